From an optimization exercise on the open Yosys and OpenROAD flow, aimed at small area, a short achievable clock period and few clock cycles per item; shortcuts taken in it are not production practice.
At most, simulation tests tie the RTL to the original design; equivalence was not proved.
Runs are listed by start time; runs that overlapped did not see each other's results, and the first one shown may already differ from the original design.
The series may have gaps, and a smaller design here may also do less where the tests do not look.
For runs 2 to 6, only the layout was checked, not whether the RTL still works.
Power figures rest on the tool's default switching activity, not on a simulated workload.

$ cat design.v
`timescale 1ns/100ps
`default_nettype none
package rv_pkg;
    typedef enum logic [4:0] {
        LOAD     = 5'b00000,
        MISC_MEM = 5'b00011,
        OP_IMM   = 5'b00100,
        AUIPC    = 5'b00101,
        STORE    = 5'b01000,
        OP       = 5'b01100,
        LUI      = 5'b01101,
        BRANCH   = 5'b11000,
        JALR     = 5'b11001,
        JAL      = 5'b11011,
        SYSTEM   = 5'b11100
    } opcode_e;
    typedef enum logic [3:0] {
        ADD  = 4'd0,
        SUB  = 4'd1,
        SLL  = 4'd2,
        SLT  = 4'd3,
        SLTU = 4'd4,
        XOR  = 4'd5,
        SRL  = 4'd6,
        SRA  = 4'd7,
        OR   = 4'd8,
        AND  = 4'd9
    } alu_op_e;
    typedef enum logic [2:0] {
        CLS_ALU     = 3'd0,
        CLS_LUI     = 3'd1,
        CLS_AUIPC   = 3'd2,
        CLS_JAL     = 3'd3,
        CLS_JALR    = 3'd4,
        CLS_BRANCH  = 3'd5,
        CLS_ILLEGAL = 3'd6
    } inst_class_e;
    typedef enum logic [2:0] {
        ST_FETCH_ADDR = 3'd0,
        ST_FETCH_DATA = 3'd1,
        ST_EXECUTE    = 3'd2,
        ST_HALT       = 3'd3
    } core_state_e;
    typedef enum logic [1:0] {
        TRAP_NONE       = 2'd0,
        TRAP_ILLEGAL    = 2'd1,
        TRAP_MISALIGNED = 2'd2,
        TRAP_BUS        = 2'd3
    } trap_cause_e;
    localparam logic [1:0] AXI_RESP_OKAY = 2'b00;
endpackage
`default_nettype wire
`timescale 1ns/100ps
`default_nettype none
import rv_pkg::*;
module instr_decoder (
    input  wire logic [31:0]    inst,
    output logic [4:0]          rd,
    output logic [4:0]          rs1,
    output logic [4:0]          rs2,
    output logic [31:0]         imm,
    output rv_pkg::alu_op_e     alu_op,
    output rv_pkg::inst_class_e inst_class,
    output logic [2:0]          branch_func
);
    rv_pkg::opcode_e     opcode;
    logic [2:0]  funct3;
    logic [6:0]  funct7;
    logic [31:0] imm_i;
    logic [31:0] imm_u;
    logic [31:0] imm_j;
    logic [31:0] imm_b;
    function automatic rv_pkg::alu_op_e alu_dec(input logic [2:0] f3, input logic alt);
        case (f3)
            3'b000:  alu_dec = alt ? SUB : ADD;
            3'b001:  alu_dec = SLL;
            3'b010:  alu_dec = SLT;
            3'b011:  alu_dec = SLTU;
            3'b100:  alu_dec = XOR;
            3'b101:  alu_dec = alt ? SRA : SRL;
            3'b110:  alu_dec = OR;
            default: alu_dec = AND;
        endcase
    endfunction
    assign opcode = rv_pkg::opcode_e'(inst[6:2]);
    assign funct3 = inst[14:12];
    assign funct7 = inst[31:25];
    assign imm_i = {{20{inst[31]}}, inst[31:20]};
    assign imm_u = {inst[31:12], 12'b0};
    assign imm_j = {{12{inst[31]}}, inst[19:12], inst[20], inst[30:21], 1'b0};
    assign imm_b = {{20{inst[31]}}, inst[7], inst[30:25], inst[11:8], 1'b0};
    assign rd          = inst[11:7];
    assign rs1         = inst[19:15];
    assign rs2         = inst[24:20];
    assign branch_func = funct3;
    always_comb begin
        imm        = imm_i;
        alu_op     = ADD;
        inst_class = CLS_ILLEGAL;
        case (opcode)
            OP: begin
                if (funct7 == 7'b0000000 ||
                    (funct7 == 7'b0100000 && (funct3 == 3'b000 || funct3 == 3'b101))) begin
                    inst_class = CLS_ALU;
                    alu_op     = alu_dec(funct3, inst[30]);
                end
            end
            OP_IMM: begin
                alu_op     = alu_dec(funct3, funct3 == 3'b101 && inst[30]);
                if (funct3 == 3'b001) begin
                    if (funct7 == 7'b0000000)
                        inst_class = CLS_ALU;
                end else if (funct3 == 3'b101) begin
                    if (funct7 == 7'b0000000 || funct7 == 7'b0100000)
                        inst_class = CLS_ALU;
                end else begin
                    inst_class = CLS_ALU;
                end
            end
            LUI: begin
                imm        = imm_u;
                inst_class = CLS_LUI;
            end
            AUIPC: begin
                imm        = imm_u;
                inst_class = CLS_AUIPC;
            end
            JAL: begin
                imm        = imm_j;
                inst_class = CLS_JAL;
            end
            JALR: begin
                if (funct3 == 3'b000)
                    inst_class = CLS_JALR;
            end
            BRANCH: begin
                imm = imm_b;
                if (funct3 != 3'b010 && funct3 != 3'b011)
                    inst_class = CLS_BRANCH;
            end
            LOAD, STORE, SYSTEM, MISC_MEM: inst_class = CLS_ILLEGAL;  
            default: inst_class = CLS_ILLEGAL;
        endcase
        if (inst[1:0] != 2'b11)
            inst_class = CLS_ILLEGAL;  
    end
endmodule
`default_nettype wire
`timescale 1ns/100ps
`default_nettype none
import rv_pkg::*;
module alu (
    input  wire logic [31:0]     a,
    input  wire logic [31:0]     b,
    input  wire rv_pkg::alu_op_e alu_op,
    input  wire logic [2:0]      branch_func,
    output logic [31:0]          result,
    output logic                 branch_taken
);
    logic [4:0] shamt;
    logic       lt_s;
    logic       lt_u;
    logic       eq;
    assign shamt = b[4:0];
    assign lt_s  = $signed(a) < $signed(b);
    assign lt_u  = a < b;
    assign eq    = a == b;
    always_comb begin
        case (alu_op)
            ADD:     result = a + b;
            SUB:     result = a - b;
            SLL:     result = a << shamt;
            SLT:     result = {31'b0, lt_s};
            SLTU:    result = {31'b0, lt_u};
            XOR:     result = a ^ b;
            SRL:     result = a >> shamt;
            SRA:     result = $unsigned($signed(a) >>> shamt);
            OR:      result = a | b;
            AND:     result = a & b;
            default: result = 32'b0;
        endcase
    end
    always_comb begin
        case (branch_func)
            3'b000:  branch_taken = eq;     
            3'b001:  branch_taken = !eq;    
            3'b100:  branch_taken = lt_s;   
            3'b101:  branch_taken = !lt_s;  
            3'b110:  branch_taken = lt_u;   
            3'b111:  branch_taken = !lt_u;  
            default: branch_taken = 1'b0;
        endcase
    end
endmodule
`default_nettype wire
`timescale 1ns/100ps
`default_nettype none
module reg_file (
    input  wire logic        clk,
    input  wire logic        rst_n,
    input  wire logic [4:0]  rs1,
    input  wire logic [4:0]  rs2,
    output logic [31:0]      rs1_data,
    output logic [31:0]      rs2_data,
    input  wire logic        we,
    input  wire logic [4:0]  rd,
    input  wire logic [31:0] wdata
);
    logic [31:0] regs [32];
    always_ff @(posedge clk or negedge rst_n) begin
        if (!rst_n) begin
            for (int i = 0; i < 32; i++)
                regs[i] <= 32'b0;
        end else if (we && rd != 5'd0) begin
            regs[rd] <= wdata;  
        end
    end
    assign rs1_data = regs[rs1];
    assign rs2_data = regs[rs2];
endmodule
`default_nettype wire
`timescale 1ns/100ps
`default_nettype none
import rv_pkg::*;
module pc_unit #(
    parameter logic [31:0] reset_pc = 32'h0000_0000
) (
    input  wire logic                 clk,
    input  wire logic                 rst_n,
    input  wire logic                 pc_update,
    input  wire rv_pkg::inst_class_e  inst_class,
    input  wire logic                 branch_taken,
    input  wire logic [31:0]          imm,
    input  wire logic [31:0]          rs1_data,
    output logic [31:0]               pc,
    output logic [31:0]               link,
    output logic                      misaligned
);
    logic [31:0] target;
    logic        take;
    logic [31:0] next_pc;
    assign link   = pc + 32'd4;
    assign target = (inst_class == CLS_JALR) ? ((rs1_data + imm) & ~32'd1) : pc + imm;
    assign take   = (inst_class == CLS_JAL) || (inst_class == CLS_JALR) ||
                    (inst_class == CLS_BRANCH && branch_taken);
    assign next_pc    = take ? target : link;
    assign misaligned = take && target[1];  
    always_ff @(posedge clk or negedge rst_n) begin
        if (!rst_n)
            pc <= reset_pc;
        else if (pc_update)
            pc <= next_pc;
    end
endmodule
`default_nettype wire
`timescale 1ns/100ps
`default_nettype none
import rv_pkg::*;
module core_ctrl (
    input  wire logic                clk,
    input  wire logic                rst_n,
    output logic                     arvalid,
    input  wire logic                arready,
    input  wire logic                rvalid,
    output logic                     rready,
    input  wire logic [31:0]         rdata,
    input  wire logic [1:0]          rresp,
    output logic [31:0]              inst,
    input  wire rv_pkg::inst_class_e inst_class,
    input  wire logic [4:0]          rd,
    input  wire logic [31:0]         wdata,
    input  wire logic                misaligned,
    input  wire logic [31:0]         pc,
    output logic                     pc_update,
    output logic                     reg_we,
    output logic                     retire_valid,
    output logic [31:0]              retire_pc,
    output logic [4:0]               retire_rd,
    output logic [31:0]              retire_wdata,
    output logic                     halted,
    output rv_pkg::trap_cause_e      trap_cause,
    output logic [31:0]              trap_pc
);
    rv_pkg::core_state_e state;
    logic        writes_rd;
    logic        commit;
    assign writes_rd = (inst_class == CLS_ALU) || (inst_class == CLS_LUI) || (inst_class == CLS_AUIPC) ||
                       (inst_class == CLS_JAL) || (inst_class == CLS_JALR);
    assign commit    = (state == ST_EXECUTE) && (inst_class != CLS_ILLEGAL) && !misaligned;
    assign pc_update = commit;
    assign reg_we    = commit && writes_rd;
    assign rready    = (state == ST_FETCH_DATA);
    assign halted    = (state == ST_HALT);
    always_ff @(posedge clk or negedge rst_n) begin
        if (!rst_n) begin
            state        <= ST_FETCH_ADDR;
            arvalid      <= 1'b0;
            retire_valid <= 1'b0;
            trap_cause   <= TRAP_NONE;
            trap_pc      <= 32'b0;
        end else begin
            retire_valid <= 1'b0;
            case (state)
                ST_FETCH_ADDR: begin
                    if (arvalid && arready) begin
                        arvalid <= 1'b0;
                        state   <= ST_FETCH_DATA;
                    end else begin
                        arvalid <= 1'b1;  
                    end
                end
                ST_FETCH_DATA: begin
                    if (rvalid) begin
                        if (rresp != AXI_RESP_OKAY) begin
                            trap_cause <= TRAP_BUS;
                            trap_pc    <= pc;
                            state      <= ST_HALT;
                        end else begin
                            state <= ST_EXECUTE;
                        end
                    end
                end
                ST_EXECUTE: begin
                    if (inst_class == CLS_ILLEGAL) begin
                        trap_cause <= TRAP_ILLEGAL;
                        trap_pc    <= pc;
                        state      <= ST_HALT;
                    end else if (misaligned) begin
                        trap_cause <= TRAP_MISALIGNED;
                        trap_pc    <= pc;  
                        state      <= ST_HALT;
                    end else begin
                        retire_valid <= 1'b1;
                        arvalid      <= 1'b1;  
                        state        <= ST_FETCH_ADDR;
                    end
                end
                ST_HALT: state <= ST_HALT;
                default: state <= ST_HALT;
            endcase
        end
    end
    always_ff @(posedge clk) begin
        if (rready && rvalid)
            inst <= rdata;
    end
    always_ff @(posedge clk) begin
        if (commit) begin
            retire_pc    <= pc;
            retire_rd    <= writes_rd ? rd : 5'd0;
            retire_wdata <= (writes_rd && rd != 5'd0) ? wdata : 32'b0;
        end
    end
endmodule
`default_nettype wire
`timescale 1ns/100ps
`default_nettype none
import rv_pkg::*;
module rv_exec_top #(
    parameter logic [31:0] reset_pc = 32'h0000_0000
) (
    input  wire logic           clk,
    input  wire logic           rst_n,
    output logic                arvalid,
    input  wire logic           arready,
    output logic [31:0]         araddr,
    output logic [2:0]          arprot,
    input  wire logic           rvalid,
    output logic                rready,
    input  wire logic [31:0]    rdata,
    input  wire logic [1:0]     rresp,
    output logic                retire_valid,
    output logic [31:0]         retire_pc,
    output logic [4:0]          retire_rd,
    output logic [31:0]         retire_wdata,
    output logic                halted,
    output logic [1:0]          trap_cause,
    output logic [31:0]         trap_pc
);
    logic [31:0] inst;
    logic [4:0]  rd;
    logic [4:0]  rs1;
    logic [4:0]  rs2;
    logic [31:0] imm;
    rv_pkg::alu_op_e     alu_op;
    rv_pkg::inst_class_e inst_class;
    logic [2:0]  branch_func;
    logic [31:0] rs1_data;
    logic [31:0] rs2_data;
    logic [31:0] op_b;
    logic [31:0] alu_result;
    logic        branch_taken;
    logic [31:0] pc;
    logic [31:0] link;
    logic        misaligned;
    logic        pc_update;
    logic        reg_we;
    logic [31:0] wdata;
    assign araddr = pc;
    assign arprot = 3'b100;  
    assign op_b = (inst_class == CLS_BRANCH ||
                   (inst_class == CLS_ALU && inst[6:2] == OP)) ? rs2_data : imm;
    always_comb begin
        case (inst_class)
            CLS_LUI:            wdata = imm;
            CLS_AUIPC:          wdata = pc + imm;
            CLS_JAL, CLS_JALR:  wdata = link;
            default:            wdata = alu_result;
        endcase
    end
    core_ctrl core_ctrl_inst (
        .clk          (clk),
        .rst_n        (rst_n),
        .arvalid      (arvalid),
        .arready      (arready),
        .rvalid       (rvalid),
        .rready       (rready),
        .rdata        (rdata),
        .rresp        (rresp),
        .inst         (inst),
        .inst_class   (inst_class),
        .rd           (rd),
        .wdata        (wdata),
        .misaligned   (misaligned),
        .pc           (pc),
        .pc_update    (pc_update),
        .reg_we       (reg_we),
        .retire_valid (retire_valid),
        .retire_pc    (retire_pc),
        .retire_rd    (retire_rd),
        .retire_wdata (retire_wdata),
        .halted       (halted),
        .trap_cause   (trap_cause),
        .trap_pc      (trap_pc)
    );
    pc_unit #(
        .reset_pc (reset_pc)
    ) pc_unit_inst (
        .clk          (clk),
        .rst_n        (rst_n),
        .pc_update    (pc_update),
        .inst_class   (inst_class),
        .branch_taken (branch_taken),
        .imm          (imm),
        .rs1_data     (rs1_data),
        .pc           (pc),
        .link         (link),
        .misaligned   (misaligned)
    );
    instr_decoder instr_decoder_inst (
        .inst        (inst),
        .rd          (rd),
        .rs1         (rs1),
        .rs2         (rs2),
        .imm         (imm),
        .alu_op      (alu_op),
        .inst_class  (inst_class),
        .branch_func (branch_func)
    );
    reg_file reg_file_inst (
        .clk      (clk),
        .rst_n    (rst_n),
        .rs1      (rs1),
        .rs2      (rs2),
        .rs1_data (rs1_data),
        .rs2_data (rs2_data),
        .we       (reg_we),
        .rd       (rd),
        .wdata    (wdata)
    );
    alu alu_inst (
        .a            (rs1_data),
        .b            (op_b),
        .alu_op       (alu_op),
        .branch_func  (branch_func),
        .result       (alu_result),
        .branch_taken (branch_taken)
    );
endmodule
`default_nettype wire
$ cat run.sh
#!/bin/bash
# synth_recipe.tcl (not shown) runs the flow's synth.tcl, then flattens the netlist and writes it again
# the make line also repeats each setting of config.mk as NAME=value (left out here)
make -C /OpenROAD-flow-scripts/flow DESIGN_CONFIG=/design/flow/config.mk WORK_HOME=/design/flow/orfs CLKGATE_MAP_FILE= SYNTH_SCRIPT=/design/flow/synth_recipe.tcl finish
$ cat config.mk
export PLATFORM = sky130hd
export DESIGN_NAME = rv_exec_top
export DESIGN_NICKNAME = rv_exec_top
export VERILOG_FILES = /design/flow/design.v
export SDC_FILE = /design/flow/constraint.sdc
export NUM_CORES = 4
export LEC_CHECK = 0
export CAP_MARGIN = 20
export CORE_MARGIN = 2
export CORE_UTILIZATION = 30
export PLACE_DENSITY = 0.4
export SLEW_MARGIN = 20
$ cat constraint.sdc
create_clock -name core_clock -period 10.0 [get_ports {clk}]
set_input_delay 2.0000 -clock core_clock [delete_from_list [all_inputs] [get_ports {clk}]]
set_output_delay 2.0000 -clock core_clock [all_outputs]
set_load 0.01 [all_outputs]
==> impl_metrics.csv, run 1 <==
group,metric,value,unit
clocking,h-tree-depth,4,
cells_and_area,stdcell_area,0.0854,mm2
worst_hold_path,hold_depth,0,
synth,synth-edff-count,101,
clocking,clock_tree.root_cell,"clkbuf_16",
sta,worst_slack,0.745,ns
clocking,cts.clk_slew.worst_paths,0.06,ns
synth,yosysUniqueCellTypes,115,
sta,setup_viol,0,
die,initial_utilization,30.1,%
detailed_routing,vias_per_cell,6.46,
synth,ys_seq_area_share,42.0,%
sta,fin_crit,9.26,ns
critical_path,cp-end-kind,"register",
worst_hold_path,hp-class,"reg -> reg",
cells_and_area,synthToLayoutAreaGrowth,17.9,%
detailed_routing,wl,481000,um
sta,final.setup_skew,0.0765,ns
clocking,numCtsBuffers,151,
critical_path,rr_worst_depth,26,
synth,avgSynthCellArea,8.34,um2
detailed_routing,wl_met1,196000,um
flow_run,cap_violations,0,
run_status,outcome,"finished clean",
place,io_buffer_count,176,
clocking,cts_tree,"built",
detailed_routing,num_vias,77300,
cells_and_area,final_cell_mix,"nand2_1, dfrtp_1, o21ai_0, nand3_1, nor2_1",
detailed_routing,highest_layer,"met5",
clocking,clock-sinks,1195,
die,die_x,495,um
global_route,grt-ovfl-total,0,
critical_path,reg2reg_setup_slack,0.74,ns
clocking,cts_hold_buffers,0,
synth,synthArstFlopShare,91.5,%
place,pre_cts_ws,1.09,ns
detailed_routing,ant_nets,0,
detailed_routing,first_iter_violations,11200,
die,row_count,180,
synth,syn_inst,8689,
detailed_routing,firstDrtPassIters,7,
global_route,grt_pass1_vias,72500,
clocking,clock_path_buffers,3,
cells_and_area,nFillCells,24700,
cells_and_area,drive_gt1_share,11.1,%
synth,ys.flop_type,"dfrtp_1",
die,coreArea,0.240,mm2
sta,worst_pin_slew,1.34,ns
detailed_routing,wl_met3,46300,um
cells_and_area,final_common_cell,"nand2_1",
critical_path,worstPathArrival,9.85,ns
detailed_routing,wl_per_cell,40.1,um
detailed_routing,dr_wl_met2,204000,um
clocking,worstSkewPairLatency,0.87,ns
critical_path,cp_max_fo,32,
die,ioPinCount,180,
global_route,antenna_found_initial,40,
global_route,grt_pass1_wl,650000,um
sta,hold_slack,0.401,ns
die,die_area,0.245,mm2
sta,fin_crit_sh,92.6,%
place,dpl_cell_area,0.0800,mm2
worst_hold_path,min_from,"reg_file_inst.regs[0][12]$_DFFE_PN0P_",
global_route,grt_max_degree,152,
synth,yosys_warnings,7,
sta,timing.final.max_slew_violations,0,
die,die_h,495,um
clocking,cts_setup_buffers,0,
place,gp_congestion,1.02,
synth,syn-cell-area,0.0724,mm2
sta,hold_viol,0,
synth,yosys_register_bits,1195,
sta,setup_tns,0,ns
sta,fmax,108,MHz
critical_path,critPathRequiredTime,10.59,ns
critical_path,r2r_start,"core_ctrl_inst.inst[24]$_DFFE_PP_",
critical_path,critPathLaunchType,"register",
critical_path,rr_endpoint,"core_ctrl_inst.retire_wdata[20]$_SDFFCE_PN0P_",
worst_hold_path,worst_hold_path.endpoint,"reg_file_inst.regs[0][12]$_DFFE_PN0P_",
place,dp_hpwl,328000,um
clocking,cts_resized,0,
global_route,grt_use_total,38.2,%
critical_path,crit_type,"reg -> reg",
cells_and_area,nNetsFinal,8849,
sta,rsz0062_at_grt,"false",
detailed_routing,drc_errors,0,
sta,slew-limit-headroom,10.5,%
==> worst max-delay path by stage <==
stage                                            from                                       endpoint  slack (ns)  cells past startpoint
detailed placement  core_ctrl_inst.inst[22]$_DFFE_PP_         reg_file_inst.regs[29][31]$_DFFE_PN0P_        1.09                     26
global route        core_ctrl_inst.inst[22]$_DFFE_PP_         reg_file_inst.regs[29][31]$_DFFE_PN0P_        0.62                     27
CTS                 core_ctrl_inst.inst[20]$_DFFE_PP_         reg_file_inst.regs[13][25]$_DFFE_PN0P_        1.07                     26
floorplan           core_ctrl_inst.inst[23]$_DFFE_PP_          core_ctrl_inst.retire_pc[0]$_DFFE_PP_        1.44                     26
global placement    core_ctrl_inst.inst[24]$_DFFE_PP_  core_ctrl_inst.retire_wdata[20]$_SDFFCE_PN0P_        0.92                     26
finish              core_ctrl_inst.inst[24]$_DFFE_PP_  core_ctrl_inst.retire_wdata[20]$_SDFFCE_PN0P_        0.74                     26
==> logic make-up (layout without fill, tap and decap cells) <==
family                   after synthesis  in the layout  synth area share, %
other                                  2             25               0.0104
multiplexers                         136            136                 2.00
XOR/XNOR                              99             99                 1.20
AO/OA/AOI/OAI                       2724           2724                 24.1
buffers and inverters                983           1060                 5.59
flip-flops                          1195           1195                 42.0
AND/OR/NAND/NOR                     3385           3385                 22.2
adder cells (fa/ha/maj)              165            165                 2.89
==> layout make-up <==
type	instances	area [um2]	share of cell area [%]
multi-input cells	6512	38900	45.5
flip-flops and latches	1195	30400	35.6
repair buffers	620	6090	7.13
clock buffers	215	4420	5.18
well taps	3185	3990	4.67
clock inverters	59	930	1.09
inverters	166	633	0.741
diodes	22	55.1	0.0645
==> through the flow <==
stage,instances,utilization (%)
after floorplan,8690,-
after global placement,11700,33.2
after detailed placement,11700,33.3
after CTS,12000,35.5
after global routing,12000,35.5
final,12000,35.5
==> cell usage after synthesis, types with 63 or more instances <==
master | n | share of area, %
nor3_1 | 88 | 0.61
a21oi_1 | 343 | 2.4
nand4_1 | 268 | 2.3
o21ai_1 | 100 | 0.69
xnor2_1 | 63 | 0.76
nand2_1 | 1262 | 6.5
edfxtp_1 | 101 | 4.2
clkbuf_1 | 538 | 2.8
a221oi_1 | 109 | 1.3
a22oi_1 | 293 | 3.0
nand3_1 | 851 | 5.9
nor2_1 | 404 | 2.1
mux2i_1 | 65 | 0.90
o211ai_1 | 76 | 0.79
dfrtp_1 | 1094 | 38
a22o_1 | 106 | 1.3
buf_2 | 167 | 1.2
and3_1 | 156 | 1.3
inv_1 | 160 | 0.83
mux2_2 | 71 | 1.1
nor4_1 | 68 | 0.59
o21ai_0 | 1082 | 7.5
ha_1 | 161 | 2.8
buf_1 | 75 | 0.39
==> flip-flops by register name (all words and copies together), names as in the netlist <==
signal                       cells
reg_file_inst.regs            1024
core_ctrl_inst.inst             32
core_ctrl_inst.retire_pc        32
core_ctrl_inst.retire_wdata     32
core_ctrl_inst.trap_pc          32
pc_unit_inst.pc                 32
core_ctrl_inst.retire_rd         5
core_ctrl_inst.state             2
core_ctrl_inst.trap_cause        2
core_ctrl_inst.arvalid           1
core_ctrl_inst.retire_valid      1
==> critical path, cell delays in order (launching register included) <==
cell and delay (ns):
edfxtp_1 0.63, nand2b_1 0.85, nor2_4 0.33, a22oi_1 0.45, nand2_1 0.16, a2111oi_0 0.71
nand4_1 0.17, o22ai_1 0.48, nor2_1 0.29, a21o_1 0.26, ha_1 0.39, and3b_1 0.23
a221oi_2 0.32, a2bb2oi_2 0.14, buf_4 0.18, a211oi_1 0.26, nand2b_1 0.16, a211oi_1 0.58
o31ai_1 0.15, xnor2_1 0.18, o32ai_1 0.16, a2111oi_1 0.81, buf_4 0.23, nand3_1 0.13
a221oi_4 0.29, buf_12 0.24, nor2_1 0.08
==> per-layer routing <==
layer / global-route usage, % / vias up
met5: 0 / -
li1: - / 31900
met4: 22.7 / 12
met2: 56.5 / 5104
met3: 9.37 / 1355
met1: 50.3 / 39000
Testbench counts, summed over its fixed seeds: cycles 28,896, items 9,600.
Power of run 1 is not shown: the default activity estimate is doubtful for this run.
==> inputs of run 2 (changes only) <==
==> design.v (replaced) <==
`timescale 1ns/100ps
`default_nettype none
package rv_pkg;
    localparam logic [4:0] OPC_OP_IMM = 5'b00100;
    localparam logic [4:0] OPC_AUIPC  = 5'b00101;
    localparam logic [4:0] OPC_OP     = 5'b01100;
    localparam logic [4:0] OPC_LUI    = 5'b01101;
    localparam logic [4:0] OPC_BRANCH = 5'b11000;
    localparam logic [4:0] OPC_JALR   = 5'b11001;
    localparam logic [4:0] OPC_JAL    = 5'b11011;
    localparam logic [1:0] TRAP_NONE       = 2'd0;
    localparam logic [1:0] TRAP_ILLEGAL    = 2'd1;
    localparam logic [1:0] TRAP_MISALIGNED = 2'd2;
    localparam logic [1:0] TRAP_BUS        = 2'd3;
    localparam logic [1:0] AXI_RESP_OKAY = 2'b00;
endpackage
`default_nettype wire
`timescale 1ns/100ps
`default_nettype none
import rv_pkg::*;
module instr_decoder (
    input  wire logic [31:0] inst,
    output logic             legal,
    output logic             is_op,       
    output logic             is_alu,      
    output logic             is_lui,
    output logic             is_auipc,
    output logic             is_jal,
    output logic             is_jalr,
    output logic             is_branch,
    output logic             writes_rd,
    output logic             sub_mode,    
    output logic             arith,       
    output logic [31:0]      imm_i,
    output logic [31:0]      imm_u,
    output logic [31:0]      pc_imm       
);
    logic [4:0] opcode;
    logic [2:0] funct3;
    logic [6:0] funct7;
    logic       f7_zero;
    logic       f7_alt;
    logic       is_op_imm;
    logic       op_ok;
    logic       op_imm_ok;
    assign opcode  = inst[6:2];
    assign funct3  = inst[14:12];
    assign funct7  = inst[31:25];
    assign f7_zero = (funct7 == 7'b0000000);
    assign f7_alt  = (funct7 == 7'b0100000);
    assign is_op     = (opcode == OPC_OP);
    assign is_op_imm = (opcode == OPC_OP_IMM);
    assign is_alu    = is_op | is_op_imm;
    assign is_lui    = (opcode == OPC_LUI);
    assign is_auipc  = (opcode == OPC_AUIPC);
    assign is_jal    = (opcode == OPC_JAL);
    assign is_jalr   = (opcode == OPC_JALR);
    assign is_branch = (opcode == OPC_BRANCH);
    assign op_ok     = f7_zero | (f7_alt & (funct3 == 3'b000 || funct3 == 3'b101));
    assign op_imm_ok = (funct3 == 3'b001) ? f7_zero :
                       (funct3 == 3'b101) ? (f7_zero | f7_alt) : 1'b1;
    assign legal = (inst[1:0] == 2'b11) &&
                   ((is_op & op_ok) | (is_op_imm & op_imm_ok) | is_lui | is_auipc | is_jal |
                    (is_jalr & (funct3 == 3'b000)) |
                    (is_branch & (funct3[2:1] != 2'b01)));
    assign writes_rd = ~is_branch;
    assign sub_mode  = is_branch | (is_alu & (funct3[2:1] == 2'b01)) |
                       (is_op & (funct3 == 3'b000) & inst[30]);
    assign arith     = inst[30];
    assign imm_i  = {{20{inst[31]}}, inst[31:20]};
    assign imm_u  = {inst[31:12], 12'b0};
    assign pc_imm = is_jal    ? {{12{inst[31]}}, inst[19:12], inst[20], inst[30:21], 1'b0} :
                    is_branch ? {{20{inst[31]}}, inst[7], inst[30:25], inst[11:8], 1'b0} :
                                imm_u;
endmodule
`default_nettype wire
`timescale 1ns/100ps
`default_nettype none
module alu (
    input  wire logic [31:0] a,
    input  wire logic [31:0] b,
    input  wire logic [2:0]  funct3,
    input  wire logic        sub_mode,
    input  wire logic        arith,
    output logic [31:0]      sum,
    output logic [31:0]      result,
    output logic             branch_taken
);
    logic [32:0] add;
    logic        lt_u;
    logic        lt_s;
    logic        eq;
    logic        left;
    logic [31:0] sh_in;
    logic [31:0] sh_out;
    logic [31:0] sh_rev;
    assign add  = {1'b0, a} + {1'b0, b ^ {32{sub_mode}}} + {32'b0, sub_mode};
    assign sum  = add[31:0];
    assign lt_u = ~add[32];
    assign lt_s = (a[31] ^ b[31]) ? a[31] : add[31];
    assign eq   = (a == b);
    assign left = (funct3 == 3'b001);
    always_comb begin
        for (int i = 0; i < 32; i++)
            sh_in[i] = left ? a[31 - i] : a[i];
    end
    assign sh_out = $unsigned($signed({arith & ~left & a[31], sh_in}) >>> b[4:0]);
    always_comb begin
        for (int i = 0; i < 32; i++)
            sh_rev[i] = sh_out[31 - i];
    end
    always_comb begin
        case (funct3)
            3'b000:  result = sum;
            3'b001:  result = sh_rev;
            3'b010:  result = {31'b0, lt_s};
            3'b011:  result = {31'b0, lt_u};
            3'b100:  result = a ^ b;
            3'b101:  result = sh_out;
            3'b110:  result = a | b;
            default: result = a & b;
        endcase
    end
    assign branch_taken = funct3[0] ^ (funct3[2] ? (funct3[1] ? lt_u : lt_s) : eq);
endmodule
`default_nettype wire
`timescale 1ns/100ps
`default_nettype none
module reg_file (
    input  wire logic        clk,
    input  wire logic        rst_n,
    input  wire logic [4:0]  rs1,
    input  wire logic [4:0]  rs2,
    output logic [31:0]      rs1_data,
    output logic [31:0]      rs2_data,
    input  wire logic        we,
    input  wire logic [4:0]  rd,
    input  wire logic [31:0] wdata
);
    logic [31:0] regs [1:31];
    logic [31:1] valid;
    always_ff @(posedge clk or negedge rst_n) begin
        if (!rst_n)
            valid <= '0;
        else if (we && rd != 5'd0)
            valid[rd] <= 1'b1;
    end
    for (genvar i = 1; i < 32; i++) begin : g_reg
        always_ff @(posedge clk) begin
            if (we && rd == i)
                regs[i] <= wdata;
        end
    end
    always_comb begin
        rs1_data = '0;
        rs2_data = '0;
        for (int i = 1; i < 32; i++) begin
            rs1_data = rs1_data | (regs[i] & {32{valid[i] && rs1 == i}});
            rs2_data = rs2_data | (regs[i] & {32{valid[i] && rs2 == i}});
        end
    end
endmodule
`default_nettype wire
`timescale 1ns/100ps
`default_nettype none
module pc_unit #(
    parameter logic [31:0] reset_pc = 32'h0000_0000
) (
    input  wire logic        clk,
    input  wire logic        rst_n,
    input  wire logic        pc_update,
    input  wire logic        is_jalr,
    input  wire logic        take,
    input  wire logic [31:0] pc_imm,
    input  wire logic [31:0] rs1_sum,      
    output logic [31:2]      pc,
    output logic [31:0]      pc_sum,       
    output logic [31:0]      link,
    output logic [31:2]      target,
    output logic             misaligned
);
    assign pc_sum     = {pc, 2'b00} + pc_imm;
    assign link       = {pc + 30'd1, 2'b00};
    assign target     = is_jalr ? rs1_sum[31:2] : pc_sum[31:2];
    assign misaligned = take & (is_jalr ? rs1_sum[1] : pc_imm[1]);
    always_ff @(posedge clk or negedge rst_n) begin
        if (!rst_n)
            pc <= reset_pc[31:2];
        else if (pc_update)
            pc <= take ? target : link[31:2];
    end
endmodule
`default_nettype wire
`timescale 1ns/100ps
`default_nettype none
import rv_pkg::*;
module core_ctrl #(
    parameter logic [31:0] reset_pc = 32'h0000_0000
) (
    input  wire logic        clk,
    input  wire logic        rst_n,
    output logic             arvalid,
    input  wire logic        arready,
    output logic [31:2]      ar_addr,
    input  wire logic        rvalid,
    output logic             rready,
    input  wire logic [31:0] rdata,
    input  wire logic [1:0]  rresp,
    output logic [31:0]      inst,
    output logic             inst_valid,
    output logic             inst_err,
    input  wire logic        redirect,    
    input  wire logic [31:2] target,
    input  wire logic        trap,        
    input  wire logic [1:0]  cause,
    input  wire logic [31:2] pc,
    output logic             halted,
    output logic [1:0]       trap_cause
);
    logic [2:0] outstanding;   
    logic [2:0] drop;          
    logic       refetch;       
    logic       ar_free;
    logic       stop;
    assign rready  = 1'b1;
    assign ar_free = !arvalid || arready;
    assign halted  = (trap_cause != TRAP_NONE);
    assign stop    = halted || trap;
    always_ff @(posedge clk or negedge rst_n) begin
        if (!rst_n) begin
            arvalid     <= 1'b1;
            ar_addr     <= reset_pc[31:2];
            outstanding <= 3'd0;
            drop        <= 3'd0;
            refetch     <= 1'b0;
            inst_valid  <= 1'b0;
            trap_cause  <= TRAP_NONE;
        end else begin
            outstanding <= outstanding + {2'b0, arvalid && arready} - {2'b0, rvalid};
            if (redirect)
                drop <= outstanding + {2'b0, arvalid} - {2'b0, rvalid};
            else if (rvalid && drop != 3'd0)
                drop <= drop - 3'd1;
            inst_valid <= rvalid && drop == 3'd0 && !redirect && !stop;
            if (ar_free) begin
                arvalid <= !stop;
                refetch <= 1'b0;
                if (redirect)
                    ar_addr <= target;
                else if (refetch)
                    ar_addr <= pc;
                else
                    ar_addr <= ar_addr + 30'd1;
            end else if (redirect) begin
                refetch <= 1'b1;
            end
            if (trap && !halted)
                trap_cause <= cause;
        end
    end
    always_ff @(posedge clk) begin
        inst     <= rdata;
        inst_err <= rresp != AXI_RESP_OKAY;
    end
endmodule
`default_nettype wire
`timescale 1ns/100ps
`default_nettype none
import rv_pkg::*;
module rv_exec_top #(
    parameter logic [31:0] reset_pc = 32'h0000_0000
) (
    input  wire logic           clk,
    input  wire logic           rst_n,
    output logic                arvalid,
    input  wire logic           arready,
    output logic [31:0]         araddr,
    output logic [2:0]          arprot,
    input  wire logic           rvalid,
    output logic                rready,
    input  wire logic [31:0]    rdata,
    input  wire logic [1:0]     rresp,
    output logic                retire_valid,
    output logic [31:0]         retire_pc,
    output logic [4:0]          retire_rd,
    output logic [31:0]         retire_wdata,
    output logic                halted,
    output logic [1:0]          trap_cause,
    output logic [31:0]         trap_pc
);
    logic [31:0] inst;
    logic        inst_valid;
    logic        inst_err;
    logic [31:2] ar_addr;
    logic        legal;
    logic        is_op;
    logic        is_alu;
    logic        is_lui;
    logic        is_auipc;
    logic        is_jal;
    logic        is_jalr;
    logic        is_branch;
    logic        writes_rd;
    logic        sub_mode;
    logic        arith;
    logic [31:0] imm_i;
    logic [31:0] imm_u;
    logic [31:0] pc_imm;
    logic [31:0] rs1_data;
    logic [31:0] rs2_data;
    logic [31:0] op_b;
    logic [31:0] sum;
    logic [31:0] alu_result;
    logic        branch_taken;
    logic        take;
    logic [31:2] pc;
    logic [31:0] pc_sum;
    logic [31:0] link;
    logic [31:2] target;
    logic        misaligned;
    logic        active;
    logic        commit;
    logic        trap;
    logic [1:0]  cause;
    logic [4:0]  rd;
    logic        rd_nz;
    logic [31:0] wdata;
    assign araddr  = {ar_addr, 2'b00};
    assign arprot  = 3'b100;  
    assign trap_pc = {pc, 2'b00};  
    assign rd     = inst[11:7];
    assign op_b   = (is_op || is_branch) ? rs2_data : imm_i;
    assign take   = is_jal || is_jalr || (is_branch && branch_taken);
    assign active = inst_valid && !halted;
    assign commit = active && !inst_err && legal && !misaligned;
    assign trap   = active && (inst_err || !legal || misaligned);
    assign cause  = inst_err ? TRAP_BUS : !legal ? TRAP_ILLEGAL : TRAP_MISALIGNED;
    assign rd_nz  = writes_rd && rd != 5'd0;
    always_comb begin
        if (is_lui)
            wdata = imm_u;
        else if (is_auipc)
            wdata = pc_sum;
        else if (is_jal || is_jalr)
            wdata = link;
        else
            wdata = alu_result;
    end
    core_ctrl #(
        .reset_pc (reset_pc)
    ) core_ctrl_inst (
        .clk        (clk),
        .rst_n      (rst_n),
        .arvalid    (arvalid),
        .arready    (arready),
        .ar_addr    (ar_addr),
        .rvalid     (rvalid),
        .rready     (rready),
        .rdata      (rdata),
        .rresp      (rresp),
        .inst       (inst),
        .inst_valid (inst_valid),
        .inst_err   (inst_err),
        .redirect   (commit && take),
        .target     (target),
        .trap       (trap),
        .cause      (cause),
        .pc         (pc),
        .halted     (halted),
        .trap_cause (trap_cause)
    );
    instr_decoder instr_decoder_inst (
        .inst      (inst),
        .legal     (legal),
        .is_op     (is_op),
        .is_alu    (is_alu),
        .is_lui    (is_lui),
        .is_auipc  (is_auipc),
        .is_jal    (is_jal),
        .is_jalr   (is_jalr),
        .is_branch (is_branch),
        .writes_rd (writes_rd),
        .sub_mode  (sub_mode),
        .arith     (arith),
        .imm_i     (imm_i),
        .imm_u     (imm_u),
        .pc_imm    (pc_imm)
    );
    reg_file reg_file_inst (
        .clk      (clk),
        .rst_n    (rst_n),
        .rs1      (inst[19:15]),
        .rs2      (inst[24:20]),
        .rs1_data (rs1_data),
        .rs2_data (rs2_data),
        .we       (commit && rd_nz),
        .rd       (rd),
        .wdata    (wdata)
    );
    alu alu_inst (
        .a            (rs1_data),
        .b            (op_b),
        .funct3       (inst[14:12]),
        .sub_mode     (sub_mode),
        .arith        (arith),
        .sum          (sum),
        .result       (alu_result),
        .branch_taken (branch_taken)
    );
    pc_unit #(
        .reset_pc (reset_pc)
    ) pc_unit_inst (
        .clk       (clk),
        .rst_n     (rst_n),
        .pc_update (commit),
        .is_jalr   (is_jalr),
        .take      (take),
        .pc_imm    (pc_imm),
        .rs1_sum   (sum),
        .pc        (pc),
        .pc_sum    (pc_sum),
        .link      (link),
        .target    (target),
        .misaligned(misaligned)
    );
    always_ff @(posedge clk or negedge rst_n) begin
        if (!rst_n)
            retire_valid <= 1'b0;
        else
            retire_valid <= commit;
    end
    always_ff @(posedge clk) begin
        retire_pc    <= {pc, 2'b00};
        retire_rd    <= rd_nz ? rd : 5'd0;
        retire_wdata <= rd_nz ? wdata : 32'b0;
    end
endmodule
`default_nettype wire
==> impl_metrics.csv, run 2 <==
group,metric,value,unit
die,coreArea,0.215,mm2
sta,hold_viol,0,
cells_and_area,reg_top3,"reg_file_inst.regs (992), core_ctrl_inst.inst (32), retire_wdata (32)",
detailed_routing,vias_per_cell,7.05,
global_route,grt_pass1_wl,600000,um
clocking,numCtsBuffers,145,
detailed_routing,drc_errors,0,
sta,timing.final.max_slew_violations,0,
worst_hold_path,hp-class,"reg -> reg",
place,dp_hpwl,319000,um
synth,yosys_register_bits,1195,
power,leakagePower,26.7,nW
detailed_routing,wl_per_cell,49.8,um
critical_path,cp_max_fo,22,
sta,setup_tns,0,ns
clocking,cts_setup_buffers,0,
cells_and_area,multi_input_area,0.0286,mm2
detailed_routing,firstDrtPassIters,9,
die,row_count,170,
power,ir_worst_vdd,185,uV
cells_and_area,largest_register_ffs,992,
detailed_routing,ant_nets,0,
detailed_routing,wl,465000,um
die,die_area,0.220,mm2
critical_path,crit_type,"reg -> reg",
synth,yosysUniqueCellTypes,122,
synth,synth.top_cell.area_share,45.9,%
clocking,cts_resized,0,
place,gp_congestion,1.02,
detailed_routing,num_vias,65700,
synth,syn-cell-area,0.0649,mm2
synth,avgSynthCellArea,10.6,um2
sta,slew-limit-headroom,7.44,%
global_route,grt_pass1_vias,60100,
cells_and_area,drive_gt1_share,14.2,%
global_route,antenna_found_initial,57,
sta,fin_crit,9.45,ns
synth,post-synth-top-count-cell,"edfxtp_1",
detailed_routing,first_iter_violations,13100,
sta,fmax,106,MHz
cells_and_area,seqCellArea,0.0344,mm2
die,initial_utilization,30.2,%
global_route,grt_max_degree,61,
critical_path,cp-end-kind,"register",
clocking,cts.clk_slew.worst_paths,0.06,ns
critical_path,critPathLaunchType,"register",
clocking,h-tree-depth,4,
synth,synth-edff-count,992,
die,die_x,469,um
synth,yosys_warnings,6,
cells_and_area,final_common_cell,"edfxtp_1",
synth,ys_top_cells_by_count,"edfxtp_1, nand2_1, nor3_1, a22oi_1, clkbuf_1",
power,powerDensity,165,mW/mm2
critical_path,worstPathArrival,9.91,ns
sta,rsz0062_at_grt,"false",
power,p_total,12.8,mW
synth,syn_inst,6100,
run_status,outcome,"finished clean",
clocking,worstSkewPairLatency,0.87,ns
place,dpl_cell_area,0.0725,mm2
clocking,clock-sinks,1195,
cells_and_area,final_cell_mix,"edfxtp_1, nand2_1, a22oi_1, nor3_1, buf_4",
cells_and_area,stdcell_area,0.0775,mm2
die,die_h,469,um
place,io_buffer_count,169,
cells_and_area,synthToLayoutAreaGrowth,19.3,%
sta,setup_viol,0,
synth,ys_seq_area_share,52.9,%
critical_path,critPathRequiredTime,10.46,ns
synth,synthArstFlopShare,8.62,%
flow_run,cap_violations,0,
global_route,grt-ovfl-total,0,
cells_and_area,top_register,"reg_file_inst.regs",
sta,final.setup_skew,0.0524,ns
clocking,cts_tree,"built",
cells_and_area,nNetsFinal,6501,
cells_and_area,final_cells,9326,
global_route,grt_use_total,40.6,%
clocking,cts_hold_buffers,0,
synth,ys.flop_type,"edfxtp_1",
clocking,clock_path_buffers,3,
sta,fin_crit_sh,94.5,%
synth,synth_top_area_cell,"edfxtp_1",
clocking,clock_tree.root_cell,"clkbuf_16",
synth,synth.area.top_cells,"edfxtp_1, a22oi_1, dfrtp_1",
place,place_inst,9004,
cells_and_area,nFillCells,21400,
die,ioPinCount,180,
sta,worst_pin_slew,1.39,ns
-- run 2: cell types whose count changed after synthesis, sizes merged, moves of 130 or more --
cell,delta
a21oi,-130
a22oi,+143
clkbuf,-191
dfrtp,-992
edfxtp,+891
nand2,-627
nand3,-730
nand4,-134
nor2,-154
nor3,+357
o21ai,-1017
-- run 2: cell type report --
| cell class | instances | area share (%) |
|---|---|---|
| Sequential cell | 1195 | 44.4 |
| Multi-Input combinational cell | 4259 | 37.0 |
| Timing Repair Buffer | 585 | 7.05 |
| Clock buffer | 171 | 5.04 |
| Tap cell | 2838 | 4.58 |
| Clock inverter | 94 | 1.16 |
| Inverter | 129 | 0.628 |
| Antenna cell | 55 | 0.178 |
-- run 2: cells by family (layout without fill, tap and decap cells) --
group	Yosys count	after routing	share of synthesized area, %
compound gates	1707	1707	19.5
simple gates	2184	2184	17.4
buf+inv	654	979	4.19
flops	1195	1195	52.9
xor+xnor	144	144	1.95
mux	66	66	1.12
fa+ha+maj	148	148	2.90
other cells	2	65	0.0116
-- run 2: per-stage QoR --
| step | util (%) | hold slack [ns] | setup WS [ns] |
|---|---|---|---|
| 2_1_floorplan | - | 0.450 | 1.50 |
| 3_3_place_gp | 33.7 | 0.495 | 0.821 |
| 3_5_place_dp | 33.7 | 0.521 | 1.14 |
| 4_1_cts | 36.0 | 0.534 | 1.09 |
| 5_1_grt | 36.0 | 0.562 | 0.505 |
| 6_report | 36.1 | 0.514 | 0.549 |
-- run 2: worst max-delay path: stages (launching register included) --
cell	delay, ns
dfxtp_1	0.33
buf_4	0.32
nor2b_2	0.91
buf_4	0.36
and3_2	0.83
buf_4	0.45
a221oi_1	0.18
and3_1	0.30
and4_1	0.20
a41oi_1	0.73
xnor2_1	0.20
ha_1	0.46
nand4_1	0.21
nor4_1	0.51
nor4b_1	0.41
nand2_1	0.19
o22ai_1	0.28
a31oi_2	0.08
o211ai_2	0.16
nor4b_4	0.10
xnor2_2	0.16
a31o_1	0.25
inv_2	0.25
nand3_1	0.40
nor2_4	0.25
buf_4	0.44
-- run 2: where the power goes --
| group | leakage [nW] | total [mW] | internal [mW] | switching (mW) |
|---|---|---|---|---|
| Clock | 2.33 | 5.47 | 3.08 | 2.40 |
| Sequential | 11.2 | 5.67 | 5.58 | 0.0969 |
| Combinational | 13.2 | 1.63 | 0.477 | 1.15 |
| Total | 26.7 | 12.8 | 9.13 | 3.64 |
-- run 2: path summary, 6_finish.rpt --
path | from | endpoint | slack, ns | cells past startpoint
worst max-delay path | core_ctrl_inst.inst[20]$_DFF_P_ | reg_file_inst.regs[30][30]$_DFFE_PP_ | 0.55 | 25
worst min-delay path | core_ctrl_inst.trap_cause[1]$_DFFE_PN0P_ | core_ctrl_inst.trap_cause[1]$_DFFE_PN0P_ | 0.51 | 1
worst max register to register | core_ctrl_inst.inst[20]$_DFF_P_ | reg_file_inst.regs[30][30]$_DFFE_PP_ | 0.55 | 25
worst min register to register | core_ctrl_inst.trap_cause[1]$_DFFE_PN0P_ | core_ctrl_inst.trap_cause[1]$_DFFE_PN0P_ | 0.51 | 1
max in group asynchronous | rst_n | pc_unit_inst.pc[14]$_DFFE_PN0N_ | 7.52 | 2
min in group asynchronous | rst_n | core_ctrl_inst.ar_addr[7]$_DFFE_PN0N_ | 1.21 | 1
-- run 2: routing by layer --
layer	part of all wire, %	GRT usage [%]	routed length, um
met1	37	50.0	170000
met4	9.1	28.9	42100
met2	41	58.8	191000
met3	13	14.6	61700
met5	0.037	0.0216	173
==> inputs of run 3 (changes only) <==
==> design.v (replaced) <==
`timescale 1ns/100ps
`default_nettype none
package rv_pkg;
    localparam logic [4:0] OPC_OP_IMM = 5'b00100;
    localparam logic [4:0] OPC_AUIPC  = 5'b00101;
    localparam logic [4:0] OPC_OP     = 5'b01100;
    localparam logic [4:0] OPC_LUI    = 5'b01101;
    localparam logic [4:0] OPC_BRANCH = 5'b11000;
    localparam logic [4:0] OPC_JALR   = 5'b11001;
    localparam logic [4:0] OPC_JAL    = 5'b11011;
    localparam logic [1:0] TRAP_NONE       = 2'd0;
    localparam logic [1:0] TRAP_ILLEGAL    = 2'd1;
    localparam logic [1:0] TRAP_MISALIGNED = 2'd2;
    localparam logic [1:0] TRAP_BUS        = 2'd3;
    localparam logic [1:0] AXI_RESP_OKAY = 2'b00;
endpackage
`default_nettype wire
`timescale 1ns/100ps
`default_nettype none
import rv_pkg::*;
module instr_decoder (
    input  wire logic [31:0] inst,
    output logic             legal,
    output logic             is_op,       
    output logic             is_lui,
    output logic             is_auipc,
    output logic             is_jal,
    output logic             is_jalr,
    output logic             is_branch,
    output logic             sub_mode,    
    output logic             arith,       
    output logic [31:0]      imm_i,
    output logic [31:0]      imm_u
);
    logic [4:0] opcode;
    logic [2:0] funct3;
    logic [6:0] funct7;
    logic       f7_zero;
    logic       f7_alt;
    logic       is_op_imm;
    logic       op_ok;
    logic       op_imm_ok;
    assign opcode  = inst[6:2];
    assign funct3  = inst[14:12];
    assign funct7  = inst[31:25];
    assign f7_zero = (funct7 == 7'b0000000);
    assign f7_alt  = (funct7 == 7'b0100000);
    assign is_op     = (opcode == OPC_OP);
    assign is_op_imm = (opcode == OPC_OP_IMM);
    assign is_lui    = (opcode == OPC_LUI);
    assign is_auipc  = (opcode == OPC_AUIPC);
    assign is_jal    = (opcode == OPC_JAL);
    assign is_jalr   = (opcode == OPC_JALR);
    assign is_branch = (opcode == OPC_BRANCH);
    assign op_ok     = f7_zero | (f7_alt & (funct3 == 3'b000 || funct3 == 3'b101));
    assign op_imm_ok = (funct3 == 3'b001) ? f7_zero :
                       (funct3 == 3'b101) ? (f7_zero | f7_alt) : 1'b1;
    assign legal = (inst[1:0] == 2'b11) &&
                   ((is_op & op_ok) | (is_op_imm & op_imm_ok) | is_lui | is_auipc | is_jal |
                    (is_jalr & (funct3 == 3'b000)) |
                    (is_branch & (funct3[2:1] != 2'b01)));
    assign sub_mode = is_branch | ((is_op | is_op_imm) & (funct3[2:1] == 2'b01)) |
                      (is_op & (funct3 == 3'b000) & inst[30]);
    assign arith    = inst[30];
    assign imm_i = {{20{inst[31]}}, inst[31:20]};
    assign imm_u = {inst[31:12], 12'b0};
endmodule
`default_nettype wire
`timescale 1ns/100ps
`default_nettype none
module alu (
    input  wire logic [31:0] a,
    input  wire logic [31:0] b,
    input  wire logic [2:0]  funct3,
    input  wire logic        sub_mode,
    input  wire logic        arith,
    output logic [31:0]      sum,
    output logic [31:0]      result,
    output logic             branch_taken
);
    logic [32:0] add;
    logic        lt_u;
    logic        lt_s;
    logic        eq;
    logic        left;
    logic [31:0] sh_in;
    logic [31:0] sh_out;
    logic [31:0] sh_rev;
    assign add  = {1'b0, a} + {1'b0, b ^ {32{sub_mode}}} + {32'b0, sub_mode};
    assign sum  = add[31:0];
    assign lt_u = ~add[32];
    assign lt_s = (a[31] ^ b[31]) ? a[31] : add[31];
    assign eq   = (a == b);
    assign left = (funct3 == 3'b001);
    always_comb begin
        for (int i = 0; i < 32; i++)
            sh_in[i] = left ? a[31 - i] : a[i];
    end
    assign sh_out = $unsigned($signed({arith & ~left & a[31], sh_in}) >>> b[4:0]);
    always_comb begin
        for (int i = 0; i < 32; i++)
            sh_rev[i] = sh_out[31 - i];
    end
    always_comb begin
        case (funct3)
            3'b000:  result = sum;
            3'b001:  result = sh_rev;
            3'b010:  result = {31'b0, lt_s};
            3'b011:  result = {31'b0, lt_u};
            3'b100:  result = a ^ b;
            3'b101:  result = sh_out;
            3'b110:  result = a | b;
            default: result = a & b;
        endcase
    end
    assign branch_taken = funct3[0] ^ (funct3[2] ? (funct3[1] ? lt_u : lt_s) : eq);
endmodule
`default_nettype wire
`timescale 1ns/100ps
`default_nettype none
module reg_file (
    input  wire logic        clk,
    input  wire logic        rst_n,
    input  wire logic [4:0]  rs1,
    input  wire logic [4:0]  rs2,
    output logic [31:0]      rs1_data,
    output logic [31:0]      rs2_data,
    input  wire logic        we,
    input  wire logic [4:0]  rd,
    input  wire logic [31:0] wdata
);
    logic [31:0] regs [1:31];
    logic [31:1] valid;
    always_ff @(posedge clk or negedge rst_n) begin
        if (!rst_n)
            valid <= '0;
        else if (we && rd != 5'd0)
            valid[rd] <= 1'b1;
    end
    for (genvar i = 1; i < 32; i++) begin : g_reg
        always_ff @(posedge clk) begin
            if (we && rd == i)
                regs[i] <= wdata;
        end
    end
    always_comb begin
        rs1_data = '0;
        rs2_data = '0;
        for (int i = 1; i < 32; i++) begin
            rs1_data = rs1_data | (regs[i] & {32{valid[i] && rs1 == i}});
            rs2_data = rs2_data | (regs[i] & {32{valid[i] && rs2 == i}});
        end
    end
endmodule
`default_nettype wire
`timescale 1ns/100ps
`default_nettype none
import rv_pkg::*;
module pc_unit (
    input  wire logic [31:2] pc,       
    input  wire logic [31:2] next_seq,  
    input  wire logic [31:0] inst,
    output logic [31:2]      predicted
);
    logic [31:0] imm;
    logic        jump;
    assign jump = (inst[6:2] == OPC_JAL);
    assign imm  = jump ? {{12{inst[31]}}, inst[19:12], inst[20], inst[30:21], 1'b0}
                       : {{20{inst[31]}}, inst[7], inst[30:25], inst[11:8], 1'b0};
    assign predicted = (jump || inst[6:2] == OPC_BRANCH) ? pc + imm[31:2] : next_seq;
endmodule
`default_nettype wire
`timescale 1ns/100ps
`default_nettype none
import rv_pkg::*;
module core_ctrl #(
    parameter logic [31:0] reset_pc = 32'h0000_0000
) (
    input  wire logic        clk,
    input  wire logic        rst_n,
    output logic             arvalid,
    input  wire logic        arready,
    output logic [31:2]      ar_addr,
    input  wire logic        rvalid,
    output logic             rready,
    input  wire logic [1:0]  rresp,
    input  wire logic [31:2] predicted,   
    output logic [31:2]      pc,          
    output logic             execute,     
    input  wire logic        commit,
    input  wire logic        redirect,    
    input  wire logic [31:2] redirect_pc,
    input  wire logic        trap,        
    input  wire logic [1:0]  cause,
    output logic             halted,
    output logic [1:0]       trap_cause
);
    logic drop;       
    logic refetch;    
    logic ar_free;
    logic decode;     
    logic bus_err;
    logic stop;
    assign rready  = 1'b1;
    assign ar_free = !arvalid || arready;
    assign halted  = (trap_cause != TRAP_NONE);
    assign decode  = !execute && rvalid && !drop && !halted;
    assign bus_err = decode && rresp != AXI_RESP_OKAY;
    assign stop    = halted || trap || bus_err;
    always_ff @(posedge clk or negedge rst_n) begin
        if (!rst_n) begin
            arvalid    <= 1'b1;
            ar_addr    <= reset_pc[31:2];
            pc         <= reset_pc[31:2];
            execute    <= 1'b0;
            drop       <= 1'b0;
            refetch    <= 1'b0;
            trap_cause <= TRAP_NONE;
        end else begin
            execute <= decode && !bus_err;
            if (redirect)
                drop <= 1'b1;
            else if (rvalid)
                drop <= 1'b0;
            if (ar_free) begin
                arvalid <= !stop && (decode || redirect || refetch);
                refetch <= 1'b0;
                if (decode)
                    ar_addr <= predicted;
                else if (redirect)
                    ar_addr <= redirect_pc;
                else if (refetch)
                    ar_addr <= pc;
            end else if (redirect) begin
                refetch <= 1'b1;
            end
            if (commit)
                pc <= redirect ? redirect_pc : ar_addr;
            if (bus_err)
                trap_cause <= TRAP_BUS;
            else if (trap)
                trap_cause <= cause;
        end
    end
endmodule
`default_nettype wire
`timescale 1ns/100ps
`default_nettype none
import rv_pkg::*;
module rv_exec_top #(
    parameter logic [31:0] reset_pc = 32'h0000_0000
) (
    input  wire logic           clk,
    input  wire logic           rst_n,
    output logic                arvalid,
    input  wire logic           arready,
    output logic [31:0]         araddr,
    output logic [2:0]          arprot,
    input  wire logic           rvalid,
    output logic                rready,
    input  wire logic [31:0]    rdata,
    input  wire logic [1:0]     rresp,
    output logic                retire_valid,
    output logic [31:0]         retire_pc,
    output logic [4:0]          retire_rd,
    output logic [31:0]         retire_wdata,
    output logic                halted,
    output logic [1:0]          trap_cause,
    output logic [31:0]         trap_pc
);
    logic [31:2] ar_addr;
    logic [31:2] pc;
    logic [31:2] link;
    logic [31:2] predicted;
    logic        execute;
    logic [31:0] rs1_data;
    logic [31:0] rs2_data;
    logic        reg_b;
    logic [31:0] inst;
    logic [31:0] a;
    logic [31:0] b;
    logic        legal;
    logic        is_op;
    logic        is_lui;
    logic        is_auipc;
    logic        is_jal;
    logic        is_jalr;
    logic        is_branch;
    logic        sub_mode;
    logic        arith;
    logic [31:0] imm_i;
    logic [31:0] imm_u;
    logic [31:0] sum;
    logic [31:0] alu_result;
    logic        branch_taken;
    logic        jal_mis;
    logic        jalr_mis;
    logic        misaligned;
    logic        ok;
    logic        commit;
    logic        trap;
    logic        redirect;
    logic [4:0]  rd;
    logic        rd_nz;
    logic        we;
    logic [31:0] wdata;
    assign araddr  = {ar_addr, 2'b00};
    assign arprot  = 3'b100;  
    assign trap_pc = {pc, 2'b00};  
    assign link    = pc + 30'd1;
    pc_unit pc_unit_inst (
        .pc        (pc),
        .next_seq  (link),
        .inst      (rdata),
        .predicted (predicted)
    );
    reg_file reg_file_inst (
        .clk      (clk),
        .rst_n    (rst_n),
        .rs1      (rdata[19:15]),
        .rs2      (rdata[24:20]),
        .rs1_data (rs1_data),
        .rs2_data (rs2_data),
        .we       (we),
        .rd       (rd),
        .wdata    (wdata)
    );
    assign reg_b = (rdata[6:2] == OPC_OP) || (rdata[6:2] == OPC_BRANCH);
    always_ff @(posedge clk) begin
        inst <= rdata;
        a    <= rs1_data;
        b    <= reg_b ? rs2_data : {{20{rdata[31]}}, rdata[31:20]};
    end
    instr_decoder instr_decoder_inst (
        .inst      (inst),
        .legal     (legal),
        .is_op     (is_op),
        .is_lui    (is_lui),
        .is_auipc  (is_auipc),
        .is_jal    (is_jal),
        .is_jalr   (is_jalr),
        .is_branch (is_branch),
        .sub_mode  (sub_mode),
        .arith     (arith),
        .imm_i     (imm_i),
        .imm_u     (imm_u)
    );
    alu alu_inst (
        .a            (a),
        .b            (b),
        .funct3       (inst[14:12]),
        .sub_mode     (sub_mode),
        .arith        (arith),
        .sum          (sum),
        .result       (alu_result),
        .branch_taken (branch_taken)
    );
    assign rd       = inst[11:7];
    assign jal_mis  = is_jal & inst[21];
    assign jalr_mis = is_jalr & (a[1] ^ inst[21] ^ (a[0] & inst[20]));
    assign misaligned = jal_mis | jalr_mis | (is_branch & branch_taken & inst[8]);
    assign ok       = execute && legal;
    assign commit   = ok && !misaligned;
    assign trap     = execute && (!legal || misaligned);
    assign redirect = ok && ((is_branch && !branch_taken) || (is_jalr && !jalr_mis));
    assign rd_nz    = !is_branch && rd != 5'd0;
    assign we       = ok && rd_nz && !jal_mis && !jalr_mis;
    always_comb begin
        if (is_lui)
            wdata = imm_u;
        else if (is_auipc)
            wdata = {pc[31:12] + inst[31:12], pc[11:2], 2'b00};
        else if (is_jal || is_jalr)
            wdata = {link, 2'b00};
        else
            wdata = alu_result;
    end
    core_ctrl #(
        .reset_pc (reset_pc)
    ) core_ctrl_inst (
        .clk         (clk),
        .rst_n       (rst_n),
        .arvalid     (arvalid),
        .arready     (arready),
        .ar_addr     (ar_addr),
        .rvalid      (rvalid),
        .rready      (rready),
        .rresp       (rresp),
        .predicted   (predicted),
        .pc          (pc),
        .execute     (execute),
        .commit      (commit),
        .redirect    (redirect),
        .redirect_pc (is_jalr ? sum[31:2] : link),
        .trap        (trap),
        .cause       (legal ? TRAP_MISALIGNED : TRAP_ILLEGAL),
        .halted      (halted),
        .trap_cause  (trap_cause)
    );
    always_ff @(posedge clk or negedge rst_n) begin
        if (!rst_n)
            retire_valid <= 1'b0;
        else
            retire_valid <= commit;
    end
    always_ff @(posedge clk) begin
        retire_pc    <= {pc, 2'b00};
        retire_rd    <= rd_nz ? rd : 5'd0;
        retire_wdata <= rd_nz ? wdata : 32'b0;
    end
endmodule
`default_nettype wire
==> impl_metrics.csv, run 3 <==
group,metric,value,unit
critical_path,cp-end-kind,"register",
clocking,worstSkewPairLatency,0.85,ns
global_route,antenna_found_initial,26,
critical_path,path_buf_inv,3,
clocking,cts_tree,"built",
clocking,clock_tree.root_cell,"clkbuf_16",
place,io_buffer_count,169,
cells_and_area,final_core_util,35.4,%
sta,worst_slack,3.14,ns
sta,slew-limit-headroom,5.91,%
global_route,grt_pass1_wl,462000,um
cells_and_area,synthToLayoutAreaGrowth,17.5,%
synth,syn_inst,5020,
cells_and_area,drive_gt1_share,12.6,%
synth,synthMuxAreaShare,2.72,%
power,leakagePower,24.0,nW
synth,syn-cell-area,0.0608,mm2
synth,synth_compound_gate_area_share,21.1,%
synth,yosys_register_bits,1253,
cells_and_area,final_common_cell,"edfxtp_1",
critical_path,crit_chain,"inv_1, a211oi_2, nor2_4, buf_4, xnor2_1, ha_1, nor2b_1, o31ai_1, a21o_1, a21oi_1, o21ai_1, nand3_1, a211oi_1, nand3_1, a211oi_1, nand2b_2, inv_2, o21ai_0, o2bb2ai_1",
global_route,grt_use_total,33.1,%
die,die_h,454,um
sta,fin_crit_sh,68.6,%
global_route,grtUsageMet2,51.2,%
synth,post-synth-top-count-cell,"edfxtp_1",
detailed_routing,wl,352000,um
synth,synth-edff-count,992,
synth,ys.flop_type,"edfxtp_1",
sta,final.setup_skew,0.0548,ns
synth,synthSimpleGateAreaFrac,9.24,%
synth,ys_seq_area_share,58.4,%
clocking,cts_resized,0,
detailed_routing,num_vias,52900,
detailed_routing,drc_errors,0,
clocking,cts.clk_slew.worst_paths,0.06,ns
global_route,use_met3,7.97,%
die,die_x,454,um
synth,synth_top_area_cell,"edfxtp_1",
critical_path,cp_slowest_stage_delay,0.86,ns
synth,synthArstFlopShare,7.82,%
clocking,clock-sinks,1253,
cells_and_area,nFillCells,19800,
cells_and_area,final_cell_mix,"edfxtp_1, a22oi_1, a221oi_1, a22o_1, nand2_1",
synth,synthXorXnorAreaFrac,1.91,%
detailed_routing,ant_nets,0,
synth,yosysUniqueCellTypes,95,
die,coreArea,0.202,mm2
critical_path,critPathRequiredTime,10.72,ns
detailed_routing,firstDrtPassIters,9,
critical_path,crit_family,"compound AO/OA/AOI/OAI gates",
clocking,h-tree-depth,4,
sta,rsz0062_at_grt,"false",
synth,synth_comb_area_leader,"compound AO/OA/AOI/OAI gates",
sta,setup_tns,0,ns
global_route,grt-ovfl-total,0,
detailed_routing,vias_per_cell,6.64,
cells_and_area,nNetsFinal,5355,
synth,yosys_warnings,5,
critical_path,crit_type,"reg -> reg",
synth,synth_adder_area_share,3.31,%
sta,hold_slack,0.479,ns
sta,hold_viol,0,
clocking,cts_hold_buffers,0,
clocking,cts_setup_buffers,0,
die,row_count,165,
sta,setup_viol,0,
die,die_area,0.206,mm2
place,dp_hpwl,215000,um
power,ir_worst_vdd,202,uV
flow_run,cap_violations,0,
worst_hold_path,hp-class,"reg -> reg",
clocking,clock_path_buffers,3,
run_status,outcome,"finished clean",
critical_path,cp_max_fo,46,
global_route,top_usage_layer,"met2",
critical_path,cp_slowest_cell,"nand2b_2",
die,initial_utilization,30.1,%
detailed_routing,wl_per_cell,44.1,um
power,powerDensity,170,mW/mm2
cells_and_area,largest_register_ffs,992,
critical_path,critPathLaunchType,"register",
synth,ys_top_cells_by_count,"edfxtp_1, a22oi_1, clkbuf_1, a221oi_1, a22o_1",
power,p_total,12.1,mW
die,ioPinCount,180,
critical_path,worstPathArrival,7.58,ns
global_route,grt_max_degree,68,
detailed_routing,first_iter_violations,9059,
global_route,grt.met1_usage,42.4,%
synth,synth.top_cell.area_share,49.0,%
global_route,grt_pass1_vias,49800,
synth,avgSynthCellArea,12.1,um2
place,pre_cts_ws,2.99,ns
cells_and_area,top_register,"reg_file_inst.regs",
sta,timing.final.max_slew_violations,0,
sta,fin_crit,6.86,ns
synth,synth.area.top_cells,"edfxtp_1, a22oi_1, dfxtp_1",
sta,worst_pin_slew,1.40,ns
place,gp_congestion,0.937,
clocking,numCtsBuffers,147,
sta,fmax,146,MHz
## run 3: through the flow
stage,area (um2),std cells
after floorplan,60900,5028
after global placement,66400,7678
final,71500,7966
after detailed placement,66400,7681
after global routing,71400,7957
after CTS,71400,7956
## run 3: logic make-up (layout without fill, tap and decap cells)
logic type                 count (synthesis)  after routing
AOI/OAI and AO/OA                       1731           1731
DFF                                     1253           1253
and+or+nand+nor                         1111           1111
buffers and inverters                    513            769
adders and majority gates                159            159
xor gates and xnor gates                 132            132
muxes                                    119            119
other                                      2             20
## run 3: cell type report
type / instances / area [um2] / area share, %
well taps: 2672 / 3340 / 4.68
clock buffers: 186 / 3970 / 5.55
inverters: 108 / 405 / 0.567
repair buffers: 386 / 3410 / 4.78
clock inverters: 89 / 1010 / 1.42
multi-input cells: 3262 / 23800 / 33.3
diodes: 10 / 25.0 / 0.0350
flip-flops and latches: 1253 / 35500 / 49.7
## run 3: final timing paths
path | from | end | slack [ns] | depth (start not counted)
worst max-delay path | inst[13]$_DFF_P_ | core_ctrl_inst.pc[2]$_DFFE_PN0P_ | 3.14 | 19
worst min-delay path | reg_file_inst.valid[7]$_DFFE_PN0P_ | reg_file_inst.valid[7]$_DFFE_PN0P_ | 0.48 | 1
worst max register to register | inst[13]$_DFF_P_ | core_ctrl_inst.pc[2]$_DFFE_PN0P_ | 3.14 | 19
worst min register to register | reg_file_inst.valid[7]$_DFFE_PN0P_ | reg_file_inst.valid[7]$_DFFE_PN0P_ | 0.48 | 1
max in group asynchronous | rst_n | reg_file_inst.valid[14]$_DFFE_PN0P_ | 7.52 | 2
min in group asynchronous | rst_n | core_ctrl_inst.pc[31]$_DFFE_PN0P_ | 1.15 | 1
## run 3: per-layer routing
layer / routed length, um / up-vias
li1: - / 20500
met1: 135000 / 27000
met2: 155000 / 4279
met3: 37100 / 1159
met4: 24600 / 12
met5: 83 / -
## run 3: where the power goes
part / switching, mW / leakage (nW) / total (mW) / internal, mW
combinational: 0.553 / 10.9 / 0.765 / 0.212
sequential: 0.0368 / 10.7 / 5.78 / 5.74
clock: 2.42 / 2.43 / 5.59 / 3.17
==> inputs of run 4 (changes only) <==
--- a/config.mk
+++ b/config.mk
@@ -5,8 +5,10 @@
 export SDC_FILE = /design/flow/constraint.sdc
 export NUM_CORES = 4
 export LEC_CHECK = 0
+export ABC_CLOCK_PERIOD_IN_PS = 4000
 export CAP_MARGIN = 20
 export CORE_MARGIN = 2
 export CORE_UTILIZATION = 30
 export PLACE_DENSITY = 0.4
+export SETUP_SLACK_MARGIN = 5
 export SLEW_MARGIN = 20
==> impl_metrics.csv, run 4 <==
group,metric,value,unit
run_status,outcome,"finished with violations",
run_status,so_faults,"max-capacitance violations, max-slew violations",
cells_and_area,synthToLayoutAreaGrowth,21.9,%
clocking,clock_tree.root_cell,"clkbuf_16",
critical_path,cp-end-kind,"register",
place,place_inst,7679,
synth,ys_seq_area_share,58.4,%
synth,ys.flop_type,"edfxtp_1",
synth,ys_top_cells_by_count,"edfxtp_1, a22oi_1, clkbuf_1, a221oi_1, a22o_1",
worst_hold_path,min_from,"reg_file_inst.valid[12]$_DFFE_PN0P_",
detailed_routing,wl_per_cell,45.1,um
synth,syn_inst,5020,
detailed_routing,vias_per_cell,6.74,
place,io_buffer_count,169,
detailed_routing,ant_nets,0,
critical_path,crit_type,"in -> reg",
clocking,clock_path_buffers,3,
power,ir_worst_vdd,188,uV
detailed_routing,drc_errors,0,
cells_and_area,final_core_util,36.7,%
die,initial_utilization,30.1,%
cells_and_area,multi_input_area,0.0250,mm2
detailed_routing,num_vias,54600,
clocking,cts.clk_slew.worst_paths,0.06,ns
die,die_area,0.206,mm2
power,leakagePower,25.1,nW
critical_path,startpoint,"rdata[18]",
die,die_h,454,um
clocking,cts_tree,"built",
die,die_x,454,um
synth,yosysUniqueCellTypes,95,
critical_path,critPathLaunchType,"primary input",
clocking,numCtsBuffers,147,
sta,worst_pin_slew,2.51,ns
global_route,grt_pass1_wl,472000,um
sta,hold_viol,0,
critical_path,cp_slowest_cell,"clkdlybuf4s50_1",
clocking,h-tree-depth,4,
cells_and_area,largest_register_ffs,992,
synth,avgSynthCellArea,12.1,um2
die,coreArea,0.202,mm2
synth,synth.top_cell.area_share,49.0,%
place,pre_cts_ws,2.29,ns
sta,fin_crit,5.16,ns
synth,synthArstFlopShare,7.82,%
synth,synth.area.top_cells,"edfxtp_1, a22oi_1, dfxtp_1",
synth,synth-edff-count,992,
synth,synth_top_area_cell,"edfxtp_1",
sta,slew-limit-headroom,-69.0,%
critical_path,rr_worst_depth,22,
die,row_count,165,
worst_hold_path,hold_depth,1,
cells_and_area,nNetsFinal,5491,
cells_and_area,final_cells,8102,
cells_and_area,drive_gt1_share,17.6,%
clocking,clock-sinks,1253,
detailed_routing,wl,366000,um
cells_and_area,nFillCells,19600,
sta,fin_crit_sh,51.6,%
critical_path,cp_max_fo,22,
place,dp_hpwl,216000,um
power,p_total,12.5,mW
sta,timing.final.max_slew_violations,7,
global_route,grt_max_degree,70,
global_route,grt_pass1_vias,50800,
global_route,grt-ovfl-total,0,
sta,fmax,194,MHz
synth,post-synth-top-count-cell,"edfxtp_1",
sta,setup_tns,0,ns
synth,syn-cell-area,0.0608,mm2
critical_path,crit_chain,"clkdlybuf4s50_1, nor3b_1, and3_2, buf_4, a22oi_1, nand3_1, or4_1",
sta,setup_viol,0,
global_route,antenna_found_initial,34,
cells_and_area,seqCellArea,0.0355,mm2
synth,yosys_register_bits,1253,
sta,rsz0062_at_grt,"true",
power,powerDensity,168,mW/mm2
cells_and_area,final_cell_mix,"edfxtp_1, a22oi_1, buf_4, a221oi_1, a22o_1",
sta,worst_slack,4.84,ns
detailed_routing,firstDrtPassIters,9,
global_route,grt_use_total,33.9,%
critical_path,cp_slowest_stage_delay,0.86,ns
sta,final.setup_skew,0.0456,ns
synth,yosys_warnings,5,
worst_hold_path,hp-class,"reg -> reg",
critical_path,r2r_start,"inst[3]$_DFF_P_",
cells_and_area,top_register,"reg_file_inst.regs",
flow_run,cap_violations,3,
critical_path,critPathRequiredTime,10.65,ns
die,ioPinCount,180,
critical_path,worstPathArrival,5.81,ns
detailed_routing,first_iter_violations,9536,
cells_and_area,final_common_cell,"edfxtp_1",
clocking,cts_hold_buffers,0,
clocking,worstSkewPairLatency,0.85,ns
place,gp_congestion,0.944,
-- run 4: cell types whose count changed in the layout (fill, tap and decap cells not counted), sizes merged, moves of 3 or more --
cell and change:
buf +120, bufinv +7, clkbuf +12, clkdlybuf4s50 -8, clkinv -12, diode +4, dlygate4sd2 +3
-- run 4: kinds of logic (layout without fill, tap and decap cells) --
family                   after synthesis  after routing  synth area share [%]
AO/OA/AOI/OAI                       1731           1736                  21.1
flip-flops                          1253           1253                  58.4
AND/OR/NAND/NOR                     1111           1117                  9.24
buffers and inverters                513            890                  3.31
adder cells (fa/ha/maj)              159            159                  3.31
XOR/XNOR                             132            132                  1.91
multiplexers                         119            119                  2.72
other                                  2             24                0.0123
-- run 4: final cells by class --
class	instances	share of cell area [%]
multi-input combinational	3273	33.7
sequential	1253	47.9
antenna	14	0.0473
clock buffer	188	5.44
clock inverter	83	1.46
timing repair buffer	511	6.39
inverter	108	0.552
tap	2672	4.51
-- run 4: worst max-delay path, delay by kind of cell --
kind	cells	cell delay, ns
buf+inv	2	1.53
simple gates	4	1.91
compound gates	1	0.20
-- run 4: repair_timing --
action	in CTS	in global routing
gates cloned	5	13
setup endpoints to repair	1273	832
setup buffers	57	61
pin swaps	48	78
gates resized for setup	117	178
-- run 4: through the flow --
stage | instance area [um2] | hold WS, ns
after global routing | 74100 | 0.503
after CTS | 72600 | 0.490
after global placement | 66400 | 0.464
after floorplan | 60900 | 0.433
final | 74100 | 0.496
after detailed placement | 66400 | 0.477
-- run 4: final timing paths --
check,to,slack (ns)
max,a[18]$_DFF_P_,4.84
min,reg_file_inst.valid[12]$_DFFE_PN0P_,0.50
max reg2reg,core_ctrl_inst.ar_addr[20]$_DFFE_PN0P_,4.95
min reg2reg,reg_file_inst.valid[12]$_DFFE_PN0P_,0.50
max in group asynchronous,reg_file_inst.valid[21]$_DFFE_PN0P_,7.81
min in group asynchronous,core_ctrl_inst.trap_cause[0]$_DFFE_PN0P_,1.11
-- run 4: power by group --
group          internal [mW]  switching (mW)  total (mW)  leakage [nW]
Sequential              5.74          0.0390        5.78          10.7
Combinational          0.266           0.604       0.870          11.9
Clock                   3.37            2.44        5.81          2.48
Total                   9.38            3.08        12.5          25.1
-- run 4: per-layer routing --
metal	vias up	wire, um	global-route usage (%)
li1	20800	-	-
met1	28000	138000	42.8
met2	4495	161000	52.4
met3	1269	41200	8.74
met4	20	25300	19.3
met5	-	345	0
==> inputs of run 5 (changes only) <==
--- a/design.v
+++ b/design.v
@@ -21,22 +21,20 @@
 module instr_decoder (
     input  wire logic [31:0] inst,
     output logic             legal,
-    output logic             is_op,       
+    output logic             reg_b,       
     output logic             is_lui,
     output logic             is_auipc,
     output logic             is_jal,
     output logic             is_jalr,
     output logic             is_branch,
-    output logic             sub_mode,    
-    output logic             arith,       
-    output logic [31:0]      imm_i,
-    output logic [31:0]      imm_u
+    output logic             sub_mode     
 );
     logic [4:0] opcode;
     logic [2:0] funct3;
     logic [6:0] funct7;
     logic       f7_zero;
     logic       f7_alt;
+    logic       is_op;
     logic       is_op_imm;
     logic       op_ok;
     logic       op_imm_ok;
@@ -52,6 +50,7 @@
     assign is_jal    = (opcode == OPC_JAL);
     assign is_jalr   = (opcode == OPC_JALR);
     assign is_branch = (opcode == OPC_BRANCH);
+    assign reg_b     = is_op | is_branch;
     assign op_ok     = f7_zero | (f7_alt & (funct3 == 3'b000 || funct3 == 3'b101));
     assign op_imm_ok = (funct3 == 3'b001) ? f7_zero :
                        (funct3 == 3'b101) ? (f7_zero | f7_alt) : 1'b1;
@@ -61,9 +60,6 @@
                     (is_branch & (funct3[2:1] != 2'b01)));
     assign sub_mode = is_branch | ((is_op | is_op_imm) & (funct3[2:1] == 2'b01)) |
                       (is_op & (funct3 == 3'b000) & inst[30]);
-    assign arith    = inst[30];
-    assign imm_i = {{20{inst[31]}}, inst[31:20]};
-    assign imm_u = {inst[31:12], 12'b0};
 endmodule
 `default_nettype wire
 `timescale 1ns/100ps
@@ -71,6 +67,7 @@
 module alu (
     input  wire logic [31:0] a,
     input  wire logic [31:0] b,
+    input  wire logic [4:0]  shamt,    
     input  wire logic [2:0]  funct3,
     input  wire logic        sub_mode,
     input  wire logic        arith,
@@ -78,7 +75,7 @@
     output logic [31:0]      result,
     output logic             branch_taken
 );
-    logic [32:0] add;
+    logic        cout;
     logic        lt_u;
     logic        lt_s;
     logic        eq;
@@ -86,17 +83,16 @@
     logic [31:0] sh_in;
     logic [31:0] sh_out;
     logic [31:0] sh_rev;
-    assign add  = {1'b0, a} + {1'b0, b ^ {32{sub_mode}}} + {32'b0, sub_mode};
-    assign sum  = add[31:0];
-    assign lt_u = ~add[32];
-    assign lt_s = (a[31] ^ b[31]) ? a[31] : add[31];
-    assign eq   = (a == b);
+    prefix_add #(.W(32)) adder (.a(a), .b(b), .cin(sub_mode), .s(sum), .cout(cout));
+    assign lt_u = ~cout;
+    assign lt_s = (a[31] == b[31]) ? a[31] : sum[31];
+    assign eq   = &(a ^ b);
     assign left = (funct3 == 3'b001);
     always_comb begin
         for (int i = 0; i < 32; i++)
             sh_in[i] = left ? a[31 - i] : a[i];
     end
-    assign sh_out = $unsigned($signed({arith & ~left & a[31], sh_in}) >>> b[4:0]);
+    assign sh_out = $unsigned($signed({arith & ~left & a[31], sh_in}) >>> shamt);
     always_comb begin
         for (int i = 0; i < 32; i++)
             sh_rev[i] = sh_out[31 - i];
@@ -118,6 +114,40 @@
 `default_nettype wire
 `timescale 1ns/100ps
 `default_nettype none
+module prefix_add #(
+    parameter int W = 32
+) (
+    input  wire logic [W-1:0] a,
+    input  wire logic [W-1:0] b,
+    input  wire logic         cin,
+    output logic [W-1:0]      s,
+    output logic              cout
+);
+    localparam int L = $clog2(W);
+    logic [W-1:0] p0;
+    logic [W-1:0] g [L+1];
+    logic [W-1:0] p [L+1];
+    assign p0   = a ^ b;
+    assign g[0] = (a & b) | {{(W-1){1'b0}}, p0[0] & cin};
+    assign p[0] = p0;
+    for (genvar l = 0; l < L; l++) begin : g_lvl
+        for (genvar i = 0; i < W; i++) begin : g_bit
+            if ((i >> l) % 2 == 1) begin : g_op
+                localparam int J = ((i >> l) << l) - 1;
+                assign g[l+1][i] = g[l][i] | (p[l][i] & g[l][J]);
+                assign p[l+1][i] = p[l][i] & p[l][J];
+            end else begin : g_pass
+                assign g[l+1][i] = g[l][i];
+                assign p[l+1][i] = p[l][i];
+            end
+        end
+    end
+    assign s    = p0 ^ {g[L][W-2:0], cin};
+    assign cout = g[L][W-1];
+endmodule
+`default_nettype wire
+`timescale 1ns/100ps
+`default_nettype none
 module reg_file (
     input  wire logic        clk,
     input  wire logic        rst_n,
@@ -131,6 +161,8 @@
 );
     logic [31:0] regs [1:31];
     logic [31:1] valid;
+    logic [31:0] grp1 [4];
+    logic [31:0] grp2 [4];
     always_ff @(posedge clk or negedge rst_n) begin
         if (!rst_n)
             valid <= '0;
@@ -144,30 +176,62 @@
         end
     end
     always_comb begin
-        rs1_data = '0;
-        rs2_data = '0;
-        for (int i = 1; i < 32; i++) begin
-            rs1_data = rs1_data | (regs[i] & {32{valid[i] && rs1 == i}});
-            rs2_data = rs2_data | (regs[i] & {32{valid[i] && rs2 == i}});
+        for (int j = 0; j < 4; j++) begin
+            grp1[j] = '0;
+            grp2[j] = '0;
+            for (int k = 0; k < 8; k++) begin
+                if (j * 8 + k != 0) begin
+                    grp1[j] = grp1[j] | (regs[j * 8 + k] & {32{valid[j * 8 + k] && rs1[2:0] == k}});
+                    grp2[j] = grp2[j] | (regs[j * 8 + k] & {32{valid[j * 8 + k] && rs2[2:0] == k}});
+                end
+            end
         end
     end
+    assign rs1_data = grp1[rs1[4:3]];
+    assign rs2_data = grp2[rs2[4:3]];
 endmodule
 `default_nettype wire
 `timescale 1ns/100ps
 `default_nettype none
 import rv_pkg::*;
 module pc_unit (
-    input  wire logic [31:2] pc,       
+    input  wire logic [31:2] pc,        
     input  wire logic [31:2] next_seq,  
     input  wire logic [31:0] inst,
     output logic [31:2]      predicted
 );
-    logic [31:0] imm;
-    logic        jump;
-    assign jump = (inst[6:2] == OPC_JAL);
-    assign imm  = jump ? {{12{inst[31]}}, inst[19:12], inst[20], inst[30:21], 1'b0}
-                       : {{20{inst[31]}}, inst[7], inst[30:25], inst[11:8], 1'b0};
-    assign predicted = (jump || inst[6:2] == OPC_BRANCH) ? pc + imm[31:2] : next_seq;
+    logic [20:2] j_off;
+    logic [12:2] b_off;
+    logic [20:2] j_low;
+    logic [12:2] b_low;
+    logic        j_c;
+    logic        b_c;
+    logic [31:21] j_inc;
+    logic [31:21] j_dec;
+    logic [31:13] b_inc;
+    logic [31:13] b_dec;
+    logic [31:21] j_high;
+    logic [31:13] b_high;
+    logic        sign;
+    assign sign  = inst[31];
+    assign j_off = {inst[31], inst[19:12], inst[20], inst[30:22]};
+    assign b_off = {inst[31], inst[7], inst[30:25], inst[11:9]};
+    prefix_add #(.W(19)) j_add (.a(pc[20:2]), .b(j_off), .cin(1'b0), .s(j_low), .cout(j_c));
+    prefix_add #(.W(11)) b_add (.a(pc[12:2]), .b(b_off), .cin(1'b0), .s(b_low), .cout(b_c));
+    prefix_add #(.W(11)) j_up  (.a(pc[31:21]), .b(11'd0), .cin(1'b1), .s(j_inc), .cout());
+    prefix_add #(.W(11)) j_dn  (.a(pc[31:21]), .b({11{1'b1}}), .cin(1'b0), .s(j_dec), .cout());
+    prefix_add #(.W(19)) b_up  (.a(pc[31:13]), .b(19'd0), .cin(1'b1), .s(b_inc), .cout());
+    prefix_add #(.W(19)) b_dn  (.a(pc[31:13]), .b({19{1'b1}}), .cin(1'b0), .s(b_dec), .cout());
+    assign j_high = (j_c == sign) ? pc[31:21] : j_c ? j_inc : j_dec;
+    assign b_high = (b_c == sign) ? pc[31:13] : b_c ? b_inc : b_dec;
+    always_comb begin
+        if (inst[6:2] == OPC_JAL)
+            predicted = {j_high, j_low};
+        else if (inst[6:2] == OPC_BRANCH)
+            predicted = {b_high, b_low};
+        else
+            predicted = next_seq;
+    end
 endmodule
 `default_nettype wire
 `timescale 1ns/100ps
@@ -275,21 +339,25 @@
     logic        execute;
     logic [31:0] rs1_data;
     logic [31:0] rs2_data;
-    logic        reg_b;
+    logic        d_legal;
+    logic        d_reg_b;
+    logic        d_lui;
+    logic        d_auipc;
+    logic        d_jal;
+    logic        d_jalr;
+    logic        d_branch;
+    logic        d_sub;
     logic [31:0] inst;
     logic [31:0] a;
-    logic [31:0] b;
+    logic [31:0] b;         
+    logic [4:0]  shamt;
     logic        legal;
-    logic        is_op;
     logic        is_lui;
     logic        is_auipc;
     logic        is_jal;
     logic        is_jalr;
     logic        is_branch;
     logic        sub_mode;
-    logic        arith;
-    logic [31:0] imm_i;
-    logic [31:0] imm_u;
     logic [31:0] sum;
     logic [31:0] alu_result;
     logic        branch_taken;
@@ -304,16 +372,28 @@
     logic        rd_nz;
     logic        we;
     logic [31:0] wdata;
+    logic [31:12] auipc_high;
     assign araddr  = {ar_addr, 2'b00};
     assign arprot  = 3'b100;  
     assign trap_pc = {pc, 2'b00};  
-    assign link    = pc + 30'd1;
+    prefix_add #(.W(30)) link_add (.a(pc), .b(30'd0), .cin(1'b1), .s(link), .cout());
     pc_unit pc_unit_inst (
         .pc        (pc),
         .next_seq  (link),
         .inst      (rdata),
         .predicted (predicted)
     );
+    instr_decoder instr_decoder_inst (
+        .inst      (rdata),
+        .legal     (d_legal),
+        .reg_b     (d_reg_b),
+        .is_lui    (d_lui),
+        .is_auipc  (d_auipc),
+        .is_jal    (d_jal),
+        .is_jalr   (d_jalr),
+        .is_branch (d_branch),
+        .sub_mode  (d_sub)
+    );
     reg_file reg_file_inst (
         .clk      (clk),
         .rst_n    (rst_n),
@@ -325,32 +405,26 @@
         .rd       (rd),
         .wdata    (wdata)
     );
-    assign reg_b = (rdata[6:2] == OPC_OP) || (rdata[6:2] == OPC_BRANCH);
     always_ff @(posedge clk) begin
-        inst <= rdata;
-        a    <= rs1_data;
-        b    <= reg_b ? rs2_data : {{20{rdata[31]}}, rdata[31:20]};
+        inst      <= rdata;
+        a         <= rs1_data;
+        b         <= (d_reg_b ? rs2_data : {{20{rdata[31]}}, rdata[31:20]}) ^ {32{d_sub}};
+        shamt     <= d_reg_b ? rs2_data[4:0] : rdata[24:20];
+        legal     <= d_legal;
+        is_lui    <= d_lui;
+        is_auipc  <= d_auipc;
+        is_jal    <= d_jal;
+        is_jalr   <= d_jalr;
+        is_branch <= d_branch;
+        sub_mode  <= d_sub;
     end
-    instr_decoder instr_decoder_inst (
-        .inst      (inst),
-        .legal     (legal),
-        .is_op     (is_op),
-        .is_lui    (is_lui),
-        .is_auipc  (is_auipc),
-        .is_jal    (is_jal),
-        .is_jalr   (is_jalr),
-        .is_branch (is_branch),
-        .sub_mode  (sub_mode),
-        .arith     (arith),
-        .imm_i     (imm_i),
-        .imm_u     (imm_u)
-    );
     alu alu_inst (
         .a            (a),
         .b            (b),
+        .shamt        (shamt),
         .funct3       (inst[14:12]),
         .sub_mode     (sub_mode),
-        .arith        (arith),
+        .arith        (inst[30]),
         .sum          (sum),
         .result       (alu_result),
         .branch_taken (branch_taken)
@@ -365,11 +439,12 @@
     assign redirect = ok && ((is_branch && !branch_taken) || (is_jalr && !jalr_mis));
     assign rd_nz    = !is_branch && rd != 5'd0;
     assign we       = ok && rd_nz && !jal_mis && !jalr_mis;
+    prefix_add #(.W(20)) auipc_add (.a(pc[31:12]), .b(inst[31:12]), .cin(1'b0), .s(auipc_high), .cout());
     always_comb begin
         if (is_lui)
-            wdata = imm_u;
+            wdata = {inst[31:12], 12'b0};
         else if (is_auipc)
-            wdata = {pc[31:12] + inst[31:12], pc[11:2], 2'b00};
+            wdata = {auipc_high, pc[11:2], 2'b00};
         else if (is_jal || is_jalr)
             wdata = {link, 2'b00};
         else
--- a/config.mk
+++ b/config.mk
@@ -5,7 +5,6 @@
 export SDC_FILE = /design/flow/constraint.sdc
 export NUM_CORES = 4
 export LEC_CHECK = 0
-export ABC_CLOCK_PERIOD_IN_PS = 4000
 export CAP_MARGIN = 20
 export CORE_MARGIN = 2
 export CORE_UTILIZATION = 30
==> impl_metrics.csv, run 5 <==
group,metric,value,unit
critical_path,critPathRequiredTime,10.66,ns
global_route,grtUsageMet2,45.7,%
synth,synth.top_cell.area_share,47.7,%
detailed_routing,ant_nets,0,
die,row_count,167,
synth,yosys_register_bits,1258,
power,powerDensity,179,mW/mm2
detailed_routing,wl_per_cell,38.9,um
sta,fmax,200,MHz
synth,ys.flop_type,"edfxtp_1",
clocking,clock_tree.root_cell,"clkbuf_16",
clocking,cts_tree,"built",
global_route,grt_use_total,29.6,%
cells_and_area,nNetsFinal,5655,
synth,synth-edff-count,992,
critical_path,crit_type,"in -> reg",
clocking,clock-sinks,1258,
place,place_inst,7991,
sta,hold_viol,0,
die,die_h,460,um
global_route,grt_pass1_wl,431000,um
synth,synth.area.top_cells,"edfxtp_1, dfxtp_1, a22oi_1",
sta,rsz0062_at_grt,"true",
global_route,grt_max_degree,61,
clocking,cts_hold_buffers,0,
cells_and_area,synthToLayoutAreaGrowth,17.5,%
worst_hold_path,hp-class,"reg -> reg",
critical_path,rr_worst_depth,12,
sta,hold_slack,0.482,ns
synth,syn_inst,5365,
cells_and_area,final_cells,8299,
flow_run,cap_violations,0,
power,leakagePower,24.5,nW
power,power_frac_clock,42.0,%
die,ioPinCount,180,
sta,fin_crit,5.00,ns
synth,synthArstFlopShare,7.79,%
critical_path,worstPathArrival,5.65,ns
critical_path,cp_max_fo,32,
sta,setup_viol,0,
cells_and_area,final_cell_mix,"edfxtp_1, nand2_1, a22oi_1, a21oi_1, nor2_1",
detailed_routing,vias_per_cell,6.27,
cells_and_area,drive_gt1_share,12.5,%
critical_path,reg2reg_setup_slack,5.05,ns
critical_path,critPathLaunchType,"primary input",
power,ir_worst_vdd,194,uV
cells_and_area,top_register,"reg_file_inst.regs",
synth,post-synth-top-count-cell,"edfxtp_1",
detailed_routing,drc_errors,0,
cells_and_area,largest_register_ffs,992,
global_route,antenna_found_initial,21,
detailed_routing,wl,323000,um
clocking,cts.clk_slew.worst_paths,0.06,ns
sta,final.setup_skew,0.0507,ns
power,combPwrFrac,12.4,%
sta,slew-limit-headroom,18.2,%
detailed_routing,num_vias,52000,
sta,timing.final.max_slew_violations,0,
critical_path,cp-end-kind,"register",
die,die_x,460,um
place,gp_congestion,0.936,
global_route,grt.met1_usage,38.0,%
synth,yosys_warnings,23,
synth,yosysUniqueCellTypes,95,
clocking,numCtsBuffers,150,
global_route,top_usage_layer,"met2",
power,p_total,13.1,mW
power,seqPwrFrac,45.6,%
run_status,outcome,"finished clean",
synth,syn-cell-area,0.0624,mm2
detailed_routing,first_iter_violations,8198,
global_route,use_met3,6.68,%
clocking,worstSkewPairLatency,0.84,ns
cells_and_area,final_common_cell,"edfxtp_1",
global_route,grt_pass1_vias,49300,
die,coreArea,0.207,mm2
detailed_routing,firstDrtPassIters,7,
power,swShare,27.8,%
place,dp_hpwl,207000,um
synth,synth_top_area_cell,"edfxtp_1",
sta,worst_slack,5.00,ns
die,die_area,0.212,mm2
power,p_switching,3.64,mW
sta,fin_crit_sh,50.0,%
synth,avgSynthCellArea,11.6,um2
clocking,h-tree-depth,4,
synth,ys_seq_area_share,57.1,%
place,io_buffer_count,169,
global_route,grt-ovfl-total,0,
cells_and_area,nFillCells,20300,
sta,setup_tns,0,ns
synth,ys_top_cells_by_count,"edfxtp_1, nand2_1, clkbuf_1, a22oi_1, a21oi_1",
worst_hold_path,hold_depth,1,
die,initial_utilization,30.2,%
power,p_int,9.45,mW
clocking,clock_path_buffers,3,
place,pre_cts_ws,3.22,ns
sta,worst_pin_slew,1.22,ns
run 5: cells by family (layout without fill, tap and decap cells):
kind of cell / after synthesis / in the layout / share of synthesized area [%]
mux: 141 / 141 / 3.03
flops: 1258 / 1258 / 57.1
compound gates: 1861 / 1861 / 21.7
buf+inv: 605 / 813 / 3.83
other cells: 2 / 23 / 0.0120
xor+xnor: 123 / 123 / 1.74
fa+ha+maj: 160 / 160 / 3.46
simple gates: 1215 / 1216 / 9.16
run 5: timing repair:
action                     4_1_cts  5_1_grt
cloned                           1        3
resized for setup               54       59
pin swaps                        4        4
setup endpoints to repair      309      377
setup buffers                    6        8
run 5: per-stage QoR:
stage	util (%)	instance area [um2]
floorplan	-	62400
global placement	32.8	67800
detailed placement	32.8	67800
CTS	35.3	73000
global route	35.4	73300
finish	35.4	73300
run 5: final timing paths:
kind | from | end
max in group asynchronous | rst_n | reg_file_inst.valid[26]$_DFFE_PN0P_
min in group asynchronous | rst_n | core_ctrl_inst.ar_addr[21]$_DFFE_PN0P_
hold reg to reg | reg_file_inst.valid[26]$_DFFE_PN0P_ | reg_file_inst.valid[26]$_DFFE_PN0P_
hold / removal | reg_file_inst.valid[26]$_DFFE_PN0P_ | reg_file_inst.valid[26]$_DFFE_PN0P_
setup / recovery | rdata[20] | b[5]$_DFF_P_
setup reg to reg | shamt[1]$_DFF_P_ | retire_wdata[6]$_SDFF_PN0_
run 5: layer usage:
metal / up-vias / share of wire (%)
met5: - / 0.0071
met4: 4 / 6.7
met3: 643 / 9.6
met2: 3214 / 44
met1: 26700 / 39
li1: 21500 / -
run 5: critical path: stages:
cell,delay [ns]
clkdlybuf4s50_1,0.46
buf_4,0.28
nand2_1,0.09
nor2_1,0.26
and2_2,0.23
buf_4,0.51
a22oi_1,0.18
nand4_1,0.36
o21ai_0,0.46
a211oi_1,0.45
a21oi_1,0.10
xnor2_1,0.17
run 5: area by class of cell:
class | count | area (um2) | area share (%)
clock inverter | 71 | 693 | 0.946
antenna | 13 | 32.5 | 0.0444
multi-input combinational | 3511 | 25300 | 34.5
sequential | 1258 | 35700 | 48.6
clock buffer | 206 | 4210 | 5.74
inverter | 142 | 537 | 0.732
timing repair buffer | 394 | 3510 | 4.79
tap | 2704 | 3380 | 4.62
run 5: power by group through the flow:
| stage | clock [mW] | combinational (mW) | sequential (mW) |
|---|---|---|---|
| detailed placement | 0 | 1.56 | 6.07 |
| finish | 5.50 | 1.63 | 5.97 |
| CTS | 5.60 | 1.58 | 5.96 |
| global placement | 0 | 1.57 | 6.07 |
| global route | 5.77 | 1.68 | 5.96 |
| floorplan | 0 | 0.692 | 6.03 |
==> inputs of run 6 (changes only) <==
==> flow/run.sh (new file) <==
#!/bin/bash
set -euo pipefail
MARGIN=${MARGIN:-6.3}
sed "s/CLKGATE_MAP_FILE= /CLKGATE_MAP_FILE= SETUP_SLACK_MARGIN=$MARGIN /" standard.sh > standard_margin.sh
bash standard_margin.sh > make_flow.log 2>&1
==> standard.sh (new file) <==
#!/bin/bash
# synth_recipe.tcl (not shown) runs the flow's synth.tcl, then flattens the netlist and writes it again
# the make line also repeats each setting of config.mk as NAME=value (left out here)
make -C /OpenROAD-flow-scripts/flow DESIGN_CONFIG=/design/flow/config.mk WORK_HOME=/design/flow/orfs CLKGATE_MAP_FILE= SYNTH_SCRIPT=/design/flow/synth_recipe.tcl "${@:-finish}"
--- a/config.mk
+++ b/config.mk
@@ -9,5 +9,4 @@
 export CORE_MARGIN = 2
 export CORE_UTILIZATION = 30
 export PLACE_DENSITY = 0.4
-export SETUP_SLACK_MARGIN = 5
 export SLEW_MARGIN = 20
removed: run.sh
==> impl_metrics.csv, run 6 <==
group,metric,value,unit
power,p_switching,4.15,mW
clocking,h-tree-depth,4,
critical_path,cp-end-kind,"register",
synth,synth-edff-count,992,
synth,synth_comb_area_leader,"compound AO/OA/AOI/OAI gates",
critical_path,crit_family,"compound AO/OA/AOI/OAI gates",
power,swShare,29.0,%
global_route,antenna_found_initial,31,
cells_and_area,top_register,"reg_file_inst.regs",
cells_and_area,synthToLayoutAreaGrowth,36.5,%
global_route,grt-ovfl-total,0,
synth,synth_compound_gate_area_share,21.7,%
detailed_routing,num_vias,56300,
die,ioPinCount,180,
sta,final.setup_skew,0.0551,ns
cells_and_area,nNetsFinal,6107,
synth,yosys_register_bits,1258,
global_route,grt_pass1_vias,52100,
detailed_routing,ant_nets,0,
place,gp_congestion,0.945,
power,leakagePower,29.4,nW
synth,synthArstFlopShare,7.79,%
clocking,cts_tree,"built",
power,p_int,10.2,mW
synth,synth_adder_area_share,3.46,%
critical_path,critPathLaunchType,"register",
clocking,cts_hold_buffers,0,
critical_path,critPathRequiredTime,10.71,ns
detailed_routing,first_iter_violations,8896,
synth,syn-cell-area,0.0624,mm2
synth,yosysUniqueCellTypes,95,
synth,ys_seq_area_share,57.1,%
synth,synthSimpleGateAreaFrac,9.16,%
synth,yosys_warnings,23,
power,powerDensity,168,mW/mm2
run_status,outcome,"finished clean",
synth,avgSynthCellArea,11.6,um2
cells_and_area,final_common_cell,"edfxtp_1",
synth,ys.flop_type,"edfxtp_1",
worst_hold_path,min_from,"core_ctrl_inst.pc[6]$_DFFE_PN0P_",
sta,worst_slack,5.64,ns
sta,fin_crit,4.36,ns
power,ir_worst_vdd,192,uV
die,row_count,167,
global_route,grt_pass1_wl,474000,um
power,power_frac_clock,40.0,%
sta,rsz0062_at_grt,"true",
die,die_x,460,um
synth,synth.top_cell.area_share,47.7,%
die,coreArea,0.207,mm2
sta,setup_viol,0,
clocking,clock_path_buffers,3,
clocking,worstSkewPairLatency,0.84,ns
synth,synthMuxAreaShare,3.03,%
clocking,clock_tree.root_cell,"clkbuf_16",
critical_path,crit_type,"reg -> reg",
sta,hold_viol,0,
critical_path,cp_slowest_stage_delay,0.36,ns
sta,timing.final.max_slew_violations,0,
detailed_routing,wl_per_cell,41.5,um
power,seqPwrFrac,41.5,%
power,combPwrFrac,18.6,%
detailed_routing,drc_errors,0,
critical_path,worstPathArrival,5.06,ns
detailed_routing,firstDrtPassIters,10,
place,io_buffer_count,169,
critical_path,path_buf_inv,5,
critical_path,crit_chain,"buf_4, ha_2, a21oi_4, o21ai_4, a311o_1, a211oi_4, buf_6, a31oi_4, a21o_1, a21o_1, fa_2, o21ai_2, a21o_1, a31o_4, mux2i_4, and2_4, buf_12, a21o_4, buf_12, buf_12, nand2_1, o41ai_4",
synth,syn_inst,5365,
cells_and_area,final_cell_mix,"edfxtp_1, a22oi_1, nand2_1, buf_4, a21oi_1",
cells_and_area,largest_register_ffs,992,
place,pre_cts_ws,3.56,ns
clocking,cts.clk_slew.worst_paths,0.06,ns
power,p_total,14.3,mW
cells_and_area,final_core_util,41.2,%
detailed_routing,vias_per_cell,6.42,
critical_path,cp_max_fo,6,
critical_path,startpoint,"a[17]$_DFF_P_",
cells_and_area,nFillCells,19400,
cells_and_area,drive_gt1_share,29.8,%
clocking,clock-sinks,1258,
die,die_h,460,um
detailed_routing,wl_met3,38800,um
clocking,numCtsBuffers,152,
detailed_routing,wl_met1,140000,um
synth,post-synth-top-count-cell,"edfxtp_1",
sta,setup_tns,0,ns
sta,worst_pin_slew,1.41,ns
detailed_routing,wl,364000,um
worst_hold_path,hp-class,"reg -> reg",
sta,slew-limit-headroom,5.02,%
critical_path,r2r_start,"a[17]$_DFF_P_",
die,die_area,0.212,mm2
synth,synthXorXnorAreaFrac,1.74,%
global_route,grt_use_total,32.7,%
flow_run,cap_violations,0,
synth,synth.area.top_cells,"edfxtp_1, dfxtp_1, a22oi_1",
sta,fmax,230,MHz
critical_path,cp_slowest_cell,"dfxtp_4",
place,dp_hpwl,209000,um
synth,ys_top_cells_by_count,"edfxtp_1, nand2_1, clkbuf_1, a22oi_1, a21oi_1",
detailed_routing,dr_wl_met2,158000,um
die,initial_utilization,30.2,%
synth,synth_top_area_cell,"edfxtp_1",
sta,fin_crit_sh,43.6,%
global_route,grt_max_degree,62,
detailed_routing,highest_layer,"met5",
run 6: cell count changes in the layout (fill, tap and decap cells not counted), moves of 64 or more:
cell	delta
a21oi_1	-85
buf_6	+114
dlygate4sd2_1	+92
clkdlybuf4s50_1	-121
buf_12	+134
a21oi_2	+67
a221oi_1	-64
o21ai_0	-117
run 6: cells by family (layout without fill, tap and decap cells):
| family | Yosys count | in the layout |
|---|---|---|
| AOI/OAI and AO/OA | 1861 | 1870 |
| xor gates and xnor gates | 123 | 123 |
| adders and majority gates | 160 | 160 |
| buffers and inverters | 605 | 1251 |
| DFF | 1258 | 1258 |
| muxes | 141 | 141 |
| other | 2 | 27 |
| and+or+nand+nor | 1215 | 1224 |
run 6: repair_timing:
item | CTS | global route
endpoints found under the setup margin | 2281 | 1510
pin swaps | 171 | 163
setup buffers | 282 | 106
gates resized for setup | 1205 | 378
gates cloned | 64 | 27
hold endpoints to repair | 0 | 0
run 6: layer usage:
| metal | vias to the layer above | GRT usage [%] |
|---|---|---|
| met3 | 890 | 8.28 |
| met2 | 4049 | 49.7 |
| met1 | 28800 | 42.0 |
| li1 | 22500 | - |
| met4 | 8 | 19.3 |
| met5 | - | 0 |
run 6: final cells by class:
| type | instances | area [um2] | share of cell area, % |
|---|---|---|---|
| Clock inverter | 76 | 892 | 1.05 |
| Tap cell | 2704 | 3380 | 3.97 |
| Timing Repair inverter | 1 | 5.00 | 0.00588 |
| Inverter | 142 | 567 | 0.666 |
| Antenna cell | 17 | 42.5 | 0.0500 |
| Clock buffer | 206 | 4210 | 4.94 |
| Timing Repair Buffer | 826 | 10600 | 12.4 |
| Sequential cell | 1258 | 35800 | 42.0 |
| Multi-Input combinational cell | 3528 | 29700 | 34.9 |
run 6: path summary, 6_finish.rpt:
check / cells after the start / slack (ns) / to
setup / recovery: 22 / 5.64 / core_ctrl_inst.ar_addr[27]$_DFFE_PN0P_
hold / removal: 0 / 0.45 / retire_pc[6]$_DFF_P_
setup reg to reg: 22 / 5.64 / core_ctrl_inst.ar_addr[27]$_DFFE_PN0P_
hold reg to reg: 0 / 0.45 / retire_pc[6]$_DFF_P_
max in group asynchronous: 2 / 7.41 / core_ctrl_inst.ar_addr[9]$_DFFE_PN0P_
min in group asynchronous: 1 / 1.17 / core_ctrl_inst.ar_addr[25]$_DFFE_PN0P_
run 6: power by group through the flow:
stage / clock network, mW / logic [mW] / registers [mW]
after floorplan: 0 / 0.721 / 6.02
after global placement: 0 / 1.61 / 6.05
after detailed placement: 0 / 1.59 / 6.05
after CTS: 5.79 / 2.29 / 5.93
after global routing: 6.00 / 2.69 / 5.93
final: 5.72 / 2.66 / 5.93
run 6: metrics by stage:
| stage | cell area [um2] | hold WS [ns] | cells |
|---|---|---|---|
| 2_1_floorplan | 63800 | 0.427 | 5373 |
| 3_3_place_gp | 68400 | 0.480 | 7977 |
| 3_5_place_dp | 68400 | 0.477 | 7977 |
| 4_1_cts | 81900 | 0.441 | 8605 |
| 5_1_grt | 85100 | 0.447 | 8744 |
| 6_report | 85200 | 0.450 | 8758 |
==> inputs of run 7 (changes only) <==
--- a/design.v
+++ b/design.v
@@ -27,7 +27,10 @@
     output logic             is_jal,
     output logic             is_jalr,
     output logic             is_branch,
-    output logic             sub_mode     
+    output logic             sub_mode,    
+    output logic             left,        
+    output logic             fill,        
+    output logic [10:0]      sel          
 );
     logic [4:0] opcode;
     logic [2:0] funct3;
@@ -58,6 +61,18 @@
                    ((is_op & op_ok) | (is_op_imm & op_imm_ok) | is_lui | is_auipc | is_jal |
                     (is_jalr & (funct3 == 3'b000)) |
                     (is_branch & (funct3[2:1] != 2'b01)));
+    logic       is_alu;
+    logic       rd_nz;
+    assign is_alu = is_op | is_op_imm;
+    assign rd_nz  = inst[11:7] != 5'd0;
+    assign left   = funct3 == 3'b001;
+    assign fill   = funct3 == 3'b101 && inst[30];
+    for (genvar k = 0; k < 8; k++) begin : g_sel
+        assign sel[k] = rd_nz & is_alu & (funct3 == k);
+    end
+    assign sel[8]  = rd_nz & is_lui;
+    assign sel[9]  = rd_nz & is_auipc;
+    assign sel[10] = rd_nz & (is_jal | is_jalr);
     assign sub_mode = is_branch | ((is_op | is_op_imm) & (funct3[2:1] == 2'b01)) |
                       (is_op & (funct3 == 3'b000) & inst[30]);
 endmodule
@@ -70,7 +85,9 @@
     input  wire logic [4:0]  shamt,    
     input  wire logic [2:0]  funct3,
     input  wire logic        sub_mode,
-    input  wire logic        arith,
+    input  wire logic        left,     
+    input  wire logic        fill,     
+    input  wire logic [7:0]  sel,      
     output logic [31:0]      sum,
     output logic [31:0]      result,
     output logic             branch_taken
@@ -79,7 +96,6 @@
     logic        lt_u;
     logic        lt_s;
     logic        eq;
-    logic        left;
     logic [31:0] sh_in;
     logic [31:0] sh_out;
     logic [31:0] sh_rev;
@@ -87,35 +103,30 @@
     assign lt_u = ~cout;
     assign lt_s = (a[31] == b[31]) ? a[31] : sum[31];
     assign eq   = &(a ^ b);
-    assign left = (funct3 == 3'b001);
     always_comb begin
         for (int i = 0; i < 32; i++)
             sh_in[i] = left ? a[31 - i] : a[i];
     end
-    assign sh_out = $unsigned($signed({arith & ~left & a[31], sh_in}) >>> shamt);
+    assign sh_out = $unsigned($signed({fill & a[31], sh_in}) >>> shamt);
     always_comb begin
         for (int i = 0; i < 32; i++)
             sh_rev[i] = sh_out[31 - i];
     end
-    always_comb begin
-        case (funct3)
-            3'b000:  result = sum;
-            3'b001:  result = sh_rev;
-            3'b010:  result = {31'b0, lt_s};
-            3'b011:  result = {31'b0, lt_u};
-            3'b100:  result = a ^ b;
-            3'b101:  result = sh_out;
-            3'b110:  result = a | b;
-            default: result = a & b;
-        endcase
-    end
+    assign result = ({32{sel[0]}} & sum) |
+                    ({32{sel[1]}} & sh_rev) |
+                    {31'b0, (sel[2] & lt_s) | (sel[3] & lt_u)} |
+                    ({32{sel[4]}} & (a ^ b)) |
+                    ({32{sel[5]}} & sh_out) |
+                    ({32{sel[6]}} & (a | b)) |
+                    ({32{sel[7]}} & (a & b));
     assign branch_taken = funct3[0] ^ (funct3[2] ? (funct3[1] ? lt_u : lt_s) : eq);
 endmodule
 `default_nettype wire
 `timescale 1ns/100ps
 `default_nettype none
 module prefix_add #(
-    parameter int W = 32
+    parameter int W = 32,
+    parameter int L = 5      
 ) (
     input  wire logic [W-1:0] a,
     input  wire logic [W-1:0] b,
@@ -123,7 +134,6 @@
     output logic [W-1:0]      s,
     output logic              cout
 );
-    localparam int L = $clog2(W);
     logic [W-1:0] p0;
     logic [W-1:0] g [L+1];
     logic [W-1:0] p [L+1];
@@ -217,9 +227,9 @@
     assign j_off = {inst[31], inst[19:12], inst[20], inst[30:22]};
     assign b_off = {inst[31], inst[7], inst[30:25], inst[11:9]};
     prefix_add #(.W(19)) j_add (.a(pc[20:2]), .b(j_off), .cin(1'b0), .s(j_low), .cout(j_c));
-    prefix_add #(.W(11)) b_add (.a(pc[12:2]), .b(b_off), .cin(1'b0), .s(b_low), .cout(b_c));
-    prefix_add #(.W(11)) j_up  (.a(pc[31:21]), .b(11'd0), .cin(1'b1), .s(j_inc), .cout());
-    prefix_add #(.W(11)) j_dn  (.a(pc[31:21]), .b({11{1'b1}}), .cin(1'b0), .s(j_dec), .cout());
+    prefix_add #(.W(11), .L(4)) b_add (.a(pc[12:2]), .b(b_off), .cin(1'b0), .s(b_low), .cout(b_c));
+    prefix_add #(.W(11), .L(4)) j_up  (.a(pc[31:21]), .b(11'd0), .cin(1'b1), .s(j_inc), .cout());
+    prefix_add #(.W(11), .L(4)) j_dn  (.a(pc[31:21]), .b({11{1'b1}}), .cin(1'b0), .s(j_dec), .cout());
     prefix_add #(.W(19)) b_up  (.a(pc[31:13]), .b(19'd0), .cin(1'b1), .s(b_inc), .cout());
     prefix_add #(.W(19)) b_dn  (.a(pc[31:13]), .b({19{1'b1}}), .cin(1'b0), .s(b_dec), .cout());
     assign j_high = (j_c == sign) ? pc[31:21] : j_c ? j_inc : j_dec;
@@ -347,6 +357,9 @@
     logic        d_jalr;
     logic        d_branch;
     logic        d_sub;
+    logic        d_left;
+    logic        d_fill;
+    logic [10:0] d_sel;
     logic [31:0] inst;
     logic [31:0] a;
     logic [31:0] b;         
@@ -358,6 +371,9 @@
     logic        is_jalr;
     logic        is_branch;
     logic        sub_mode;
+    logic        left;
+    logic        fill;
+    logic [10:0] sel;
     logic [31:0] sum;
     logic [31:0] alu_result;
     logic        branch_taken;
@@ -392,7 +408,10 @@
         .is_jal    (d_jal),
         .is_jalr   (d_jalr),
         .is_branch (d_branch),
-        .sub_mode  (d_sub)
+        .sub_mode  (d_sub),
+        .left      (d_left),
+        .fill      (d_fill),
+        .sel       (d_sel)
     );
     reg_file reg_file_inst (
         .clk      (clk),
@@ -417,6 +436,9 @@
         is_jalr   <= d_jalr;
         is_branch <= d_branch;
         sub_mode  <= d_sub;
+        left      <= d_left;
+        fill      <= d_fill;
+        sel       <= d_sel;
     end
     alu alu_inst (
         .a            (a),
@@ -424,7 +446,9 @@
         .shamt        (shamt),
         .funct3       (inst[14:12]),
         .sub_mode     (sub_mode),
-        .arith        (inst[30]),
+        .left         (left),
+        .fill         (fill),
+        .sel          (sel[7:0]),
         .sum          (sum),
         .result       (alu_result),
         .branch_taken (branch_taken)
@@ -440,16 +464,10 @@
     assign rd_nz    = !is_branch && rd != 5'd0;
     assign we       = ok && rd_nz && !jal_mis && !jalr_mis;
     prefix_add #(.W(20)) auipc_add (.a(pc[31:12]), .b(inst[31:12]), .cin(1'b0), .s(auipc_high), .cout());
-    always_comb begin
-        if (is_lui)
-            wdata = {inst[31:12], 12'b0};
-        else if (is_auipc)
-            wdata = {auipc_high, pc[11:2], 2'b00};
-        else if (is_jal || is_jalr)
-            wdata = {link, 2'b00};
-        else
-            wdata = alu_result;
-    end
+    assign wdata = alu_result |
+                   ({32{sel[8]}} & {inst[31:12], 12'b0}) |
+                   ({32{sel[9]}} & {auipc_high, pc[11:2], 2'b00}) |
+                   ({32{sel[10]}} & {link, 2'b00});
     core_ctrl #(
         .reset_pc (reset_pc)
     ) core_ctrl_inst (
@@ -481,7 +499,7 @@
     always_ff @(posedge clk) begin
         retire_pc    <= {pc, 2'b00};
         retire_rd    <= rd_nz ? rd : 5'd0;
-        retire_wdata <= rd_nz ? wdata : 32'b0;
+        retire_wdata <= wdata;
     end
 endmodule
 `default_nettype wire
==> run.sh (new file) <==
#!/bin/bash
# synth_recipe.tcl (not shown) runs the flow's synth.tcl, then flattens the netlist and writes it again
# the make line also repeats each setting of config.mk as NAME=value (left out here)
make -C /OpenROAD-flow-scripts/flow DESIGN_CONFIG=/design/flow/config.mk WORK_HOME=/design/flow/orfs CLKGATE_MAP_FILE= SYNTH_SCRIPT=/design/flow/synth_recipe.tcl finish
--- a/config.mk
+++ b/config.mk
@@ -9,4 +9,5 @@
 export CORE_MARGIN = 2
 export CORE_UTILIZATION = 30
 export PLACE_DENSITY = 0.4
+export SETUP_SLACK_MARGIN = 5
 export SLEW_MARGIN = 20
removed: flow/run.sh
removed: standard.sh
==> impl_metrics.csv, run 7 <==
group,metric,value,unit
run_status,outcome,"finished clean",
cells_and_area,nNetsFinal,5412,
synth,post-synth-top-count-cell,"edfxtp_1",
sta,final.setup_skew,0.0326,ns
detailed_routing,firstDrtPassIters,8,
clocking,numCtsBuffers,150,
synth,yosysUniqueCellTypes,97,
clocking,clock_tree.root_cell,"clkbuf_16",
place,dp_hpwl,189000,um
synth,synth.top_cell.area_share,48.6,%
sta,fin_crit_sh,51.6,%
detailed_routing,ant_nets,0,
critical_path,cp_slowest_cell,"o21ai_0",
power,leakagePower,22.4,nW
clocking,cts_tree,"built",
detailed_routing,first_iter_violations,7454,
place,io_buffer_count,169,
power,powerDensity,170,mW/mm2
synth,synth-edff-count,992,
synth,ys_top_cells_by_count,"edfxtp_1, a22oi_1, nand2_1, clkbuf_1, a221oi_1",
synth,yosys_register_bits,1269,
critical_path,cp_max_fo,32,
detailed_routing,drc_errors,0,
synth,ys_seq_area_share,58.5,%
synth,ys.flop_type,"edfxtp_1",
global_route,grt_max_degree,54,
clocking,h-tree-depth,4,
critical_path,cp-end-kind,"register",
sta,hold_slack,0.482,ns
sta,fmax,194,MHz
sta,rsz0062_at_grt,"true",
critical_path,cpMostUsedCell,"nor2b_1",
critical_path,crit_chain,"dlygate4sd2_1, nor2b_1, nor2b_1, and2_1, buf_4, a22o_1, a221oi_1, nand3_1, o21ai_0, a21oi_1",
detailed_routing,wl_per_cell,37.2,um
sta,worst_pin_slew,1.29,ns
die,coreArea,0.203,mm2
sta,slew-limit-headroom,13.2,%
synth,synth.area.top_cells,"edfxtp_1, dfxtp_1, a22oi_1",
clocking,worstSkewPairLatency,0.83,ns
synth,yosys_warnings,23,
sta,fin_crit,5.16,ns
sta,timing.final.max_slew_violations,0,
synth,syn_inst,5117,
sta,setup_tns,0,ns
critical_path,worstPathArrival,5.82,ns
clocking,clock_path_buffers,3,
cells_and_area,largest_register_ffs,992,
cells_and_area,drive_gt1_share,12.2,%
synth,synthArstFlopShare,7.72,%
critical_path,reg2reg_setup_slack,5.04,ns
critical_path,critPathRequiredTime,10.65,ns
detailed_routing,num_vias,49100,
sta,setup_viol,0,
synth,syn-cell-area,0.0613,mm2
place,gp_congestion,0.954,
synth,synth_top_area_cell,"edfxtp_1",
cells_and_area,synthToLayoutAreaGrowth,17.3,%
worst_hold_path,hp-class,"reg -> reg",
global_route,grt_pass1_vias,46500,
die,ioPinCount,180,
cells_and_area,final_cell_mix,"edfxtp_1, a22oi_1, nand2_1, a221oi_1, a21oi_1",
clocking,cts.clk_slew.worst_paths,0.06,ns
synth,avgSynthCellArea,12.0,um2
cells_and_area,top_register,"reg_file_inst.regs",
die,die_x,456,um
critical_path,critPathLaunchType,"primary input",
global_route,grt_pass1_wl,403000,um
flow_run,cap_violations,0,
cells_and_area,final_common_cell,"edfxtp_1",
clocking,clock-sinks,1269,
detailed_routing,vias_per_cell,6.13,
power,ir_worst_vdd,188,uV
die,die_area,0.208,mm2
detailed_routing,wl,298000,um
die,initial_utilization,30.3,%
critical_path,cp_slowest_stage_delay,0.97,ns
sta,hold_viol,0,
global_route,grt_use_total,27.6,%
die,die_h,456,um
critical_path,path_buf_inv,2,
die,row_count,165,
critical_path,crit_type,"in -> reg",
global_route,grt-ovfl-total,0,
critical_path,crit_family,"compound AO/OA/AOI/OAI gates",
global_route,antenna_found_initial,21,
## run 7: changes by cell type in the layout (fill, tap and decap cells not counted), sizes merged, moves of 51 or more
cell           change
dlygate4sd2       -87
buf              -428
a21oi             -96
a22oi             +51
clkdlybuf4s50    +115
a222oi            -64
mux2i             -52
nor2              -78
## run 7: metal layers
metal | vias up | part of all wire [%] | track usage (%)
li1 | 20600 | - | -
met1 | 25300 | 42 | 37.7
met2 | 2799 | 44 | 42.3
met3 | 422 | 8.2 | 4.89
met4 | 10 | 5.5 | 13.5
met5 | - | 0.092 | 0
## run 7: where the power goes
part | switching (mW) | internal (mW)
clock | 2.32 | 3.12
sequential | 0.0648 | 5.71
combinational | 0.722 | 0.280
## run 7: through the flow
| stage | std cells | util, % | power, mW | area, um2 | worst slack, ns |
|---|---|---|---|---|---|
| after global routing | 8010 | 35.5 | 12.5 | 71900 | 4.94 |
| after global placement | 7708 | 32.8 | 6.85 | 66500 | 3.19 |
| after detailed placement | 7710 | 32.9 | 6.84 | 66500 | 3.41 |
| final | 8019 | 35.5 | 12.2 | 71900 | 4.84 |
| after CTS | 8000 | 35.4 | 12.3 | 71700 | 4.98 |
| after floorplan | 5125 | - | 6.33 | 61300 | 5.11 |
## run 7: kinds of logic after synthesis
group	count (synthesis)	share of synthesized area, %
buffers and inverters	573	3.62
and+or+nand+nor	1121	8.72
adders and majority gates	161	3.54
DFF	1269	58.5
AOI/OAI and AO/OA	1786	21.8
muxes	82	2.07
xor gates and xnor gates	123	1.76
other	2	0.0123
## run 7: layout make-up
class                      instances  area (um2)
clock inverter                    60         616
sequential                      1269       35800
inverter                         135         512
timing repair buffer             373        3310
tap                             2672        3340
multi-input combinational       3284       24100
fill                           19700      131000
clock buffer                     216        4200
antenna                           10        25.0
## run 7: repair_timing
action / CTS / global route
resized for setup: 66 / 31
pin swaps: 9 / 5
setup buffers: 13 / 6
gates cloned: 1 / 1
setup endpoints to repair: 194 / 67
hold buffers: 0 / 0
## run 7: worst paths after layout
kind	cells past startpoint	from	to
setup reg to reg	20	a[2]$_DFF_P_	core_ctrl_inst.ar_addr[30]$_DFFE_PN0P_
hold reg to reg	1	reg_file_inst.valid[27]$_DFFE_PN0P_	reg_file_inst.valid[27]$_DFFE_PN0P_
max in group asynchronous	2	rst_n	core_ctrl_inst.ar_addr[25]$_DFFE_PN0P_
hold / removal	1	reg_file_inst.valid[27]$_DFFE_PN0P_	reg_file_inst.valid[27]$_DFFE_PN0P_
setup / recovery	10	rdata[16]	a[14]$_DFF_P_
min in group asynchronous	1	rst_n	core_ctrl_inst.trap_cause[1]$_DFFE_PN0P_
Testbench counts for the RTL of run 7, summed over its fixed seeds: cycles 20,135, items 9,600.
==> inputs of run 8 (changes only) <==
--- a/design.v
+++ b/design.v
@@ -30,7 +30,7 @@
     output logic             sub_mode,    
     output logic             left,        
     output logic             fill,        
-    output logic [10:0]      sel          
+    output logic [8:0]       sel          
 );
     logic [4:0] opcode;
     logic [2:0] funct3;
@@ -67,12 +67,11 @@
     assign rd_nz  = inst[11:7] != 5'd0;
     assign left   = funct3 == 3'b001;
     assign fill   = funct3 == 3'b101 && inst[30];
-    for (genvar k = 0; k < 8; k++) begin : g_sel
+    assign sel[0] = rd_nz & ((is_alu & (funct3 == 3'b000)) | is_lui | is_auipc);
+    for (genvar k = 1; k < 8; k++) begin : g_sel
         assign sel[k] = rd_nz & is_alu & (funct3 == k);
     end
-    assign sel[8]  = rd_nz & is_lui;
-    assign sel[9]  = rd_nz & is_auipc;
-    assign sel[10] = rd_nz & (is_jal | is_jalr);
+    assign sel[8] = rd_nz & (is_jal | is_jalr);
     assign sub_mode = is_branch | ((is_op | is_op_imm) & (funct3[2:1] == 2'b01)) |
                       (is_op & (funct3 == 3'b000) & inst[30]);
 endmodule
@@ -92,16 +91,27 @@
     output logic [31:0]      result,
     output logic             branch_taken
 );
-    logic        cout;
     logic        lt_u;
     logic        lt_s;
     logic        eq;
     logic [31:0] sh_in;
     logic [31:0] sh_out;
     logic [31:0] sh_rev;
-    prefix_add #(.W(32)) adder (.a(a), .b(b), .cin(sub_mode), .s(sum), .cout(cout));
-    assign lt_u = ~cout;
-    assign lt_s = (a[31] == b[31]) ? a[31] : sum[31];
+    prefix_add #(.W(32)) adder (.a(a), .b(b), .cin(sub_mode), .s(sum), .cout());
+    logic [31:0] lt_t [6];
+    logic [31:0] eq_t [6];
+    assign lt_t[0] = {1'b0, ~a[30:0] & ~b[30:0]};
+    assign eq_t[0] = {1'b1, a[30:0] ^ b[30:0]};
+    for (genvar l = 0; l < 5; l++) begin : g_cmp
+        for (genvar i = 0; i < (32 >> (l + 1)); i++) begin : g_node
+            assign lt_t[l+1][i] = lt_t[l][2*i+1] | (eq_t[l][2*i+1] & lt_t[l][2*i]);
+            assign eq_t[l+1][i] = eq_t[l][2*i+1] & eq_t[l][2*i];
+        end
+        assign lt_t[l+1][31:(32 >> (l + 1))] = '0;
+        assign eq_t[l+1][31:(32 >> (l + 1))] = '0;
+    end
+    assign lt_u = (~a[31] & ~b[31]) | ((a[31] ^ b[31]) & lt_t[5][0]);
+    assign lt_s = (a[31] & b[31]) | ((a[31] ^ b[31]) & lt_t[5][0]);
     assign eq   = &(a ^ b);
     always_comb begin
         for (int i = 0; i < 32; i++)
@@ -208,37 +218,29 @@
     input  wire logic [31:2] pc,        
     input  wire logic [31:2] next_seq,  
     input  wire logic [31:0] inst,
-    output logic [31:2]      predicted
+    output logic [31:2]      predicted,
+    output logic             near       
 );
-    logic [20:2] j_off;
-    logic [12:2] b_off;
-    logic [20:2] j_low;
-    logic [12:2] b_low;
-    logic        j_c;
-    logic        b_c;
-    logic [31:21] j_inc;
-    logic [31:21] j_dec;
-    logic [31:13] b_inc;
-    logic [31:13] b_dec;
-    logic [31:21] j_high;
-    logic [31:13] b_high;
-    logic        sign;
-    assign sign  = inst[31];
-    assign j_off = {inst[31], inst[19:12], inst[20], inst[30:22]};
-    assign b_off = {inst[31], inst[7], inst[30:25], inst[11:9]};
-    prefix_add #(.W(19)) j_add (.a(pc[20:2]), .b(j_off), .cin(1'b0), .s(j_low), .cout(j_c));
-    prefix_add #(.W(11), .L(4)) b_add (.a(pc[12:2]), .b(b_off), .cin(1'b0), .s(b_low), .cout(b_c));
-    prefix_add #(.W(11), .L(4)) j_up  (.a(pc[31:21]), .b(11'd0), .cin(1'b1), .s(j_inc), .cout());
-    prefix_add #(.W(11), .L(4)) j_dn  (.a(pc[31:21]), .b({11{1'b1}}), .cin(1'b0), .s(j_dec), .cout());
-    prefix_add #(.W(19)) b_up  (.a(pc[31:13]), .b(19'd0), .cin(1'b1), .s(b_inc), .cout());
-    prefix_add #(.W(19)) b_dn  (.a(pc[31:13]), .b({19{1'b1}}), .cin(1'b0), .s(b_dec), .cout());
-    assign j_high = (j_c == sign) ? pc[31:21] : j_c ? j_inc : j_dec;
-    assign b_high = (b_c == sign) ? pc[31:13] : b_c ? b_inc : b_dec;
+    logic [9:2] j_low;
+    logic [9:2] b_low;
+    logic       j_c;
+    logic       b_c;
+    logic       sign;
+    prefix_add #(.W(8), .L(3)) j_add (
+        .a (pc[9:2]), .b (inst[29:22]), .cin (1'b0), .s (j_low), .cout (j_c)
+    );
+    prefix_add #(.W(8), .L(3)) b_add (
+        .a (pc[9:2]), .b ({inst[29:25], inst[11:9]}), .cin (1'b0), .s (b_low), .cout (b_c)
+    );
+    assign sign = inst[31];
+    assign near = (inst[6:2] == OPC_JAL)
+                ? ({inst[19:12], inst[20], inst[30]} == {10{sign}}) && (j_c == sign)
+                : ({inst[7], inst[30]} == {2{sign}}) && (b_c == sign);
     always_comb begin
         if (inst[6:2] == OPC_JAL)
-            predicted = {j_high, j_low};
+            predicted = {pc[31:10], j_low};
         else if (inst[6:2] == OPC_BRANCH)
-            predicted = {b_high, b_low};
+            predicted = {pc[31:10], b_low};
         else
             predicted = next_seq;
     end
@@ -359,7 +361,7 @@
     logic        d_sub;
     logic        d_left;
     logic        d_fill;
-    logic [10:0] d_sel;
+    logic [8:0]  d_sel;
     logic [31:0] inst;
     logic [31:0] a;
     logic [31:0] b;         
@@ -373,7 +375,7 @@
     logic        sub_mode;
     logic        left;
     logic        fill;
-    logic [10:0] sel;
+    logic [8:0]  sel;
     logic [31:0] sum;
     logic [31:0] alu_result;
     logic        branch_taken;
@@ -384,11 +386,14 @@
     logic        commit;
     logic        trap;
     logic        redirect;
+    logic [31:2] redirect_pc;
+    logic [31:2] target;
+    logic        d_near;
+    logic        near;
     logic [4:0]  rd;
     logic        rd_nz;
     logic        we;
     logic [31:0] wdata;
-    logic [31:12] auipc_high;
     assign araddr  = {ar_addr, 2'b00};
     assign arprot  = 3'b100;  
     assign trap_pc = {pc, 2'b00};  
@@ -397,7 +402,8 @@
         .pc        (pc),
         .next_seq  (link),
         .inst      (rdata),
-        .predicted (predicted)
+        .predicted (predicted),
+        .near      (d_near)
     );
     instr_decoder instr_decoder_inst (
         .inst      (rdata),
@@ -426,8 +432,10 @@
     );
     always_ff @(posedge clk) begin
         inst      <= rdata;
-        a         <= rs1_data;
-        b         <= (d_reg_b ? rs2_data : {{20{rdata[31]}}, rdata[31:20]}) ^ {32{d_sub}};
+        a         <= (rs1_data & {32{!(d_lui || d_auipc)}}) | ({pc, 2'b00} & {32{d_auipc}});
+        b         <= (d_reg_b ? rs2_data :
+                      (d_lui || d_auipc) ? {rdata[31:12], 12'b0} : {{20{rdata[31]}}, rdata[31:20]}) ^
+                     {32{d_sub}};
         shamt     <= d_reg_b ? rs2_data[4:0] : rdata[24:20];
         legal     <= d_legal;
         is_lui    <= d_lui;
@@ -439,6 +447,7 @@
         left      <= d_left;
         fill      <= d_fill;
         sel       <= d_sel;
+        near      <= d_near;
     end
     alu alu_inst (
         .a            (a),
@@ -460,14 +469,20 @@
     assign ok       = execute && legal;
     assign commit   = ok && !misaligned;
     assign trap     = execute && (!legal || misaligned);
-    assign redirect = ok && ((is_branch && !branch_taken) || (is_jalr && !jalr_mis));
+    prefix_add #(.W(30)) target_add (
+        .a    (pc),
+        .b    (is_jal ? {{12{inst[31]}}, inst[19:12], inst[20], inst[30:22]}
+                      : {{20{inst[31]}}, inst[7], inst[30:25], inst[11:9]}),
+        .cin  (1'b0),
+        .s    (target),
+        .cout ()
+    );
+    assign redirect = ok && ((is_branch && !branch_taken) || (is_jalr && !jalr_mis) ||
+                             ((is_jal || (is_branch && branch_taken)) && !near));
+    assign redirect_pc = is_jalr ? sum[31:2] : (is_branch && !branch_taken) ? link : target;
     assign rd_nz    = !is_branch && rd != 5'd0;
     assign we       = ok && rd_nz && !jal_mis && !jalr_mis;
-    prefix_add #(.W(20)) auipc_add (.a(pc[31:12]), .b(inst[31:12]), .cin(1'b0), .s(auipc_high), .cout());
-    assign wdata = alu_result |
-                   ({32{sel[8]}} & {inst[31:12], 12'b0}) |
-                   ({32{sel[9]}} & {auipc_high, pc[11:2], 2'b00}) |
-                   ({32{sel[10]}} & {link, 2'b00});
+    assign wdata = alu_result | ({32{sel[8]}} & {link, 2'b00});
     core_ctrl #(
         .reset_pc (reset_pc)
     ) core_ctrl_inst (
@@ -484,7 +499,7 @@
         .execute     (execute),
         .commit      (commit),
         .redirect    (redirect),
-        .redirect_pc (is_jalr ? sum[31:2] : link),
+        .redirect_pc (redirect_pc),
         .trap        (trap),
         .cause       (legal ? TRAP_MISALIGNED : TRAP_ILLEGAL),
         .halted      (halted),
==> flow/run.sh (new file) <==
#!/bin/bash
set -euo pipefail
MARGIN=${MARGIN:-6.0}
sed "s/CLKGATE_MAP_FILE= /CLKGATE_MAP_FILE= SETUP_SLACK_MARGIN=$MARGIN /" standard.sh > standard_margin.sh
bash standard_margin.sh > make_flow.log 2>&1
==> standard.sh (new file) <==
#!/bin/bash
# synth_recipe.tcl (not shown) runs the flow's synth.tcl, then flattens the netlist and writes it again
# the make line also repeats each setting of config.mk as NAME=value (left out here)
make -C /OpenROAD-flow-scripts/flow DESIGN_CONFIG=/design/flow/config.mk WORK_HOME=/design/flow/orfs CLKGATE_MAP_FILE= SYNTH_SCRIPT=/design/flow/synth_recipe.tcl "${@:-finish}"
--- a/config.mk
+++ b/config.mk
@@ -7,7 +7,8 @@
 export LEC_CHECK = 0
 export CAP_MARGIN = 20
 export CORE_MARGIN = 2
-export CORE_UTILIZATION = 30
-export PLACE_DENSITY = 0.4
-export SETUP_SLACK_MARGIN = 5
+export CORE_UTILIZATION = 45
+export CTS_BUF_LIST = sky130_fd_sc_hd__clkbuf_4 sky130_fd_sc_hd__clkbuf_8
+export CTS_CLUSTER_SIZE = 20
+export PLACE_DENSITY = 0.55
 export SLEW_MARGIN = 20
removed: run.sh
==> impl_metrics.csv, run 8 <==
group,metric,value,unit
run_status,outcome,"finished clean",
cells_and_area,final_cell_mix,"edfxtp_1, a22oi_1, nand2_1, a221oi_1, clkbuf_8",
critical_path,crit_type,"reg -> reg",
power,leakagePower,22.8,nW
clocking,clock-sinks,1268,
global_route,antenna_found_initial,20,
flow_run,cap_violations,0,
cells_and_area,top_register,"reg_file_inst.regs",
clocking,numCtsBuffers,211,
global_route,grt-ovfl-total,0,
synth,avgSynthCellArea,11.9,um2
synth,synthArstFlopShare,7.73,%
sta,timing.final.max_slew_violations,0,
sta,hold_slack,0.476,ns
sta,worst_slack,5.87,ns
synth,yosys_warnings,19,
synth,syn_inst,5105,
die,coreArea,0.134,mm2
detailed_routing,drc_errors,0,
sta,fmax,242,MHz
place,dp_hpwl,168000,um
sta,final.setup_skew,0.0559,ns
sta,setup_tns,0,ns
synth,synth-edff-count,992,
clocking,cts_tree,"built",
critical_path,worstPathArrival,4.88,ns
global_route,grt_max_degree,62,
clocking,worstSkewPairLatency,1.01,ns
place,pre_cts_ws,3.77,ns
global_route,grt_pass1_wl,368000,um
global_route,grt_use_total,37.9,%
cells_and_area,nFillCells,11700,
cells_and_area,final_common_cell,"edfxtp_1",
sta,rsz0062_at_grt,"true",
detailed_routing,wl,270000,um
place,io_buffer_count,169,
sta,fin_crit_sh,41.3,%
synth,syn-cell-area,0.0608,mm2
critical_path,critPathRequiredTime,10.75,ns
power,p_int,8.73,mW
power,powerDensity,168,mW/mm2
power,seqPwrFrac,49.2,%
synth,synth.area.top_cells,"edfxtp_1, dfxtp_1, a22oi_1",
power,combPwrFrac,9.5,%
clocking,cts.clk_slew.worst_paths,0.07,ns
cells_and_area,final_core_util,52.6,%
critical_path,reg2reg_setup_slack,5.87,ns
sta,setup_viol,0,
die,row_count,134,
sta,hold_viol,0,
die,die_h,371,um
cells_and_area,largest_register_ffs,992,
die,ioPinCount,180,
synth,ys_top_cells_by_count,"edfxtp_1, a22oi_1, nand2_1, clkbuf_1, a221oi_1",
detailed_routing,ant_nets,0,
synth,post-synth-top-count-cell,"edfxtp_1",
power,power_frac_clock,41.3,%
cells_and_area,synthToLayoutAreaGrowth,15.8,%
detailed_routing,firstDrtPassIters,7,
synth,synth_top_area_cell,"edfxtp_1",
detailed_routing,wl_per_cell,37.4,um
power,ir_worst_vdd,147,uV
die,die_area,0.138,mm2
power,p_switching,3.12,mW
synth,synth.top_cell.area_share,49.0,%
sta,slew-limit-headroom,7.67,%
clocking,clock_path_buffers,3,
clocking,h-tree-depth,4,
critical_path,cp-end-kind,"register",
detailed_routing,num_vias,50600,
detailed_routing,first_iter_violations,8620,
worst_hold_path,hp-class,"reg -> reg",
sta,worst_pin_slew,1.38,ns
power,swShare,26.4,%
die,die_x,371,um
clocking,clock_tree.root_cell,"clkbuf_8",
detailed_routing,vias_per_cell,7.00,
synth,ys.flop_type,"edfxtp_1",
die,initial_utilization,45.4,%
power,p_total,11.9,mW
critical_path,critPathLaunchType,"register",
cells_and_area,drive_gt1_share,16.1,%
cells_and_area,nNetsFinal,5441,
sta,fin_crit,4.13,ns
place,gp_congestion,1.02,
critical_path,cp_max_fo,16,
global_route,grt_pass1_vias,47300,
synth,ys_seq_area_share,58.9,%
synth,yosysUniqueCellTypes,96,
synth,yosys_register_bits,1268,
-- run 8: cell types whose count changed in the layout (fill, tap and decap cells not counted), sizes merged, moves of 25 or more --
cell	delta
a22oi	+40
nand2	+43
nand3	-55
nor2	+33
nand4	+94
clkbuf	+82
o21ai	+35
a21oi	-39
clkinv	+26
nand3b	+29
a221oi	-45
a31oi	-35
a221o	-25
-- run 8: area by class of cell --
class                           instances  area [um2]  area share, %
Multi-Input combinational cell       3281       23800           33.9
Sequential cell                      1268       35900           51.0
Antenna cell                            8        20.0         0.0285
Tap cell                             1768        2210           3.14
Inverter                              124         475          0.676
Clock inverter                         98         779           1.11
Timing Repair Buffer                  381        3440           4.89
Clock buffer                          296        3680           5.23
-- run 8: what timing repair did --
item	in CTS	in global routing
endpoints found under the setup margin	911	532
pin swaps	8	31
gates resized for setup	215	128
hold buffers	0	0
hold endpoints to repair	0	0
gates cloned	1	2
setup buffers	38	14
-- run 8: final timing paths --
path | from | endpoint | cells past startpoint
max | a[1]$_DFF_P_ | reg_file_inst.regs[30][23]$_DFFE_PP_ | 11
max reg2reg | a[1]$_DFF_P_ | reg_file_inst.regs[30][23]$_DFFE_PP_ | 11
min in group asynchronous | rst_n | core_ctrl_inst.pc[2]$_DFFE_PN0P_ | 1
min | core_ctrl_inst.pc[3]$_DFFE_PN0P_ | retire_pc[3]$_DFF_P_ | 0
max in group asynchronous | rst_n | core_ctrl_inst.pc[25]$_DFFE_PN0P_ | 2
min reg2reg | core_ctrl_inst.pc[3]$_DFFE_PN0P_ | retire_pc[3]$_DFF_P_ | 0
-- run 8: routing by layer --
| metal | routed length (um) | up-vias | part of all wire (%) | track usage (%) |
|---|---|---|---|---|
| met3 | 35500 | 821 | 13 | 10.5 |
| met1 | 98800 | 25100 | 37 | 49.5 |
| met4 | 19700 | 10 | 7.3 | 23.0 |
| met5 | 59 | - | 0.022 | 0 |
| met2 | 116000 | 4069 | 43 | 56.3 |
| li1 | - | 20600 | - | - |
-- run 8: per-stage QoR --
| stage | cells | cell area (um2) |
|---|---|---|
| 2_1_floorplan | 5113 | 60800 |
| 3_5_place_dp | 6766 | 64500 |
| 4_1_cts | 7199 | 69700 |
| 5_1_grt | 7217 | 70300 |
| 6_report | 7224 | 70400 |
| 3_3_place_gp | 6765 | 64500 |
-- run 8: power by group through the flow --
stage               Clock, mW  Sequential (mW)  Combinational, mW
floorplan                   0             5.89              0.547
global placement            0             5.93              0.994
detailed placement          0             5.93              0.993
CTS                      4.94             5.82               1.02
global route             5.17             5.82               1.16
finish                   4.90             5.83               1.13
-- run 8: logic make-up (layout without fill, tap and decap cells) --
logic type / after synthesis / after routing / share of synthesized area (%)
buf+inv: 566 / 899 / 3.72
xor+xnor: 111 / 111 / 1.60
simple gates: 1235 / 1235 / 9.88
fa+ha+maj: 136 / 136 / 3.01
flops: 1268 / 1268 / 58.9
other cells: 2 / 18 / 0.0124
compound gates: 1710 / 1712 / 20.9
mux: 77 / 77 / 1.99
-- run 8: critical path: stages (launching register included) --
cell,delay (ns)
dfxtp_2,0.49
inv_1,0.20
fa_2,0.44
nand3b_1,0.26
a21o_1,0.24
buf_4,0.15
a21oi_1,0.27
o31ai_2,0.15
o21bai_1,0.32
a21oi_1,0.22
xnor2_4,0.59
a221o_2,0.53
Testbench counts for the RTL of run 8, summed over its fixed seeds: cycles 20,403, items 9,600.
==> inputs of run 9 (changes only) <==
==> flow/run.sh (replaced) <==
#!/bin/bash
set -euo pipefail
MARGIN=${MARGIN:-6.5}
sed "s/CLKGATE_MAP_FILE= /CLKGATE_MAP_FILE= SETUP_SLACK_MARGIN=$MARGIN /" standard.sh > standard_margin.sh
bash standard_margin.sh > make_flow.log 2>&1
--- a/config.mk
+++ b/config.mk
@@ -5,7 +5,7 @@
 export SDC_FILE = /design/flow/constraint.sdc
 export NUM_CORES = 4
 export LEC_CHECK = 0
-export CAP_MARGIN = 20
+export CAP_MARGIN = 30
 export CORE_MARGIN = 2
 export CORE_UTILIZATION = 45
 export CTS_BUF_LIST = sky130_fd_sc_hd__clkbuf_4 sky130_fd_sc_hd__clkbuf_8
==> impl_metrics.csv, run 9 <==
group,metric,value,unit
place,io_buffer_count,169,
synth,synth-edff-count,992,
critical_path,path_buf_inv,6,
critical_path,critPathRequiredTime,10.86,ns
cells_and_area,top_register,"reg_file_inst.regs",
power,leakagePower,24.9,nW
clocking,numCtsBuffers,204,
clocking,cts_tree,"built",
critical_path,cp_max_fo,6,
power,seqPwrFrac,48.5,%
synth,synth_comb_area_leader,"compound AO/OA/AOI/OAI gates",
critical_path,cp-end-kind,"register",
critical_path,cp_slowest_stage_delay,0.41,ns
detailed_routing,num_vias,52000,
synth,ys_top_cells_by_count,"edfxtp_1, a22oi_1, nand2_1, clkbuf_1, a221oi_1",
power,combPwrFrac,10.2,%
detailed_routing,firstDrtPassIters,9,
cells_and_area,final_cell_mix,"edfxtp_1, a22oi_1, nand2_1, buf_4, clkbuf_8",
clocking,h-tree-depth,4,
global_route,grt-ovfl-total,0,
cells_and_area,final_common_cell,"edfxtp_1",
synth,synth_adder_area_share,3.01,%
power,powerDensity,160,mW/mm2
critical_path,critPathLaunchType,"register",
synth,syn_inst,5105,
synth,syn-cell-area,0.0608,mm2
critical_path,worstPathArrival,4.57,ns
cells_and_area,nFillCells,11200,
synth,synth.top_cell.area_share,49.0,%
cells_and_area,final_core_util,56.1,%
synth,synthArstFlopShare,7.73,%
clocking,cts.clk_slew.worst_paths,0.07,ns
critical_path,crit_chain,"inv_4, ha_4, and4_4, nand3_4, a211o_1, a31oi_4, mux2i_4, nand2_4, buf_4, buf_4, a311o_2, buf_12, clkinvlp_4, buf_6, mux2_4",
critical_path,r2r_start,"b[9]$_DFF_P_",
synth,synth.area.top_cells,"edfxtp_1, dfxtp_1, a22oi_1",
die,die_x,371,um
die,die_area,0.138,mm2
power,p_int,8.90,mW
power,p_switching,3.10,mW
synth,synthXorXnorAreaFrac,1.60,%
power,swShare,25.8,%
critical_path,cp_slowest_cell,"dfxtp_4",
clocking,clock_tree.root_cell,"clkbuf_8",
worst_hold_path,hp-class,"reg -> reg",
critical_path,startpoint,"b[9]$_DFF_P_",
critical_path,cpMostUsedCell,"buf_4",
die,die_h,371,um
power,ir_worst_vdd,140,uV
detailed_routing,first_iter_violations,7875,
detailed_routing,drc_errors,0,
sta,timing.final.max_slew_violations,0,
synth,yosysUniqueCellTypes,96,
clocking,clock-sinks,1268,
detailed_routing,wl_per_cell,37.0,um
detailed_routing,ant_nets,0,
place,dp_hpwl,163000,um
cells_and_area,multi_input_area,0.0256,mm2
global_route,grt_pass1_wl,372000,um
worst_hold_path,min_from,"reg_file_inst.valid[16]$_DFFE_PN0P_",
sta,setup_tns,0,ns
synth,yosys_register_bits,1268,
flow_run,cap_violations,0,
die,row_count,134,
detailed_routing,vias_per_cell,6.99,
global_route,grt_pass1_vias,49000,
sta,worst_pin_slew,0.978,ns
sta,hold_viol,0,
global_route,grt_max_degree,58,
cells_and_area,synthToLayoutAreaGrowth,23.5,%
clocking,cts_hold_buffers,0,
global_route,grt_use_total,38.5,%
critical_path,crit_family,"compound AO/OA/AOI/OAI gates",
synth,synthMuxAreaShare,1.99,%
sta,final.setup_skew,0.0656,ns
clocking,worstSkewPairLatency,0.99,ns
sta,hold_slack,0.472,ns
global_route,antenna_found_initial,15,
synth,ys_seq_area_share,58.9,%
synth,synthSimpleGateAreaFrac,9.88,%
place,gp_congestion,0.983,
synth,yosys_warnings,19,
detailed_routing,wl,275000,um
cells_and_area,largest_register_ffs,992,
sta,slew-limit-headroom,34.6,%
sta,fmax,269,MHz
synth,ys.flop_type,"edfxtp_1",
synth,post-synth-top-count-cell,"edfxtp_1",
synth,synth_top_area_cell,"edfxtp_1",
cells_and_area,drive_gt1_share,27.6,%
sta,fin_crit,3.71,ns
sta,fin_crit_sh,37.1,%
synth,avgSynthCellArea,11.9,um2
cells_and_area,seqCellArea,0.0360,mm2
cells_and_area,nNetsFinal,5653,
critical_path,crit_type,"reg -> reg",
sta,rsz0062_at_grt,"true",
die,coreArea,0.134,mm2
die,initial_utilization,45.4,%
synth,synth_compound_gate_area_share,20.9,%
sta,setup_viol,0,
clocking,clock_path_buffers,3,
die,ioPinCount,180,
power,power_frac_clock,41.3,%
run_status,outcome,"finished clean",
run 9: path summary, 6_finish.rpt:
kind | slack [ns] | cells past startpoint | to
min in group asynchronous | 1.06 | 1 | core_ctrl_inst.ar_addr[11]$_DFFE_PN0P_
max in group asynchronous | 7.70 | 2 | core_ctrl_inst.pc[2]$_DFFE_PN0P_
setup reg to reg | 6.29 | 15 | core_ctrl_inst.pc[3]$_DFFE_PN0P_
hold / removal | 0.47 | 1 | reg_file_inst.valid[16]$_DFFE_PN0P_
setup / recovery | 6.29 | 15 | core_ctrl_inst.pc[3]$_DFFE_PN0P_
hold reg to reg | 0.47 | 1 | reg_file_inst.valid[16]$_DFFE_PN0P_
run 9: cell families (layout without fill, tap and decap cells):
logic type,after synthesis,after routing
and+or+nand+nor,1235,1235
other,2,19
adders and majority gates,136,136
DFF,1268,1268
AOI/OAI and AO/OA,1710,1710
buffers and inverters,566,1114
muxes,77,77
xor gates and xnor gates,111,111
run 9: final cells by class:
cell class / count / area share [%]
Sequential cell: 1268 / 48.0
Multi-Input combinational cell: 3279 / 34.1
Timing Repair Buffer: 602 / 8.17
Clock buffer: 301 / 5.04
Tap cell: 1768 / 2.95
Clock inverter: 87 / 1.05
Inverter: 124 / 0.655
Antenna cell: 9 / 0.0300
run 9: routing by layer:
metal	global-route usage, %	wire length [um]
met5	0.315	78
met4	23.1	19600
met3	11.5	36000
met2	56.3	117000
met1	50.4	102000
run 9: power groups by stage:
stage / logic (mW) / clock network (mW) / registers (mW)
4_1_cts: 1.12 / 4.99 / 5.82
5_1_grt: 1.27 / 5.23 / 5.82
3_3_place_gp: 0.990 / 0 / 5.93
3_5_place_dp: 0.995 / 0 / 5.93
6_report: 1.23 / 4.96 / 5.82
2_1_floorplan: 0.563 / 0 / 5.89
run 9: metrics by stage:
stage / setup WS (ns) / cell area, um2 / total power, mW / instances
2_1_floorplan: 6.18 / 62100 / 6.45 / 5113
3_3_place_gp: 3.83 / 65100 / 6.92 / 6777
3_5_place_dp: 4.09 / 65300 / 6.93 / 6785
4_1_cts: 6.28 / 73000 / 11.9 / 7356
5_1_grt: 6.24 / 75000 / 12.3 / 7431
6_report: 6.29 / 75100 / 12.0 / 7438
run 9: timing repair:
item,4_1_cts,5_1_grt
gates resized for setup,1115,321
pin swaps,74,97
setup buffers,171,59
cloned,12,14
endpoints found under the setup margin,1660,1314
==> inputs of run 10 (changes only) <==
--- a/config.mk
+++ b/config.mk
@@ -7,8 +7,8 @@
 export LEC_CHECK = 0
 export CAP_MARGIN = 30
 export CORE_MARGIN = 2
-export CORE_UTILIZATION = 45
+export CORE_UTILIZATION = 55
 export CTS_BUF_LIST = sky130_fd_sc_hd__clkbuf_4 sky130_fd_sc_hd__clkbuf_8
 export CTS_CLUSTER_SIZE = 20
-export PLACE_DENSITY = 0.55
+export PLACE_DENSITY = 0.65
 export SLEW_MARGIN = 20
==> impl_metrics.csv, run 10 <==
group,metric,value,unit
run_status,outcome,"finished clean",
sta,slew-limit-headroom,27.0,%
die,initial_utilization,55.7,%
detailed_routing,firstDrtPassIters,10,
die,die_x,336,um
cells_and_area,nFillCells,7809,
detailed_routing,wl_met1,94700,um
synth,ys_top_cells_by_count,"edfxtp_1, a22oi_1, nand2_1, clkbuf_1, a221oi_1",
power,powerDensity,155,mW/mm2
sta,fin_crit,3.70,ns
critical_path,critPathLaunchType,"register",
synth,syn-cell-area,0.0608,mm2
sta,setup_tns,0,ns
critical_path,startpoint,"b[30]$_DFF_P_",
die,row_count,121,
sta,fin_crit_sh,37.0,%
critical_path,reg2reg_setup_slack,6.30,ns
synth,yosys_warnings,19,
cells_and_area,final_common_cell,"edfxtp_1",
place,place_inst,6481,
clocking,clock-sinks,1268,
clocking,worstSkewPairLatency,0.93,ns
worst_hold_path,worst_hold_path.endpoint,"reg_file_inst.valid[8]$_DFFE_PN0P_",
power,combPwrFrac,11.1,%
sta,timing.final.max_slew_violations,0,
place,dp_hpwl,162000,um
synth,synthArstFlopShare,7.73,%
die,coreArea,0.109,mm2
power,leakagePower,25.2,nW
detailed_routing,first_iter_violations,10700,
place,pre_cts_ws,4.20,ns
power,ir_worst_vdd,146,uV
synth,avgSynthCellArea,11.9,um2
clocking,cts_tree,"built",
critical_path,worstPathArrival,4.51,ns
critical_path,cp_max_fo,6,
worst_hold_path,hold_depth,1,
die,ioPinCount,180,
detailed_routing,num_vias,54200,
power,seqPwrFrac,49.7,%
critical_path,crit_type,"reg -> reg",
detailed_routing,wl_met3,45700,um
sta,rsz0062_at_grt,"true",
detailed_routing,drc_errors,0,
cells_and_area,synthToLayoutAreaGrowth,24.3,%
flow_run,cap_violations,0,
cells_and_area,drive_gt1_share,28.0,%
cells_and_area,top_register,"reg_file_inst.regs",
die,die_area,0.113,mm2
synth,ys.flop_type,"edfxtp_1",
synth,ys_seq_area_share,58.9,%
worst_hold_path,min_from,"reg_file_inst.valid[8]$_DFFE_PN0P_",
critical_path,r2r_start,"b[30]$_DFF_P_",
detailed_routing,highest_layer,"met5",
sta,worst_pin_slew,1.10,ns
power,swShare,26.0,%
detailed_routing,ant_nets,0,
detailed_routing,wl_per_cell,38.6,um
critical_path,cp-end-kind,"register",
sta,final.setup_skew,0.0520,ns
global_route,grt_max_degree,58,
detailed_routing,dr_wl_met2,112000,um
place,io_buffer_count,169,
critical_path,critPathRequiredTime,10.81,ns
clocking,clock_path_buffers,3,
cells_and_area,largest_register_ffs,992,
global_route,grt-ovfl-total,0,
global_route,antenna_found_initial,23,
global_route,grt_pass1_vias,48600,
sta,setup_viol,0,
clocking,h-tree-depth,4,
synth,yosysUniqueCellTypes,96,
sta,fmax,270,MHz
worst_hold_path,hp-class,"reg -> reg",
cells_and_area,final_cells,7178,
sta,hold_viol,0,
synth,syn_inst,5105,
place,gp_congestion,1.01,
die,die_h,336,um
synth,synth.top_cell.area_share,49.0,%
synth,post-synth-top-count-cell,"edfxtp_1",
synth,synth_top_area_cell,"edfxtp_1",
synth,synth-edff-count,992,
clocking,numCtsBuffers,198,
global_route,grt_pass1_wl,366000,um
critical_path,rr_worst_depth,15,
cells_and_area,nNetsFinal,5690,
clocking,clock_tree.root_cell,"clkbuf_8",
power,p_int,8.67,mW
power,power_frac_clock,39.3,%
power,p_switching,3.04,mW
sta,worst_slack,6.30,ns
clocking,cts.clk_slew.worst_paths,0.06,ns
detailed_routing,wl,277000,um
critical_path,rr_endpoint,"core_ctrl_inst.ar_addr[19]$_DFFE_PN0P_",
global_route,grt_use_total,45.9,%
synth,yosys_register_bits,1268,
detailed_routing,vias_per_cell,7.55,
cells_and_area,final_cell_mix,"edfxtp_1, a22oi_1, nand2_1, buf_4, clkbuf_8",
synth,synth.area.top_cells,"edfxtp_1, dfxtp_1, a22oi_1",
## run 10: kinds of logic (layout without fill, tap and decap cells)
logic type,after synthesis,after routing,share of synthesized area [%]
adders and majority gates,136,136,3.01
xor gates and xnor gates,111,111,1.60
DFF,1268,1268,58.9
other,2,22,0.0124
muxes,77,77,1.99
AOI/OAI and AO/OA,1710,1713,20.9
buffers and inverters,566,1135,3.72
and+or+nand+nor,1235,1240,9.88
## run 10: layout make-up
class                   count  area (um2)  share of cell area, %
clock buffers             295        3570                   4.72
flip-flops and latches   1268       36000                   47.7
multi-input cells        3287       25900                   34.3
inverters                 124         483                  0.639
repair inverters            1        5.00                0.00663
repair buffers            636        7070                   9.36
well taps                1476        1850                   2.44
clock inverters            79         597                  0.790
diodes                     12        30.0                 0.0398
## run 10: layer usage
layer | track usage [%] | up-vias
li1 | - | 21200
met1 | 59.8 | 26200
met3 | 16.9 | 1342
met2 | 64.8 | 5448
met4 | 29.1 | 26
met5 | 0 | -
## run 10: per-stage QoR
stage | instance area, um2 | power (mW) | util (%) | hold WS (ns)
3_5_place_dp | 64800 | 6.92 | 59.4 | 0.475
3_3_place_gp | 64700 | 6.91 | 59.3 | 0.481
6_report | 75500 | 11.7 | 69.2 | 0.500
5_1_grt | 75500 | 12.0 | 69.2 | 0.501
2_1_floorplan | 62100 | 6.45 | - | 0.427
4_1_cts | 72500 | 11.5 | 66.4 | 0.493
## run 10: what timing repair did
| action | CTS | global route |
|---|---|---|
| cloned | 26 | 29 |
| hold buffers | 0 | 0 |
| setup buffers | 159 | 97 |
| pin swaps | 87 | 139 |
| gates resized for setup | 993 | 406 |
| endpoints found under the setup margin | 1781 | 1289 |
## run 10: power by group through the flow
stage	sequential [mW]	combinational [mW]	clock [mW]
2_1_floorplan	5.89	0.563	0
4_1_cts	5.81	1.13	4.58
3_5_place_dp	5.93	0.994	0
6_report	5.81	1.30	4.60
3_3_place_gp	5.93	0.986	0
5_1_grt	5.81	1.32	4.82
## run 10: how the worst max path moves through the flow
stage	to	depth (start not counted)
after floorplan	b[11]$_DFF_P_	13
after global routing	reg_file_inst.regs[23][16]$_DFFE_PP_	13
after global placement	b[20]$_DFF_P_	10
final	core_ctrl_inst.ar_addr[19]$_DFFE_PN0P_	15
after CTS	halted	3
after detailed placement	b[21]$_DFF_P_	11
## run 10: critical path, stage by stage, from the launching register on
cell and delay, ns:
dfxtp_4 0.41, inv_1 0.09, ha_4 0.33, and3_4 0.22, and3_4 0.24, nand4b_1 0.24
xor2_2 0.25, a2bb2oi_4 0.20, nand2_4 0.13, a311o_2 0.45, buf_12 0.17, a21o_4 0.23
buf_6 0.12, buf_12 0.14, and2_4 0.14, a31o_1 0.19
==> inputs of run 11 (changes only) <==
--- a/config.mk
+++ b/config.mk
@@ -7,8 +7,8 @@
 export LEC_CHECK = 0
 export CAP_MARGIN = 30
 export CORE_MARGIN = 2
-export CORE_UTILIZATION = 55
+export CORE_UTILIZATION = 75
 export CTS_BUF_LIST = sky130_fd_sc_hd__clkbuf_4 sky130_fd_sc_hd__clkbuf_8
 export CTS_CLUSTER_SIZE = 20
-export PLACE_DENSITY = 0.65
+export PLACE_DENSITY = 0.85
 export SLEW_MARGIN = 20
==> impl_metrics.csv, run 11 <==
group,metric,value,unit
synth,synth-edff-count,992,
clocking,clock_path_buffers,3,
synth,ys_top_cells_by_count,"edfxtp_1, a22oi_1, nand2_1, clkbuf_1, a221oi_1",
synth,synth.top_cell.area_share,49.0,%
synth,ys_seq_area_share,58.9,%
clocking,numCtsBuffers,188,
synth,post-synth-top-count-cell,"edfxtp_1",
die,row_count,104,
synth,avgSynthCellArea,11.9,um2
place,gp_congestion,1.15,
synth,synth.area.top_cells,"edfxtp_1, dfxtp_1, a22oi_1",
clocking,h-tree-depth,4,
clocking,clock-sinks,1268,
die,ioPinCount,180,
synth,yosysUniqueCellTypes,96,
synth,syn-cell-area,0.0608,mm2
synth,synthArstFlopShare,7.73,%
synth,synth_top_area_cell,"edfxtp_1",
synth,ys.flop_type,"edfxtp_1",
die,die_h,289,um
run_status,haltStage,"global routing (5_1_grt)",
sta,worst_endpoint_kind,"register input",
die,initial_utilization,75.6,%
place,place_inst,6060,
global_route,grt_max_degree,70,
synth,yosys_warnings,19,
synth,yosys_register_bits,1268,
global_route,grt-ovfl-total,591,
place,dp_hpwl,152000,um
run_status,toolErrorMsg,"[ERROR GRT-0232] Routing congestion too high. Check the congestion heatmap in the GUI.",
clocking,clock_tree.root_cell,"clkbuf_8",
global_route,grt_use_total,88.4,%
die,die_x,289,um
run_status,outcome,"did not finish",
place,io_buffer_count,169,
sta,worstEndpointGrtRepair,"reg_file_inst.regs[15][16]$_DFFE_PP_/D",
synth,syn_inst,5105,
run 11: cell counts after synthesis:
Identical to the previous run, type by type.
run 11: power groups by stage:
stage               registers [mW]  clock network, mW  logic [mW]
floorplan                     5.89                  0       0.563
global placement              5.92                  0       0.943
detailed placement            5.93                  0       0.963
CTS                           5.81               4.47        1.09
run 11: worst max path at each step:
stage                                                 endpoint  slack [ns]  depth (start not counted)
after floorplan                                  b[11]$_DFF_P_        6.18                         13
after global placement                           b[17]$_DFF_P_        4.48                          9
after detailed placement                         b[17]$_DFF_P_        4.40                          9
after CTS                 reg_file_inst.regs[10][16]$_DFFE_PP_        6.33                         14
run 11: logic make-up after synthesis:
kind of cell / Yosys count / share of synthesized area, %
compound gates: 1710 / 20.9
flops: 1268 / 58.9
simple gates: 1235 / 9.88
buf+inv: 566 / 3.72
fa+ha+maj: 136 / 3.01
xor+xnor: 111 / 1.60
mux: 77 / 1.99
other cells: 2 / 0.0124
run 11: repair_timing:
action	in CTS
setup buffers	147
gates resized for setup	930
pin swaps	82
gates cloned	20
setup endpoints to repair	1745
hold buffers	0
run 11: stage by stage:
step	power, mW	cell area (um2)	worst slack (ns)
2_1_floorplan	6.45	62100	6.18
3_3_place_gp	6.87	64000	4.48
3_5_place_dp	6.89	64300	4.40
4_1_cts	11.4	71300	6.33
run 11: routing by layer:
metal / GRT overflow / track usage, %
met5: 8 / 59.5
met4: 268 / 87.7
met3: 38 / 81.5
met2: 242 / 97.2
met1: 35 / 88.4

[what the ideal ports hide]
No port has a modelled driver above. Below, the same layouts with a new extraction and two added sets of constraints.
Step 1 (the two cells are an assumption about what drives the block):
set clk [get_ports {clk}]
set_driving_cell -lib_cell sky130_fd_sc_hd__clkbuf_16 $clk
set_driving_cell -lib_cell sky130_fd_sc_hd__buf_2 [delete_from_list [all_inputs] $clk]
Step 2, shift: input delay + t, output delay - t, t = (earliest + latest rising clock arrival at the registers) / 2. This alone moves slack from input paths to output paths.
Three values: no drivers, after step 1, after step 2; two values: the first two.
run	shift t [ns]	slack for setup (ns)	hold slack, ns	worst register clock-pin slew, ns
run 1	0.926	0.745 / 0.745 / 0.745	0.401 / 0.401 / 0.401	0.07 / 0.07
run 2	0.940	0.549 / 0.549 / 0.549	0.514 / 0.514 / 0.514	0.07 / 0.07
run 3	0.909	3.137 / 3.137 / 2.893	0.479 / 0.479 / 0.479	0.07 / 0.07
run 4	0.909	4.837 / 4.881 / 3.973	0.496 / 0.496 / 0.496	0.07 / 0.07
run 5	0.905	5.002 / 5.046 / 4.158	0.482 / 0.482 / 0.482	0.07 / 0.07
run 6	0.909	5.645 / 5.645 / 4.818	0.450 / 0.450 / 0.450	0.07 / 0.07
run 7	0.893	4.836 / 4.890 / 3.998	0.482 / 0.482 / 0.482	0.07 / 0.07
run 8	1.047	5.869 / 5.869 / 4.849	0.476 / 0.476 / 0.476	0.07 / 0.07
run 9	1.031	6.289 / 6.278 / 5.428	0.472 / 0.472 / 0.472	0.07 / 0.07
run 10	0.984	6.296 / 6.296 / 5.340	0.500 / 0.500 / 0.500	0.08 / 0.08
The setup slack of run 8, which loses most, moves by 0.000 ns with the drivers and by -1.020 ns with both steps.
